Context: an optimization exercise on an open-source flow, tuned for small area and a short achievable clock period. The choices shown serve that exercise and are no tape-out recipe.
RTL that was checked went through simulation tests only; none was proved equivalent to the original.
Order is by start time. A run may have started before the one above it ended, and the first run may already hold edits.
Some runs may be left out. An edit can pass the tests and still lose a function that they never use.
For runs 7 and 11, only the layout was checked, not whether the RTL still works.
No activity file was given, so power comes from the tool's default toggle rates.

**flow/run.sh**
```bash
#!/bin/bash
# synth_recipe.tcl (not shown) runs the flow's synth.tcl, then flattens the netlist and writes it again
# the make line also repeats each setting of config.mk as NAME=value (left out here)
make -C /OpenROAD-flow-scripts/flow DESIGN_CONFIG=/design/flow/config.mk WORK_HOME=/design/flow/orfs CLKGATE_MAP_FILE= SYNTH_SCRIPT=/design/flow/synth_recipe.tcl finish
```
**flow/config.mk**
```make
export PLATFORM = sky130hd
export DESIGN_NAME = lookahead_sw_alloc
export DESIGN_NICKNAME = lookahead_sw_alloc
export VERILOG_FILES = /design/flow/design.v
export SDC_FILE = /design/flow/constraint.sdc
export NUM_CORES = 4
export LEC_CHECK = 0
export CAP_MARGIN = 20
export CORE_MARGIN = 2
export CORE_UTILIZATION = 40
export SLEW_MARGIN = 20
```
**flow/constraint.sdc**
```tcl
create_clock -name core_clock -period 29.0 [get_ports {clk}]
set_input_delay 5.8000 -clock core_clock [delete_from_list [all_inputs] [get_ports {clk}]]
set_output_delay 5.8000 -clock core_clock [all_outputs]
set_load 0.01 [all_outputs]
```
**flow/design.v**
```verilog
`default_nettype none
package sw_alloc_pkg;
    localparam int NUM_PORT     = 5;
    localparam int NUM_VC       = 6;
    localparam int BYPASS_VC    = 4;
    localparam int NUM_DS_VC    = NUM_VC - 2;
    localparam int NUM_NET_PORT = 4;
    localparam int LOCAL_PORT   = 4;
    localparam int TIME_WIDTH   = 8;
    localparam int BUFFER_DEPTH = 4;
    typedef logic [NUM_PORT-1:0] port_vec_t;
    typedef logic [$clog2(NUM_PORT+1)-1:0] pc_idx_t;
    localparam pc_idx_t NULL_PC = pc_idx_t'(NUM_PORT);
    typedef logic [$clog2(NUM_VC)-1:0] vc_idx_t;
    typedef logic [$clog2(NUM_DS_VC)-1:0] ds_vc_idx_t;
    typedef logic [NUM_DS_VC-1:0] ds_vc_vec_t;
    typedef logic [TIME_WIDTH-1:0] age_t;
    typedef logic [$clog2(BUFFER_DEPTH+1)-1:0] credit_t;
endpackage
`default_nettype wire
`timescale 1ns/1ns
`default_nettype none
module vc_arbiter #(
    parameter int NUM_VC_IN = 6
) (
    input  sw_alloc_pkg::port_vec_t [NUM_VC_IN-1:0] req,
    input  sw_alloc_pkg::age_t      [NUM_VC_IN-1:0] age,
    output sw_alloc_pkg::vc_idx_t                   sel_vc,
    output sw_alloc_pkg::age_t                      win_age,
    output sw_alloc_pkg::port_vec_t                 win_req
);
    logic [NUM_VC_IN-1:0] vc_active;
    always_comb begin
        for (int v = 0; v < NUM_VC_IN; v++) begin
            vc_active[v] = |req[v];
        end
    end
    always_comb begin : pick_oldest
        logic found;
        found   = 1'b0;
        sel_vc  = '0;
        win_age = '0;
        win_req = '0;
        for (int v = 0; v < NUM_VC_IN; v++) begin
            if (vc_active[v] && (!found || age[v] > win_age)) begin
                found   = 1'b1;
                sel_vc  = sw_alloc_pkg::vc_idx_t'(v);
                win_age = age[v];
                win_req = req[v];
            end
        end
    end
endmodule
`default_nettype wire
`timescale 1ns/1ns
`default_nettype none
module output_arbiter #(
    parameter int OUT_PORT     = 0,
    parameter bit CREDIT_CHECK = (OUT_PORT != sw_alloc_pkg::LOCAL_PORT)
) (
    input  sw_alloc_pkg::port_vec_t                         win_req_bit,
    input  sw_alloc_pkg::age_t [sw_alloc_pkg::NUM_PORT-1:0] win_age,
    input  sw_alloc_pkg::ds_vc_vec_t                        credit_avail,
    output sw_alloc_pkg::pc_idx_t                           sel_pc,
    output sw_alloc_pkg::ds_vc_idx_t                        vc_new,
    output sw_alloc_pkg::ds_vc_vec_t                        consume
);
    sw_alloc_pkg::pc_idx_t    best_pc;
    sw_alloc_pkg::age_t       best_age;
    logic       have_req;
    sw_alloc_pkg::ds_vc_idx_t vc_pick;
    logic       have_credit;
    logic       granted;
    always_comb begin
        best_pc  = '0;
        best_age = '0;
        have_req = 1'b0;
        for (int i = 0; i < sw_alloc_pkg::NUM_PORT; i++) begin
            if (win_req_bit[i] && (!have_req || win_age[i] > best_age)) begin
                have_req = 1'b1;
                best_pc  = sw_alloc_pkg::pc_idx_t'(i);
                best_age = win_age[i];
            end
        end
    end
    if (CREDIT_CHECK) begin : g_credit
        always_comb begin
            vc_pick = '0;
            for (int v = sw_alloc_pkg::NUM_DS_VC - 1; v >= 0; v--) begin
                if (credit_avail[v]) begin
                    vc_pick = sw_alloc_pkg::ds_vc_idx_t'(v);
                end
            end
        end
        assign have_credit = |credit_avail;
    end else begin : g_no_credit
        assign vc_pick     = '0;
        assign have_credit = 1'b1;
    end
    assign granted = have_req && have_credit;
    assign sel_pc  = granted ? best_pc : sw_alloc_pkg::NULL_PC;
    assign vc_new  = vc_pick;
    always_comb begin
        consume = '0;
        if (granted) begin
            consume[vc_pick] = 1'b1;
        end
    end
endmodule
`default_nettype wire
`timescale 1ns/1ns
`default_nettype none
module credit_tracker (
    input  logic                     clk,
    input  logic                     arst_n,
    input  sw_alloc_pkg::ds_vc_vec_t consume,
    input  sw_alloc_pkg::ds_vc_vec_t credit_return_in,
    output sw_alloc_pkg::ds_vc_vec_t credit_avail
);
    sw_alloc_pkg::credit_t [sw_alloc_pkg::NUM_DS_VC-1:0] count;
    always_ff @(posedge clk or negedge arst_n) begin
        if (!arst_n) begin
            for (int v = 0; v < sw_alloc_pkg::NUM_DS_VC; v++) begin
                count[v] <= sw_alloc_pkg::credit_t'(sw_alloc_pkg::BUFFER_DEPTH);
            end
        end else begin
            for (int v = 0; v < sw_alloc_pkg::NUM_DS_VC; v++) begin
                if (credit_return_in[v] && !consume[v]) begin
                    count[v] <= count[v] + 1'b1;
                end else if (consume[v] && !credit_return_in[v]) begin
                    count[v] <= count[v] - 1'b1;
                end
            end
        end
    end
    always_comb begin
        for (int v = 0; v < sw_alloc_pkg::NUM_DS_VC; v++) begin
            credit_avail[v] = (count[v] != '0);
        end
    end
endmodule
`default_nettype wire
`timescale 1ns/1ns
`default_nettype none
module alloc_feedback (
    input  sw_alloc_pkg::port_vec_t [sw_alloc_pkg::NUM_PORT-1:0] win_req,
    input  sw_alloc_pkg::vc_idx_t   [sw_alloc_pkg::NUM_PORT-1:0] sel_vc,
    input  sw_alloc_pkg::pc_idx_t   [sw_alloc_pkg::NUM_PORT-1:0] sel_pc,
    output sw_alloc_pkg::port_vec_t [sw_alloc_pkg::NUM_PORT-1:0] uppv,
    output logic [sw_alloc_pkg::NUM_NET_PORT-1:0]                grant_new
);
    always_comb begin
        for (int i = 0; i < sw_alloc_pkg::NUM_PORT; i++) begin
            for (int o = 0; o < sw_alloc_pkg::NUM_PORT; o++) begin
                uppv[i][o] = win_req[i][o] && (sel_pc[o] != sw_alloc_pkg::pc_idx_t'(i));
            end
        end
    end
    for (genvar i = 0; i < sw_alloc_pkg::NUM_NET_PORT; i++) begin : g_bypass
        sw_alloc_pkg::port_vec_t won_at;
        for (genvar o = 0; o < sw_alloc_pkg::NUM_PORT; o++) begin : g_won
            assign won_at[o] = (sel_pc[o] == sw_alloc_pkg::pc_idx_t'(i));
        end
        assign grant_new[i] = (sel_vc[i] == sw_alloc_pkg::vc_idx_t'(sw_alloc_pkg::BYPASS_VC)) && |won_at;
    end
endmodule
`default_nettype wire
`timescale 1ns/1ns
`default_nettype none
module lookahead_sw_alloc (
    input  logic                                                 clk,
    input  logic                                                 arst_n,
    input  sw_alloc_pkg::port_vec_t
               [sw_alloc_pkg::NUM_PORT-1:0][sw_alloc_pkg::NUM_VC-1:0] req,
    input  sw_alloc_pkg::age_t
               [sw_alloc_pkg::NUM_PORT-1:0][sw_alloc_pkg::NUM_VC-1:0] age,
    input  sw_alloc_pkg::ds_vc_vec_t [sw_alloc_pkg::NUM_NET_PORT-1:0] credit_return_in,
    output sw_alloc_pkg::vc_idx_t    [sw_alloc_pkg::NUM_PORT-1:0]     sel_vc,
    output sw_alloc_pkg::pc_idx_t    [sw_alloc_pkg::NUM_PORT-1:0]     sel_pc,
    output sw_alloc_pkg::ds_vc_idx_t [sw_alloc_pkg::NUM_PORT-1:0]     vc_new,
    output sw_alloc_pkg::ds_vc_vec_t [sw_alloc_pkg::NUM_NET_PORT-1:0] credit_return_out,
    output sw_alloc_pkg::port_vec_t  [sw_alloc_pkg::NUM_PORT-1:0]     uppv,
    output logic [sw_alloc_pkg::NUM_NET_PORT-1:0]                     grant_new
);
    sw_alloc_pkg::age_t      [sw_alloc_pkg::NUM_PORT-1:0] win_age;
    sw_alloc_pkg::port_vec_t [sw_alloc_pkg::NUM_PORT-1:0] win_req;
    sw_alloc_pkg::port_vec_t [sw_alloc_pkg::NUM_PORT-1:0] req_at_out;
    sw_alloc_pkg::ds_vc_vec_t [sw_alloc_pkg::NUM_NET_PORT-1:0] credit_avail;
    for (genvar i = 0; i < sw_alloc_pkg::NUM_PORT; i++) begin : g_in
        vc_arbiter #(
            .NUM_VC_IN (sw_alloc_pkg::NUM_VC)
        ) u_vc_arb (
            .req     (req[i]),
            .age     (age[i]),
            .sel_vc  (sel_vc[i]),
            .win_age (win_age[i]),
            .win_req (win_req[i])
        );
        for (genvar o = 0; o < sw_alloc_pkg::NUM_PORT; o++) begin : g_turn
            assign req_at_out[o][i] = win_req[i][o];
        end
    end
    for (genvar o = 0; o < sw_alloc_pkg::NUM_PORT; o++) begin : g_out
        if (o != sw_alloc_pkg::LOCAL_PORT) begin : g_net
            output_arbiter #(
                .OUT_PORT     (o),
                .CREDIT_CHECK (1'b1)
            ) u_out_arb (
                .win_req_bit  (req_at_out[o]),
                .win_age      (win_age),
                .credit_avail (credit_avail[o]),
                .sel_pc       (sel_pc[o]),
                .vc_new       (vc_new[o]),
                .consume      (credit_return_out[o])
            );
            credit_tracker u_credit (
                .clk              (clk),
                .arst_n           (arst_n),
                .consume          (credit_return_out[o]),
                .credit_return_in (credit_return_in[o]),
                .credit_avail     (credit_avail[o])
            );
        end else begin : g_local
            output_arbiter #(
                .OUT_PORT     (o),
                .CREDIT_CHECK (1'b0)
            ) u_out_arb (
                .win_req_bit  (req_at_out[o]),
                .win_age      (win_age),
                .credit_avail ('1),
                .sel_pc       (sel_pc[o]),
                .vc_new       (vc_new[o]),
                .consume      ()
            );
        end
    end
    alloc_feedback u_feedback (
        .win_req   (win_req),
        .sel_vc    (sel_vc),
        .sel_pc    (sel_pc),
        .uppv      (uppv),
        .grant_new (grant_new)
    );
endmodule
`default_nettype wire
```
==> results of run 1 <==
-- routing by layer --
layer / up-vias / wire length [um]
li1: 10400 / -
met1: 10200 / 33300
met2: 701 / 37800
met3: 131 / 4590
met4: 4 / 2080
met5: - / 22
-- worst max path at each step --
stage / startpoint / endpoint / slack, ns
after CTS: req[1] / grant_new[1] / 0.01
after global placement: req[1] / grant_new[1] / -0.02
final: req[1] / grant_new[0] / 0.64
after global routing: req[1] / grant_new[0] / -0.30
after detailed placement: req[1] / grant_new[1] / -0.43
after floorplan: req[1] / grant_new[0] / 0.07
-- cells by family after synthesis --
family	synth area share, %
fa+ha+maj	27.5
other cells	0.0205
simple gates	22.3
xor+xnor	2.30
compound gates	26.9
buf+inv	5.40
flops	6.69
mux	8.85
-- worst max-delay path, delay by kind of cell --
kind | cells | cell delay (ns)
fa+ha+maj | 9 | 2.46
buf+inv | 11 | 1.86
mux | 3 | 0.76
simple gates | 28 | 4.68
compound gates | 44 | 6.97
-- stage by stage --
step | cell area, sq um | worst slack (ns) | std cells | utilization (%)
final | 26100 | 0.640 | 3694 | 57.7
after global routing | 26100 | -0.301 | 3693 | 57.7
after CTS | 25300 | 0.0108 | 3658 | 55.9
after detailed placement | 25000 | -0.434 | 3642 | 55.2
after global placement | 25000 | -0.0187 | 3642 | 55.2
after floorplan | 18300 | 0.0689 | 2453 | -
-- timing repair --
| item | in CTS | in global routing |
|---|---|---|
| setup endpoints to repair | 11 | 44 |
| pin swaps | 4 | 31 |
| setup buffers | 8 | 32 |
| endpoints found under the hold margin | 0 | 0 |
| gates cloned | 0 | 2 |
| gates resized for setup | 28 | 166 |
-- placed cells by master, fill, tap and decap left out, types with 25 or more instances in the layout --
master           netlist  final
ha_1                 376    375
a211oi_1              40     25
buf_4                  3    184
mux2_2                35     35
o21ai_1               21     29
nand3_1               54     53
o211ai_1              25     25
nor2_1               223    211
inv_1                180    179
nand2_1              210    206
mux2i_1              122    111
nor2b_1               52     50
nand4_1               62     62
or3_1                 30     27
o21a_1                61     61
a21oi_1              192    180
dfrtp_1               32     32
xor2_1                32     32
a21o_1                62     61
nand2b_1              31     30
nor3_1                25     25
o21ai_0              145    124
or2_2                 32     30
clkdlybuf4s50_1        0    464
-- layout make-up --
cell class	count	area [sq um]	area share (%)
Multi-Input combinational cell	2155	16700	63.8
Timing Repair Buffer	698	6620	25.4
Sequential cell	48	1220	4.68
Tap cell	600	751	2.88
Inverter	183	689	2.64
Clock buffer	6	139	0.532
Clock inverter	2	10.0	0.0384
Antenna cell	2	5.00	0.0192
==> impl_metrics.env, run 1 <==
export IMPL_status="complete, no violations"
export IMPL_cts_max_level=2
export IMPL_path_class="in2out"
export IMPL_fmax_mhz=35.3
export IMPL_worstSetupStartpointType="input pin"
export IMPL_slew_violations=0
export IMPL_synth_area_sq_um=18300
export IMPL_hold_violations=0
export IMPL_cts_buffers=5
export IMPL_worst_setup_path_end_kind="primary output"
export IMPL_ys_ff_latch=48
export IMPL_cts_clk_slew_worst_paths_ns=0.07
export IMPL_synth_edf_count=0
export IMPL_ys_async_sr_fraction_pct=100
export IMPL_seq_area_frac_synth_pct=6.69
export IMPL_dp_hpwl_um=67000
export IMPL_reg2reg_to="g_out[2].g_net.u_credit.count[10]$_DFFE_PN0P_"
export IMPL_grt_first_pass_wirelength_um=119000
export IMPL_antenna_found_initial=4
export IMPL_yosys_most_used_dff="dfrtp_1"
export IMPL_root_buffer="clkbuf_16"
export IMPL_largestRegisters="g_out.g_net.u_credit.count: 48 flops"
export IMPL_hold_buffers=0
export IMPL_num_vias=21500
export IMPL_gp_congestion=0.986
export IMPL_worstSkewPairLatency_ns=0.29
export IMPL_grt_max_degree=49
export IMPL_setup_viol=0
export IMPL_relSlewSlack_pct=27.3
export IMPL_met2_usage_pct=57.0
export IMPL_grt_util_met1_pct=39.7
export IMPL_grt_pass1_vias=21500
export IMPL_tightestPinTransition_ns=1.09
export IMPL_crit_path_frequent_cell="ha_1"
export IMPL_wl_um=77800
export IMPL_drt_iter0_markers=1400
export IMPL_required_ns=23.20
export IMPL_hold_path_endpoint="g_out[1].g_net.u_credit.count[8]$_DFFE_PN1P_"
export IMPL_fp_coreArea_sq_um=45200
export IMPL_fin_tns_setup_ns=0
export IMPL_cts_tree="done"
export IMPL_synthToLayoutAreaGrowth_pct=42.9
export IMPL_die_h_um=218
export IMPL_synth_area_leader_cell="ha_1"
export IMPL_largest_register="g_out.g_net.u_credit.count"
export IMPL_min_delay_start="g_out[1].g_net.u_credit.count[8]$_DFFE_PN1P_"
export IMPL_synthTopCellsByArea="ha_1 (26%), mux2i_1 (6.7%), a21oi_1 (5.3%)"
export IMPL_ant_nets=0
export IMPL_yosysTopAreaCellShare_pct=25.8
export IMPL_grt_ovfl_total=0
export IMPL_fin_nets=3891
export IMPL_gr_usage_met3_pct=3.58
export IMPL_num_rows=78
export IMPL_yosys_top_cells_count="ha_1 (376), nor2_1 (223), nand2_1 (210)"
export IMPL_critical_path_max_stage_delay_ns=0.56
export IMPL_firstDrtPassIters=6
export IMPL_cp_slowest_cell="or4_4"
export IMPL_ios=493
export IMPL_die_w_um=218
export IMPL_path_max_fanout=11
export IMPL_start_util_pct=40.4
export IMPL_syn_instance_count=2452
export IMPL_synth_avg_cell_area_sq_um=7.45
export IMPL_min_path_cells=1
export IMPL_fill_cells=4296
export IMPL_min_period_over_period_pct=97.8
export IMPL_drcViolationCount=0
export IMPL_largest_reg_flops=48
export IMPL_cp_arrival_ns=22.56
export IMPL_rsz0062_at_grt="yes"
export IMPL_r2r_start="g_out[2].g_net.u_credit.count[3]$_DFFE_PN0P_"
export IMPL_drive_above_1_share_pct=14.6
export IMPL_track_usage_pct=31.5
export IMPL_clock_path_buffers=2
export IMPL_rrSetupSlack_ns=26.56
export IMPL_hold_path_class="reg2reg"
export IMPL_finClkSkew_ns=0.00448
export IMPL_clock_sinks=48
export IMPL_yosys_warnings=8
export IMPL_vias_per_cell=5.81
export IMPL_global_route_peak_usage_layer="met2"
export IMPL_die_area_sq_um=47400
export IMPL_whs_ns=0.523
export IMPL_fin_crit_ns=28.36
export IMPL_reg2reg_depth=7
export IMPL_wl_per_cell_um=21.1
export IMPL_ys_types=103
export IMPL_io_buffers=490
export IMPL_yosysMostFrequentCell="ha_1"
export IMPL_drv_cap=0
Power of run 1 is left out: the tool's default activity adds up to more than one toggle a clock period on the data nets, which glitch-free logic cannot reach.
==> inputs of run 2 (changes only) <==
==> flow/design.v (replaced) <==
`default_nettype none
package sw_alloc_pkg;
    localparam int NUM_PORT     = 5;
    localparam int NUM_VC       = 6;
    localparam int BYPASS_VC    = 4;
    localparam int NUM_DS_VC    = NUM_VC - 2;
    localparam int NUM_NET_PORT = 4;
    localparam int LOCAL_PORT   = 4;
    localparam int TIME_WIDTH   = 8;
    localparam int BUFFER_DEPTH = 4;
    typedef logic [NUM_PORT-1:0] port_vec_t;
    typedef logic [$clog2(NUM_PORT+1)-1:0] pc_idx_t;
    localparam pc_idx_t NULL_PC = pc_idx_t'(NUM_PORT);
    typedef logic [$clog2(NUM_VC)-1:0] vc_idx_t;
    typedef logic [$clog2(NUM_DS_VC)-1:0] ds_vc_idx_t;
    typedef logic [NUM_DS_VC-1:0] ds_vc_vec_t;
    typedef logic [TIME_WIDTH-1:0] age_t;
    typedef logic [$clog2(BUFFER_DEPTH+1)-1:0] credit_t;
endpackage
`default_nettype wire
`timescale 1ns/1ns
`default_nettype none
module vc_arbiter (
    input  wire [29:0] req,       
    input  wire [47:0] age,       
    output wire [2:0]  sel_vc,
    output wire [7:0]  win_age,
    output wire [4:0]  win_req,
    output wire        byp        
);
    wire [5:0] cand [9];
    wire [5:0] hit  [8];
    wire [5:0] first;
    for (genvar v = 0; v < 6; v++) begin : g_act
        assign cand[8][v] = |req[v*5 +: 5];
    end
    for (genvar b = 7; b >= 0; b--) begin : g_bit
        for (genvar v = 0; v < 6; v++) begin : g_v
            assign hit[b][v] = cand[b+1][v] & age[v*8 + b];
        end
        assign win_age[b] = |hit[b];
        assign cand[b] = win_age[b] ? hit[b] : cand[b+1];
    end
    assign first[0] = cand[0][0];
    for (genvar v = 1; v < 6; v++) begin : g_first
        assign first[v] = cand[0][v] & ~|cand[0][v-1:0];
    end
    assign win_req = ({5{first[0]}} & req[ 0 +: 5]) | ({5{first[1]}} & req[ 5 +: 5])
                   | ({5{first[2]}} & req[10 +: 5]) | ({5{first[3]}} & req[15 +: 5])
                   | ({5{first[4]}} & req[20 +: 5]) | ({5{first[5]}} & req[25 +: 5]);
    assign sel_vc = {first[4] | first[5], first[2] | first[3], first[1] | first[3] | first[5]};
    assign byp    = first[4];
endmodule
`default_nettype wire
`timescale 1ns/1ns
`default_nettype none
module output_arbiter (
    input  wire [24:0] win_req,    
    input  wire [39:0] win_age,    
    input  wire [15:0] avail,      
    output wire [14:0] sel_pc,
    output wire [9:0]  vc_new,
    output wire [15:0] consume,
    output wire [24:0] gnt         
);
    function automatic logic age_ge(input logic [7:0] a, input logic [7:0] b);
        logic c;
        c = 1'b1;
        for (int k = 0; k < 8; k++) begin
            c = (a[k] & ~b[k]) | ((a[k] | ~b[k]) & c);
        end
        age_ge = c;
    endfunction
    wire beats [5][5];
    for (genvar i = 0; i < 5; i++) begin : g_cmp_i
        for (genvar j = 0; j < 5; j++) begin : g_cmp_j
            if (i < j) begin : g_lo
                assign beats[i][j] = age_ge(win_age[i*8 +: 8], win_age[j*8 +: 8]);
            end else if (i > j) begin : g_hi
                assign beats[i][j] = ~beats[j][i];
            end else begin : g_eq
                assign beats[i][j] = 1'b1;
            end
        end
    end
    for (genvar o = 0; o < 5; o++) begin : g_out
        wire [4:0] rq;
        wire       ok;
        wire       any;
        for (genvar i = 0; i < 5; i++) begin : g_rq
            assign rq[i] = win_req[i*5 + o];
        end
        if (o < 4) begin : g_net
            wire [3:0] av = avail[o*4 +: 4];
            assign ok = |av;
            assign vc_new[o*2 +: 2] = {~av[0] & ~av[1], ~av[0] & (av[1] | ~av[2])};
            assign consume[o*4 +: 4] = {4{any}} & {~|av[2:0] , av[2] & ~|av[1:0], av[1] & ~av[0], av[0]};
        end else begin : g_loc
            assign ok = 1'b1;
            assign vc_new[o*2 +: 2] = 2'd0;
        end
        for (genvar i = 0; i < 5; i++) begin : g_g
            wire [4:0] lose;
            for (genvar j = 0; j < 5; j++) begin : g_j
                if (j == i) begin : g_s
                    assign lose[j] = 1'b0;
                end else begin : g_o
                    assign lose[j] = rq[j] & beats[j][i];
                end
            end
            assign gnt[i*5 + o] = ok & rq[i] & ~|lose;
        end
        assign any = ok & |rq;
        assign sel_pc[o*3 +: 3] = {gnt[4*5+o] | ~any, gnt[2*5+o] | gnt[3*5+o], gnt[1*5+o] | gnt[3*5+o] | ~any};
    end
endmodule
`default_nettype wire
`timescale 1ns/1ns
`default_nettype none
module credit_tracker (
    input  wire clk,
    input  wire arst_n,
    input  wire consume,
    input  wire credit_return_in,
    output wire avail
);
    reg  [2:0] used;
    wire [2:0] used_d;
    wire       up = consume & ~credit_return_in;
    wire       dn = credit_return_in & ~consume;
    assign used_d[0] = used[0] ^ up ^ dn;
    assign used_d[1] = used[1] ^ ((up & used[0]) | (dn & ~used[0]));
    assign used_d[2] = used[2] ? ~dn : (up & used[0] & used[1]);
    always @(posedge clk or negedge arst_n) begin
        if (!arst_n) begin
            used <= 3'd0;
        end else begin
            used <= used_d;
        end
    end
    assign avail = ~used[2];
endmodule
`default_nettype wire
`timescale 1ns/1ns
`default_nettype none
module alloc_feedback (
    input  wire [24:0] win_req,    
    input  wire [24:0] gnt,        
    input  wire [3:0]  byp,        
    output wire [24:0] uppv,
    output wire [3:0]  grant_new
);
    assign uppv = win_req & ~gnt;
    for (genvar i = 0; i < 4; i++) begin : g_byp
        assign grant_new[i] = byp[i] & |gnt[i*5 +: 5];
    end
endmodule
`default_nettype wire
`timescale 1ns/1ns
`default_nettype none
module lookahead_sw_alloc (
    input  wire           clk,
    input  wire           arst_n,
    input  wire [149:0]   req,
    input  wire [239:0]   age,
    input  wire [15:0]    credit_return_in,
    output wire [14:0]    sel_vc,
    output wire [14:0]    sel_pc,
    output wire [9:0]     vc_new,
    output wire [15:0]    credit_return_out,
    output wire [24:0]    uppv,
    output wire [3:0]     grant_new
);
    wire [39:0] win_age;
    wire [24:0] win_req;
    wire [4:0]  byp;
    wire [15:0] avail;
    wire [24:0] gnt;
    for (genvar i = 0; i < 5; i++) begin : g_in
        vc_arbiter u_vc_arb (
            .req     (req[i*30 +: 30]),
            .age     (age[i*48 +: 48]),
            .sel_vc  (sel_vc[i*3 +: 3]),
            .win_age (win_age[i*8 +: 8]),
            .win_req (win_req[i*5 +: 5]),
            .byp     (byp[i])
        );
    end
    output_arbiter u_out_arb (
        .win_req (win_req),
        .win_age (win_age),
        .avail   (avail),
        .sel_pc  (sel_pc),
        .vc_new  (vc_new),
        .consume (credit_return_out),
        .gnt     (gnt)
    );
    for (genvar k = 0; k < 16; k++) begin : g_cred
        credit_tracker u_credit (
            .clk              (clk),
            .arst_n           (arst_n),
            .consume          (credit_return_out[k]),
            .credit_return_in (credit_return_in[k]),
            .avail            (avail[k])
        );
    end
    alloc_feedback u_feedback (
        .win_req   (win_req),
        .gnt       (gnt),
        .byp       (byp[3:0]),
        .uppv      (uppv),
        .grant_new (grant_new)
    );
endmodule
`default_nettype wire
--- a/flow/config.mk
+++ b/flow/config.mk
@@ -5,6 +5,7 @@
 export SDC_FILE = /design/flow/constraint.sdc
 export NUM_CORES = 4
 export LEC_CHECK = 0
+export ABC_AREA = 1
 export CAP_MARGIN = 20
 export CORE_MARGIN = 2
 export CORE_UTILIZATION = 40
==> impl_metrics.env, run 2 <==
export IMPL_ios=493
export IMPL_largest_register="g_cred.u_credit.used"
export IMPL_p_per_area_nw_per_um2=119
export IMPL_io_buffers=490
export IMPL_die_area_sq_um=32000
export IMPL_clock_path_buffers=2
export IMPL_ys_ff_latch=48
export IMPL_yosysMostFrequentCell="nand2_1"
export IMPL_worstSetupStartpointType="input pin"
export IMPL_clock_sinks=48
export IMPL_dpl_cell_count=3265
export IMPL_status="complete, no violations"
export IMPL_num_rows=64
export IMPL_cts_buffers=5
export IMPL_fin_nets=3300
export IMPL_path_class="in2out"
export IMPL_largest_reg_flops=48
export IMPL_cp_arrival_ns=14.12
export IMPL_grt_max_degree=49
export IMPL_syn_instance_count=2400
export IMPL_vias_per_cell=5.36
export IMPL_post_cts_buffers=0
export IMPL_synthTopCellsByArea="nand2_1 (30%), nand3_1 (16%), dfrtp_1 (9.8%)"
export IMPL_num_vias=17600
export IMPL_path_delay_family="simple AND/OR/NAND/NOR gates"
export IMPL_fp_coreArea_sq_um=30300
export IMPL_cp_slowest_cell="clkdlybuf4s50_1"
export IMPL_cts_max_level=2
export IMPL_gp_congestion=1.02
export IMPL_cts_resized=0
export IMPL_dp_hpwl_um=50900
export IMPL_hold_path_class="reg2reg"
export IMPL_peakVddDrop_mv=0.166
export IMPL_cts_clk_slew_worst_paths_ns=0.07
export IMPL_rsz0062_at_grt="no"
export IMPL_root_buffer="clkbuf_16"
export IMPL_yosys_most_used_dff="dfrtp_1"
export IMPL_synthToLayoutAreaGrowth_pct=44.1
export IMPL_finClkSkew_ns=0.00766
export IMPL_grt_ovfl_total=0
export IMPL_layout_cells_most_common="nand2_1"
export IMPL_hold_buffers=0
export IMPL_wl_per_cell_um=17.8
export IMPL_required_ns=23.20
export IMPL_seq_area_frac_synth_pct=9.82
export IMPL_largestRegisters="g_cred.u_credit.used: 48 flops"
export IMPL_p_leak_nw=9.69
export IMPL_layout_common_cells="nand2_1 (973), clkdlybuf4s50_1 (489), nand3_1 (381)"
export IMPL_fmax_mhz=50.2
export IMPL_yosys_warnings=3
export IMPL_drcViolationCount=0
export IMPL_path_max_fanout=8
export IMPL_slew_violations=0
export IMPL_synth_avg_cell_area_sq_um=5.09
export IMPL_critical_path_max_stage_delay_ns=0.60
export IMPL_die_h_um=179
export IMPL_instances_no_fill=3276
export IMPL_firstDrtPassIters=7
export IMPL_fin_crit_ns=19.92
export IMPL_setup_viol=0
export IMPL_tightestPinTransition_ns=0.672
export IMPL_grt_pass1_vias=16600
export IMPL_grt_first_pass_wirelength_um=86700
export IMPL_synth_edf_count=0
export IMPL_fin_tns_setup_ns=0
export IMPL_path_buf_inv=9
export IMPL_ys_types=42
export IMPL_relSlewSlack_pct=55.0
export IMPL_start_util_pct=40.3
export IMPL_ant_nets=0
export IMPL_ys_async_sr_fraction_pct=100
export IMPL_die_w_um=179
export IMPL_drv_cap=0
export IMPL_worstSkewPairLatency_ns=0.30
export IMPL_total_power_mw=2.09
export IMPL_yosys_top_cells_count="nand2_1 (973), nand3_1 (381), inv_1 (281)"
export IMPL_yosysTopAreaCellShare_pct=29.9
export IMPL_track_usage_pct=34.7
export IMPL_crit_path_frequent_cell="nand2_1"
export IMPL_drive_above_1_share_pct=8.90
export IMPL_min_period_over_period_pct=68.7
export IMPL_cts_tree="done"
export IMPL_antenna_found_initial=4
export IMPL_wl_um=58200
export IMPL_synth_area_leader_cell="nand2_1"
export IMPL_drt_iter0_markers=1207
export IMPL_worst_setup_path_end_kind="primary output"
export IMPL_synth_area_sq_um=12200
export IMPL_hold_violations=0
==> run 2: cell families (layout without fill, tap and decap cells) <==
kind of cell / after synthesis / in the layout / share of synthesized area [%]
flops: 48 / 48 / 9.82
compound gates: 156 / 156 / 7.86
simple gates: 1799 / 1799 / 67.3
buf+inv: 364 / 840 / 12.2
other cells: 1 / 5 / 0.0307
xor+xnor: 16 / 16 / 1.15
fa+ha+maj: 16 / 16 / 1.64
==> run 2: worst paths after layout <==
kind / from / endpoint / slack [ns] / cells past startpoint
min in group asynchronous: arst_n / g_cred[15].u_credit.used[0]$_DFF_PN0_ / 5.60 / 2
max in group asynchronous: arst_n / g_cred[1].u_credit.used[1]$_DFF_PN0_ / 22.95 / 2
worst max register to register: g_cred[1].u_credit.used[2]$_DFF_PN0_ / g_cred[1].u_credit.used[0]$_DFF_PN0_ / 27.01 / 7
worst min register to register: g_cred[4].u_credit.used[1]$_DFF_PN0_ / g_cred[4].u_credit.used[1]$_DFF_PN0_ / 0.49 / 2
worst min-delay path: g_cred[4].u_credit.used[1]$_DFF_PN0_ / g_cred[4].u_credit.used[1]$_DFF_PN0_ / 0.49 / 2
worst max-delay path: req[75] / grant_new[1] / 9.08 / 57
==> run 2: metrics by stage <==
step | setup WS, ns | hold slack, ns | area, sq um | util (%)
final | 9.08 | 0.489 | 17600 | 58.0
after CTS | 9.18 | 0.491 | 17600 | 58.0
after detailed placement | 9.21 | 0.478 | 17400 | 57.4
after global routing | 8.14 | 0.524 | 17600 | 58.0
after global placement | 9.21 | 0.473 | 17400 | 57.4
after floorplan | 12.10 | 0.454 | 12200 | -
==> run 2: metal layers <==
metal	vias to the layer above	GRT usage, %	wire length, um
met1	7916	38.4	21600
met3	163	6.76	5200
met4	2	15.9	2990
li1	8640	-	-
met5	-	0	11
met2	846	63.6	28300
==> run 2: area by class of cell <==
type | count | area (sq um)
Multi-Input combinational cell | 1989 | 9540
Clock inverter | 3 | 46.3
Clock buffer | 5 | 125
Antenna cell | 3 | 7.51
Inverter | 338 | 1270
Sequential cell | 48 | 1200
Timing Repair Buffer | 494 | 4930
Fill cell | 3084 | 12700
Tap cell | 396 | 495
==> run 2: worst register-to-register path: cells and delay by family, from the launching register on <==
| kind | cells | cell delay (ns) |
|---|---|---|
| xor gates and xnor gates | 1 | 0.13 |
| adders and majority gates | 1 | 0.30 |
| buffers and inverters | 1 | 0.06 |
| DFF | 1 | 0.42 |
| and+or+nand+nor | 4 | 0.96 |
==> run 2: where the power goes <==
group	switching, mW	internal [mW]	total [mW]
Sequential	0.0232	0.0963	0.119
Combinational	1.20	0.699	1.90
Clock	0.0276	0.0410	0.0686
Total	1.25	0.836	2.09
==> inputs of run 3 (changes only) <==
==> flow/flow/run.sh (new file) <==
#!/bin/bash
# Standard layout, except that synthesis maps the logic with an area-first
# ABC script (flow/abc_min.script) in place of ORFS's. Everything else,
# registers included, is the standard synthesis and flow.
set -euo pipefail
W=$(pwd)
F=$W/flow
{
    echo "proc abc {args} {"
    echo "    set i [lsearch -exact \$args -script]"
    echo "    if {\$i >= 0} { lset args [expr {\$i + 1}] $F/abc_min.script }"
    echo "    yosys abc {*}\$args"
    echo "}"
    cat "$W/synth_recipe.tcl"
} > "$W/own_synth.tcl"
sed "s#SYNTH_SCRIPT=[^ ]*#SYNTH_SCRIPT=$W/own_synth.tcl#" "$W/standard.sh" > "$W/own_standard.sh"
bash "$W/own_standard.sh" synth > "$W/synth.log" 2>&1
bash "$W/own_standard.sh" > "$W/layout.log" 2>&1
==> flow/flow/abc_min.script (new file) <==
strash
&get -n
&dch -f
&nf -R 1000
&put
==> flow/standard.sh (new file) <==
#!/bin/bash
# synth_recipe.tcl (not shown) runs the flow's synth.tcl, then flattens the netlist and writes it again
# the make line also repeats each setting of config.mk as NAME=value (left out here)
make -C /OpenROAD-flow-scripts/flow DESIGN_CONFIG=/design/flow/config.mk WORK_HOME=/design/flow/orfs CLKGATE_MAP_FILE= SYNTH_SCRIPT=/design/flow/synth_recipe.tcl "${@:-finish}"
removed: flow/run.sh
==> impl_metrics.env, run 3 <==
export IMPL_global_route_peak_usage_layer="met2"
export IMPL_path_max_fanout=14
export IMPL_cp_slowest_cell="a21oi_1"
export IMPL_grt_util_met1_pct=48.3
export IMPL_largest_register="g_cred.u_credit.used"
export IMPL_worst_setup_path_end_kind="primary output"
export IMPL_clock_sinks=48
export IMPL_gr_usage_met3_pct=10.0
export IMPL_yosysTopAreaCellShare_pct=14.0
export IMPL_seq_area_frac_synth_pct=14.0
export IMPL_synth_area_leader_cell="dfrtp_1"
export IMPL_ant_nets=0
export IMPL_reg2reg_to="g_cred[9].u_credit.used[0]$_DFF_PN0_"
export IMPL_cts_clk_slew_worst_paths_ns=0.07
export IMPL_fmax_mhz=42.3
export IMPL_cts_resized=0
export IMPL_layout_cells_most_common="clkdlybuf4s50_1"
export IMPL_relSlewSlack_pct=20.5
export IMPL_fin_crit_ns=23.63
export IMPL_peakVddDrop_mv=0.0298
export IMPL_hold_path_endpoint="g_cred[2].u_credit.used[1]$_DFF_PN0_"
export IMPL_grt_max_degree=49
export IMPL_p_per_area_nw_per_um2=54.6
export IMPL_largest_reg_flops=48
export IMPL_num_vias=12700
export IMPL_start_util_pct=40.8
export IMPL_yosys_most_used_dff="dfrtp_1"
export IMPL_vias_per_cell=6.40
export IMPL_hold_path_class="reg2reg"
export IMPL_gp_congestion=1.06
export IMPL_total_power_uw=762
export IMPL_die_area_sq_um=22600
export IMPL_pre_cts_ws_ns=5.57
export IMPL_grt_first_pass_wirelength_um=68100
export IMPL_fin_tns_setup_ns=0
export IMPL_synth_area_sq_um=8580
export IMPL_rrSetupSlack_ns=26.46
export IMPL_yosys_warnings=3
export IMPL_path_class="in2out"
export IMPL_die_w_um=150
export IMPL_postLayoutCoreUtil_pct=66.4
export IMPL_cts_tree="done"
export IMPL_post_cts_buffers=0
export IMPL_fin_ws_ns=5.37
export IMPL_cp_arrival_ns=17.83
export IMPL_largestRegisters="g_cred.u_credit.used: 48 flops"
export IMPL_hold_buffers=0
export IMPL_synth_edf_count=0
export IMPL_cts_max_level=2
export IMPL_required_ns=23.20
export IMPL_drv_cap=0
export IMPL_num_rows=53
export IMPL_p_leak_nw=5.08
export IMPL_grt_ovfl_total=0
export IMPL_ios=493
export IMPL_root_buffer="clkbuf_16"
export IMPL_fill_cells=1802
export IMPL_ys_async_sr_fraction_pct=100
export IMPL_grt_pass1_vias=12000
export IMPL_clock_path_buffers=2
export IMPL_worstSkewPairLatency_ns=0.29
export IMPL_critical_path_max_stage_delay_ns=0.77
export IMPL_min_path_cells=1
export IMPL_layout_common_cells="clkdlybuf4s50_1 (489), o21a_1 (154), nand2_1 (146)"
export IMPL_synthToLayoutAreaGrowth_pct=62.8
export IMPL_io_buffers=490
export IMPL_worstSetupStartpointType="input pin"
export IMPL_yosys_top_cells_count="o21a_1 (154), nand2_1 (146), nor2_1 (117)"
export IMPL_seqCellArea_sq_um=1200
export IMPL_die_h_um=150
export IMPL_rsz0062_at_grt="no"
export IMPL_drt_iter0_markers=1487
export IMPL_multi_input_area_sq_um=7020
export IMPL_wl_um=47100
export IMPL_min_period_over_period_pct=81.5
export IMPL_fp_coreArea_sq_um=21000
export IMPL_firstDrtPassIters=12
export IMPL_r2r_start="g_cred[8].u_credit.used[2]$_DFF_PN0_"
export IMPL_tightestPinTransition_ns=1.19
export IMPL_status="complete, no violations"
export IMPL_ys_ff_latch=48
export IMPL_synthTopCellsByArea="dfrtp_1 (14%), o21a_1 (13%), a22oi_1 (7.0%)"
export IMPL_slew_violations=0
export IMPL_synth_avg_cell_area_sq_um=7.10
export IMPL_setup_viol=0
export IMPL_drive_above_1_share_pct=1.06
export IMPL_wl_per_cell_um=23.8
export IMPL_finClkSkew_ns=0.00505
export IMPL_antenna_found_initial=7
export IMPL_yosysMostFrequentCell="o21a_1"
export IMPL_hold_violations=0
export IMPL_met2_usage_pct=63.5
export IMPL_reg2reg_depth=8
export IMPL_track_usage_pct=39.1
export IMPL_ys_types=42
export IMPL_fin_nets=2120
export IMPL_min_delay_start="g_cred[2].u_credit.used[1]$_DFF_PN0_"
export IMPL_syn_instance_count=1208
export IMPL_drcViolationCount=0
export IMPL_dp_hpwl_um=40900
export IMPL_crit_path_frequent_cell="a222oi_1"
export IMPL_cts_buffers=5
run 3: cell types whose count changed in the layout (fill, tap and decap cells not counted), moves of 54 or more:
cell      before  now
nand2_1      973  146
nand3_1      381   14
inv_1        281    0
o21a_1         5  154
nor2_1       199  117
clkinv_1       1   62
a22oi_1       24   80
inv_2         55    0
nand2_2       54    0
run 3: layout make-up:
cell class	instances	share of cell area (%)
diodes	8	0.143
well taps	275	2.46
clock buffers	5	0.896
clock inverters	3	0.493
repair buffers	498	35.5
inverters	62	1.67
flip-flops and latches	48	8.60
multi-input cells	1081	50.2
run 3: cells by family after synthesis:
logic type      count (synthesis)  synth area share (%)
flops                          48                  14.0
xor+xnor                       32                  3.27
compound gates                575                  50.2
simple gates                  440                  24.0
fa+ha+maj                      32                  4.20
buf+inv                        80                  4.29
other cells                     1                0.0437
run 3: per-stage QoR:
stage               cells  cell area [sq um]  hold WS, ns
floorplan            1209               8580        0.440
global placement     1962              13700        0.460
detailed placement   1963              13700        0.464
CTS                  1971              13900        0.477
global route         1977              14000        0.483
finish               1980              14000        0.476
run 3: critical path, delay by kind of cell:
family / cells / cell delay (ns)
fa+ha+maj: 5 / 1.81
simple gates: 17 / 4.91
compound gates: 17 / 4.28
buf+inv: 2 / 1.02
run 3: worst max-delay path by stage:
stage | startpoint | to | slack (ns) | depth (start not counted)
after detailed placement | req[136] | grant_new[3] | 5.57 | 43
final | req[136] | sel_pc[2] | 5.37 | 41
after floorplan | req[147] | grant_new[3] | 8.27 | 41
after global placement | req[136] | grant_new[3] | 5.92 | 43
after CTS | req[136] | grant_new[3] | 5.59 | 43
after global routing | req[136] | grant_new[3] | 4.41 | 43
run 3: routing by layer:
layer / share of wire [%] / vias to the layer above
li1: - / 5831
met1: 38 / 5906
met2: 46 / 792
met3: 11 / 141
met4: 4.9 / 0
met5: 0 / -
run 3: where the power goes:
group | leakage, nW | total [mW] | internal [mW] | switching [mW]
clock | 0.0945 | 0.0769 | 0.0497 | 0.0271
combinational | 4.39 | 0.554 | 0.260 | 0.295
sequential | 0.588 | 0.131 | 0.100 | 0.0310
==> inputs of run 4 (changes only) <==
--- a/flow/flow/run.sh
+++ b/flow/flow/run.sh
@@ -14,5 +14,6 @@
     cat "$W/synth_recipe.tcl"
 } > "$W/own_synth.tcl"
 sed "s#SYNTH_SCRIPT=[^ ]*#SYNTH_SCRIPT=$W/own_synth.tcl#" "$W/standard.sh" > "$W/own_standard.sh"
+export BUFFER_PORTS_ARGS="-buffer_cell sky130_fd_sc_hd__buf_1"
 bash "$W/own_standard.sh" synth > "$W/synth.log" 2>&1
 bash "$W/own_standard.sh" > "$W/layout.log" 2>&1
==> impl_metrics.env, run 4 <==
export IMPL_status="complete, no violations"
export IMPL_yosysMostFrequentCell="o21a_1"
export IMPL_fin_tns_setup_ns=0
export IMPL_hold_violations=0
export IMPL_path_max_fanout=14
export IMPL_ys_ff_latch=48
export IMPL_die_h_um=150
export IMPL_synth_edf_count=0
export IMPL_start_util_pct=40.8
export IMPL_cts_tree="done"
export IMPL_wl_per_cell_um=22.5
export IMPL_post_cts_buffers=0
export IMPL_fmax_mhz=43.5
export IMPL_cts_buffers=5
export IMPL_ys_async_sr_fraction_pct=100
export IMPL_ant_nets=0
export IMPL_drcViolationCount=0
export IMPL_layout_common_cells="buf_1 (489), o21a_1 (154), nand2_1 (146)"
export IMPL_tightestPinTransition_ns=1.15
export IMPL_dp_hpwl_um=38800
export IMPL_worstSetupStartpointType="input pin"
export IMPL_fin_ws_ns=6.04
export IMPL_wl_um=44500
export IMPL_yosys_top_cells_count="o21a_1 (154), nand2_1 (146), nor2_1 (117)"
export IMPL_worstSetupEndpoint="grant_new[3]"
export IMPL_largestRegisters="g_cred.u_credit.used: 48 flops"
export IMPL_required_ns=23.20
export IMPL_crit_start="req[136]"
export IMPL_fp_coreArea_sq_um=21000
export IMPL_yosysTopAreaCellShare_pct=14.0
export IMPL_yosys_warnings=3
export IMPL_largest_reg_flops=48
export IMPL_peakVddDrop_mv=0.0274
export IMPL_pre_cts_ws_ns=6.24
export IMPL_io_buffers=490
export IMPL_grt_ovfl_total=0
export IMPL_clock_sinks=48
export IMPL_postLayoutCoreUtil_pct=51.7
export IMPL_synth_area_leader_cell="dfrtp_1"
export IMPL_fin_crit_ns=22.96
export IMPL_ios=493
export IMPL_synth_area_sq_um=8580
export IMPL_p_leak_nw=3.75
export IMPL_slew_violations=0
export IMPL_min_period_over_period_pct=79.2
export IMPL_die_w_um=150
export IMPL_synth_avg_cell_area_sq_um=7.10
export IMPL_seq_area_frac_synth_pct=14.0
export IMPL_drv_cap=0
export IMPL_ys_types=42
export IMPL_r2r_start="g_cred[4].u_credit.used[2]$_DFF_PN0_"
export IMPL_critical_path_max_stage_delay_ns=0.71
export IMPL_grt_first_pass_wirelength_um=64100
export IMPL_worst_setup_path_end_kind="primary output"
export IMPL_cp_arrival_ns=17.16
export IMPL_largest_register="g_cred.u_credit.used"
export IMPL_crit_path_frequent_cell="a222oi_1"
export IMPL_drive_above_1_share_pct=0.943
export IMPL_synthToLayoutAreaGrowth_pct=26.7
export IMPL_num_vias=12500
export IMPL_gp_congestion=1.02
export IMPL_layout_cells_most_common="buf_1"
export IMPL_path_class="in2out"
export IMPL_relSlewSlack_pct=23.5
export IMPL_fin_area_sq_um=10900
export IMPL_clock_path_buffers=2
export IMPL_setup_viol=0
export IMPL_antenna_found_initial=4
export IMPL_rsz0062_at_grt="no"
export IMPL_finClkSkew_ns=0.00621
export IMPL_hold_path_class="reg2reg"
export IMPL_fill_cells=2318
export IMPL_whs_ns=0.473
export IMPL_synthTopCellsByArea="dfrtp_1 (14%), o21a_1 (13%), a22oi_1 (7.0%)"
export IMPL_reg2reg_depth=8
export IMPL_p_per_area_nw_per_um2=60.4
export IMPL_die_area_sq_um=22600
export IMPL_cts_max_level=2
export IMPL_fin_nets=2119
export IMPL_yosys_most_used_dff="dfrtp_1"
export IMPL_min_delay_start="g_cred[11].u_credit.used[1]$_DFF_PN0_"
export IMPL_cts_clk_slew_worst_paths_ns=0.06
export IMPL_grt_max_degree=39
export IMPL_placed_cell_area_sq_um=10700
export IMPL_drt_iter0_markers=1549
export IMPL_hold_buffers=0
export IMPL_vias_per_cell=6.34
export IMPL_reg2reg_to="g_cred[5].u_credit.used[0]$_DFF_PN0_"
export IMPL_root_buffer="clkbuf_16"
export IMPL_cp_slowest_cell="a21oi_1"
export IMPL_firstDrtPassIters=8
export IMPL_num_rows=53
export IMPL_worstSkewPairLatency_ns=0.29
export IMPL_grt_pass1_vias=11300
export IMPL_track_usage_pct=36.5
export IMPL_syn_instance_count=1208
export IMPL_rrSetupSlack_ns=26.44
export IMPL_cts_resized=0
run 4: cell counts after synthesis:
Identical to the previous run, type by type.
run 4: how the worst min path moves through the flow:
stage	end	slack [ns]	depth (start not counted)
finish	g_cred[11].u_credit.used[1]$_DFF_PN0_	0.47	1
floorplan	g_cred[7].u_credit.used[2]$_DFF_PN0_	0.44	1
detailed placement	g_cred[2].u_credit.used[1]$_DFF_PN0_	0.47	1
global route	g_cred[6].u_credit.used[1]$_DFF_PN0_	0.49	1
global placement	g_cred[12].u_credit.used[1]$_DFF_PN0_	0.46	1
CTS	g_cred[2].u_credit.used[1]$_DFF_PN0_	0.48	1
run 4: critical path, delay by kind of cell:
kind	cells	cell delay, ns
AOI/OAI and AO/OA	19	4.56
and+or+nand+nor	17	4.71
buffers and inverters	2	0.27
adders and majority gates	5	1.79
run 4: cell type report:
cell class	instances	area (sq um)	area share, %
sequential	48	1200	11.1
clock buffer	5	125	1.15
multi-input combinational	1081	7010	64.5
clock inverter	3	42.5	0.392
tap	275	344	3.17
antenna	5	12.5	0.115
inverter	62	233	2.14
timing repair buffer	497	1890	17.4
run 4: metrics by stage:
stage                     std cells  power [mW]
after detailed placement       1963       0.580
final                          1976       0.657
after CTS                      1971       0.649
after global routing           1975       0.709
after global placement         1963       0.576
after floorplan                1209       0.434
run 4: logic make-up after synthesis:
group                    Yosys count  share of synthesized area [%]
AO/OA/AOI/OAI                    575                           50.2
AND/OR/NAND/NOR                  440                           24.0
XOR/XNOR                          32                           3.27
buffers and inverters             80                           4.29
other                              1                         0.0437
flip-flops                        48                           14.0
adder cells (fa/ha/maj)           32                           4.20
run 4: per-layer routing:
layer / vias to the layer above / part of all wire [%] / global-route usage (%)
met3: 108 / 8.9 / 6.39
met5: - / 0 / 0
met4: 0 / 4.2 / 13.8
met1: 5909 / 42 / 48.1
met2: 682 / 45 / 59.4
li1: 5827 / - / -
run 4: power by group:
part	internal, mW	switching, mW
registers	0.100	0.0285
logic	0.174	0.288
clock network	0.0405	0.0257
total	0.314	0.342
==> inputs of run 5 (changes only) <==
==> flow/flow/abc_min.script (replaced) <==
strash
&get -n
&dch -f
&nf -R 100
&put
buffer -c
upsize -c
dnsize -c
==> impl_metrics.env, run 5 <==
export IMPL_status="complete, no violations"
export IMPL_cp_arrival_ns=16.16
export IMPL_fin_crit_ns=21.96
export IMPL_die_h_um=153
export IMPL_path_max_fanout=14
export IMPL_layout_common_cells="buf_1 (489), o21a_1 (153), nand2_1 (146)"
export IMPL_clock_path_buffers=2
export IMPL_ant_nets=0
export IMPL_syn_instance_count=1250
export IMPL_hold_violations=0
export IMPL_io_buffers=490
export IMPL_largest_register="g_cred.u_credit.used"
export IMPL_ys_async_sr_fraction_pct=100
export IMPL_hold_path_class="reg2reg"
export IMPL_fill_cells=2346
export IMPL_setup_viol=0
export IMPL_required_ns=23.20
export IMPL_largest_reg_flops=48
export IMPL_fin_nets=2124
export IMPL_cts_max_level=2
export IMPL_tightestPinTransition_ns=1.05
export IMPL_ios=493
export IMPL_die_area_sq_um=23500
export IMPL_clock_sinks=48
export IMPL_seq_area_frac_synth_pct=13.5
export IMPL_cts_clk_slew_worst_paths_ns=0.07
export IMPL_synth_area_sq_um=8900
export IMPL_worstSetupStartpointType="input pin"
export IMPL_ys_ff_latch=48
export IMPL_worst_setup_path_end_kind="primary output"
export IMPL_dp_hpwl_um=38700
export IMPL_synthToLayoutAreaGrowth_pct=22.9
export IMPL_grt_pass1_vias=11600
export IMPL_drv_cap=0
export IMPL_drive_above_1_share_pct=4.64
export IMPL_num_rows=54
export IMPL_yosysMostFrequentCell="o21a_1"
export IMPL_firstDrtPassIters=10
export IMPL_start_util_pct=40.8
export IMPL_min_period_over_period_pct=75.7
export IMPL_grt_max_degree=36
export IMPL_total_power_uw=665
export IMPL_rrSetupSlack_ns=26.73
export IMPL_die_w_um=153
export IMPL_path_class="in2out"
export IMPL_grt_ovfl_total=0
export IMPL_fin_tns_setup_ns=0
export IMPL_yosys_most_used_dff="dfrtp_1"
export IMPL_p_per_area_nw_per_um2=60.7
export IMPL_peakVddDrop_mv=0.0299
export IMPL_num_vias=12600
export IMPL_antenna_cells=0
export IMPL_post_cts_buffers=0
export IMPL_largestRegisters="g_cred.u_credit.used: 48 flops"
export IMPL_drt_iter0_markers=1289
export IMPL_drcViolationCount=0
export IMPL_cts_tree="done"
export IMPL_critical_path_max_stage_delay_ns=0.75
export IMPL_layout_cells_most_common="buf_1"
export IMPL_min_path_cells=1
export IMPL_cts_buffers=5
export IMPL_relSlewSlack_pct=29.8
export IMPL_yosysTopAreaCellShare_pct=13.5
export IMPL_slew_violations=0
export IMPL_cts_resized=0
export IMPL_cp_slowest_cell="nor2_1"
export IMPL_hold_buffers=0
export IMPL_wl_um=44500
export IMPL_antenna_found_initial=2
export IMPL_ys_types=63
export IMPL_synthTopCellsByArea="dfrtp_1 (13%), o21a_1 (13%), a22oi_1 (6.7%)"
export IMPL_p_leak_nw=4.11
export IMPL_wl_per_cell_um=22.5
export IMPL_fmax_mhz=45.5
export IMPL_track_usage_pct=35.5
export IMPL_synth_edf_count=0
export IMPL_crit_path_frequent_cell="a22oi_1"
export IMPL_worstSkewPairLatency_ns=0.29
export IMPL_fp_coreArea_sq_um=21800
export IMPL_rsz0062_at_grt="no"
export IMPL_gp_congestion=1.08
export IMPL_yosys_top_cells_count="o21a_1 (153), nand2_1 (146), nor2_1 (116)"
export IMPL_finClkSkew_ns=0.00694
export IMPL_reg2reg_depth=8
export IMPL_yosys_warnings=3
export IMPL_vias_per_cell=6.36
export IMPL_synth_area_leader_cell="dfrtp_1"
export IMPL_grt_first_pass_wirelength_um=66600
export IMPL_root_buffer="clkbuf_16"
export IMPL_synth_avg_cell_area_sq_um=7.12
## run 5: cell count changes after synthesis, moves of 9 or more
| cell | delta |
|---|---|
| clkinv_1 | -62 |
| or2_0 | -12 |
| o221a_2 | +28 |
| buf_2 | +27 |
| o21ai_1 | +9 |
| o21ai_0 | -11 |
| inv_1 | +60 |
| o221a_1 | -28 |
## run 5: layout make-up
type / count / area, sq um / share of cell area (%)
Tap cell: 280 / 350 / 3.20
Timing Repair Buffer: 502 / 1930 / 17.6
Sequential cell: 48 / 1200 / 11.0
Inverter: 62 / 233 / 2.13
Clock inverter: 2 / 10.0 / 0.0914
Clock buffer: 6 / 139 / 1.27
Multi-Input combinational cell: 1081 / 7090 / 64.7
## run 5: metrics by stage
stage	worst slack, ns	instance area, sq um	utilization, %	cells	hold slack, ns
3_5_place_dp	7.20	10800	49.4	1971	0.463
6_report	7.04	10900	50.2	1981	0.471
5_1_grt	6.50	10900	50.2	1981	0.486
2_1_floorplan	9.72	8910	-	1251	0.440
3_3_place_gp	7.21	10800	49.4	1971	0.463
4_1_cts	7.19	10900	50.1	1979	0.476
## run 5: final timing paths
check | start | to
setup / recovery | req[99] | sel_pc[2]
hold / removal | g_cred[7].u_credit.used[2]$_DFF_PN0_ | g_cred[7].u_credit.used[2]$_DFF_PN0_
setup reg to reg | g_cred[4].u_credit.used[2]$_DFF_PN0_ | g_cred[5].u_credit.used[0]$_DFF_PN0_
hold reg to reg | g_cred[7].u_credit.used[2]$_DFF_PN0_ | g_cred[7].u_credit.used[2]$_DFF_PN0_
max in group asynchronous | arst_n | g_cred[13].u_credit.used[0]$_DFF_PN0_
min in group asynchronous | arst_n | g_cred[0].u_credit.used[0]$_DFF_PN0_
## run 5: cells by family (layout without fill, tap and decap cells)
kind of cell / after synthesis / after routing / synth area share [%]
AO/OA/AOI/OAI: 575 / 575 / 48.7
AND/OR/NAND/NOR: 440 / 440 / 23.5
buffers and inverters: 122 / 572 / 6.96
flip-flops: 48 / 48 / 13.5
adder cells (fa/ha/maj): 32 / 32 / 4.16
XOR/XNOR: 32 / 32 / 3.15
other: 1 / 2 / 0.0421
## run 5: where the power goes
part	switching, mW	internal (mW)	leakage [nW]
Sequential	0.0290	0.100	0.588
Clock	0.0241	0.0340	0.0766
Combinational	0.297	0.180	3.44
Total	0.350	0.314	4.11
## run 5: layer usage
layer | share of wire [%] | track usage (%) | vias to the layer above
li1 | - | - | 5807
met1 | 42 | 47.9 | 5913
met2 | 45 | 58.3 | 750
met3 | 8.7 | 5.30 | 127
met4 | 3.8 | 11.6 | 4
met5 | 0.056 | 0 | -
## run 5: worst max-delay path: cells and delay by family
kind                     cells  cell delay [ns]
adder cells (fa/ha/maj)      5             1.55
AO/OA/AOI/OAI               19             3.72
AND/OR/NAND/NOR             13             4.72
buffers and inverters        2             0.31
==> inputs of run 6 (changes only) <==
--- a/flow/flow/run.sh
+++ b/flow/flow/run.sh
@@ -14,6 +14,7 @@
     cat "$W/synth_recipe.tcl"
 } > "$W/own_synth.tcl"
 sed "s#SYNTH_SCRIPT=[^ ]*#SYNTH_SCRIPT=$W/own_synth.tcl#" "$W/standard.sh" > "$W/own_standard.sh"
+export SETUP_SLACK_MARGIN=10
 export BUFFER_PORTS_ARGS="-buffer_cell sky130_fd_sc_hd__buf_1"
 bash "$W/own_standard.sh" synth > "$W/synth.log" 2>&1
 bash "$W/own_standard.sh" > "$W/layout.log" 2>&1
==> impl_metrics.env, run 6 <==
export IMPL_status="complete, no violations"
export IMPL_synth_area_leader_cell="dfrtp_1"
export IMPL_tightestPinTransition_ns=1.03
export IMPL_min_path_cells=1
export IMPL_dp_hpwl_um=38000
export IMPL_critical_path_max_stage_delay_ns=0.34
export IMPL_drcViolationCount=0
export IMPL_synthMuxAreaShare_pct=0
export IMPL_crit_path_frequent_cell="a222oi_1"
export IMPL_num_rows=54
export IMPL_gp_congestion=1.08
export IMPL_required_ns=23.20
export IMPL_wl_met3_um=3970
export IMPL_hold_violations=0
export IMPL_synth_compound_area_share_pct=48.7
export IMPL_yosysTopAreaCellShare_pct=13.5
export IMPL_fin_area_sq_um=14300
export IMPL_setup_viol=0
export IMPL_postLayoutCoreUtil_pct=65.7
export IMPL_relSlewSlack_pct=30.9
export IMPL_fp_coreArea_sq_um=21800
export IMPL_cts_clk_slew_worst_paths_ns=0.07
export IMPL_firstDrtPassIters=9
export IMPL_track_usage_pct=37.0
export IMPL_layout_common_cells="buf_1 (371), buf_4 (163), o21a_1 (147)"
export IMPL_placed_cell_area_sq_um=10800
export IMPL_num_vias=13600
export IMPL_grt_max_degree=26
export IMPL_synthToLayoutAreaGrowth_pct=60.9
export IMPL_cts_tree="done"
export IMPL_syn_instance_count=1250
export IMPL_wl_met1_um=18900
export IMPL_p_leak_nw=5.77
export IMPL_ys_types=63
export IMPL_largestRegisters="g_cred.u_credit.used: 48 flops"
export IMPL_ios=493
export IMPL_reg2reg_depth=10
export IMPL_yosys_area_share_simple_pct=23.5
export IMPL_cp_slowest_cell="a222oi_1"
export IMPL_layout_cells_most_common="buf_1"
export IMPL_routed_top_layer="met4"
export IMPL_path_class="in2out"
export IMPL_synth_avg_cell_area_sq_um=7.12
export IMPL_grt_pass1_vias=12800
export IMPL_hold_path_class="reg2reg"
export IMPL_worstSkewPairLatency_ns=0.29
export IMPL_root_buffer="clkbuf_16"
export IMPL_rsz0062_at_grt="yes"
export IMPL_grt_ovfl_total=0
export IMPL_wl_um=48100
export IMPL_drv_cap=0
export IMPL_largest_register="g_cred.u_credit.used"
export IMPL_fmax_mhz=51.2
export IMPL_min_period_over_period_pct=67.3
export IMPL_ant_nets=0
export IMPL_cts_buffers=5
export IMPL_die_h_um=153
export IMPL_slew_violations=0
export IMPL_fin_nets=2295
export IMPL_ys_async_sr_fraction_pct=100
export IMPL_yosys_top_cells_count="o21a_1 (153), nand2_1 (146), nor2_1 (116)"
export IMPL_synthTopCellsByArea="dfrtp_1 (13%), o21a_1 (13%), a22oi_1 (6.7%)"
export IMPL_synth_comb_area_leader="compound AO/OA/AOI/OAI gates"
export IMPL_cts_max_level=2
export IMPL_yosys_warnings=3
export IMPL_ys_ff_latch=48
export IMPL_worst_setup_path_end_kind="primary output"
export IMPL_largest_reg_flops=48
export IMPL_fin_tns_setup_ns=0
export IMPL_p_per_area_nw_per_um2=62.3
export IMPL_drive_above_1_share_pct=32.5
export IMPL_synth_area_sq_um=8900
export IMPL_cp_arrival_ns=13.72
export IMPL_clock_path_buffers=2
export IMPL_die_area_sq_um=23500
export IMPL_wl_per_cell_um=22.4
export IMPL_wl_met2_um=22900
export IMPL_synthXorXnorAreaFrac_pct=3.15
export IMPL_drt_iter0_markers=1377
export IMPL_synthAdderAreaFrac_pct=4.16
export IMPL_path_max_fanout=7
export IMPL_synth_edf_count=0
export IMPL_io_buffers=490
export IMPL_peakVddDrop_mv=0.0429
export IMPL_yosys_most_used_dff="dfrtp_1"
export IMPL_vias_per_cell=6.34
export IMPL_clock_sinks=48
export IMPL_seq_area_frac_synth_pct=13.5
export IMPL_start_util_pct=40.8
export IMPL_finClkSkew_ns=0.00546
export IMPL_grt_first_pass_wirelength_um=70200
export IMPL_yosysMostFrequentCell="o21a_1"
export IMPL_die_w_um=153
export IMPL_fin_crit_ns=19.52
export IMPL_antenna_found_initial=0
export IMPL_fill_cells=1975
export IMPL_worstSetupStartpointType="input pin"
-- run 6: cell families after synthesis --
family                   count (synthesis)
adder cells (fa/ha/maj)                 32
XOR/XNOR                                32
AO/OA/AOI/OAI                          575
other                                    1
flip-flops                              48
buffers and inverters                  122
AND/OR/NAND/NOR                        440
-- run 6: layout make-up --
type	instances	area [sq um]	area share [%]
timing repair buffer	672	3700	25.9
tap	280	350	2.44
inverter	62	238	1.66
clock inverter	3	46.3	0.323
multi-input combinational	1082	8660	60.4
clock buffer	5	125	0.873
sequential	48	1200	8.38
antenna	1	2.50	0.0175
-- run 6: path summary, 6_finish.rpt --
kind	startpoint	end	slack, ns
worst max-delay path	req[134]	grant_new[0]	9.48
worst min-delay path	g_cred[15].u_credit.used[1]$_DFF_PN0_	g_cred[15].u_credit.used[1]$_DFF_PN0_	0.48
worst max register to register	g_cred[8].u_credit.used[2]$_DFF_PN0_	g_cred[11].u_credit.used[0]$_DFF_PN0_	26.65
worst min register to register	g_cred[15].u_credit.used[1]$_DFF_PN0_	g_cred[15].u_credit.used[1]$_DFF_PN0_	0.48
max in group asynchronous	arst_n	g_cred[2].u_credit.used[0]$_DFF_PN0_	22.73
min in group asynchronous	arst_n	g_cred[9].u_credit.used[2]$_DFF_PN0_	5.50
-- run 6: critical path: cells and delay by family --
kind / cells / cell delay [ns]
adders and majority gates: 5 / 1.53
buffers and inverters: 3 / 0.37
AOI/OAI and AO/OA: 19 / 3.24
and+or+nand+nor: 16 / 2.78
-- run 6: routing by layer --
metal	track usage [%]	vias up
met4	14.9	0
li1	-	6165
met1	46.3	6460
met3	5.93	199
met5	0	-
met2	63.5	817
-- run 6: per-stage QoR --
| stage | setup slack [ns] | cells | power, mW | hold slack [ns] |
|---|---|---|---|---|
| 6_report | 9.48 | 2153 | 0.893 | 0.475 |
| 3_3_place_gp | 7.02 | 1966 | 0.593 | 0.460 |
| 5_1_grt | 9.02 | 2152 | 0.947 | 0.486 |
| 4_1_cts | 9.64 | 2084 | 0.789 | 0.476 |
| 2_1_floorplan | 9.84 | 1251 | 0.456 | 0.440 |
| 3_5_place_dp | 7.13 | 1966 | 0.595 | 0.465 |
-- run 6: what timing repair did --
| item | 4_1_cts | 5_1_grt |
|---|---|---|
| hold buffers | 0 | 0 |
| resized for setup | 273 | 291 |
| setup buffers | 108 | 68 |
| pin swaps | 110 | 121 |
| endpoints found under the setup margin | 73 | 60 |
| endpoints found under the hold margin | 0 | 0 |
| gates cloned | 2 | 0 |
-- run 6: report_power, final --
part           internal (mW)  total (mW)  switching, mW
sequential             0.100       0.130         0.0298
combinational          0.323       0.695          0.373
clock                 0.0410      0.0680         0.0270
total                  0.464       0.893          0.430
==> inputs of run 7 (changes only) <==
--- a/flow/design.v
+++ b/flow/design.v
@@ -64,12 +64,16 @@
     output wire [24:0] gnt         
 );
     function automatic logic age_ge(input logic [7:0] a, input logic [7:0] b);
-        logic c;
-        c = 1'b1;
-        for (int k = 0; k < 8; k++) begin
-            c = (a[k] & ~b[k]) | ((a[k] | ~b[k]) & c);
-        end
-        age_ge = c;
+        logic gt, lt, gt_n, lt_n;
+        gt = 1'b0;
+        lt = 1'b0;
+        for (int k = 7; k >= 0; k--) begin
+            gt_n = gt | (~lt & a[k] & ~b[k]);
+            lt_n = lt | (~gt & ~a[k] & b[k]);
+            gt = gt_n;
+            lt = lt_n;
+        end
+        age_ge = ~lt;
     endfunction
     wire beats [5][5];
     for (genvar i = 0; i < 5; i++) begin : g_cmp_i
@@ -124,21 +128,21 @@
     input  wire credit_return_in,
     output wire avail
 );
-    reg  [2:0] used;
-    wire [2:0] used_d;
-    wire       up = consume & ~credit_return_in;
-    wire       dn = credit_return_in & ~consume;
-    assign used_d[0] = used[0] ^ up ^ dn;
-    assign used_d[1] = used[1] ^ ((up & used[0]) | (dn & ~used[0]));
-    assign used_d[2] = used[2] ? ~dn : (up & used[0] & used[1]);
+    reg  [2:0] s;
+    wire [2:0] s_d;
+    wire       c = consume;
+    wire       r = credit_return_in;
+    assign s_d[0] = s[0] ^ c ^ r;
+    assign s_d[1] = (s[1] & c) | s[2] | (s[1] & ~r) | (s[0] & c & ~r);
+    assign s_d[2] = (s[2] & c) | (s[1] & c & ~r) | (s[2] & ~r) | (s[2] & ~s[0]);
     always @(posedge clk or negedge arst_n) begin
         if (!arst_n) begin
-            used <= 3'd0;
+            s <= 3'b000;
         end else begin
-            used <= used_d;
-        end
-    end
-    assign avail = ~used[2];
+            s <= s_d;
+        end
+    end
+    assign avail = s[0] | ~s[2];
 endmodule
 `default_nettype wire
 `timescale 1ns/1ns
--- a/flow/flow/run.sh
+++ b/flow/flow/run.sh
@@ -14,7 +14,6 @@
     cat "$W/synth_recipe.tcl"
 } > "$W/own_synth.tcl"
 sed "s#SYNTH_SCRIPT=[^ ]*#SYNTH_SCRIPT=$W/own_synth.tcl#" "$W/standard.sh" > "$W/own_standard.sh"
-export SETUP_SLACK_MARGIN=10
 export BUFFER_PORTS_ARGS="-buffer_cell sky130_fd_sc_hd__buf_1"
 bash "$W/own_standard.sh" synth > "$W/synth.log" 2>&1
 bash "$W/own_standard.sh" > "$W/layout.log" 2>&1
==> impl_metrics.env, run 7 <==
export IMPL_status="complete, no violations"
export IMPL_fmax_mhz=46.7
export IMPL_rsz0062_at_grt="no"
export IMPL_num_vias=12800
export IMPL_yosys_top_cells_count="nand2_1 (153), o21a_1 (135), nor2_1 (102)"
export IMPL_synthToLayoutAreaGrowth_pct=21.0
export IMPL_vias_per_cell=6.24
export IMPL_fin_nets=2159
export IMPL_relSlewSlack_pct=23.3
export IMPL_worstSkewPairLatency_ns=0.29
export IMPL_drv_cap=0
export IMPL_crit_path_frequent_cell="a222oi_1"
export IMPL_firstDrtPassIters=8
export IMPL_synthTopCellsByArea="dfrtp_1 (13%), o21a_1 (11%), nand2_1 (6.1%)"
export IMPL_drive_above_1_share_pct=6.11
export IMPL_seqPwrFrac_pct=16.6
export IMPL_die_w_um=157
export IMPL_layout_common_cells="buf_1 (489), nand2_1 (153), o21a_1 (135)"
export IMPL_synth_area_sq_um=9400
export IMPL_setup_viol=0
export IMPL_track_usage_pct=32.8
export IMPL_drcViolationCount=0
export IMPL_min_period_over_period_pct=73.9
export IMPL_num_rows=56
export IMPL_cp_slowest_cell="and4_1"
export IMPL_worst_setup_path_end_kind="primary output"
export IMPL_reg2reg_depth=7
export IMPL_fin_tns_setup_ns=0
export IMPL_yosysMostFrequentCell="nand2_1"
export IMPL_cts_clk_slew_worst_paths_ns=0.07
export IMPL_die_area_sq_um=24700
export IMPL_clock_sinks=48
export IMPL_finClkSkew_ns=0.00319
export IMPL_peakVddDrop_mv=0.0431
export IMPL_cp_arrival_ns=15.62
export IMPL_postLayoutCoreUtil_pct=48.9
export IMPL_p_clk_share_pct=9.6
export IMPL_path_delay_family="simple AND/OR/NAND/NOR gates"
export IMPL_combPwrFrac_pct=73.8
export IMPL_grt_first_pass_wirelength_um=64200
export IMPL_root_buffer="clkbuf_16"
export IMPL_die_h_um=157
export IMPL_antenna_found_initial=0
export IMPL_syn_instance_count=1295
export IMPL_yosys_warnings=3
export IMPL_largestRegisters="g_cred.u_credit.s: 48 flops"
export IMPL_switchingPower_uw=382
export IMPL_synth_avg_cell_area_sq_um=7.26
export IMPL_fin_area_sq_um=11400
export IMPL_slew_violations=0
export IMPL_fp_coreArea_sq_um=23300
export IMPL_tightestPinTransition_ns=1.15
export IMPL_ios=493
export IMPL_min_path_cells=1
export IMPL_ant_nets=0
export IMPL_ys_ff_latch=48
export IMPL_p_leak_nw=4.10
export IMPL_hold_path_class="reg2reg"
export IMPL_crit_cells=36
export IMPL_hold_buffers=0
export IMPL_dp_hpwl_um=37200
export IMPL_cts_buffers=5
export IMPL_placed_cell_area_sq_um=11200
export IMPL_gp_congestion=0.969
export IMPL_cts_max_level=2
export IMPL_layout_cells_most_common="buf_1"
export IMPL_yosysTopAreaCellShare_pct=12.8
export IMPL_wl_per_cell_um=21.0
export IMPL_grt_ovfl_total=0
export IMPL_synth_area_leader_cell="dfrtp_1"
export IMPL_start_util_pct=40.4
export IMPL_seq_area_frac_synth_pct=12.8
export IMPL_largest_reg_flops=48
export IMPL_p_per_area_nw_per_um2=62.0
export IMPL_grt_max_degree=40
export IMPL_ys_types=81
export IMPL_wl_um=43300
export IMPL_drt_iter0_markers=1384
export IMPL_clock_path_buffers=2
export IMPL_cts_resized=0
export IMPL_synth_edf_count=0
export IMPL_netSwitchingFraction_pct=54.1
export IMPL_hold_violations=0
export IMPL_path_max_fanout=14
export IMPL_required_ns=23.20
export IMPL_worstSetupStartpointType="input pin"
export IMPL_cts_tree="done"
export IMPL_path_class="in2out"
export IMPL_p_int_uw=324
export IMPL_grt_pass1_vias=12000
export IMPL_io_buffers=490
export IMPL_largest_register="g_cred.u_credit.s"
export IMPL_ys_async_sr_fraction_pct=100
export IMPL_fin_crit_ns=21.42
export IMPL_antenna_cells=0
export IMPL_critical_path_max_stage_delay_ns=0.58
export IMPL_post_cts_buffers=0
export IMPL_yosys_most_used_dff="dfrtp_1"
export IMPL_path_buf_inv=3
export IMPL_whs_ns=0.496
## run 7: cell types whose count changed after synthesis, sizes merged, moves of 17 or more
| cell | change |
|---|---|
| and2 | +17 |
| o221ai | -20 |
| o21ai | +25 |
| a31oi | +43 |
| o31ai | +33 |
| a221oi | -17 |
| a21oi | -31 |
| xnor2 | -32 |
## run 7: area by class of cell
| class | instances | area (sq um) |
|---|---|---|
| fill | 2481 | 11900 |
| sequential | 48 | 1200 |
| clock inverter | 3 | 46.3 |
| clock buffer | 5 | 125 |
| inverter | 50 | 188 |
| tap | 319 | 399 |
| timing repair buffer | 502 | 1930 |
| multi-input combinational | 1128 | 7490 |
## run 7: final timing paths
kind | start | to | slack, ns
max in group asynchronous | arst_n | g_cred[3].u_credit.s[0]$_DFF_PN0_ | 22.85
worst max register to register | g_cred[0].u_credit.s[0]$_DFF_PN0_ | g_cred[2].u_credit.s[0]$_DFF_PN0_ | 26.40
worst max-delay path | req[147] | grant_new[3] | 7.58
worst min register to register | g_cred[7].u_credit.s[0]$_DFF_PN0_ | g_cred[7].u_credit.s[2]$_DFF_PN0_ | 0.50
min in group asynchronous | arst_n | g_cred[6].u_credit.s[2]$_DFF_PN0_ | 5.36
worst min-delay path | g_cred[7].u_credit.s[0]$_DFF_PN0_ | g_cred[7].u_credit.s[2]$_DFF_PN0_ | 0.50
## run 7: metal layers
metal / GRT usage, % / part of all wire (%)
met4: 11.0 / 3.4
met2: 57.6 / 48
met3: 5.53 / 8.2
met5: 0 / 0
met1: 40.5 / 41
## run 7: cell families (layout without fill, tap and decap cells)
group                    after synthesis  in the layout  share of synthesized area (%)
buffers and inverters                120            560                           7.59
AO/OA/AOI/OAI                        628            628                           50.5
AND/OR/NAND/NOR                      466            466                           25.5
flip-flops                            48             48                           12.8
other                                  1              2                         0.0399
adder cells (fa/ha/maj)               16             16                           2.13
XOR/XNOR                              16             16                           1.49
## run 7: through the flow
step                power, mW  setup slack [ns]  instances
floorplan               0.478             10.25       1296
global placement        0.621              7.86       2046
detailed placement      0.626              7.83       2046
CTS                     0.695              7.80       2054
global route            0.762              6.84       2055
finish                  0.705              7.58       2055
## run 7: power groups by stage
stage	sequential (mW)	combinational (mW)	clock, mW
floorplan	0.113	0.365	0
global placement	0.116	0.504	0
detailed placement	0.117	0.509	0
CTS	0.117	0.510	0.0687
global route	0.121	0.569	0.0715
finish	0.117	0.521	0.0676
==> inputs of run 8 (changes only) <==
--- a/flow/design.v
+++ b/flow/design.v
@@ -64,16 +64,12 @@
     output wire [24:0] gnt         
 );
     function automatic logic age_ge(input logic [7:0] a, input logic [7:0] b);
-        logic gt, lt, gt_n, lt_n;
-        gt = 1'b0;
-        lt = 1'b0;
-        for (int k = 7; k >= 0; k--) begin
-            gt_n = gt | (~lt & a[k] & ~b[k]);
-            lt_n = lt | (~gt & ~a[k] & b[k]);
-            gt = gt_n;
-            lt = lt_n;
-        end
-        age_ge = ~lt;
+        logic c;
+        c = 1'b1;
+        for (int k = 0; k < 8; k++) begin
+            c = (a[k] & ~b[k]) | ((a[k] | ~b[k]) & c);
+        end
+        age_ge = c;
     endfunction
     wire beats [5][5];
     for (genvar i = 0; i < 5; i++) begin : g_cmp_i
@@ -128,21 +124,21 @@
     input  wire credit_return_in,
     output wire avail
 );
-    reg  [2:0] s;
-    wire [2:0] s_d;
-    wire       c = consume;
-    wire       r = credit_return_in;
-    assign s_d[0] = s[0] ^ c ^ r;
-    assign s_d[1] = (s[1] & c) | s[2] | (s[1] & ~r) | (s[0] & c & ~r);
-    assign s_d[2] = (s[2] & c) | (s[1] & c & ~r) | (s[2] & ~r) | (s[2] & ~s[0]);
+    reg  [2:0] used;
+    wire [2:0] used_d;
+    wire       up = consume & ~credit_return_in;
+    wire       dn = credit_return_in & ~consume;
+    assign used_d[0] = used[0] ^ up ^ dn;
+    assign used_d[1] = used[1] ^ ((up & used[0]) | (dn & ~used[0]));
+    assign used_d[2] = used[2] ? ~dn : (up & used[0] & used[1]);
     always @(posedge clk or negedge arst_n) begin
         if (!arst_n) begin
-            s <= 3'b000;
+            used <= 3'd0;
         end else begin
-            s <= s_d;
-        end
-    end
-    assign avail = s[0] | ~s[2];
+            used <= used_d;
+        end
+    end
+    assign avail = ~used[2];
 endmodule
 `default_nettype wire
 `timescale 1ns/1ns
--- a/flow/flow/run.sh
+++ b/flow/flow/run.sh
@@ -14,6 +14,7 @@
     cat "$W/synth_recipe.tcl"
 } > "$W/own_synth.tcl"
 sed "s#SYNTH_SCRIPT=[^ ]*#SYNTH_SCRIPT=$W/own_synth.tcl#" "$W/standard.sh" > "$W/own_standard.sh"
+export SETUP_SLACK_MARGIN=9
 export BUFFER_PORTS_ARGS="-buffer_cell sky130_fd_sc_hd__buf_1"
 bash "$W/own_standard.sh" synth > "$W/synth.log" 2>&1
 bash "$W/own_standard.sh" > "$W/layout.log" 2>&1
==> impl_metrics.env, run 8 <==
export IMPL_status="complete, no violations"
export IMPL_ys_types=63
export IMPL_yosysTopAreaCellShare_pct=13.5
export IMPL_drive_above_1_share_pct=15.4
export IMPL_io_buffers=490
export IMPL_ant_nets=0
export IMPL_hold_violations=0
export IMPL_fill_cells=2220
export IMPL_layout_common_cells="buf_1 (469), o21a_1 (152), nand2_1 (143)"
export IMPL_clock_path_buffers=2
export IMPL_fin_tns_setup_ns=0
export IMPL_fp_coreArea_sq_um=21800
export IMPL_worstSkewPairLatency_ns=0.29
export IMPL_cp_arrival_ns=13.96
export IMPL_layout_cells_most_common="buf_1"
export IMPL_synth_area_leader_cell="dfrtp_1"
export IMPL_dp_hpwl_um=38700
export IMPL_seq_area_frac_synth_pct=13.5
export IMPL_hold_path_class="reg2reg"
export IMPL_largestRegisters="g_cred.u_credit.used: 48 flops"
export IMPL_tightestPinTransition_ns=0.963
export IMPL_vias_per_cell=6.32
export IMPL_drcViolationCount=0
export IMPL_syn_instance_count=1250
export IMPL_crit_path_frequent_cell="a222oi_1"
export IMPL_cts_buffers=5
export IMPL_yosys_warnings=3
export IMPL_drv_cap=0
export IMPL_cp_slowest_cell="a222oi_1"
export IMPL_ys_ff_latch=48
export IMPL_gp_congestion=1.08
export IMPL_finClkSkew_ns=0.00666
export IMPL_track_usage_pct=36.2
export IMPL_rsz0062_at_grt="yes"
export IMPL_fmax_mhz=50.6
export IMPL_yosys_most_used_dff="dfrtp_1"
export IMPL_die_w_um=153
export IMPL_yosysMostFrequentCell="o21a_1"
export IMPL_start_util_pct=40.8
export IMPL_critical_path_max_stage_delay_ns=0.35
export IMPL_slew_violations=0
export IMPL_p_per_area_nw_per_um2=61.6
export IMPL_setup_viol=0
export IMPL_min_period_over_period_pct=68.1
export IMPL_worst_setup_path_end_kind="primary output"
export IMPL_wl_um=46200
export IMPL_postLayoutCoreUtil_pct=56.1
export IMPL_fin_nets=2198
export IMPL_clock_sinks=48
export IMPL_root_buffer="clkbuf_16"
export IMPL_grt_pass1_vias=11900
export IMPL_num_vias=13000
export IMPL_path_max_fanout=8
export IMPL_die_area_sq_um=23500
export IMPL_worstSetupStartpointType="input pin"
export IMPL_peakVddDrop_mv=0.0301
export IMPL_synthTopCellsByArea="dfrtp_1 (13%), o21a_1 (13%), a22oi_1 (6.7%)"
export IMPL_seqCellArea_sq_um=1200
export IMPL_required_ns=23.20
export IMPL_min_delay_start="g_cred[12].u_credit.used[1]$_DFF_PN0_"
export IMPL_min_path_cells=1
export IMPL_synthToLayoutAreaGrowth_pct=37.5
export IMPL_cts_max_level=2
export IMPL_die_h_um=153
export IMPL_synth_avg_cell_area_sq_um=7.12
export IMPL_firstDrtPassIters=8
export IMPL_path_class="in2out"
export IMPL_largest_register="g_cred.u_credit.used"
export IMPL_r2r_start="g_cred[8].u_credit.used[2]$_DFF_PN0_"
export IMPL_crit_start="req[136]"
export IMPL_p_leak_nw=4.71
export IMPL_grt_max_degree=36
export IMPL_largest_reg_flops=48
export IMPL_grt_first_pass_wirelength_um=67800
export IMPL_ys_async_sr_fraction_pct=100
export IMPL_multi_input_area_sq_um=7750
export IMPL_wl_per_cell_um=22.5
export IMPL_cts_tree="done"
export IMPL_antenna_found_initial=1
export IMPL_relSlewSlack_pct=35.4
export IMPL_drt_iter0_markers=1242
export IMPL_synth_area_sq_um=8900
export IMPL_fin_crit_ns=19.76
export IMPL_synth_edf_count=0
export IMPL_grt_ovfl_total=0
export IMPL_cts_clk_slew_worst_paths_ns=0.06
export IMPL_hold_buffers=0
export IMPL_reg2reg_depth=8
export IMPL_num_rows=54
export IMPL_ios=493
export IMPL_antenna_cells=0
export IMPL_yosys_top_cells_count="o21a_1 (153), nand2_1 (146), nor2_1 (116)"
-- run 8: cell count changes after synthesis, moves of 18 or more --
cell	before	now
o31ai_1	33	0
a31oi_1	46	3
a221oi_1	18	39
a21oi_1	44	75
xnor2_1	0	32
o21ai_1	35	9
o21a_1	135	153
o221ai_1	3	23
-- run 8: per-layer routing --
metal / part of all wire [%] / global-route usage, % / wire length (um)
met5: 0.028 / 0 / 13
met1: 41 / 48.0 / 18900
met2: 46 / 60.1 / 21300
met3: 9.0 / 5.50 / 4170
met4: 4.0 / 11.9 / 1840
-- run 8: repair_timing --
item / in CTS / in global routing
pin swaps: 10 / 81
endpoints found under the setup margin: 60 / 60
gates resized for setup: 82 / 129
setup buffers: 32 / 42
gates cloned: 0 / 2
-- run 8: layout make-up --
type,count,area share [%]
Tap cell,280,2.86
Clock inverter,2,0.0817
Timing Repair Buffer,574,20.9
Clock buffer,6,1.13
Inverter,62,1.94
Multi-Input combinational cell,1083,63.3
Sequential cell,48,9.81
-- run 8: final timing paths --
check | end | slack (ns)
hold / removal | g_cred[12].u_credit.used[1]$_DFF_PN0_ | 0.47
min in group asynchronous | g_cred[0].u_credit.used[0]$_DFF_PN0_ | 5.41
hold reg to reg | g_cred[12].u_credit.used[1]$_DFF_PN0_ | 0.47
setup reg to reg | g_cred[9].u_credit.used[0]$_DFF_PN0_ | 26.78
max in group asynchronous | g_cred[14].u_credit.used[0]$_DFF_PN0_ | 22.81
setup / recovery | grant_new[3] | 9.24
-- run 8: report_power, final --
group	internal (mW)	switching, mW
clock	0.0340	0.0240
combinational	0.237	0.330
sequential	0.100	0.0290
total	0.371	0.383
-- run 8: logic make-up (layout without fill, tap and decap cells) --
logic type	count (synthesis)	in the layout	share of synthesized area (%)
AOI/OAI and AO/OA	575	575	48.7
xor gates and xnor gates	32	32	3.15
adders and majority gates	32	32	4.16
buffers and inverters	122	644	6.96
DFF	48	48	13.5
other	1	2	0.0421
and+or+nand+nor	440	442	23.5
-- run 8: worst max-delay path: cells and delay by family --
family | cells | cell delay, ns
buffers and inverters | 3 | 0.37
adder cells (fa/ha/maj) | 5 | 1.55
AND/OR/NAND/NOR | 16 | 2.79
AO/OA/AOI/OAI | 19 | 3.41
-- run 8: per-stage QoR --
stage | power, mW | hold WS (ns) | setup WS [ns] | std cells | instance area (sq um)
finish | 0.754 | 0.473 | 9.24 | 2055 | 12200
global route | 0.806 | 0.486 | 8.81 | 2055 | 12200
CTS | 0.689 | 0.476 | 9.01 | 2011 | 11500
detailed placement | 0.596 | 0.463 | 7.20 | 1971 | 10800
global placement | 0.593 | 0.463 | 7.21 | 1971 | 10800
floorplan | 0.451 | 0.440 | 9.72 | 1251 | 8910
==> inputs of run 9 (changes only) <==
--- a/flow/flow/run.sh
+++ b/flow/flow/run.sh
@@ -14,7 +14,7 @@
     cat "$W/synth_recipe.tcl"
 } > "$W/own_synth.tcl"
 sed "s#SYNTH_SCRIPT=[^ ]*#SYNTH_SCRIPT=$W/own_synth.tcl#" "$W/standard.sh" > "$W/own_standard.sh"
-export SETUP_SLACK_MARGIN=9
+export SETUP_SLACK_MARGIN=8
 export BUFFER_PORTS_ARGS="-buffer_cell sky130_fd_sc_hd__buf_1"
 bash "$W/own_standard.sh" synth > "$W/synth.log" 2>&1
 bash "$W/own_standard.sh" > "$W/layout.log" 2>&1
==> impl_metrics.env, run 9 <==
export IMPL_ios=493
export IMPL_synth_avg_cell_area_sq_um=7.12
export IMPL_fill_cells=2311
export IMPL_finClkSkew_ns=0.00906
export IMPL_switchingPower_uw=359
export IMPL_largest_register="g_cred.u_credit.used"
export IMPL_fin_tns_setup_ns=0
export IMPL_yosys_most_used_dff="dfrtp_1"
export IMPL_setup_viol=0
export IMPL_grt_first_pass_wirelength_um=66700
export IMPL_min_delay_start="g_cred[12].u_credit.used[1]$_DFF_PN0_"
export IMPL_p_leak_nw=4.23
export IMPL_largest_reg_flops=48
export IMPL_yosys_warnings=3
export IMPL_critical_path_max_stage_delay_ns=0.37
export IMPL_drv_cap=0
export IMPL_ys_types=63
export IMPL_grt_max_degree=36
export IMPL_vias_per_cell=6.35
export IMPL_ant_nets=0
export IMPL_cts_tree="done"
export IMPL_seq_area_frac_synth_pct=13.5
export IMPL_postLayoutCoreUtil_pct=51.9
export IMPL_worstSetupStartpointType="input pin"
export IMPL_seqPwrFrac_pct=18.8
export IMPL_p_clk_share_pct=8.5
export IMPL_syn_instance_count=1250
export IMPL_worst_setup_path_end_kind="primary output"
export IMPL_yosysTopAreaCellShare_pct=13.5
export IMPL_relSlewSlack_pct=40.8
export IMPL_track_usage_pct=35.6
export IMPL_yosysMostFrequentCell="o21a_1"
export IMPL_gp_congestion=1.08
export IMPL_cp_slowest_cell="nor4_2"
export IMPL_clock_sinks=48
export IMPL_num_vias=12600
export IMPL_antenna_found_initial=2
export IMPL_antenna_cells=0
export IMPL_p_per_area_nw_per_um2=60.6
export IMPL_hold_violations=0
export IMPL_crit_path_frequent_cell="a22oi_1"
export IMPL_status="complete, no violations"
export IMPL_drt_iter0_markers=1238
export IMPL_hold_path_endpoint="g_cred[12].u_credit.used[1]$_DFF_PN0_"
export IMPL_ys_async_sr_fraction_pct=100
export IMPL_instances_no_fill=1992
export IMPL_die_w_um=153
export IMPL_netSwitchingFraction_pct=52.3
export IMPL_hold_path_class="reg2reg"
export IMPL_combPwrFrac_pct=72.7
export IMPL_synthTopCellsByArea="dfrtp_1 (13%), o21a_1 (13%), a22oi_1 (6.7%)"
export IMPL_cts_clk_slew_worst_paths_ns=0.06
export IMPL_pre_cts_ws_ns=7.20
export IMPL_required_ns=23.20
export IMPL_min_period_over_period_pct=71.0
export IMPL_dpl_cell_count=1971
export IMPL_clock_path_buffers=2
export IMPL_rsz0062_at_grt="yes"
export IMPL_hold_buffers=0
export IMPL_total_power_uw=686
export IMPL_synth_area_leader_cell="dfrtp_1"
export IMPL_p_int_uw=327
export IMPL_min_path_cells=1
export IMPL_fin_nets=2135
export IMPL_fmax_mhz=48.6
export IMPL_synthToLayoutAreaGrowth_pct=27.2
export IMPL_path_class="in2out"
export IMPL_drcViolationCount=0
export IMPL_fp_coreArea_sq_um=21800
export IMPL_grt_pass1_vias=11600
export IMPL_drive_above_1_share_pct=8.24
export IMPL_tightestPinTransition_ns=0.883
export IMPL_layout_cells_most_common="buf_1"
export IMPL_slew_violations=0
export IMPL_synth_area_sq_um=8900
export IMPL_fin_ws_ns=8.41
export IMPL_r2r_start="g_cred[4].u_credit.used[2]$_DFF_PN0_"
export IMPL_root_buffer="clkbuf_16"
export IMPL_cts_buffers=5
export IMPL_start_util_pct=40.8
export IMPL_die_h_um=153
export IMPL_layout_common_cells="buf_1 (489), o21a_1 (153), nand2_1 (146)"
export IMPL_cp_arrival_ns=14.79
export IMPL_path_max_fanout=13
export IMPL_num_rows=54
export IMPL_firstDrtPassIters=8
export IMPL_worstSkewPairLatency_ns=0.29
export IMPL_reg2reg_depth=8
export IMPL_peakVddDrop_mv=0.0301
export IMPL_cts_max_level=2
export IMPL_rrSetupSlack_ns=26.71
export IMPL_yosys_top_cells_count="o21a_1 (153), nand2_1 (146), nor2_1 (116)"
export IMPL_wl_per_cell_um=22.5
export IMPL_wl_um=44800
export IMPL_largestRegisters="g_cred.u_credit.used: 48 flops"
export IMPL_reg2reg_to="g_cred[5].u_credit.used[0]$_DFF_PN0_"
export IMPL_io_buffers=490
export IMPL_synth_edf_count=0
export IMPL_dp_hpwl_um=38700
export IMPL_ys_ff_latch=48
export IMPL_die_area_sq_um=23500
export IMPL_grt_ovfl_total=0
export IMPL_fin_crit_ns=20.59
==> run 9: cell counts after synthesis <==
No cell type changed its count.
==> run 9: metrics by stage <==
| step | cell area (sq um) | hold slack [ns] |
|---|---|---|
| after detailed placement | 10800 | 0.463 |
| after global routing | 11300 | 0.486 |
| final | 11300 | 0.473 |
| after global placement | 10800 | 0.463 |
| after CTS | 11000 | 0.476 |
| after floorplan | 8910 | 0.440 |
==> run 9: power by group through the flow <==
stage | clock network (mW) | registers [mW] | logic, mW
global route | 0.0618 | 0.135 | 0.541
detailed placement | 0 | 0.130 | 0.466
finish | 0.0583 | 0.129 | 0.498
floorplan | 0 | 0.123 | 0.328
global placement | 0 | 0.129 | 0.464
CTS | 0.0594 | 0.129 | 0.473
==> run 9: how the worst max path moves through the flow <==
| stage | from | slack (ns) | to |
|---|---|---|---|
| finish | req[6] | 8.41 | grant_new[0] |
| global route | req[83] | 7.95 | grant_new[1] |
| CTS | req[67] | 7.94 | grant_new[1] |
| detailed placement | req[99] | 7.20 | grant_new[1] |
| global placement | req[99] | 7.21 | grant_new[1] |
| floorplan | req[147] | 9.72 | sel_pc[9] |
==> run 9: cell families after synthesis <==
group,after synthesis,share of synthesized area (%)
AO/OA/AOI/OAI,575,48.7
AND/OR/NAND/NOR,440,23.5
buffers and inverters,122,6.96
flip-flops,48,13.5
XOR/XNOR,32,3.15
adder cells (fa/ha/maj),32,4.16
other,1,0.0421
==> run 9: what timing repair did <==
| action | in CTS | in global routing |
|---|---|---|
| resized for setup | 22 | 49 |
| setup buffers | 0 | 12 |
| gates cloned | 0 | 1 |
| setup endpoints to repair | 58 | 60 |
| pin swaps | 0 | 7 |
==> run 9: final cells by class <==
class                      instances  area, sq um  area share [%]
multi-input combinational       1082         7380            65.2
sequential                        48         1200            10.6
clock inverter                     2         10.0          0.0884
clock buffer                       6          139            1.23
inverter                          62          233            2.06
tap                              280          350            3.09
timing repair buffer             512         2010            17.7
==> run 9: worst max-delay path, delay by kind of cell <==
| family | cells | cell delay (ns) |
|---|---|---|
| AO/OA/AOI/OAI | 20 | 3.41 |
| adder cells (fa/ha/maj) | 5 | 1.64 |
| buffers and inverters | 3 | 0.51 |
| AND/OR/NAND/NOR | 13 | 3.39 |
==> run 9: layer usage <==
| layer | up-vias | track usage [%] | share of wire (%) |
|---|---|---|---|
| met4 | 4 | 11.2 | 3.9 |
| met1 | 5930 | 47.9 | 42 |
| met3 | 137 | 5.53 | 9.0 |
| met2 | 735 | 58.6 | 45 |
| met5 | - | 0 | 0.060 |
| li1 | 5836 | - | - |
==> inputs of run 10 (changes only) <==
--- a/flow/config.mk
+++ b/flow/config.mk
@@ -8,5 +8,5 @@
 export ABC_AREA = 1
 export CAP_MARGIN = 20
 export CORE_MARGIN = 2
-export CORE_UTILIZATION = 40
+export CORE_UTILIZATION = 65
 export SLEW_MARGIN = 20
==> impl_metrics.env, run 10 <==
export IMPL_num_rows=42
export IMPL_seq_area_frac_synth_pct=13.5
export IMPL_synth_area_sq_um=8900
export IMPL_yosys_warnings=3
export IMPL_yosysMostFrequentCell="o21a_1"
export IMPL_ys_ff_latch=48
export IMPL_syn_instance_count=1250
export IMPL_haltStage="3_2_place_iop"
export IMPL_status="aborted with a tool error"
export IMPL_error_line="[ERROR PPL-0024] Number of IO pins (493) exceeds maximum number of available positions (430). Increase the die perimeter from 484.14um to 670.48um."
export IMPL_synth_edf_count=0
export IMPL_yosys_most_used_dff="dfrtp_1"
export IMPL_yosysTopAreaCellShare_pct=13.5
export IMPL_synth_area_leader_cell="dfrtp_1"
export IMPL_synthTopCellsByArea="dfrtp_1 (13%), o21a_1 (13%), a22oi_1 (6.7%)"
export IMPL_start_util_pct=67.0
export IMPL_yosys_top_cells_count="o21a_1 (153), nand2_1 (146), nor2_1 (116)"
export IMPL_ys_types=63
export IMPL_die_w_um=121
export IMPL_ys_async_sr_fraction_pct=100
export IMPL_die_h_um=121
export IMPL_synth_avg_cell_area_sq_um=7.12
## run 10: cell counts after synthesis
Identical to the previous run, type by type.
## run 10: kinds of logic after synthesis
| logic type | after synthesis | share of synthesized area [%] |
|---|---|---|
| adder cells (fa/ha/maj) | 32 | 4.16 |
| XOR/XNOR | 32 | 3.15 |
| buffers and inverters | 122 | 6.96 |
| other | 1 | 0.0421 |
| flip-flops | 48 | 13.5 |
| AO/OA/AOI/OAI | 575 | 48.7 |
| AND/OR/NAND/NOR | 440 | 23.5 |
==> inputs of run 11 (changes only) <==
--- a/flow/design.v
+++ b/flow/design.v
@@ -64,12 +64,16 @@
     output wire [24:0] gnt         
 );
     function automatic logic age_ge(input logic [7:0] a, input logic [7:0] b);
-        logic c;
-        c = 1'b1;
-        for (int k = 0; k < 8; k++) begin
-            c = (a[k] & ~b[k]) | ((a[k] | ~b[k]) & c);
-        end
-        age_ge = c;
+        logic gt, lt, gt_n, lt_n;
+        gt = 1'b0;
+        lt = 1'b0;
+        for (int k = 7; k >= 0; k--) begin
+            gt_n = gt | (~lt & a[k] & ~b[k]);
+            lt_n = lt | (~gt & ~a[k] & b[k]);
+            gt = gt_n;
+            lt = lt_n;
+        end
+        age_ge = ~lt;
     endfunction
     wire beats [5][5];
     for (genvar i = 0; i < 5; i++) begin : g_cmp_i
@@ -124,21 +128,21 @@
     input  wire credit_return_in,
     output wire avail
 );
-    reg  [2:0] used;
-    wire [2:0] used_d;
-    wire       up = consume & ~credit_return_in;
-    wire       dn = credit_return_in & ~consume;
-    assign used_d[0] = used[0] ^ up ^ dn;
-    assign used_d[1] = used[1] ^ ((up & used[0]) | (dn & ~used[0]));
-    assign used_d[2] = used[2] ? ~dn : (up & used[0] & used[1]);
+    reg  [2:0] s;
+    wire [2:0] s_d;
+    wire       c = consume;
+    wire       r = credit_return_in;
+    assign s_d[0] = s[0] ^ c ^ r;
+    assign s_d[1] = (s[1] & c) | s[2] | (s[1] & ~r) | (s[0] & c & ~r);
+    assign s_d[2] = (s[2] & c) | (s[1] & c & ~r) | (s[2] & ~r) | (s[2] & ~s[0]);
     always @(posedge clk or negedge arst_n) begin
         if (!arst_n) begin
-            used <= 3'd0;
+            s <= 3'b000;
         end else begin
-            used <= used_d;
-        end
-    end
-    assign avail = ~used[2];
+            s <= s_d;
+        end
+    end
+    assign avail = s[0] | ~s[2];
 endmodule
 `default_nettype wire
 `timescale 1ns/1ns
--- a/flow/config.mk
+++ b/flow/config.mk
@@ -8,5 +8,5 @@
 export ABC_AREA = 1
 export CAP_MARGIN = 20
 export CORE_MARGIN = 2
-export CORE_UTILIZATION = 65
+export CORE_UTILIZATION = 40
 export SLEW_MARGIN = 20
==> impl_metrics.env, run 11 <==
export IMPL_path_delay_family="compound AO/OA/AOI/OAI gates"
export IMPL_setup_viol=0
export IMPL_rsz0062_at_grt="no"
export IMPL_relSlewSlack_pct=36.7
export IMPL_grt_ovfl_total=0
export IMPL_die_w_um=157
export IMPL_num_vias=13000
export IMPL_drive_above_1_share_pct=7.92
export IMPL_p_leak_nw=4.18
export IMPL_crit_cells=38
export IMPL_antenna_found_initial=0
export IMPL_track_usage_pct=32.8
export IMPL_antenna_cells=0
export IMPL_r2r_start="g_cred[0].u_credit.s[0]$_DFF_PN0_"
export IMPL_dpl_cell_count=2046
export IMPL_crit_start="req[107]"
export IMPL_reg2reg_depth=7
export IMPL_synth_area_sq_um=9400
export IMPL_ys_types=81
export IMPL_synthTopCellsByArea="dfrtp_1 (13%), o21a_1 (11%), nand2_1 (6.1%)"
export IMPL_largestRegisters="g_cred.u_credit.s: 48 flops"
export IMPL_tightestPinTransition_ns=0.946
export IMPL_seq_area_frac_synth_pct=12.8
export IMPL_yosys_warnings=3
export IMPL_worstSetupEndpoint="grant_new[1]"
export IMPL_ant_nets=0
export IMPL_grt_pass1_vias=12000
export IMPL_drcViolationCount=0
export IMPL_finClkSkew_ns=0.00389
export IMPL_drt_iter0_markers=1478
export IMPL_start_util_pct=40.4
export IMPL_path_buf_inv=2
export IMPL_cts_clk_slew_worst_paths_ns=0.07
export IMPL_synth_area_leader_cell="dfrtp_1"
export IMPL_reg2reg_to="g_cred[2].u_credit.s[0]$_DFF_PN0_"
export IMPL_pre_cts_ws_ns=7.83
export IMPL_synth_edf_count=0
export IMPL_min_delay_start="g_cred[7].u_credit.s[0]$_DFF_PN0_"
export IMPL_ys_async_sr_fraction_pct=100
export IMPL_wl_per_cell_um=21.0
export IMPL_yosysMostFrequentCell="nand2_1"
export IMPL_gp_congestion=0.969
export IMPL_fin_tns_setup_ns=0
export IMPL_grt_first_pass_wirelength_um=64200
export IMPL_yosys_most_used_dff="dfrtp_1"
export IMPL_syn_instance_count=1295
export IMPL_hold_path_class="reg2reg"
export IMPL_worstSkewPairLatency_ns=0.29
export IMPL_yosys_top_cells_count="nand2_1 (153), o21a_1 (135), nor2_1 (102)"
export IMPL_ios=493
export IMPL_min_period_over_period_pct=70.6
export IMPL_slew_violations=0
export IMPL_die_area_sq_um=24700
export IMPL_ys_ff_latch=48
export IMPL_path_max_fanout=15
export IMPL_cp_slowest_cell="and4_2"
export IMPL_fp_coreArea_sq_um=23300
export IMPL_synthToLayoutAreaGrowth_pct=23.1
export IMPL_yosysTopAreaCellShare_pct=12.8
export IMPL_layout_cells_most_common="buf_1"
export IMPL_synth_avg_cell_area_sq_um=7.26
export IMPL_root_buffer="clkbuf_16"
export IMPL_postLayoutCoreUtil_pct=49.7
export IMPL_wl_um=43400
export IMPL_p_per_area_nw_per_um2=61.7
export IMPL_hold_buffers=0
export IMPL_largest_reg_flops=48
export IMPL_whs_ns=0.507
export IMPL_firstDrtPassIters=6
export IMPL_fin_ws_ns=8.53
export IMPL_fin_nets=2165
export IMPL_critical_path_max_stage_delay_ns=0.47
export IMPL_rrSetupSlack_ns=26.42
export IMPL_peakVddDrop_mv=0.0433
export IMPL_cp_arrival_ns=14.67
export IMPL_worstSetupStartpointType="input pin"
export IMPL_cts_buffers=5
export IMPL_io_buffers=490
export IMPL_grt_max_degree=40
export IMPL_cts_max_level=2
export IMPL_clock_path_buffers=2
export IMPL_crit_path_frequent_cell="a222oi_1"
export IMPL_clock_sinks=48
export IMPL_cts_tree="done"
export IMPL_status="complete, no violations"
export IMPL_fmax_mhz=48.9
export IMPL_required_ns=23.20
export IMPL_instances_no_fill=2061
export IMPL_layout_common_cells="buf_1 (489), nand2_1 (153), o21a_1 (135)"
export IMPL_drv_cap=0
export IMPL_hold_violations=0
export IMPL_dp_hpwl_um=37200
export IMPL_largest_register="g_cred.u_credit.s"
export IMPL_fin_crit_ns=20.47
export IMPL_die_h_um=157
export IMPL_path_class="in2out"
export IMPL_num_rows=56
export IMPL_vias_per_cell=6.30
export IMPL_worst_setup_path_end_kind="primary output"
run 11: cell types whose count changed after synthesis, moves of 18 or more:
cell and change:
o21a_1 -18, o21ai_1 +26, xnor2_1 -32, a31oi_1 +43, a21oi_1 -31, o221ai_1 -20, o31ai_1 +33, a221oi_1 -21
run 11: layout make-up:
class,instances,area [sq um]
fillers,2475,11700
multi-input cells,1128,7630
repair buffers,508,1980
flip-flops and latches,48,1200
well taps,319,399
inverters,50,188
clock buffers,5,125
clock inverters,3,46.3
run 11: kinds of logic after synthesis:
family	after synthesis	synth area share, %
xor gates and xnor gates	16	1.49
other	1	0.0399
and+or+nand+nor	466	25.5
DFF	48	12.8
adders and majority gates	16	2.13
AOI/OAI and AO/OA	628	50.5
buffers and inverters	120	7.59
run 11: power breakdown:
group	internal, mW	total [mW]	switching [mW]
clock network	0.0410	0.0676	0.0266
registers	0.0972	0.117	0.0196
logic	0.191	0.529	0.338
run 11: worst min-delay path by stage:
stage / depth (start not counted) / to
6_report: 1 / g_cred[7].u_credit.s[2]$_DFF_PN0_
5_1_grt: 1 / g_cred[7].u_credit.s[2]$_DFF_PN0_
4_1_cts: 1 / g_cred[7].u_credit.s[2]$_DFF_PN0_
3_5_place_dp: 1 / g_cred[7].u_credit.s[2]$_DFF_PN0_
3_3_place_gp: 1 / g_cred[11].u_credit.s[2]$_DFF_PN0_
2_1_floorplan: 1 / g_cred[11].u_credit.s[2]$_DFF_PN0_
run 11: through the flow:
stage                     power (mW)  area, sq um
after floorplan                0.478         9400
after global placement         0.621        11200
after detailed placement       0.626        11200
after CTS                      0.696        11400
after global routing           0.771        11600
final                          0.714        11600
run 11: timing repair:
action | in CTS | in global routing
cloned | 0 | 0
setup buffers | 0 | 7
pin swaps | 0 | 3
resized for setup | 6 | 33
endpoints found under the setup margin | 7 | 60
run 11: metal layers:
layer,track usage [%],part of all wire [%],routed length [um],vias to the layer above
li1,-,-,-,6060
met1,40.5,40,17500,6113
met2,57.4,48,20600,700
met3,5.59,8.5,3680,112
met4,11.3,3.6,1580,0
met5,0,0,0,-
==> inputs of run 12 (changes only) <==
--- a/flow/design.v
+++ b/flow/design.v
@@ -64,16 +64,12 @@
     output wire [24:0] gnt         
 );
     function automatic logic age_ge(input logic [7:0] a, input logic [7:0] b);
-        logic gt, lt, gt_n, lt_n;
-        gt = 1'b0;
-        lt = 1'b0;
-        for (int k = 7; k >= 0; k--) begin
-            gt_n = gt | (~lt & a[k] & ~b[k]);
-            lt_n = lt | (~gt & ~a[k] & b[k]);
-            gt = gt_n;
-            lt = lt_n;
-        end
-        age_ge = ~lt;
+        logic c;
+        c = 1'b1;
+        for (int k = 0; k < 8; k++) begin
+            c = (a[k] & ~b[k]) | ((a[k] | ~b[k]) & c);
+        end
+        age_ge = c;
     endfunction
     wire beats [5][5];
     for (genvar i = 0; i < 5; i++) begin : g_cmp_i
@@ -128,21 +124,21 @@
     input  wire credit_return_in,
     output wire avail
 );
-    reg  [2:0] s;
-    wire [2:0] s_d;
-    wire       c = consume;
-    wire       r = credit_return_in;
-    assign s_d[0] = s[0] ^ c ^ r;
-    assign s_d[1] = (s[1] & c) | s[2] | (s[1] & ~r) | (s[0] & c & ~r);
-    assign s_d[2] = (s[2] & c) | (s[1] & c & ~r) | (s[2] & ~r) | (s[2] & ~s[0]);
+    reg  [2:0] used;
+    wire [2:0] used_d;
+    wire       up = consume & ~credit_return_in;
+    wire       dn = credit_return_in & ~consume;
+    assign used_d[0] = used[0] ^ up ^ dn;
+    assign used_d[1] = used[1] ^ ((up & used[0]) | (dn & ~used[0]));
+    assign used_d[2] = used[2] ? ~dn : (up & used[0] & used[1]);
     always @(posedge clk or negedge arst_n) begin
         if (!arst_n) begin
-            s <= 3'b000;
+            used <= 3'd0;
         end else begin
-            s <= s_d;
-        end
-    end
-    assign avail = s[0] | ~s[2];
+            used <= used_d;
+        end
+    end
+    assign avail = ~used[2];
 endmodule
 `default_nettype wire
 `timescale 1ns/1ns
==> flow/flow/abc_min.script (replaced) <==
strash
&get -n
&dc2
&dch -f
&nf -R 100
&put
buffer -c
upsize -c
dnsize -c
==> impl_metrics.env, run 12 <==
export IMPL_status="complete, no violations"
export IMPL_dpl_cell_count=2102
export IMPL_synth_compound_area_share_pct=45.3
export IMPL_reg2reg_to="g_cred[2].u_credit.used[0]$_DFF_PN0_"
export IMPL_cts_max_level=2
export IMPL_tightestPinTransition_ns=0.963
export IMPL_syn_instance_count=1367
export IMPL_num_vias=13300
export IMPL_critical_path_max_stage_delay_ns=0.48
export IMPL_die_area_sq_um=24000
export IMPL_postLayoutCoreUtil_pct=51.0
export IMPL_peakVddDrop_mv=0.0421
export IMPL_combPwrFrac_pct=77.4
export IMPL_hold_violations=0
export IMPL_fin_crit_ns=20.56
export IMPL_synth_area_sq_um=9120
export IMPL_p_leak_nw=4.28
export IMPL_min_period_over_period_pct=70.9
export IMPL_hold_path_endpoint="g_cred[7].u_credit.used[2]$_DFF_PN0_"
export IMPL_cp_arrival_ns=14.76
export IMPL_drv_cap=0
export IMPL_layout_common_cells="buf_1 (489), nand2_1 (163), nor2_1 (145)"
export IMPL_ys_ff_latch=48
export IMPL_worstSkewPairLatency_ns=0.30
export IMPL_cts_buffers=5
export IMPL_reg2reg_depth=7
export IMPL_drcViolationCount=0
export IMPL_yosys_top_cells_count="nand2_1 (163), nor2_1 (153), o21ai_0 (153)"
export IMPL_path_delay_family="compound AO/OA/AOI/OAI gates"
export IMPL_instances_no_fill=2124
export IMPL_num_rows=55
export IMPL_clock_sinks=48
export IMPL_layout_cells_most_common="buf_1"
export IMPL_fp_coreArea_sq_um=22500
export IMPL_ant_nets=0
export IMPL_cts_clk_slew_worst_paths_ns=0.06
export IMPL_yosysMostFrequentCell="nand2_1"
export IMPL_pre_cts_ws_ns=7.36
export IMPL_die_h_um=155
export IMPL_vias_per_cell=6.27
export IMPL_ys_async_sr_fraction_pct=100
export IMPL_hold_path_class="reg2reg"
export IMPL_switchingPower_uw=465
export IMPL_fmax_mhz=48.6
export IMPL_yosysTopAreaCellShare_pct=13.2
export IMPL_finClkSkew_ns=0.0123
export IMPL_drt_iter0_markers=1514
export IMPL_gp_congestion=1.04
export IMPL_fin_tns_setup_ns=0
export IMPL_seq_area_frac_synth_pct=13.2
export IMPL_synth_comb_area_leader="compound AO/OA/AOI/OAI gates"
export IMPL_slew_violations=0
export IMPL_whs_ns=0.465
export IMPL_setup_viol=0
export IMPL_yosys_area_share_simple_pct=26.8
export IMPL_drive_above_1_share_pct=8.79
export IMPL_synth_edf_count=0
export IMPL_path_class="in2out"
export IMPL_fin_ws_ns=8.44
export IMPL_grt_ovfl_total=0
export IMPL_placed_cell_area_sq_um=11000
export IMPL_required_ns=23.20
export IMPL_wl_per_cell_um=22.5
export IMPL_start_util_pct=40.5
export IMPL_r2r_start="g_cred[0].u_credit.used[2]$_DFF_PN0_"
export IMPL_p_per_area_nw_per_um2=73.0
export IMPL_largestRegisters="g_cred.u_credit.used: 48 flops"
export IMPL_min_delay_start="g_cred[7].u_credit.used[2]$_DFF_PN0_"
export IMPL_track_usage_pct=37.4
export IMPL_path_buf_inv=4
export IMPL_relSlewSlack_pct=35.1
export IMPL_p_int_uw=373
export IMPL_path_max_fanout=18
export IMPL_total_power_uw=838
export IMPL_largest_reg_flops=48
export IMPL_fin_area_sq_um=11500
export IMPL_grt_first_pass_wirelength_um=70300
export IMPL_synth_area_leader_cell="dfrtp_1"
export IMPL_worstSetupStartpointType="input pin"
export IMPL_hold_buffers=0
export IMPL_wl_um=47800
export IMPL_synthMuxAreaShare_pct=0
export IMPL_rrSetupSlack_ns=26.54
export IMPL_min_path_cells=1
export IMPL_clock_path_buffers=2
export IMPL_largest_register="g_cred.u_credit.used"
export IMPL_cts_tree="done"
export IMPL_yosys_most_used_dff="dfrtp_1"
export IMPL_fin_nets=2254
export IMPL_synthTopCellsByArea="dfrtp_1 (13%), o21ai_0 (8.4%), nand2_1 (6.7%)"
export IMPL_io_buffers=490
export IMPL_p_clk_share_pct=7.4
export IMPL_worst_setup_path_end_kind="primary output"
export IMPL_netSwitchingFraction_pct=55.5
export IMPL_cp_slowest_cell="and4_1"
export IMPL_root_buffer="clkbuf_16"
export IMPL_dp_hpwl_um=41200
export IMPL_yosys_warnings=3
export IMPL_seqPwrFrac_pct=15.2
export IMPL_synthXorXnorAreaFrac_pct=3.07
export IMPL_grt_pass1_vias=12600
export IMPL_antenna_found_initial=5
export IMPL_ys_types=75
export IMPL_grt_max_degree=49
export IMPL_rsz0062_at_grt="no"
export IMPL_ios=493
export IMPL_synth_avg_cell_area_sq_um=6.67
export IMPL_firstDrtPassIters=9
export IMPL_synthAdderAreaFrac_pct=3.61
export IMPL_synthToLayoutAreaGrowth_pct=25.9
export IMPL_die_w_um=155
==> run 12: cell types whose count changed after synthesis, moves of 17 or more <==
| cell | before | now |
|---|---|---|
| nand3_1 | 27 | 10 |
| a31oi_1 | 46 | 8 |
| xnor2_1 | 0 | 32 |
| o221a_2 | 24 | 4 |
| o21ai_0 | 29 | 153 |
| a21oi_1 | 44 | 75 |
| o211ai_1 | 39 | 69 |
| nor2_1 | 102 | 153 |
| o21a_1 | 135 | 47 |
| a222oi_1 | 52 | 28 |
| o31ai_1 | 33 | 0 |
==> run 12: logic make-up (layout without fill, tap and decap cells) <==
logic type      after synthesis  count (layout)
fa+ha+maj                    28              28
buf+inv                     135             598
compound gates              616             616
simple gates                507             507
xor+xnor                     32              32
flops                        48              48
other cells                   1              10
==> run 12: worst max-delay path by stage <==
stage	slack (ns)	endpoint	cells past startpoint	startpoint
2_1_floorplan	10.29	grant_new[1]	50	req[52]
3_3_place_gp	7.03	grant_new[3]	39	req[52]
3_5_place_dp	7.36	sel_pc[13]	41	req[27]
4_1_cts	8.01	grant_new[1]	45	req[52]
5_1_grt	7.93	grant_new[0]	45	req[27]
6_report	8.44	grant_new[0]	42	req[51]
==> run 12: layout make-up <==
type	count	area, sq um
diodes	8	20.0
clock buffers	7	143
clock inverters	1	7.51
fillers	2456	11000
inverters	79	300
multi-input cells	1185	7470
flip-flops and latches	48	1200
well taps	285	357
repair buffers	511	1990
==> run 12: power groups by stage <==
stage	clock network, mW	registers (mW)	logic [mW]
final	0.0617	0.127	0.649
after global routing	0.0651	0.132	0.702
after CTS	0.0620	0.127	0.613
after detailed placement	0	0.128	0.606
after global placement	0	0.127	0.604
after floorplan	0	0.121	0.428
==> run 12: timing repair <==
action | in CTS | in global routing
gates resized for setup | 11 | 77
setup endpoints to repair | 41 | 60
pin swaps | 1 | 7
setup buffers | 2 | 3
==> run 12: routing by layer <==
metal / vias to the layer above / track usage (%) / wire length, um
li1: 6178 / - / -
met1: 6157 / 42.0 / 17600
met2: 814 / 68.6 / 23600
met3: 177 / 6.04 / 3830
met4: 0 / 18.0 / 2760
met5: - / 0 / 0
==> inputs of run 13 (changes only) <==
--- a/flow/design.v
+++ b/flow/design.v
@@ -124,21 +124,21 @@
     input  wire credit_return_in,
     output wire avail
 );
-    reg  [2:0] used;
-    wire [2:0] used_d;
-    wire       up = consume & ~credit_return_in;
-    wire       dn = credit_return_in & ~consume;
-    assign used_d[0] = used[0] ^ up ^ dn;
-    assign used_d[1] = used[1] ^ ((up & used[0]) | (dn & ~used[0]));
-    assign used_d[2] = used[2] ? ~dn : (up & used[0] & used[1]);
+    reg  [2:0] s;
+    wire [2:0] s_d;
+    wire       c = consume;
+    wire       r = credit_return_in;
+    assign s_d[0] = s[0] ^ c ^ r;
+    assign s_d[1] = (s[1] & c) | s[2] | (s[1] & ~r) | (s[0] & c & ~r);
+    assign s_d[2] = (s[2] & c) | (s[1] & c & ~r) | (s[2] & ~r) | (s[2] & ~s[0]);
     always @(posedge clk or negedge arst_n) begin
         if (!arst_n) begin
-            used <= 3'd0;
+            s <= 3'b000;
         end else begin
-            used <= used_d;
-        end
-    end
-    assign avail = ~used[2];
+            s <= s_d;
+        end
+    end
+    assign avail = s[0] | ~s[2];
 endmodule
 `default_nettype wire
 `timescale 1ns/1ns
==> flow/flow/abc_min.script (replaced) <==
strash
&get -n
&dch -f
&nf -R 100
&put
buffer -c
upsize -c
dnsize -c
==> impl_metrics.env, run 13 <==
export IMPL_crit_path_frequent_cell="a22oi_1"
export IMPL_reg2reg_depth=9
export IMPL_cts_max_level=2
export IMPL_min_period_over_period_pct=71.1
export IMPL_fin_nets=2118
export IMPL_worstSkewPairLatency_ns=0.29
export IMPL_netSwitchingFraction_pct=52.6
export IMPL_seq_area_frac_synth_pct=13.7
export IMPL_ys_ff_latch=48
export IMPL_cts_buffers=5
export IMPL_combPwrFrac_pct=73.9
export IMPL_fill_cells=2310
export IMPL_ys_async_sr_fraction_pct=100
export IMPL_synthTopCellsByArea="dfrtp_1 (14%), o21a_1 (13%), a22oi_1 (6.8%)"
export IMPL_total_power_uw=707
export IMPL_yosys_top_cells_count="o21a_1 (150), nand2_1 (132), nor2_1 (127)"
export IMPL_grt_pass1_vias=11800
export IMPL_wl_um=46800
export IMPL_rsz0062_at_grt="no"
export IMPL_path_max_fanout=12
export IMPL_grt_ovfl_total=0
export IMPL_fin_tns_setup_ns=0
export IMPL_critical_path_max_stage_delay_ns=0.42
export IMPL_setup_viol=0
export IMPL_r2r_start="g_cred[1].u_credit.s[0]$_DFF_PN0_"
export IMPL_layout_common_cells="buf_1 (488), o21a_1 (147), nand2_1 (132)"
export IMPL_switchingPower_uw=372
export IMPL_largest_reg_flops=48
export IMPL_syn_instance_count=1223
export IMPL_root_buffer="clkbuf_16"
export IMPL_die_area_sq_um=23200
export IMPL_p_leak_nw=4.02
export IMPL_postLayoutCoreUtil_pct=51.8
export IMPL_yosys_most_used_dff="dfrtp_1"
export IMPL_vias_per_cell=6.44
export IMPL_required_ns=23.20
export IMPL_fin_ws_ns=8.38
export IMPL_cp_slowest_cell="maj3_2"
export IMPL_cts_clk_slew_worst_paths_ns=0.07
export IMPL_worstSetupStartpointType="input pin"
export IMPL_p_per_area_nw_per_um2=62.9
export IMPL_synth_avg_cell_area_sq_um=7.18
export IMPL_slew_violations=0
export IMPL_die_w_um=152
export IMPL_num_rows=54
export IMPL_hold_path_class="reg2reg"
export IMPL_worst_setup_path_end_kind="primary output"
export IMPL_clock_path_buffers=2
export IMPL_relSlewSlack_pct=17.4
export IMPL_hold_violations=0
export IMPL_peakVddDrop_mv=0.0270
export IMPL_hold_path_endpoint="g_cred[2].u_credit.s[1]$_DFF_PN0_"
export IMPL_min_delay_start="g_cred[2].u_credit.s[1]$_DFF_PN0_"
export IMPL_gp_congestion=1.04
export IMPL_status="complete, no violations"
export IMPL_synth_edf_count=0
export IMPL_drcViolationCount=0
export IMPL_rrSetupSlack_ns=26.51
export IMPL_start_util_pct=40.5
export IMPL_p_clk_share_pct=9.6
export IMPL_layout_cells_most_common="buf_1"
export IMPL_drt_iter0_markers=1616
export IMPL_ios=493
export IMPL_clock_sinks=48
export IMPL_path_class="in2out"
export IMPL_ant_nets=0
export IMPL_grt_first_pass_wirelength_um=69000
export IMPL_fp_coreArea_sq_um=21700
export IMPL_seqPwrFrac_pct=16.5
export IMPL_path_buf_inv=2
export IMPL_cts_tree="done"
export IMPL_fin_crit_ns=20.62
export IMPL_antenna_found_initial=11
export IMPL_drv_cap=0
export IMPL_synth_area_sq_um=8780
export IMPL_whs_ns=0.511
export IMPL_yosysTopAreaCellShare_pct=13.7
export IMPL_p_int_uw=335
export IMPL_fmax_mhz=48.5
export IMPL_ys_types=61
export IMPL_grt_max_degree=40
export IMPL_drive_above_1_share_pct=9.79
export IMPL_tightestPinTransition_ns=1.24
export IMPL_io_buffers=490
export IMPL_path_delay_family="compound AO/OA/AOI/OAI gates"
export IMPL_die_h_um=152
export IMPL_largestRegisters="g_cred.u_credit.s: 48 flops"
export IMPL_largest_register="g_cred.u_credit.s"
export IMPL_wl_per_cell_um=23.6
export IMPL_track_usage_pct=37.5
export IMPL_crit_cells=41
export IMPL_yosys_warnings=3
export IMPL_dp_hpwl_um=40500
export IMPL_min_path_cells=2
export IMPL_yosysMostFrequentCell="o21a_1"
export IMPL_reg2reg_to="g_cred[1].u_credit.s[0]$_DFF_PN0_"
export IMPL_num_vias=12800
export IMPL_cp_arrival_ns=14.82
export IMPL_finClkSkew_ns=0.00519
export IMPL_synth_area_leader_cell="dfrtp_1"
export IMPL_pre_cts_ws_ns=7.31
export IMPL_firstDrtPassIters=9
export IMPL_synthToLayoutAreaGrowth_pct=27.9
-- run 13: cell types whose count changed after synthesis, moves of 24 or more --
| cell | before | now |
|---|---|---|
| nand2_1 | 163 | 132 |
| a21oi_1 | 75 | 51 |
| xnor2_1 | 32 | 0 |
| o21ai_0 | 153 | 59 |
| o211ai_1 | 69 | 36 |
| nor2_1 | 153 | 127 |
| o21a_1 | 47 | 150 |
| o221a_2 | 4 | 30 |
| o21ai_1 | 41 | 4 |
-- run 13: power by group through the flow --
stage	sequential [mW]	clock [mW]	combinational [mW]
finish	0.117	0.0678	0.522
CTS	0.117	0.0681	0.493
global route	0.121	0.0706	0.567
global placement	0.117	0	0.484
floorplan	0.113	0	0.346
detailed placement	0.117	0	0.486
-- run 13: final cells by class --
cell class | instances | area (sq um) | area share [%]
inverter | 44 | 165 | 1.47
antenna | 13 | 32.5 | 0.290
clock inverter | 3 | 46.3 | 0.412
timing repair buffer | 519 | 2060 | 18.4
sequential | 48 | 1200 | 10.7
multi-input combinational | 1076 | 7250 | 64.5
clock buffer | 5 | 125 | 1.11
tap | 280 | 350 | 3.12
-- run 13: through the flow --
stage                     area [sq um]  instances
after global placement           10600       1946
after detailed placement         10600       1947
after floorplan                   8790       1224
after global routing             11200       1986
final                            11200       1988
after CTS                        10900       1960
-- run 13: cells by family after synthesis --
group	after synthesis	synth area share [%]
other	1	0.0427
and+or+nand+nor	451	24.6
adders and majority gates	42	5.48
DFF	48	13.7
xor gates and xnor gates	16	1.60
AOI/OAI and AO/OA	564	47.9
buffers and inverters	101	6.69
-- run 13: worst max-delay path by stage --
stage,slack (ns),from,endpoint
floorplan,9.49,req[121],grant_new[0]
global placement,7.27,req[67],grant_new[0]
detailed placement,7.31,req[121],credit_return_out[10]
CTS,8.03,req[121],grant_new[0]
global route,7.89,req[37],grant_new[0]
finish,8.38,req[67],grant_new[0]
-- run 13: layer usage --
layer | track usage [%] | wire, um
met1 | 50.0 | 19400
met2 | 62.4 | 21700
met3 | 5.12 | 3850
met4 | 13.1 | 1930
met5 | 0 | 0
-- run 13: timing repair --
item,in CTS,in global routing
pin swaps,3,19
hold buffers,0,0
setup buffers,5,12
endpoints found under the hold margin,0,0
cloned,0,1
setup endpoints to repair,50,60
resized for setup,23,54
-- run 13: tightest hold or removal path, stage by stage, from the launching register on --
cell and delay, ns:
dfrtp_1 0.35, a21oi_1 0.07, o21ai_0 0.06
==> inputs of run 14 (changes only) <==
--- a/flow/flow/run.sh
+++ b/flow/flow/run.sh
@@ -14,7 +14,7 @@
     cat "$W/synth_recipe.tcl"
 } > "$W/own_synth.tcl"
 sed "s#SYNTH_SCRIPT=[^ ]*#SYNTH_SCRIPT=$W/own_synth.tcl#" "$W/standard.sh" > "$W/own_standard.sh"
-export SETUP_SLACK_MARGIN=8
+export SETUP_SLACK_MARGIN=7.5
 export BUFFER_PORTS_ARGS="-buffer_cell sky130_fd_sc_hd__buf_1"
 bash "$W/own_standard.sh" synth > "$W/synth.log" 2>&1
 bash "$W/own_standard.sh" > "$W/layout.log" 2>&1
==> impl_metrics.env, run 14 <==
export IMPL_path_max_fanout=13
export IMPL_drcViolationCount=0
export IMPL_cp_slowest_cell="nor3_1"
export IMPL_fin_tns_setup_ns=0
export IMPL_hold_buffers=0
export IMPL_cts_tree="done"
export IMPL_hold_path_class="reg2reg"
export IMPL_num_rows=54
export IMPL_drv_cap=0
export IMPL_fin_crit_ns=21.11
export IMPL_slew_violations=0
export IMPL_gp_congestion=1.04
export IMPL_status="complete, no violations"
export IMPL_combPwrFrac_pct=73.4
export IMPL_synthMuxAreaShare_pct=0
export IMPL_vias_per_cell=6.42
export IMPL_largest_register="g_cred.u_credit.s"
export IMPL_setup_viol=0
export IMPL_die_area_sq_um=23200
export IMPL_drive_above_1_share_pct=7.83
export IMPL_relSlewSlack_pct=20.8
export IMPL_cp_arrival_ns=15.31
export IMPL_fp_coreArea_sq_um=21700
export IMPL_grt_pass1_vias=11800
export IMPL_min_delay_start="g_cred[2].u_credit.s[1]$_DFF_PN0_"
export IMPL_hold_violations=0
export IMPL_fmax_mhz=47.4
export IMPL_yosys_most_used_dff="dfrtp_1"
export IMPL_tightestPinTransition_ns=1.19
export IMPL_peakVddDrop_mv=0.0270
export IMPL_die_w_um=152
export IMPL_cts_max_level=2
export IMPL_synth_compound_area_share_pct=47.9
export IMPL_rrSetupSlack_ns=26.58
export IMPL_switchingPower_uw=368
export IMPL_layout_common_cells="buf_1 (488), o21a_1 (150), nand2_1 (132)"
export IMPL_placed_cell_area_sq_um=10600
export IMPL_ys_async_sr_fraction_pct=100
export IMPL_worst_setup_path_end_kind="primary output"
export IMPL_ant_nets=0
export IMPL_critical_path_max_stage_delay_ns=0.42
export IMPL_drt_iter0_markers=1627
export IMPL_fin_area_sq_um=11000
export IMPL_synth_avg_cell_area_sq_um=7.18
export IMPL_yosys_top_cells_count="o21a_1 (150), nand2_1 (132), nor2_1 (127)"
export IMPL_wl_um=46600
export IMPL_largestRegisters="g_cred.u_credit.s: 48 flops"
export IMPL_track_usage_pct=37.3
export IMPL_r2r_start="g_cred[9].u_credit.s[2]$_DFF_PN0_"
export IMPL_seqPwrFrac_pct=16.9
export IMPL_ys_types=61
export IMPL_min_path_cells=2
export IMPL_start_util_pct=40.5
export IMPL_p_clk_share_pct=9.8
export IMPL_die_h_um=152
export IMPL_worstSkewPairLatency_ns=0.29
export IMPL_wl_per_cell_um=23.5
export IMPL_num_vias=12700
export IMPL_p_leak_nw=3.93
export IMPL_syn_instance_count=1223
export IMPL_yosysMostFrequentCell="o21a_1"
export IMPL_clock_sinks=48
export IMPL_yosys_warnings=3
export IMPL_p_per_area_nw_per_um2=63.0
export IMPL_synth_area_sq_um=8780
export IMPL_synthXorXnorAreaFrac_pct=1.60
export IMPL_ys_ff_latch=48
export IMPL_layout_cells_most_common="buf_1"
export IMPL_fill_cells=2321
export IMPL_fin_nets=2109
export IMPL_min_period_over_period_pct=72.8
export IMPL_cts_clk_slew_worst_paths_ns=0.07
export IMPL_p_int_uw=326
export IMPL_required_ns=23.20
export IMPL_netSwitchingFraction_pct=53.0
export IMPL_postLayoutCoreUtil_pct=50.8
export IMPL_reg2reg_to="g_cred[10].u_credit.s[0]$_DFF_PN0_"
export IMPL_grt_ovfl_total=0
export IMPL_largest_reg_flops=48
export IMPL_ios=493
export IMPL_reg2reg_depth=9
export IMPL_crit_path_frequent_cell="a22oi_1"
export IMPL_worstSetupStartpointType="input pin"
export IMPL_finClkSkew_ns=0.00572
export IMPL_yosysTopAreaCellShare_pct=13.7
export IMPL_synthAdderAreaFrac_pct=5.48
export IMPL_seq_area_frac_synth_pct=13.7
export IMPL_grt_max_degree=40
export IMPL_grt_first_pass_wirelength_um=68600
export IMPL_synth_area_leader_cell="dfrtp_1"
export IMPL_root_buffer="clkbuf_16"
export IMPL_total_power_uw=694
export IMPL_whs_ns=0.511
export IMPL_synth_edf_count=0
export IMPL_firstDrtPassIters=9
export IMPL_dp_hpwl_um=40500
export IMPL_antenna_found_initial=11
export IMPL_synthTopCellsByArea="dfrtp_1 (14%), o21a_1 (13%), a22oi_1 (6.8%)"
export IMPL_synthToLayoutAreaGrowth_pct=25.4
export IMPL_path_class="in2out"
export IMPL_synth_comb_area_leader="compound AO/OA/AOI/OAI gates"
export IMPL_yosys_area_share_simple_pct=24.6
export IMPL_hold_path_endpoint="g_cred[2].u_credit.s[1]$_DFF_PN0_"
export IMPL_io_buffers=490
export IMPL_cts_buffers=5
export IMPL_clock_path_buffers=2
export IMPL_rsz0062_at_grt="yes"
run 14: changes by cell type in the layout (fill, tap and decap cells not counted), sizes merged:
cell / change
clkbuf: +1
buf: -10
run 14: area by class of cell:
cell class,instances,area [sq um],share of cell area [%]
antenna,13,32.5,0.295
sequential,48,1200,10.9
clock inverter,3,46.3,0.420
tap,280,350,3.18
inverter,44,165,1.50
timing repair buffer,510,1980,18.0
multi-input combinational,1076,7110,64.5
clock buffer,5,125,1.14
run 14: worst max-delay path, delay by kind of cell:
family,cells,cell delay [ns]
and+or+nand+nor,13,3.24
adders and majority gates,7,2.40
AOI/OAI and AO/OA,18,3.57
buffers and inverters,2,0.27
run 14: metal layers:
metal | vias to the layer above | wire length (um) | track usage (%)
li1 | 5806 | - | -
met1 | 5995 | 19100 | 49.8
met2 | 786 | 21300 | 61.9
met3 | 117 | 4190 | 4.92
met4 | 0 | 2090 | 13.6
met5 | - | 0 | 0
run 14: kinds of logic after synthesis:
kind of cell,after synthesis
flops,48
compound gates,564
xor+xnor,16
fa+ha+maj,42
other cells,1
simple gates,451
buf+inv,101
run 14: how the worst max path moves through the flow:
stage | endpoint | slack, ns | depth (start not counted) | from
detailed placement | credit_return_out[10] | 7.31 | 36 | req[121]
finish | grant_new[0] | 7.89 | 40 | req[17]
global route | grant_new[0] | 7.40 | 40 | req[17]
floorplan | grant_new[0] | 9.49 | 44 | req[121]
CTS | grant_new[0] | 7.51 | 37 | req[121]
global placement | grant_new[0] | 7.27 | 40 | req[67]
run 14: what timing repair did:
action,CTS,global route
pin swaps,0,8
setup endpoints to repair,5,56
gates resized for setup,4,32
setup buffers,0,8
cloned,0,1
run 14: power groups by stage:
| stage | sequential, mW | combinational (mW) | clock (mW) |
|---|---|---|---|
| after floorplan | 0.113 | 0.346 | 0 |
| after global placement | 0.117 | 0.484 | 0 |
| after detailed placement | 0.117 | 0.486 | 0 |
| after CTS | 0.117 | 0.489 | 0.0681 |
| after global routing | 0.121 | 0.554 | 0.0706 |
| final | 0.117 | 0.509 | 0.0679 |
run 14: stage by stage:
stage               setup slack, ns  cells
global placement               7.27   1946
finish                         7.89   1979
detailed placement             7.31   1947
floorplan                      9.49   1224
CTS                            7.51   1955
global route                   7.40   1977
==> inputs of run 15 (changes only) <==
--- a/flow/flow/run.sh
+++ b/flow/flow/run.sh
@@ -14,7 +14,7 @@
     cat "$W/synth_recipe.tcl"
 } > "$W/own_synth.tcl"
 sed "s#SYNTH_SCRIPT=[^ ]*#SYNTH_SCRIPT=$W/own_synth.tcl#" "$W/standard.sh" > "$W/own_standard.sh"
-export SETUP_SLACK_MARGIN=7.5
+export SETUP_SLACK_MARGIN=8
 export BUFFER_PORTS_ARGS="-buffer_cell sky130_fd_sc_hd__buf_1"
 bash "$W/own_standard.sh" synth > "$W/synth.log" 2>&1
 bash "$W/own_standard.sh" > "$W/layout.log" 2>&1
--- a/flow/config.mk
+++ b/flow/config.mk
@@ -9,4 +9,5 @@
 export CAP_MARGIN = 20
 export CORE_MARGIN = 2
 export CORE_UTILIZATION = 40
+export CTS_BUF_LIST = sky130_fd_sc_hd__clkbuf_8
 export SLEW_MARGIN = 20
==> impl_metrics.env, run 15 <==
export IMPL_cts_max_level=2
export IMPL_ios=493
export IMPL_slew_violations=0
export IMPL_cts_tree="done"
export IMPL_relSlewSlack_pct=19.7
export IMPL_synthXorXnorAreaFrac_pct=1.60
export IMPL_synthTopCellsByArea="dfrtp_1 (14%), o21a_1 (13%), a22oi_1 (6.8%)"
export IMPL_fin_ws_ns=8.35
export IMPL_pre_cts_ws_ns=7.31
export IMPL_synth_avg_cell_area_sq_um=7.18
export IMPL_finClkSkew_ns=0.00643
export IMPL_synth_compound_area_share_pct=47.9
export IMPL_layout_cells_most_common="buf_1"
export IMPL_worst_setup_path_end_kind="primary output"
export IMPL_yosysTopAreaCellShare_pct=13.7
export IMPL_multi_input_area_sq_um=7250
export IMPL_cp_slowest_cell="maj3_2"
export IMPL_whs_ns=0.518
export IMPL_die_h_um=152
export IMPL_start_util_pct=40.5
export IMPL_drive_above_1_share_pct=9.79
export IMPL_yosys_most_used_dff="dfrtp_1"
export IMPL_grt_pass1_vias=11800
export IMPL_syn_instance_count=1223
export IMPL_synth_comb_area_leader="compound AO/OA/AOI/OAI gates"
export IMPL_path_max_fanout=12
export IMPL_wl_um=46800
export IMPL_fill_cells=2315
export IMPL_fin_crit_ns=20.65
export IMPL_root_buffer="clkbuf_8"
export IMPL_largest_reg_flops=48
export IMPL_p_per_area_nw_per_um2=61.7
export IMPL_seq_area_frac_synth_pct=13.7
export IMPL_hold_violations=0
export IMPL_grt_first_pass_wirelength_um=68900
export IMPL_largestRegisters="g_cred.u_credit.s: 48 flops"
export IMPL_fin_nets=2118
export IMPL_worstSetupStartpointType="input pin"
export IMPL_yosys_top_cells_count="o21a_1 (150), nand2_1 (132), nor2_1 (127)"
export IMPL_ys_types=61
export IMPL_yosysMostFrequentCell="o21a_1"
export IMPL_fin_area_sq_um=11200
export IMPL_cts_buffers=5
export IMPL_synth_area_leader_cell="dfrtp_1"
export IMPL_layout_common_cells="buf_1 (488), o21a_1 (147), nand2_1 (132)"
export IMPL_die_area_sq_um=23200
export IMPL_crit_path_frequent_cell="a22oi_1"
export IMPL_drv_cap=0
export IMPL_fin_tns_setup_ns=0
export IMPL_seqCellArea_sq_um=1200
export IMPL_min_period_over_period_pct=71.2
export IMPL_clock_path_buffers=2
export IMPL_firstDrtPassIters=9
export IMPL_synth_edf_count=0
export IMPL_hold_buffers=0
export IMPL_status="complete, no violations"
export IMPL_antenna_found_initial=11
export IMPL_crit_start="req[67]"
export IMPL_synthMuxAreaShare_pct=0
export IMPL_setup_viol=0
export IMPL_critical_path_max_stage_delay_ns=0.42
export IMPL_ys_async_sr_fraction_pct=100
export IMPL_worstSkewPairLatency_ns=0.31
export IMPL_hold_path_class="reg2reg"
export IMPL_tightestPinTransition_ns=1.20
export IMPL_io_buffers=490
export IMPL_grt_max_degree=40
export IMPL_rsz0062_at_grt="no"
export IMPL_synthToLayoutAreaGrowth_pct=27.3
export IMPL_yosys_warnings=3
export IMPL_placed_cell_area_sq_um=10600
export IMPL_min_delay_start="g_cred[2].u_credit.s[1]$_DFF_PN0_"
export IMPL_path_class="in2out"
export IMPL_track_usage_pct=37.5
export IMPL_peakVddDrop_mv=0.0301
export IMPL_vias_per_cell=6.42
export IMPL_drcViolationCount=0
export IMPL_required_ns=23.20
export IMPL_drt_iter0_markers=1627
export IMPL_r2r_start="g_cred[1].u_credit.s[0]$_DFF_PN0_"
export IMPL_p_leak_nw=3.99
export IMPL_fmax_mhz=48.4
export IMPL_clock_sinks=48
export IMPL_num_vias=12800
export IMPL_ys_ff_latch=48
export IMPL_yosys_area_share_simple_pct=24.6
export IMPL_synth_area_sq_um=8780
export IMPL_cts_clk_slew_worst_paths_ns=0.10
export IMPL_num_rows=54
export IMPL_cp_arrival_ns=14.85
export IMPL_dp_hpwl_um=40500
export IMPL_synthAdderAreaFrac_pct=5.48
export IMPL_largest_register="g_cred.u_credit.s"
export IMPL_gp_congestion=1.04
export IMPL_fp_coreArea_sq_um=21700
export IMPL_wl_per_cell_um=23.5
export IMPL_die_w_um=152
export IMPL_ant_nets=0
export IMPL_grt_ovfl_total=0
-- run 15: repair_timing --
action	in CTS	in global routing
resized for setup	23	54
setup endpoints to repair	50	60
setup buffers	5	12
pin swaps	3	19
gates cloned	0	1
-- run 15: path summary, 6_finish.rpt --
kind / endpoint / slack [ns] / cells past startpoint
setup / recovery: grant_new[0] / 8.35 / 41
hold / removal: g_cred[2].u_credit.s[1]$_DFF_PN0_ / 0.52 / 2
setup reg to reg: g_cred[2].u_credit.s[0]$_DFF_PN0_ / 26.52 / 9
hold reg to reg: g_cred[2].u_credit.s[1]$_DFF_PN0_ / 0.52 / 2
max in group asynchronous: g_cred[14].u_credit.s[0]$_DFF_PN0_ / 22.88 / 2
min in group asynchronous: g_cred[1].u_credit.s[2]$_DFF_PN0_ / 5.33 / 1
-- run 15: logic make-up (layout without fill, tap and decap cells) --
kind of cell	count (synthesis)	in the layout
AOI/OAI and AO/OA	564	564
and+or+nand+nor	451	452
buffers and inverters	101	571
DFF	48	48
adders and majority gates	42	42
xor gates and xnor gates	16	16
other	1	15
-- run 15: critical path, delay by kind of cell --
family	cells	cell delay [ns]
AO/OA/AOI/OAI	18	3.35
AND/OR/NAND/NOR	14	2.93
adder cells (fa/ha/maj)	7	2.40
buffers and inverters	2	0.36
-- run 15: power breakdown --
| group | internal, mW | total, mW | leakage [nW] | switching, mW |
|---|---|---|---|---|
| Combinational | 0.197 | 0.523 | 3.38 | 0.326 |
| Clock | 0.0260 | 0.0507 | 0.0548 | 0.0247 |
| Sequential | 0.0972 | 0.117 | 0.559 | 0.0195 |
| Total | 0.320 | 0.690 | 3.99 | 0.370 |
-- run 15: area by class of cell --
class | count | share of cell area [%]
Antenna cell | 13 | 0.291
Clock buffer | 5 | 0.616
Clock inverter | 3 | 0.414
Inverter | 44 | 1.48
Multi-Input combinational cell | 1076 | 64.9
Sequential cell | 48 | 10.7
Tap cell | 280 | 3.13
Timing Repair Buffer | 519 | 18.5
-- run 15: per-layer routing --
layer	wire length (um)	GRT usage (%)
met4	2030	13.4
met5	0	0
met1	19400	50.0
met3	3900	4.92
met2	21500	62.4
-- run 15: stage by stage --
step	utilization, %	power (mW)	cells
CTS	49.9	0.661	1960
floorplan	-	0.459	1224
detailed placement	49.0	0.604	1947
global placement	49.0	0.601	1946
global route	51.5	0.741	1986
finish	51.5	0.690	1988
==> inputs of run 16 (changes only) <==
==> flow/flow/abc_min.script (replaced) <==
strash
&get -n
&dch -f
&nf -R 1000
&put
==> impl_metrics.env, run 16 <==
export IMPL_die_w_um=149
export IMPL_min_path_cells=2
export IMPL_wl_per_cell_um=21.7
export IMPL_hold_path_endpoint="g_cred[8].u_credit.s[1]$_DFF_PN0_"
export IMPL_largest_register="g_cred.u_credit.s"
export IMPL_root_buffer="clkbuf_8"
export IMPL_path_class="in2out"
export IMPL_grt_pass1_vias=11300
export IMPL_antenna_found_initial=0
export IMPL_die_h_um=149
export IMPL_whs_ns=0.522
export IMPL_layout_cells_most_common="buf_1"
export IMPL_fmax_mhz=48.4
export IMPL_synth_area_sq_um=8440
export IMPL_fp_coreArea_sq_um=20900
export IMPL_grt_first_pass_wirelength_um=62800
export IMPL_synth_avg_cell_area_sq_um=7.13
export IMPL_ant_nets=0
export IMPL_seq_area_frac_synth_pct=14.2
export IMPL_cp_arrival_ns=14.87
export IMPL_reg2reg_to="g_cred[13].u_credit.s[0]$_DFF_PN0_"
export IMPL_drt_iter0_markers=1302
export IMPL_cts_clk_slew_worst_paths_ns=0.10
export IMPL_fill_cells=2219
export IMPL_ys_async_sr_fraction_pct=100
export IMPL_worstSkewPairLatency_ns=0.31
export IMPL_fin_nets=2126
export IMPL_cts_tree="done"
export IMPL_finClkSkew_ns=0.00666
export IMPL_path_delay_family="compound AO/OA/AOI/OAI gates"
export IMPL_rrSetupSlack_ns=26.45
export IMPL_cts_max_level=2
export IMPL_ys_types=46
export IMPL_synthToLayoutAreaGrowth_pct=32.0
export IMPL_worst_setup_path_end_kind="primary output"
export IMPL_path_buf_inv=5
export IMPL_status="complete, no violations"
export IMPL_hold_violations=0
export IMPL_min_period_over_period_pct=71.3
export IMPL_track_usage_pct=35.7
export IMPL_die_area_sq_um=22300
export IMPL_layout_common_cells="buf_1 (488), o21a_1 (151), nand2_1 (132)"
export IMPL_grt_ovfl_total=0
export IMPL_firstDrtPassIters=9
export IMPL_p_per_area_nw_per_um2=61.1
export IMPL_dp_hpwl_um=36800
export IMPL_yosys_warnings=3
export IMPL_synth_area_leader_cell="dfrtp_1"
export IMPL_vias_per_cell=6.34
export IMPL_drcViolationCount=0
export IMPL_gp_congestion=1.00
export IMPL_r2r_start="g_cred[13].u_credit.s[0]$_DFF_PN0_"
export IMPL_grt_max_degree=49
export IMPL_setup_viol=0
export IMPL_drv_cap=0
export IMPL_fin_crit_ns=20.67
export IMPL_clock_path_buffers=2
export IMPL_relSlewSlack_pct=24.9
export IMPL_required_ns=23.20
export IMPL_peakVddDrop_mv=0.0238
export IMPL_reg2reg_depth=9
export IMPL_p_leak_nw=3.81
export IMPL_num_vias=12500
export IMPL_ios=493
export IMPL_wl_um=42900
export IMPL_start_util_pct=40.4
export IMPL_critical_path_max_stage_delay_ns=0.41
export IMPL_hold_path_class="reg2reg"
export IMPL_multi_input_area_sq_um=7190
export IMPL_worstSetupStartpointType="input pin"
export IMPL_cts_buffers=5
export IMPL_synthTopCellsByArea="dfrtp_1 (14%), o21a_1 (14%), a22oi_1 (7.0%)"
export IMPL_drive_above_1_share_pct=6.46
export IMPL_tightestPinTransition_ns=1.13
export IMPL_min_delay_start="g_cred[8].u_credit.s[1]$_DFF_PN0_"
export IMPL_crit_path_frequent_cell="maj3_1"
export IMPL_io_buffers=490
export IMPL_synth_edf_count=0
export IMPL_rsz0062_at_grt="yes"
export IMPL_path_max_fanout=12
export IMPL_largestRegisters="g_cred.u_credit.s: 48 flops"
export IMPL_yosys_most_used_dff="dfrtp_1"
export IMPL_cp_slowest_cell="maj3_2"
export IMPL_yosys_top_cells_count="o21a_1 (152), nand2_1 (132), nor2_1 (130)"
export IMPL_crit_start="req[121]"
export IMPL_syn_instance_count=1184
export IMPL_hold_buffers=0
export IMPL_largest_reg_flops=48
export IMPL_yosysMostFrequentCell="o21a_1"
export IMPL_ys_ff_latch=48
export IMPL_num_rows=53
export IMPL_slew_violations=0
export IMPL_seqCellArea_sq_um=1200
export IMPL_antenna_cells=0
export IMPL_fin_tns_setup_ns=0
export IMPL_clock_sinks=48
export IMPL_yosysTopAreaCellShare_pct=14.2
-- run 16: changes by cell type in the layout (fill, tap and decap cells not counted), sizes merged --
cell and delta:
inv -44, diode -13, and4 -1, buf +9
clkinv +44
-- run 16: worst max path at each step --
stage	endpoint	slack [ns]	cells past startpoint
after floorplan	grant_new[0]	8.02	38
after global placement	grant_new[0]	6.43	40
after detailed placement	grant_new[0]	6.25	40
after CTS	grant_new[2]	7.99	40
after global routing	grant_new[3]	7.95	40
final	grant_new[0]	8.33	39
-- run 16: logic make-up after synthesis --
kind of cell	after synthesis	share of synthesized area (%)
adder cells (fa/ha/maj)	42	5.46
XOR/XNOR	16	1.66
buffers and inverters	62	3.56
AO/OA/AOI/OAI	564	49.9
AND/OR/NAND/NOR	451	25.2
other	1	0.0444
flip-flops	48	14.2
-- run 16: area by class of cell --
cell class | count | share of cell area [%]
Multi-Input combinational cell | 1075 | 64.6
Clock buffer | 5 | 0.618
Tap cell | 275 | 3.09
Clock inverter | 3 | 0.416
Inverter | 44 | 1.48
Sequential cell | 48 | 10.8
Timing Repair Buffer | 528 | 19.0
-- run 16: tightest hold or removal path: cells and delay by family (launching register included) --
family         cells  cell delay (ns)
AO/OA/AOI/OAI      2             0.14
flip-flops         1             0.35
-- run 16: where the power goes --
group	leakage, nW	internal, mW	total (mW)	switching, mW
combinational	3.20	0.195	0.513	0.318
clock	0.0548	0.0260	0.0503	0.0244
sequential	0.559	0.0972	0.117	0.0194
-- run 16: through the flow --
stage	area, sq um	cells	total power [mW]	util, %	setup WS (ns)
after global placement	10600	1947	0.592	50.8	6.43
after detailed placement	10600	1948	0.595	50.8	6.25
after CTS	10900	1960	0.656	52.0	7.99
after global routing	11100	1978	0.735	53.3	7.95
final	11100	1978	0.680	53.3	8.33
after floorplan	8440	1185	0.438	-	8.02
-- run 16: what timing repair did --
action | CTS | global route
resized for setup | 49 | 46
setup buffers | 4 | 17
pin swaps | 4 | 18
setup endpoints to repair | 60 | 60
-- run 16: metal layers --
layer	routed length, um	GRT usage, %
met5	0	0
met4	1840	12.5
met3	4280	6.15
met2	19200	58.2
met1	17600	47.7
==> inputs of run 17 (changes only) <==
==> flow/flow/abc_min.script (replaced) <==
strash
&get -n
&dch -f
&nf -R 100
&put
buffer -c
upsize -c
dnsize -c
--- a/flow/config.mk
+++ b/flow/config.mk
@@ -11,3 +11,4 @@
 export CORE_UTILIZATION = 40
 export CTS_BUF_LIST = sky130_fd_sc_hd__clkbuf_8
 export SLEW_MARGIN = 20
+export TNS_END_PERCENT = 0
==> impl_metrics.env, run 17 <==
export IMPL_fin_crit_ns=20.65
export IMPL_switchingPower_uw=370
export IMPL_reg2reg_depth=9
export IMPL_synthToLayoutAreaGrowth_pct=27.1
export IMPL_p_leak_nw=3.99
export IMPL_io_buffers=490
export IMPL_drcViolationCount=0
export IMPL_seqCellArea_sq_um=1200
export IMPL_rsz0062_at_grt="yes"
export IMPL_setup_viol=0
export IMPL_synth_area_sq_um=8780
export IMPL_wl_per_cell_um=23.6
export IMPL_postLayoutCoreUtil_pct=51.5
export IMPL_hold_buffers=0
export IMPL_seq_area_frac_synth_pct=13.7
export IMPL_drv_cap=0
export IMPL_rrSetupSlack_ns=26.55
export IMPL_fill_cells=2321
export IMPL_yosys_warnings=3
export IMPL_ys_ff_latch=48
export IMPL_grt_first_pass_wirelength_um=68900
export IMPL_largestRegisters="g_cred.u_credit.s: 48 flops"
export IMPL_min_period_over_period_pct=71.2
export IMPL_ios=493
export IMPL_worst_setup_path_end_kind="primary output"
export IMPL_instances_no_fill=1988
export IMPL_relSlewSlack_pct=19.0
export IMPL_grt_pass1_vias=11800
export IMPL_crit_path_frequent_cell="a22oi_1"
export IMPL_layout_cells_most_common="buf_1"
export IMPL_synth_area_leader_cell="dfrtp_1"
export IMPL_largest_reg_flops=48
export IMPL_fmax_mhz=48.4
export IMPL_placed_cell_area_sq_um=10600
export IMPL_grt_max_degree=40
export IMPL_cp_slowest_cell="maj3_2"
export IMPL_peakVddDrop_mv=0.0297
export IMPL_p_clk_share_pct=7.3
export IMPL_yosys_most_used_dff="dfrtp_1"
export IMPL_tightestPinTransition_ns=1.21
export IMPL_status="complete, no violations"
export IMPL_p_int_uw=320
export IMPL_required_ns=23.20
export IMPL_seqPwrFrac_pct=16.9
export IMPL_gp_congestion=1.04
export IMPL_fp_coreArea_sq_um=21700
export IMPL_ant_nets=0
export IMPL_synth_edf_count=0
export IMPL_antenna_found_initial=11
export IMPL_slew_violations=0
export IMPL_synth_avg_cell_area_sq_um=7.18
export IMPL_p_per_area_nw_per_um2=61.7
export IMPL_yosysTopAreaCellShare_pct=13.7
export IMPL_num_vias=12800
export IMPL_cts_tree="done"
export IMPL_dpl_cell_count=1947
export IMPL_dp_hpwl_um=40500
export IMPL_die_area_sq_um=23200
export IMPL_yosys_top_cells_count="o21a_1 (150), nand2_1 (132), nor2_1 (127)"
export IMPL_clock_path_buffers=2
export IMPL_cts_clk_slew_worst_paths_ns=0.10
export IMPL_fin_tns_setup_ns=0
export IMPL_syn_instance_count=1223
export IMPL_fin_area_sq_um=11200
export IMPL_track_usage_pct=37.5
export IMPL_worstSetupStartpointType="input pin"
export IMPL_firstDrtPassIters=8
export IMPL_drive_above_1_share_pct=9.85
export IMPL_netSwitchingFraction_pct=53.6
export IMPL_worstSetupEndpoint="grant_new[0]"
export IMPL_num_rows=54
export IMPL_largest_register="g_cred.u_credit.s"
export IMPL_path_class="in2out"
export IMPL_multi_input_area_sq_um=7260
export IMPL_combPwrFrac_pct=75.7
export IMPL_hold_path_class="reg2reg"
export IMPL_critical_path_max_stage_delay_ns=0.42
export IMPL_layout_common_cells="buf_1 (488), o21a_1 (147), nand2_1 (132)"
export IMPL_worstSkewPairLatency_ns=0.31
export IMPL_vias_per_cell=6.43
export IMPL_ys_async_sr_fraction_pct=100
export IMPL_cts_buffers=5
export IMPL_hold_violations=0
export IMPL_r2r_start="g_cred[1].u_credit.s[0]$_DFF_PN0_"
export IMPL_path_max_fanout=12
export IMPL_die_w_um=152
export IMPL_yosysMostFrequentCell="o21a_1"
export IMPL_start_util_pct=40.5
export IMPL_pre_cts_ws_ns=7.31
export IMPL_crit_start="req[67]"
export IMPL_die_h_um=152
export IMPL_drt_iter0_markers=1502
export IMPL_root_buffer="clkbuf_8"
export IMPL_ys_types=61
export IMPL_clock_sinks=48
export IMPL_fin_nets=2118
export IMPL_reg2reg_to="g_cred[2].u_credit.s[0]$_DFF_PN0_"
export IMPL_cts_max_level=2
export IMPL_grt_ovfl_total=0
export IMPL_synthTopCellsByArea="dfrtp_1 (14%), o21a_1 (13%), a22oi_1 (6.8%)"
export IMPL_cp_arrival_ns=14.85
export IMPL_finClkSkew_ns=0.00600
export IMPL_wl_um=46800
export IMPL_fin_ws_ns=8.35
[run 17: cell count changes after synthesis, moves of 5 or more]
cell / previous run / this run
and2_0: 5 / 0
buf_2: 0 / 14
buf_4: 18 / 33
buf_6: 0 / 9
clkinv_1: 44 / 0
inv_1: 0 / 43
maj3_1: 26 / 9
maj3_2: 0 / 17
o221a_1: 33 / 3
o221a_2: 0 / 30
or2_0: 12 / 0
or2_2: 0 / 12
[run 17: stage by stage]
step	hold WS (ns)	total power, mW
after floorplan	0.468	0.459
after global placement	0.488	0.601
after detailed placement	0.500	0.604
after CTS	0.523	0.659
after global routing	0.563	0.742
final	0.517	0.689
[run 17: worst min path at each step]
| stage | cells after the start | slack (ns) | end | startpoint |
|---|---|---|---|---|
| after floorplan | 2 | 0.47 | g_cred[14].u_credit.s[1]$_DFF_PN0_ | g_cred[14].u_credit.s[2]$_DFF_PN0_ |
| after global placement | 2 | 0.49 | g_cred[2].u_credit.s[1]$_DFF_PN0_ | g_cred[2].u_credit.s[2]$_DFF_PN0_ |
| after detailed placement | 2 | 0.50 | g_cred[2].u_credit.s[1]$_DFF_PN0_ | g_cred[2].u_credit.s[1]$_DFF_PN0_ |
| after CTS | 2 | 0.52 | g_cred[2].u_credit.s[1]$_DFF_PN0_ | g_cred[2].u_credit.s[1]$_DFF_PN0_ |
| after global routing | 2 | 0.56 | g_cred[8].u_credit.s[1]$_DFF_PN0_ | g_cred[8].u_credit.s[1]$_DFF_PN0_ |
| final | 2 | 0.52 | g_cred[2].u_credit.s[1]$_DFF_PN0_ | g_cred[2].u_credit.s[1]$_DFF_PN0_ |
[run 17: final cells by class]
class	count	share of cell area [%]
timing repair buffer	518	18.3
multi-input combinational	1077	65.0
clock buffer	5	0.616
antenna	13	0.291
tap	280	3.14
inverter	44	1.48
clock inverter	3	0.415
sequential	48	10.8
[run 17: logic make-up after synthesis]
kind of cell,Yosys count,synth area share [%]
AO/OA/AOI/OAI,564,47.9
AND/OR/NAND/NOR,451,24.6
buffers and inverters,101,6.69
flip-flops,48,13.7
adder cells (fa/ha/maj),42,5.48
XOR/XNOR,16,1.60
other,1,0.0427
[run 17: repair_timing]
| action | 4_1_cts | 5_1_grt |
|---|---|---|
| setup endpoints to repair | 50 | 60 |
| pin swaps | 1 | 20 |
| gates cloned | 0 | 2 |
| resized for setup | 19 | 58 |
| setup buffers | 2 | 14 |
[run 17: critical path: cells and delay by family]
kind / cells / cell delay [ns]
buffers and inverters: 2 / 0.37
adders and majority gates: 7 / 2.40
AOI/OAI and AO/OA: 18 / 3.34
and+or+nand+nor: 14 / 2.93
[run 17: power by group through the flow]
| stage | Clock [mW] | Sequential, mW | Combinational, mW |
|---|---|---|---|
| floorplan | 0 | 0.113 | 0.346 |
| global placement | 0 | 0.117 | 0.484 |
| detailed placement | 0 | 0.117 | 0.486 |
| CTS | 0.0513 | 0.116 | 0.491 |
| global route | 0.0540 | 0.121 | 0.567 |
| finish | 0.0506 | 0.117 | 0.522 |
[run 17: routing by layer]
layer | up-vias | global-route usage (%) | part of all wire (%)
li1 | 5817 | - | -
met1 | 6121 | 50.0 | 41
met2 | 738 | 62.3 | 46
met3 | 107 | 4.92 | 8.3
met4 | 0 | 13.4 | 4.2
met5 | - | 0 | 0
==> inputs of run 18 (changes only) <==
--- a/flow/flow/run.sh
+++ b/flow/flow/run.sh
@@ -14,7 +14,7 @@
     cat "$W/synth_recipe.tcl"
 } > "$W/own_synth.tcl"
 sed "s#SYNTH_SCRIPT=[^ ]*#SYNTH_SCRIPT=$W/own_synth.tcl#" "$W/standard.sh" > "$W/own_standard.sh"
-export SETUP_SLACK_MARGIN=8
+export SETUP_SLACK_MARGIN=9
 export BUFFER_PORTS_ARGS="-buffer_cell sky130_fd_sc_hd__buf_1"
 bash "$W/own_standard.sh" synth > "$W/synth.log" 2>&1
 bash "$W/own_standard.sh" > "$W/layout.log" 2>&1
==> impl_metrics.env, run 18 <==
export IMPL_cts_buffers=5
export IMPL_total_power_uw=711
export IMPL_wl_per_cell_um=23.5
export IMPL_pre_cts_ws_ns=7.31
export IMPL_synth_area_sq_um=8780
export IMPL_drive_above_1_share_pct=12.7
export IMPL_tightestPinTransition_ns=1.18
export IMPL_required_ns=23.20
export IMPL_root_buffer="clkbuf_8"
export IMPL_status="complete, no violations"
export IMPL_yosys_most_used_dff="dfrtp_1"
export IMPL_critical_path_max_stage_delay_ns=0.42
export IMPL_antenna_found_initial=14
export IMPL_worst_setup_path_end_kind="primary output"
export IMPL_synth_edf_count=0
export IMPL_synth_avg_cell_area_sq_um=7.18
export IMPL_fin_tns_setup_ns=0
export IMPL_ios=493
export IMPL_relSlewSlack_pct=21.0
export IMPL_ys_async_sr_fraction_pct=100
export IMPL_netSwitchingFraction_pct=53.2
export IMPL_drcViolationCount=0
export IMPL_seq_area_frac_synth_pct=13.7
export IMPL_synth_area_leader_cell="dfrtp_1"
export IMPL_min_period_over_period_pct=70.0
export IMPL_finClkSkew_ns=0.00639
export IMPL_yosysTopAreaCellShare_pct=13.7
export IMPL_largest_register="g_cred.u_credit.s"
export IMPL_seqPwrFrac_pct=16.4
export IMPL_track_usage_pct=38.5
export IMPL_setup_viol=0
export IMPL_instances_no_fill=2025
export IMPL_vias_per_cell=6.42
export IMPL_slew_violations=0
export IMPL_switchingPower_uw=378
export IMPL_hold_buffers=0
export IMPL_ys_ff_latch=48
export IMPL_worstSetupStartpointType="input pin"
export IMPL_yosys_top_cells_count="o21a_1 (150), nand2_1 (132), nor2_1 (127)"
export IMPL_grt_max_degree=40
export IMPL_grt_ovfl_total=0
export IMPL_dp_hpwl_um=40500
export IMPL_synthTopCellsByArea="dfrtp_1 (14%), o21a_1 (13%), a22oi_1 (6.8%)"
export IMPL_cts_clk_slew_worst_paths_ns=0.10
export IMPL_clock_sinks=48
export IMPL_wl_um=47700
export IMPL_ys_types=61
export IMPL_fp_coreArea_sq_um=21700
export IMPL_yosys_warnings=3
export IMPL_p_clk_share_pct=7.2
export IMPL_fin_crit_ns=20.30
export IMPL_die_w_um=152
export IMPL_fin_nets=2153
export IMPL_dpl_cell_count=1947
export IMPL_cts_max_level=2
export IMPL_largest_reg_flops=48
export IMPL_grt_first_pass_wirelength_um=70600
export IMPL_firstDrtPassIters=9
export IMPL_grt_pass1_vias=12300
export IMPL_postLayoutCoreUtil_pct=53.6
export IMPL_yosysMostFrequentCell="o21a_1"
export IMPL_die_h_um=152
export IMPL_die_area_sq_um=23200
export IMPL_syn_instance_count=1223
export IMPL_p_per_area_nw_per_um2=61.1
export IMPL_path_class="in2out"
export IMPL_io_buffers=490
export IMPL_p_int_uw=333
export IMPL_num_vias=13000
export IMPL_rsz0062_at_grt="yes"
export IMPL_drt_iter0_markers=1595
export IMPL_worstSkewPairLatency_ns=0.31
export IMPL_drv_cap=0
export IMPL_combPwrFrac_pct=76.4
export IMPL_fmax_mhz=49.3
export IMPL_cp_arrival_ns=14.50
export IMPL_peakVddDrop_mv=0.0304
export IMPL_clock_path_buffers=2
export IMPL_largestRegisters="g_cred.u_credit.s: 48 flops"
export IMPL_hold_violations=0
export IMPL_p_leak_nw=4.23
export IMPL_hold_path_class="reg2reg"
export IMPL_fill_cells=2296
export IMPL_gp_congestion=1.04
export IMPL_layout_common_cells="buf_1 (482), o21a_1 (148), nand2_1 (130)"
export IMPL_synthToLayoutAreaGrowth_pct=32.4
export IMPL_layout_cells_most_common="buf_1"
export IMPL_cp_slowest_cell="a222oi_1"
export IMPL_path_max_fanout=8
export IMPL_cts_tree="done"
export IMPL_ant_nets=0
export IMPL_num_rows=54
export IMPL_start_util_pct=40.5
export IMPL_fin_ws_ns=8.70
-- run 18: cell counts after synthesis --
Identical to the previous run, type by type.
-- run 18: worst paths after layout --
kind / startpoint / end / slack, ns / cells past startpoint
worst max-delay path: req[121] / uppv[4] / 8.70 / 37
worst min-delay path: g_cred[2].u_credit.s[1]$_DFF_PN0_ / g_cred[2].u_credit.s[1]$_DFF_PN0_ / 0.52 / 2
worst max register to register: g_cred[10].u_credit.s[2]$_DFF_PN0_ / g_cred[9].u_credit.s[0]$_DFF_PN0_ / 26.51 / 8
worst min register to register: g_cred[2].u_credit.s[1]$_DFF_PN0_ / g_cred[2].u_credit.s[1]$_DFF_PN0_ / 0.52 / 2
max in group asynchronous: arst_n / g_cred[13].u_credit.s[2]$_DFF_PN0_ / 22.88 / 2
min in group asynchronous: arst_n / g_cred[10].u_credit.s[2]$_DFF_PN0_ / 5.33 / 1
-- run 18: per-layer routing --
layer | up-vias | part of all wire [%] | GRT usage [%]
met1 | 6105 | 40 | 50.1
li1 | 5889 | - | -
met4 | 0 | 5.8 | 18.2
met2 | 847 | 45 | 62.5
met5 | - | 0 | 0
met3 | 154 | 8.8 | 5.97
-- run 18: cell type report --
type                    count  area, sq um  area share (%)
repair buffers            553         2340            20.1
multi-input cells        1077         7420            63.8
well taps                 280          350            3.01
clock inverters             3         46.3           0.398
flip-flops and latches     48         1200            10.3
inverters                  44          165            1.42
clock buffers               5         68.8           0.592
diodes                     15         37.5           0.323
-- run 18: power by group through the flow --
stage / clock network [mW] / registers, mW / logic, mW
after floorplan: 0 / 0.113 / 0.346
after global placement: 0 / 0.117 / 0.484
after detailed placement: 0 / 0.117 / 0.486
after CTS: 0.0513 / 0.116 / 0.522
after global routing: 0.0543 / 0.121 / 0.587
final: 0.0508 / 0.117 / 0.543
-- run 18: kinds of logic (layout without fill, tap and decap cells) --
group                    count (synthesis)  after routing  share of synthesized area [%]
AO/OA/AOI/OAI                          564            564                           47.9
AND/OR/NAND/NOR                        451            452                           24.6
buffers and inverters                  101            605                           6.69
flip-flops                              48             48                           13.7
adder cells (fa/ha/maj)                 42             43                           5.48
XOR/XNOR                                16             16                           1.60
other                                    1             17                         0.0427
-- run 18: stage by stage --
stage / hold WS, ns / cell area (sq um)
6_report: 0.518 / 11600
5_1_grt: 0.563 / 11600
4_1_cts: 0.523 / 11400
3_5_place_dp: 0.500 / 10600
3_3_place_gp: 0.488 / 10600
2_1_floorplan: 0.468 / 8790
-- run 18: what timing repair did --
action / in CTS / in global routing
endpoints found under the setup margin: 60 / 60
setup buffers: 42 / 9
pin swaps: 53 / 37
gates cloned: 2 / 0
resized for setup: 100 / 27
-- run 18: worst max-delay path, delay by kind of cell --
family                   cells  cell delay (ns)
buffers and inverters        3             0.43
AND/OR/NAND/NOR             11             2.21
adder cells (fa/ha/maj)      7             2.22
AO/OA/AOI/OAI               16             3.83
==> inputs of run 19 (changes only) <==
--- a/flow/flow/run.sh
+++ b/flow/flow/run.sh
@@ -14,7 +14,7 @@
     cat "$W/synth_recipe.tcl"
 } > "$W/own_synth.tcl"
 sed "s#SYNTH_SCRIPT=[^ ]*#SYNTH_SCRIPT=$W/own_synth.tcl#" "$W/standard.sh" > "$W/own_standard.sh"
-export SETUP_SLACK_MARGIN=9
+export SETUP_SLACK_MARGIN=8
 export BUFFER_PORTS_ARGS="-buffer_cell sky130_fd_sc_hd__buf_1"
 bash "$W/own_standard.sh" synth > "$W/synth.log" 2>&1
 bash "$W/own_standard.sh" > "$W/layout.log" 2>&1
--- a/flow/config.mk
+++ b/flow/config.mk
@@ -10,5 +10,5 @@
 export CORE_MARGIN = 2
 export CORE_UTILIZATION = 40
 export CTS_BUF_LIST = sky130_fd_sc_hd__clkbuf_8
+export PLACE_DENSITY = 0.8
 export SLEW_MARGIN = 20
-export TNS_END_PERCENT = 0
==> impl_metrics.env, run 19 <==
export IMPL_path_max_fanout=12
export IMPL_cts_clk_slew_worst_paths_ns=0.09
export IMPL_ys_async_sr_fraction_pct=100
export IMPL_drv_cap=0
export IMPL_rrSetupSlack_ns=26.43
export IMPL_die_area_sq_um=23200
export IMPL_vias_per_cell=6.42
export IMPL_cts_max_level=2
export IMPL_ios=493
export IMPL_clock_sinks=48
export IMPL_slew_violations=0
export IMPL_io_buffers=490
export IMPL_min_delay_start="g_cred[14].u_credit.s[2]$_DFF_PN0_"
export IMPL_tightestPinTransition_ns=1.05
export IMPL_seq_area_frac_synth_pct=13.7
export IMPL_synth_edf_count=0
export IMPL_wl_um=45400
export IMPL_worst_setup_path_end_kind="primary output"
export IMPL_grt_first_pass_wirelength_um=67600
export IMPL_ys_types=61
export IMPL_routed_top_layer="met4"
export IMPL_firstDrtPassIters=8
export IMPL_fmax_mhz=48.6
export IMPL_yosys_most_used_dff="dfrtp_1"
export IMPL_worstSetupStartpointType="input pin"
export IMPL_fin_nets=2115
export IMPL_num_vias=12700
export IMPL_r2r_start="g_cred[9].u_credit.s[0]$_DFF_PN0_"
export IMPL_largest_reg_flops=48
export IMPL_fin_ws_ns=8.42
export IMPL_layout_common_cells="buf_1 (487), o21a_1 (149), nand2_1 (131)"
export IMPL_die_h_um=152
export IMPL_hold_buffers=0
export IMPL_hold_path_class="reg2reg"
export IMPL_track_usage_pct=36.2
export IMPL_critical_path_max_stage_delay_ns=0.42
export IMPL_largestRegisters="g_cred.u_credit.s: 48 flops"
export IMPL_grt_max_degree=39
export IMPL_synth_area_sq_um=8780
export IMPL_fin_tns_setup_ns=0
export IMPL_crit_start="req[121]"
export IMPL_syn_instance_count=1223
export IMPL_antenna_found_initial=3
export IMPL_cp_arrival_ns=14.78
export IMPL_hold_violations=0
export IMPL_rsz0062_at_grt="no"
export IMPL_clock_path_buffers=2
export IMPL_path_class="in2out"
export IMPL_yosys_warnings=3
export IMPL_drt_iter0_markers=1537
export IMPL_ant_nets=0
export IMPL_drcViolationCount=0
export IMPL_fp_coreArea_sq_um=21700
export IMPL_wl_met1_um=18000
export IMPL_worstSetupEndpoint="grant_new[0]"
export IMPL_p_per_area_nw_per_um2=61.6
export IMPL_reg2reg_to="g_cred[9].u_credit.s[0]$_DFF_PN0_"
export IMPL_synth_avg_cell_area_sq_um=7.18
export IMPL_cp_slowest_cell="maj3_4"
export IMPL_min_period_over_period_pct=71.0
export IMPL_layout_cells_most_common="buf_1"
export IMPL_largest_register="g_cred.u_credit.s"
export IMPL_fin_crit_ns=20.58
export IMPL_yosysTopAreaCellShare_pct=13.7
export IMPL_ys_ff_latch=48
export IMPL_pre_cts_ws_ns=7.32
export IMPL_wl_met3_um=4110
export IMPL_start_util_pct=40.5
export IMPL_required_ns=23.20
export IMPL_num_rows=54
export IMPL_yosys_top_cells_count="o21a_1 (150), nand2_1 (132), nor2_1 (127)"
export IMPL_yosysMostFrequentCell="o21a_1"
export IMPL_synth_area_leader_cell="dfrtp_1"
export IMPL_dp_hpwl_um=39200
export IMPL_grt_pass1_vias=12100
export IMPL_reg2reg_depth=9
export IMPL_root_buffer="clkbuf_8"
export IMPL_status="complete, no violations"
export IMPL_setup_viol=0
export IMPL_synthTopCellsByArea="dfrtp_1 (14%), o21a_1 (13%), a22oi_1 (6.8%)"
export IMPL_worstSkewPairLatency_ns=0.31
export IMPL_peakVddDrop_mv=0.0314
export IMPL_gp_congestion=1.11
export IMPL_relSlewSlack_pct=29.8
export IMPL_wl_met2_um=21500
export IMPL_finClkSkew_ns=0.00838
export IMPL_synthToLayoutAreaGrowth_pct=27.0
export IMPL_wl_per_cell_um=23.0
export IMPL_cts_tree="done"
export IMPL_die_w_um=152
export IMPL_drive_above_1_share_pct=10.2
export IMPL_crit_path_frequent_cell="maj3_2"
export IMPL_p_leak_nw=3.99
export IMPL_grt_ovfl_total=0
export IMPL_cts_buffers=5
[run 19: worst max-delay path, delay by kind of cell]
family / cells / cell delay [ns]
fa+ha+maj: 7 / 2.30
simple gates: 12 / 2.72
buf+inv: 3 / 0.37
compound gates: 16 / 3.56
[run 19: what timing repair did]
action                     4_1_cts  5_1_grt
gates resized for setup         27       60
setup buffers                    3       11
pin swaps                        2       12
setup endpoints to repair       57       60
cloned                           0        1
[run 19: kinds of logic (layout without fill, tap and decap cells)]
group | count (synthesis) | count (layout) | share of synthesized area, %
AOI/OAI and AO/OA | 564 | 564 | 47.9
xor gates and xnor gates | 16 | 16 | 1.60
adders and majority gates | 42 | 42 | 5.48
buffers and inverters | 101 | 568 | 6.69
DFF | 48 | 48 | 13.7
other | 1 | 5 | 0.0427
and+or+nand+nor | 451 | 452 | 24.6
[run 19: final cells by class]
class	instances	area [sq um]
sequential	48	1200
clock inverter	2	38.8
tap	280	350
multi-input combinational	1076	7270
inverter	44	165
timing repair buffer	516	2040
fill	2252	10500
antenna	3	7.51
clock buffer	6	82.6
[run 19: routing by layer]
metal | vias up | track usage (%)
met1 | 5974 | 44.9
met4 | 0 | 13.2
met3 | 133 | 6.77
met2 | 783 | 62.7
li1 | 5790 | -
met5 | - | 0
[run 19: where the power goes]
group,switching [mW],internal (mW)
sequential,0.0198,0.0972
combinational,0.322,0.196
clock,0.0237,0.0282
[run 19: worst min path at each step]
| stage | endpoint | slack [ns] | cells after the start |
|---|---|---|---|
| 2_1_floorplan | g_cred[14].u_credit.s[1]$_DFF_PN0_ | 0.47 | 2 |
| 3_3_place_gp | g_cred[14].u_credit.s[1]$_DFF_PN0_ | 0.48 | 2 |
| 3_5_place_dp | g_cred[14].u_credit.s[1]$_DFF_PN0_ | 0.50 | 2 |
| 4_1_cts | g_cred[14].u_credit.s[1]$_DFF_PN0_ | 0.52 | 2 |
| 5_1_grt | g_cred[4].u_credit.s[1]$_DFF_PN0_ | 0.55 | 2 |
| 6_report | g_cred[14].u_credit.s[1]$_DFF_PN0_ | 0.52 | 2 |
[run 19: metrics by stage]
| step | hold slack, ns | instance area [sq um] | power [mW] | utilization [%] | instances |
|---|---|---|---|---|---|
| 2_1_floorplan | 0.468 | 8790 | 0.459 | - | 1224 |
| 3_3_place_gp | 0.483 | 10600 | 0.594 | 49.0 | 1947 |
| 3_5_place_dp | 0.499 | 10700 | 0.604 | 49.1 | 1949 |
| 4_1_cts | 0.520 | 10900 | 0.662 | 50.1 | 1960 |
| 5_1_grt | 0.546 | 11200 | 0.739 | 51.4 | 1975 |
| 6_report | 0.517 | 11200 | 0.687 | 51.4 | 1975 |

what the ideal ports hide:
No port has a modelled driver above. Below, the same layouts with a new extraction and two added sets of constraints.
Step 1 assumes that a clkbuf_16 drives the clock port and a buf_2 every other input.
Step 2 adds t to the input delays and takes it off the output delays; t is the mean of the earliest and latest rising clock arrival at the registers after step 1. Input paths then give back, and output paths get back, about the clock's delay inside the block.
Slacks: ideal ports / drivers / drivers and shift; pairs: ideal ports / drivers.
run	t (ns)	slack for setup (ns)	worst hold slack (ns)	worst data-port slew with drivers (ns)	pins driven straight from the clock port
run 1	0.324	0.640 / 0.608 / 0.608	0.523 / 0.523 / 0.523	0.10	1
run 2	0.327	9.084 / 9.060 / 9.060	0.489 / 0.489 / 0.489	0.12	1
run 3	0.325	5.370 / 5.342 / 5.342	0.476 / 0.476 / 0.476	0.15	1
run 4	0.320	6.036 / 6.003 / 6.003	0.473 / 0.473 / 0.473	0.13	1
run 5	0.318	7.036 / 7.014 / 7.014	0.471 / 0.471 / 0.471	0.10	1
run 6	0.325	9.480 / 9.435 / 9.435	0.475 / 0.475 / 0.475	0.11	1
run 7	0.324	7.577 / 7.556 / 7.556	0.496 / 0.496 / 0.496	0.08	1
run 8	0.319	9.238 / 9.209 / 9.209	0.473 / 0.473 / 0.473	0.10	1
run 9	0.321	8.414 / 8.359 / 8.359	0.473 / 0.473 / 0.473	0.10	1
run 11	0.324	8.532 / 8.509 / 8.509	0.507 / 0.507 / 0.507	0.08	1
run 12	0.337	8.439 / 8.413 / 8.413	0.465 / 0.465 / 0.465	0.11	1
run 13	0.323	8.380 / 8.359 / 8.359	0.511 / 0.511 / 0.511	0.12	1
run 14	0.322	7.893 / 7.872 / 7.872	0.511 / 0.511 / 0.511	0.12	1
run 15	0.339	8.353 / 8.330 / 8.330	0.518 / 0.518 / 0.518	0.11	1
run 16	0.334	8.329 / 8.309 / 8.309	0.522 / 0.522 / 0.522	0.10	1
run 17	0.337	8.347 / 8.324 / 8.324	0.517 / 0.517 / 0.517	0.11	1
run 18	0.339	8.695 / 8.649 / 8.649	0.518 / 0.518 / 0.518	0.13	1
run 19	0.330	8.419 / 8.393 / 8.393	0.517 / 0.517 / 0.517	0.10	1
After both steps every run listed still meets setup and hold. For run 9, which loses most, drivers alone change the setup slack by -0.055 ns; drivers and shift together by -0.055 ns.
